What follows belongs to an exercise in optimizing a design on an open flow for small area, a short achievable clock period and few clock cycles; a production flow would make more cautious choices. In this exercise RTL edits were held to simulation tests only and were not proved equivalent to the original. The runs stand in the order in which they began. Some may have run side by side, so a run need not build on the results above it, and the first need not be the original design. Not every run is shown, and edits may drop behaviour that the tests do not exercise.

## flow/run.sh

```bash
#!/bin/bash
# synth_recipe.tcl (not shown) runs the flow's synth.tcl, then flattens the netlist and writes it again
# the make line also repeats each setting of config.mk as NAME=value (left out here)
make -C /OpenROAD-flow-scripts/flow DESIGN_CONFIG=/design/flow/config.mk WORK_HOME=/design/flow/orfs CLKGATE_MAP_FILE= SYNTH_SCRIPT=/design/flow/synth_recipe.tcl finish
```

## flow/config.mk

```make
export PLATFORM = sky130hd
export DESIGN_NAME = random_heading_waypoint_stepper
export DESIGN_NICKNAME = random_heading_waypoint_stepper
export VERILOG_FILES = /design/flow/design.v
export SDC_FILE = /design/flow/constraint.sdc
export NUM_CORES = 4
export LEC_CHECK = 0
export CAP_MARGIN = 20
export CORE_MARGIN = 2
export CORE_UTILIZATION = 40
export SLEW_MARGIN = 20
```

## flow/constraint.sdc

```tcl
create_clock -name core_clock -period 13.0 [get_ports {clk}]
set_input_delay 2.6000 -clock core_clock [delete_from_list [all_inputs] [get_ports {clk}]]
set_output_delay 2.6000 -clock core_clock [all_outputs]
set_load 0.01 [all_outputs]
```

## flow/design.v

```verilog
`timescale 1ns / 1ps
`default_nettype none
package rhws_pkg;
    localparam int POSITION_BITS_DEF = 32;
    localparam int ANGLE_BITS_DEF    = 16;
    localparam int CORDIC_STEPS_DEF  = 16;
    localparam int CORDIC_XW = 50;
    localparam int CORDIC_ZW = 34;
    localparam int ATAN_IDX_BITS = 5;
    localparam logic [31:0] GAIN_Q30 = 32'd652032874;
    localparam int CFG_ADDR_BITS = 2;
    localparam int CFG_DATA_BITS = 31;
    localparam logic [CFG_ADDR_BITS-1:0] CFG_STEP_DISTANCE = 2'd0;
    localparam logic [CFG_ADDR_BITS-1:0] CFG_MAX_STEP      = 2'd1;
    localparam logic [CFG_ADDR_BITS-1:0] CFG_ARRIVAL_TOL   = 2'd2;
    localparam logic [CFG_ADDR_BITS-1:0] CFG_CHECK_INTV    = 2'd3;
    localparam logic [30:0] STEP_DISTANCE_RST = 31'd65536;
    localparam logic [30:0] MAX_STEP_RST      = 31'd65536;
    localparam logic [15:0] ARRIVAL_TOL_RST   = 16'd3277;
    localparam logic [15:0] CHECK_INTV_RST    = 16'd20;
    localparam logic [1:0] EV_IDLE    = 2'd0;
    localparam logic [1:0] EV_NEW     = 2'd1;
    localparam logic [1:0] EV_REACHED = 2'd2;
    localparam logic [1:0] EV_FAR     = 2'd3;
    localparam logic [31:0] DIST_SAT = 32'hFFFF_FFFF;
    typedef struct packed {
        logic busy;
        logic done;
    } rhws_cordic_stat_t;
endpackage
`default_nettype wire
`timescale 1ns / 1ps
`default_nettype none
import rhws_pkg::*;
module rhws_cordic
#(
    parameter int CORDIC_STEPS = CORDIC_STEPS_DEF
) (
    input  wire logic                        clk,
    input  wire logic                        rst_n,
    input  wire logic                        start,
    input  wire logic [CORDIC_XW-1:0]        x_start,
    input  wire logic [31:0]                 angle,
    output logic signed [CORDIC_XW-1:0]      x_out,
    output logic signed [CORDIC_XW-1:0]      y_out,
    output logic [1:0]                       stat
);
    localparam int ITW = $clog2(CORDIC_STEPS);
    localparam logic [ITW-1:0] IT_LAST = ITW'(CORDIC_STEPS - 1);
    logic signed [CORDIC_XW-1:0] x_reg, x_next;
    logic signed [CORDIC_XW-1:0] y_reg, y_next;
    logic signed [CORDIC_ZW-1:0] z_reg, z_next;
    logic [ITW-1:0]              it_reg, it_next;
    logic                        busy_reg, busy_next;
    logic                        done_reg, done_next;
    logic [1:0]                  quadrant;
    logic [31:0]                 angle_fold;
    logic signed [CORDIC_XW-1:0] dx;
    logic signed [CORDIC_XW-1:0] dy;
    logic signed [CORDIC_ZW-1:0] atan_z;
    function automatic logic [31:0] atan_lut(input logic [ATAN_IDX_BITS-1:0] idx);
        case (idx)
            5'd0:    atan_lut = 32'd536870912;
            5'd1:    atan_lut = 32'd316933406;
            5'd2:    atan_lut = 32'd167458907;
            5'd3:    atan_lut = 32'd85004756;
            5'd4:    atan_lut = 32'd42667331;
            5'd5:    atan_lut = 32'd21354465;
            5'd6:    atan_lut = 32'd10679838;
            5'd7:    atan_lut = 32'd5340245;
            5'd8:    atan_lut = 32'd2670163;
            5'd9:    atan_lut = 32'd1335087;
            5'd10:   atan_lut = 32'd667544;
            5'd11:   atan_lut = 32'd333772;
            5'd12:   atan_lut = 32'd166886;
            5'd13:   atan_lut = 32'd83443;
            5'd14:   atan_lut = 32'd41722;
            5'd15:   atan_lut = 32'd20861;
            5'd16:   atan_lut = 32'd10430;
            5'd17:   atan_lut = 32'd5215;
            5'd18:   atan_lut = 32'd2608;
            5'd19:   atan_lut = 32'd1304;
            5'd20:   atan_lut = 32'd652;
            5'd21:   atan_lut = 32'd326;
            5'd22:   atan_lut = 32'd163;
            5'd23:   atan_lut = 32'd81;
            default: atan_lut = 32'd0;
        endcase
    endfunction
    assign quadrant = angle[31:30];
    assign dx       = y_reg >>> it_reg;
    assign dy       = x_reg >>> it_reg;
    assign atan_z   = $signed(CORDIC_ZW'(atan_lut(ATAN_IDX_BITS'(it_reg))));
    always_comb
    begin
        x_next     = x_reg;
        y_next     = y_reg;
        z_next     = z_reg;
        it_next    = it_reg;
        busy_next  = busy_reg;
        done_next  = 1'b0;
        angle_fold = angle;
        if (start)
        begin
            if (quadrant == 2'b01 || quadrant == 2'b10)
            begin
                angle_fold = angle ^ 32'h8000_0000;
                x_next     = -$signed(x_start);
            end
            else
            begin
                x_next = $signed(x_start);
            end
            y_next    = '0;
            z_next    = CORDIC_ZW'($signed(angle_fold));
            it_next   = '0;
            busy_next = 1'b1;
        end
        else if (busy_reg)
        begin
            if (!z_reg[CORDIC_ZW-1])
            begin
                x_next = x_reg - dx;
                y_next = y_reg + dy;
                z_next = z_reg - atan_z;
            end
            else
            begin
                x_next = x_reg + dx;
                y_next = y_reg - dy;
                z_next = z_reg + atan_z;
            end
            it_next = it_reg + 1'b1;
            if (it_reg == IT_LAST)
            begin
                busy_next = 1'b0;
                done_next = 1'b1;
            end
        end
    end
    always_ff @(posedge clk or negedge rst_n)
    begin
        if (!rst_n)
        begin
            busy_reg <= 1'b0;
            done_reg <= 1'b0;
            it_reg   <= '0;
        end
        else
        begin
            busy_reg <= busy_next;
            done_reg <= done_next;
            it_reg   <= it_next;
        end
    end
    always_ff @(posedge clk)
    begin
        x_reg <= x_next;
        y_reg <= y_next;
        z_reg <= z_next;
    end
    assign x_out     = x_reg;
    assign y_out     = y_reg;
    assign stat[1]   = busy_reg;
    assign stat[0]   = done_reg;
endmodule
`default_nettype wire
`timescale 1ns / 1ps
`default_nettype none
import rhws_pkg::*;
module random_heading_waypoint_stepper
#(
    parameter int POSITION_BITS = POSITION_BITS_DEF,
    parameter int ANGLE_BITS    = ANGLE_BITS_DEF,
    parameter int CORDIC_STEPS  = CORDIC_STEPS_DEF
) (
    input  wire logic                     clk,
    input  wire logic                     rst_n,
    input  wire logic                     cfg_we,
    input  wire logic [CFG_ADDR_BITS-1:0] cfg_addr,
    input  wire logic [CFG_DATA_BITS-1:0] cfg_wdata,
    input  wire logic                     in_valid,
    output logic                          in_ready,
    input  wire logic [POSITION_BITS-1:0] in_current_north,
    input  wire logic [POSITION_BITS-1:0] in_current_east,
    input  wire logic [POSITION_BITS-1:0] in_current_down,
    input  wire logic [ANGLE_BITS-1:0]    in_heading,
    input  wire logic [15:0]              in_random_value,
    output logic                          out_valid,
    input  wire logic                     out_ready,
    output logic [1:0]                    out_event_res,
    output logic [POSITION_BITS-1:0]      out_target_north,
    output logic [POSITION_BITS-1:0]      out_target_east,
    output logic [POSITION_BITS-1:0]      out_target_down,
    output logic [31:0]                   out_distance_sq
);
    localparam int PB = POSITION_BITS;
    localparam int AB = ANGLE_BITS;
    localparam int CW = CORDIC_XW - 16;
    localparam int SW = ((PB > CW) ? PB : CW) + 1;
    localparam int AW = ((PB + 1) > 33) ? (PB + 1) : 33;
    localparam logic [SW-1:0] POS_HI = {{(SW - PB + 1){1'b0}}, {(PB - 1){1'b1}}};
    localparam logic [SW-1:0] POS_LO = ~POS_HI;
    localparam logic [AB-1:0] QUARTER = AB'(1) << (AB - 2);
    localparam logic [3:0] S_IDLE   = 4'd0;
    localparam logic [3:0] S_MUL    = 4'd1;
    localparam logic [3:0] S_ROT_GO = 4'd2;
    localparam logic [3:0] S_ROT    = 4'd3;
    localparam logic [3:0] S_FINISH = 4'd4;
    localparam logic [3:0] S_REM    = 4'd5;
    localparam logic [3:0] S_DIFF   = 4'd6;
    localparam logic [3:0] S_SQN    = 4'd7;
    localparam logic [3:0] S_SQE    = 4'd8;
    localparam logic [3:0] S_SQT    = 4'd9;
    localparam logic [3:0] S_SUM    = 4'd10;
    localparam logic [3:0] S_CMP    = 4'd11;
    localparam logic [3:0] S_DONE   = 4'd12;
    logic [3:0]  state_reg, state_next;
    logic [30:0] step_dist_reg;
    logic [30:0] max_step_reg;
    logic [15:0] tol_reg;
    logic [15:0] intv_reg;
    logic signed [PB-1:0] cn_reg, ce_reg, cd_reg;
    logic signed [AB-1:0] head_reg;
    logic [15:0]          rnd_reg;
    logic [15:0] tick_reg, tick_next;
    logic        held_reg, held_next;
    logic signed [PB-1:0] tn_reg, tn_next;
    logic signed [PB-1:0] te_reg, te_next;
    logic signed [PB-1:0] td_reg, td_next;
    logic [31:0] turn_reg, turn_next;
    logic [16:0] rem_reg, rem_next;
    logic [3:0]  rbit_reg, rbit_next;
    logic [31:0] an_reg, an_next;
    logic [31:0] ae_reg, ae_next;
    logic        big_reg, big_next;
    logic [63:0] sqn_reg, sqn_next;
    logic [63:0] sqe_reg, sqe_next;
    logic [31:0] tolsq_reg, tolsq_next;
    logic [64:0] total_reg, total_next;
    logic [1:0]  ev_reg, ev_next;
    logic [31:0] dist_reg, dist_next;
    logic [31:0] mul_a, mul_b;
    logic [63:0] mul_prod_reg, mul_prod_next;
    logic                 out_valid_reg, out_valid_next;
    logic [1:0]           out_ev_reg;
    logic signed [PB-1:0] out_tn_reg, out_te_reg, out_td_reg;
    logic [31:0]          out_dist_reg;
    logic                 out_load;
    logic                        in_fire;
    logic [30:0]                 step;
    logic [15:0]                 iv;
    logic [14+AB:0]              rnd_wide;
    logic [AB-1:0]               ang;
    logic [16:0]                 rem_sh;
    logic                        cordic_start;
    logic signed [CORDIC_XW-1:0] cx, cy;
    logic signed [CORDIC_XW-1:0] cx_rnd, cy_rnd;
    logic signed [CW-1:0]        cs, sn;
    logic signed [SW-1:0]        sum_n, sum_e;
    logic signed [AW-1:0]        d_n, d_e;
    logic [AW-1:0]               abs_n, abs_e;
    logic [1:0]                  cordic_stat;  
    rhws_cordic #(
        .CORDIC_STEPS (CORDIC_STEPS)
    ) u_cordic (
        .clk     (clk),
        .rst_n   (rst_n),
        .start   (cordic_start),
        .x_start (CORDIC_XW'(mul_prod_reg[60:14])),
        .angle   (turn_reg),
        .x_out   (cx),
        .y_out   (cy),
        .stat    (cordic_stat)
    );
    assign in_ready = (state_reg == S_IDLE);
    assign in_fire     = in_valid && in_ready;
    assign step = (step_dist_reg < max_step_reg) ? step_dist_reg : max_step_reg;
    assign iv   = (intv_reg == 16'd0) ? 16'd1 : intv_reg;
    assign rnd_wide = {rnd_reg, {(AB - 1){1'b0}}};
    assign ang      = head_reg + AB'(rnd_wide[14+AB:16]) - QUARTER;
    assign rem_sh = {rem_reg[15:0], tick_reg[rbit_reg]};
    assign cx_rnd = cx + CORDIC_XW'(32'sd32768);
    assign cy_rnd = cy + CORDIC_XW'(32'sd32768);
    assign cs     = cx_rnd[CORDIC_XW-1:16];
    assign sn     = cy_rnd[CORDIC_XW-1:16];
    assign sum_n  = SW'(cn_reg) + SW'(cs);
    assign sum_e  = SW'(ce_reg) + SW'(sn);
    assign d_n   = AW'(tn_reg) - AW'(cn_reg);
    assign d_e   = AW'(te_reg) - AW'(ce_reg);
    assign abs_n = d_n[AW-1] ? AW'(-d_n) : AW'(d_n);
    assign abs_e = d_e[AW-1] ? AW'(-d_e) : AW'(d_e);
    assign cordic_start = (state_reg == S_ROT_GO);
    always_comb
    begin
        unique case (state_reg)
            S_MUL:
            begin
                mul_a = {1'b0, step};
                mul_b = GAIN_Q30;
            end
            S_SQN:
            begin
                mul_a = an_reg;
                mul_b = an_reg;
            end
            S_SQE:
            begin
                mul_a = ae_reg;
                mul_b = ae_reg;
            end
            default:
            begin
                mul_a = {16'd0, tol_reg};
                mul_b = {16'd0, tol_reg};
            end
        endcase
        mul_prod_next = mul_a * mul_b;
    end
    always_comb
    begin
        state_next     = state_reg;
        tick_next      = tick_reg;
        held_next      = held_reg;
        tn_next        = tn_reg;
        te_next        = te_reg;
        td_next        = td_reg;
        turn_next      = turn_reg;
        rem_next       = rem_reg;
        rbit_next      = rbit_reg;
        an_next        = an_reg;
        ae_next        = ae_reg;
        big_next       = big_reg;
        sqn_next       = sqn_reg;
        sqe_next       = sqe_reg;
        tolsq_next     = tolsq_reg;
        total_next     = total_reg;
        ev_next        = ev_reg;
        dist_next      = dist_reg;
        out_load       = 1'b0;
        out_valid_next = out_valid_reg;
        if (out_valid_reg && out_ready)
        begin
            out_valid_next = 1'b0;
        end
        unique case (state_reg)
            S_IDLE:
            begin
                if (in_fire)
                begin
                    tick_next = tick_reg + 16'd1;
                    rem_next  = '0;
                    rbit_next = 4'd15;
                    state_next = held_reg ? S_REM : S_MUL;
                end
            end
            S_MUL:
            begin
                turn_next  = {ang, {(32 - AB){1'b0}}};
                state_next = S_ROT_GO;
            end
            S_ROT_GO:
            begin
                state_next = S_ROT;
            end
            S_ROT:
            begin
                if (cordic_stat[0])
                begin
                    state_next = S_FINISH;
                end
            end
            S_FINISH:
            begin
                if ($signed(sum_n) > $signed(POS_HI))
                    tn_next = POS_HI[PB-1:0];
                else if ($signed(sum_n) < $signed(POS_LO))
                    tn_next = POS_LO[PB-1:0];
                else
                    tn_next = sum_n[PB-1:0];
                if ($signed(sum_e) > $signed(POS_HI))
                    te_next = POS_HI[PB-1:0];
                else if ($signed(sum_e) < $signed(POS_LO))
                    te_next = POS_LO[PB-1:0];
                else
                    te_next = sum_e[PB-1:0];
                td_next    = cd_reg;
                held_next  = 1'b1;
                ev_next    = EV_NEW;
                dist_next  = '0;
                state_next = S_DONE;
            end
            S_REM:
            begin
                if (rem_sh >= {1'b0, iv})
                    rem_next = rem_sh - {1'b0, iv};
                else
                    rem_next = rem_sh;
                rbit_next = rbit_reg - 4'd1;
                if (rbit_reg == 4'd0)
                begin
                    if (rem_next == 17'd0)
                    begin
                        state_next = S_DIFF;
                    end
                    else
                    begin
                        ev_next    = EV_IDLE;
                        dist_next  = '0;
                        state_next = S_DONE;
                    end
                end
            end
            S_DIFF:
            begin
                an_next    = abs_n[31:0];
                ae_next    = abs_e[31:0];
                big_next   = (|abs_n[AW-1:32]) || (|abs_e[AW-1:32]);
                state_next = S_SQN;
            end
            S_SQN:
            begin
                state_next = S_SQE;
            end
            S_SQE:
            begin
                sqn_next   = mul_prod_reg;
                state_next = S_SQT;
            end
            S_SQT:
            begin
                sqe_next   = mul_prod_reg;
                state_next = S_SUM;
            end
            S_SUM:
            begin
                tolsq_next = mul_prod_reg[31:0];
                total_next = {1'b0, sqn_reg} + {1'b0, sqe_reg};
                state_next = S_CMP;
            end
            S_CMP:
            begin
                if (big_reg || (|total_reg[64:48]))
                    dist_next = DIST_SAT;
                else
                    dist_next = total_reg[47:16];
                if (!big_reg && (total_reg <= {33'd0, tolsq_reg}))
                begin
                    held_next = 1'b0;
                    ev_next   = EV_REACHED;
                end
                else
                begin
                    ev_next = EV_FAR;
                end
                state_next = S_DONE;
            end
            S_DONE:
            begin
                if (!out_valid_reg || out_ready)
                begin
                    out_load       = 1'b1;
                    out_valid_next = 1'b1;
                    state_next     = S_IDLE;
                end
            end
            default:
            begin
                state_next = S_IDLE;
            end
        endcase
    end
    always_ff @(posedge clk or negedge rst_n)
    begin
        if (!rst_n)
        begin
            state_reg     <= S_IDLE;
            tick_reg      <= '0;
            held_reg      <= 1'b0;
            tn_reg        <= '0;
            te_reg        <= '0;
            td_reg        <= '0;
            out_valid_reg <= 1'b0;
            step_dist_reg <= STEP_DISTANCE_RST;
            max_step_reg  <= MAX_STEP_RST;
            tol_reg       <= ARRIVAL_TOL_RST;
            intv_reg      <= CHECK_INTV_RST;
        end
        else
        begin
            state_reg     <= state_next;
            tick_reg      <= tick_next;
            held_reg      <= held_next;
            tn_reg        <= tn_next;
            te_reg        <= te_next;
            td_reg        <= td_next;
            out_valid_reg <= out_valid_next;
            if (cfg_we)
            begin
                unique case (cfg_addr)
                    CFG_STEP_DISTANCE: step_dist_reg <= cfg_wdata;
                    CFG_MAX_STEP:      max_step_reg  <= cfg_wdata;
                    CFG_ARRIVAL_TOL:   tol_reg       <= cfg_wdata[15:0];
                    CFG_CHECK_INTV:    intv_reg      <= cfg_wdata[15:0];
                    default:           ;
                endcase
            end
        end
    end
    always_ff @(posedge clk)
    begin
        if (in_fire)
        begin
            cn_reg   <= in_current_north;
            ce_reg   <= in_current_east;
            cd_reg   <= in_current_down;
            head_reg <= in_heading;
            rnd_reg  <= in_random_value;
        end
        mul_prod_reg <= mul_prod_next;
        turn_reg     <= turn_next;
        rem_reg      <= rem_next;
        rbit_reg     <= rbit_next;
        an_reg       <= an_next;
        ae_reg       <= ae_next;
        big_reg      <= big_next;
        sqn_reg      <= sqn_next;
        sqe_reg      <= sqe_next;
        tolsq_reg    <= tolsq_next;
        total_reg    <= total_next;
        ev_reg       <= ev_next;
        dist_reg     <= dist_next;
        if (out_load)
        begin
            out_ev_reg   <= ev_reg;
            out_tn_reg   <= tn_reg;
            out_te_reg   <= te_reg;
            out_td_reg   <= td_reg;
            out_dist_reg <= dist_reg;
        end
    end
    assign out_valid        = out_valid_reg;
    assign out_event_res    = out_ev_reg;
    assign out_target_north = out_tn_reg;
    assign out_target_east  = out_te_reg;
    assign out_target_down  = out_td_reg;
    assign out_distance_sq  = out_dist_reg;
endmodule
`default_nettype wire
```

==> results of run 1 <==
## layout make-up
cell class	instances	area (µm²)
Timing Repair Buffer	537	4802
Multi-Input combinational cell	7619	65410
Tap cell	3348	4189
Fill cell	24110	138500
Sequential cell	1033	28820
Clock inverter	80	1111
Clock buffer	150	3258
Antenna cell	12	30.03
Inverter	1279	4802
## per-layer routing
metal  GRT usage, %  vias up  routed length (µm)
met5              0        -                  59
met4          15.72        8               23930
met3          5.095      867               26890
met2          43.32     3299              159700
met1          34.97    40460              141300
li1               -    36080                   -
## synth_stat cells, drive strengths merged (33+ instances only)
master	number	area [µm²]
nand3	148	740.7
o21a	137	1028
dfrtp	207	5180
ha	712	8909
mux2i	109	1107
mux2	146	1659
nand2	902	3388
buf	104	544.3
clkbuf	368	1381
edfxtp	701	21050
o21ai	471	2361
a31oi	86	553.0
and2	73	459.2
nor4	43	281.5
or3	33	206.5
nor2	940	3546
o21bai	52	390.4
xnor2	404	3553
and3	86	543.0
fa	906	18140
dfxtp	114	2282
a21oi	684	3423
nand2b	103	644.4
a22oi	41	307.8
mux4	133	3037
a211oi	68	515.5
nor3	138	690.7
nor2b	93	581.8
inv	1273	4778
xor2	261	2286
a221o	69	690.7
a21o	272	2042
o31ai	41	307.8
nand4	87	544.3
## cells by family after synthesis
| family | count (synthesis) |
|---|---|
| xor gates and xnor gates | 665 |
| adders and majority gates | 1618 |
| DFF | 1033 |
| muxes | 388 |
| AOI/OAI and AO/OA | 2177 |
| buffers and inverters | 1751 |
| and+or+nand+nor | 2771 |
## worst max-delay path: cells and delay by family, from the launching register on
| kind | cells | cell delay, ns |
|---|---|---|
| AO/OA/AOI/OAI | 17 | 4.24 |
| AND/OR/NAND/NOR | 4 | 1.19 |
| flip-flops | 1 | 0.52 |
| XOR/XNOR | 1 | 0.15 |
| buffers and inverters | 8 | 1.02 |
| adder cells (fa/ha/maj) | 10 | 4.97 |
## worst min-delay path by stage
stage | startpoint | end | cells after the start
after global routing | td_reg[8] | out_td_reg[8] | 0
after floorplan | dist_reg[0] | out_dist_reg[0] | 0
after global placement | ev_reg[0] | out_ev_reg[0] | 0
final | td_reg[8] | out_td_reg[8] | 0
after CTS | td_reg[8] | out_td_reg[8] | 0
after detailed placement | ev_reg[1] | out_ev_reg[1] | 0
## cells in the final DEF (no fill, tap or decap), drive strengths merged, types with 109 or more instances in the layout
cell type and n:
a21o 272, a21oi 684, buf 239, clkbuf 153, clkdlybuf4s50 295, dfrtp 207
dfxtp 114, edfxtp 701, fa 906, ha 712, inv 1278, mux2 146
mux2i 109, mux4 133, nand2 902, nand3 148, nor2 940, nor3 138
o21a 137, o21ai 471, xnor2 404, xor2 261
## through the flow
stage | utilization [%] | hold WS [ns] | setup WS (ns)
after floorplan | - | 0.4003 | 1.641
after global placement | 43.02 | 0.4075 | 1.031
after detailed placement | 43.03 | 0.4045 | 1.057
after CTS | 44.77 | 0.3635 | 1.053
after global routing | 44.79 | 0.3662 | 0.1174
final | 44.80 | 0.3745 | 0.8030
==> out/results.tsv, run 1 <==
metric	value	unit
status	no timing/DRC/antenna violations	
Fmax achieved	81.99	MHz
number of port buffers	296	
Total GRT Usage	27.31	%
wirelength, routed	351900	µm
placed cell areas	108000	µm²
clk slew on worst S/H paths	0.07	ns
syn avg cell area	9.681	µm²
crit path launch	max_step_reg[16]	
Final Non-Filler Cells	14060	
IO Pins	298	
worst setup path end	mul_prod_reg[57]	
layout cell share with drive strength beyond 1	7.833	%
Yosys reg bits	1033	
final net count	12370	
Clock Tree Root	clkbuf_16	
core area	250900	µm²
CP max stage delay	0.78	ns
max reg flops	65	
Crit Path Category	flip-flop to flip-flop	
post-synthesis simple-gate area fraction	12.56	%
Worst R2R End	mul_prod_reg[57]	
post-synthesis xor/xnor area fraction	5.798	%
Syn Nets	12190	
worst reg2reg startpoint	max_step_reg[16]	
RSZ-0062 raised after global routing	false	
Compound-Gate Fraction of Synth Area	13.75	%
Async SR Flop Fraction	21.10	%
Slew @ Worst Pin	1.267	ns
Min-Delay Path Class	flip-flop to flip-flop	
Clock Sinks	1033	
crit-path max FO	16	
Initial Util	40.14	%
Row Count	184	
Slew Viols, Final	0	
DIE AREA	255800	µm²
post-CTS sizing	0	
Finished Cell Area	112400	µm²
overflow left after global routing	0	
post-synthesis mux area share	5.762	%
H-tree levels	3	
Post-CTS Hold Buffers	0	
largest net degree at the start of global routing	85	
Slew Limit Headroom	15.52	%
initial antenna violation count	15	
cell area after synthesis	100700	µm²
critical path arrival	12.91	ns
largest family of logic cells by synthesized area	adder cells	
first-pass GRT wire length	526900	µm
CTS buffer count	120	
Detail Route Antenna Nets	0	
CTS tree	done	
# setup viols final	0	
drt initial violations	7601	
clock skew	0.09773	ns
post-synthesis sequential area ratio	28.60	%
Die H	505.8	µm
postcts setup bufs	0	
final RePlAce weighted congestion	1.038	
sum of negative setup slack	0	ns
Critical Path RT	13.71	ns
Main synth FF type	edfxtp_1	
min cycle time layout	12.20	ns
Synth warnings	2	
Adder-Cell Fraction of Synth Area	26.85	%
Worst R2R Path Depth	40	
Clock Latency Late Sink	0.85	ns
number of global-route vias before repair	81480	
Setup crit end kind	flip-flop	
DRC Markers	0	
setup slack, reg-to-reg	0.80	ns
worst-case clock buffer depth	3	
slowest CP cell	nand2b_1	
Die Width	505.8	µm
Final Hold Vio Count	0	
Area growth syn-to-layout	11.62	%
most used cell, CP	fa_1	
drt wl/cell	25.03	µm
period utilization	93.82	%
Max Cap Violations	0	
DP HPWL	278100	µm
1st-pass router iterations	6	
vias	80710	
Netlist cell types	113	
placed cells	13810	
number of synthesized flops with an enable pin	701	
vias per inst	5.741	
cell count after synthesis	10400	
Setup crit start kind	flip-flop	
Testbench counts, summed over its fixed seeds: cycles 104,230.
Power of run 1 is not shown: default switching activity piles up to over one toggle a cycle in this logic, so the estimate is an artifact.
==> inputs of run 2 (changes only) <==
==> flow/design.v (replaced) <==
`timescale 1ns / 1ps
`default_nettype none
package rhws_pkg;
    localparam int XW = 48;    
    localparam int ZW = 32;    
    localparam logic [30:0] STEP_DISTANCE_RST = 31'd65536;
    localparam logic [30:0] MAX_STEP_RST      = 31'd65536;
    localparam logic [15:0] ARRIVAL_TOL_RST   = 16'd3277;
    localparam logic [15:0] CHECK_INTV_RST    = 16'd20;
    localparam logic [1:0] EV_IDLE    = 2'd0;
    localparam logic [1:0] EV_NEW     = 2'd1;
    localparam logic [1:0] EV_REACHED = 2'd2;
    localparam logic [1:0] EV_FAR     = 2'd3;
endpackage
`default_nettype wire
`timescale 1ns / 1ps
`default_nettype none
import rhws_pkg::*;
module rhws_cordic (
    input  wire logic                 clk,
    input  wire logic                 init,
    input  wire logic                 step,
    input  wire logic [46:0]          xmag,      
    input  wire logic [15:0]          ang,       
    output logic signed [XW-1:0]      x_out,
    output logic signed [XW-1:0]      y_out,
    output logic                      zpos,
    output logic [3:0]                it_out
);
    logic signed [XW-1:0] x_reg, y_reg;
    logic signed [ZW-1:0] z_reg;
    logic [3:0]           it_reg;
    function automatic logic [ZW-1:0] atan_lut(input logic [3:0] idx);
        case (idx)
            4'd1:    atan_lut = 32'd316933406;
            4'd2:    atan_lut = 32'd167458907;
            4'd3:    atan_lut = 32'd85004756;
            4'd4:    atan_lut = 32'd42667331;
            4'd5:    atan_lut = 32'd21354465;
            4'd6:    atan_lut = 32'd10679838;
            4'd7:    atan_lut = 32'd5340245;
            4'd8:    atan_lut = 32'd2670163;
            4'd9:    atan_lut = 32'd1335087;
            4'd10:   atan_lut = 32'd667544;
            4'd11:   atan_lut = 32'd333772;
            4'd12:   atan_lut = 32'd166886;
            4'd13:   atan_lut = 32'd83443;
            4'd14:   atan_lut = 32'd41722;
            4'd15:   atan_lut = 32'd20861;
            default: atan_lut = 32'd0;
        endcase
    endfunction
    logic                 fold, d0neg;
    logic [15:0]          angf;
    logic signed [XW-1:0] xp, xn;
    logic signed [ZW-1:0] z0;
    assign fold  = ang[15] ^ ang[14];
    assign angf  = {ang[15] ^ fold, ang[14:0]};
    assign z0    = $signed({angf, 16'd0});
    assign d0neg = z0[ZW-1];
    assign xp    = $signed({1'b0, xmag});
    assign xn    = -xp;
    logic [3:0]           ia, ib;
    logic                 pa, pb;
    logic signed [XW-1:0] xa, ya, xb, yb;
    logic signed [XW-1:0] sya, sxa, syb, sxb;
    logic signed [ZW-1:0] za, zb, ata, atb;
    assign ia  = it_reg;
    assign ib  = it_reg + 4'd1;
    assign ata = atan_lut(ia);
    assign atb = atan_lut(ib);
    assign sya = y_reg >>> ia;
    assign sxa = x_reg >>> ia;
    assign pa = !z_reg[ZW-1];
    assign xa = x_reg + (pa ? ~sya : sya) + XW'(pa);
    assign ya = y_reg + (pa ? sxa : ~sxa) + XW'(!pa);
    assign za = z_reg + (pa ? ~ata : ata) + ZW'(pa);
    assign syb = ya >>> ib;
    assign sxb = xa >>> ib;
    assign pb = !za[ZW-1];
    assign xb = xa + (pb ? ~syb : syb) + XW'(pb);
    assign yb = ya + (pb ? sxb : ~sxb) + XW'(!pb);
    assign zb = za + (pb ? ~atb : atb) + ZW'(pb);
    always_ff @(posedge clk)
    begin
        if (init)
        begin
            x_reg  <= fold ? xn : xp;
            y_reg  <= (fold ^ d0neg) ? xn : xp;
            z_reg  <= d0neg ? (z0 + 32'sd536870912) : (z0 - 32'sd536870912);
            it_reg <= 4'd1;
        end
        else if (step)
        begin
            x_reg  <= xb;
            y_reg  <= yb;
            z_reg  <= zb;
            it_reg <= it_reg + 4'd2;
        end
    end
    assign zpos   = !z_reg[ZW-1];
    assign x_out  = x_reg;
    assign y_out  = y_reg;
    assign it_out = it_reg;
endmodule
`default_nettype wire
`timescale 1ns / 1ps
`default_nettype none
module rhws_sq2 (
    input  wire logic [15:0] mn,
    input  wire logic        sn,
    input  wire logic [15:0] me,
    input  wire logic        se,
    output logic [33:0] sum
);
    logic pn_0_1, pn_0_2, pn_0_3, pn_0_4, pn_0_5, pn_0_6, pn_0_7, pn_0_8;
    logic pn_0_9, pn_0_10, pn_0_11, pn_0_12, pn_0_13, pn_0_14, pn_0_15, pn_1_2;
    logic pn_1_3, pn_1_4, pn_1_5, pn_1_6, pn_1_7, pn_1_8, pn_1_9, pn_1_10;
    logic pn_1_11, pn_1_12, pn_1_13, pn_1_14, pn_1_15, pn_2_3, pn_2_4, pn_2_5;
    logic pn_2_6, pn_2_7, pn_2_8, pn_2_9, pn_2_10, pn_2_11, pn_2_12, pn_2_13;
    logic pn_2_14, pn_2_15, pn_3_4, pn_3_5, pn_3_6, pn_3_7, pn_3_8, pn_3_9;
    logic pn_3_10, pn_3_11, pn_3_12, pn_3_13, pn_3_14, pn_3_15, pn_4_5, pn_4_6;
    logic pn_4_7, pn_4_8, pn_4_9, pn_4_10, pn_4_11, pn_4_12, pn_4_13, pn_4_14;
    logic pn_4_15, pn_5_6, pn_5_7, pn_5_8, pn_5_9, pn_5_10, pn_5_11, pn_5_12;
    logic pn_5_13, pn_5_14, pn_5_15, pn_6_7, pn_6_8, pn_6_9, pn_6_10, pn_6_11;
    logic pn_6_12, pn_6_13, pn_6_14, pn_6_15, pn_7_8, pn_7_9, pn_7_10, pn_7_11;
    logic pn_7_12, pn_7_13, pn_7_14, pn_7_15, pn_8_9, pn_8_10, pn_8_11, pn_8_12;
    logic pn_8_13, pn_8_14, pn_8_15, pn_9_10, pn_9_11, pn_9_12, pn_9_13, pn_9_14;
    logic pn_9_15, pn_10_11, pn_10_12, pn_10_13, pn_10_14, pn_10_15, pn_11_12, pn_11_13;
    logic pn_11_14, pn_11_15, pn_12_13, pn_12_14, pn_12_15, pn_13_14, pn_13_15, pn_14_15;
    logic cn_0, cn_1, cn_2, cn_3, cn_4, cn_5, cn_6, cn_7;
    logic cn_8, cn_9, cn_10, cn_11, cn_12, cn_13, cn_14, cn_15;
    logic pe_0_1, pe_0_2, pe_0_3, pe_0_4, pe_0_5, pe_0_6, pe_0_7, pe_0_8;
    logic pe_0_9, pe_0_10, pe_0_11, pe_0_12, pe_0_13, pe_0_14, pe_0_15, pe_1_2;
    logic pe_1_3, pe_1_4, pe_1_5, pe_1_6, pe_1_7, pe_1_8, pe_1_9, pe_1_10;
    logic pe_1_11, pe_1_12, pe_1_13, pe_1_14, pe_1_15, pe_2_3, pe_2_4, pe_2_5;
    logic pe_2_6, pe_2_7, pe_2_8, pe_2_9, pe_2_10, pe_2_11, pe_2_12, pe_2_13;
    logic pe_2_14, pe_2_15, pe_3_4, pe_3_5, pe_3_6, pe_3_7, pe_3_8, pe_3_9;
    logic pe_3_10, pe_3_11, pe_3_12, pe_3_13, pe_3_14, pe_3_15, pe_4_5, pe_4_6;
    logic pe_4_7, pe_4_8, pe_4_9, pe_4_10, pe_4_11, pe_4_12, pe_4_13, pe_4_14;
    logic pe_4_15, pe_5_6, pe_5_7, pe_5_8, pe_5_9, pe_5_10, pe_5_11, pe_5_12;
    logic pe_5_13, pe_5_14, pe_5_15, pe_6_7, pe_6_8, pe_6_9, pe_6_10, pe_6_11;
    logic pe_6_12, pe_6_13, pe_6_14, pe_6_15, pe_7_8, pe_7_9, pe_7_10, pe_7_11;
    logic pe_7_12, pe_7_13, pe_7_14, pe_7_15, pe_8_9, pe_8_10, pe_8_11, pe_8_12;
    logic pe_8_13, pe_8_14, pe_8_15, pe_9_10, pe_9_11, pe_9_12, pe_9_13, pe_9_14;
    logic pe_9_15, pe_10_11, pe_10_12, pe_10_13, pe_10_14, pe_10_15, pe_11_12, pe_11_13;
    logic pe_11_14, pe_11_15, pe_12_13, pe_12_14, pe_12_15, pe_13_14, pe_13_15, pe_14_15;
    logic ce_0, ce_1, ce_2, ce_3, ce_4, ce_5, ce_6, ce_7;
    logic ce_8, ce_9, ce_10, ce_11, ce_12, ce_13, ce_14, ce_15;
    logic hs0, hc0, hs1, hc1, fs2, fc2, hs3, hc3;
    logic fs4, fc4, hs5, hc5, fs6, fc6, fs7, fc7;
    logic fs8, fc8, hs9, hc9, fs10, fc10, fs11, fc11;
    logic fs12, fc12, hs13, hc13, fs14, fc14, fs15, fc15;
    logic fs16, fc16, fs17, fc17, fs18, fc18, fs19, fc19;
    logic fs20, fc20, fs21, fc21, hs22, hc22, fs23, fc23;
    logic fs24, fc24, fs25, fc25, hs26, hc26, fs27, fc27;
    logic hs28, hc28, fs29, fc29, hs30, hc30, hs31, hc31;
    logic fs32, fc32, hs33, hc33, fs34, fc34, hs35, hc35;
    logic fs36, fc36, fs37, fc37, fs38, fc38, fs39, fc39;
    logic fs40, fc40, fs41, fc41, hs42, hc42, fs43, fc43;
    logic fs44, fc44, fs45, fc45, fs46, fc46, fs47, fc47;
    logic fs48, fc48, fs49, fc49, fs50, fc50, fs51, fc51;
    logic fs52, fc52, fs53, fc53, fs54, fc54, fs55, fc55;
    logic fs56, fc56, fs57, fc57, fs58, fc58, fs59, fc59;
    logic fs60, fc60, fs61, fc61, fs62, fc62, fs63, fc63;
    logic fs64, fc64, fs65, fc65, fs66, fc66, fs67, fc67;
    logic fs68, fc68, fs69, fc69, fs70, fc70, fs71, fc71;
    logic fs72, fc72, fs73, fc73, fs74, fc74, fs75, fc75;
    logic fs76, fc76, fs77, fc77, fs78, fc78, fs79, fc79;
    logic fs80, fc80, fs81, fc81, hs82, hc82, fs83, fc83;
    logic fs84, fc84, fs85, fc85, hs86, hc86, fs87, fc87;
    logic hs88, hc88, fs89, fc89, hs90, hc90, fs91, fc91;
    logic hs92, hc92, fs93, fc93, fs94, fc94, fs95, fc95;
    logic fs96, fc96, hs97, hc97, fs98, fc98, fs99, fc99;
    logic fs100, fc100, fs101, fc101, fs102, fc102, fs103, fc103;
    logic fs104, fc104, fs105, fc105, fs106, fc106, fs107, fc107;
    logic fs108, fc108, fs109, fc109, fs110, fc110, fs111, fc111;
    logic fs112, fc112, fs113, fc113, fs114, fc114, fs115, fc115;
    logic fs116, fc116, fs117, fc117, fs118, fc118, fs119, fc119;
    logic fs120, fc120, fs121, fc121, fs122, fc122, fs123, fc123;
    logic fs124, fc124, fs125, fc125, fs126, fc126, fs127, fc127;
    logic fs128, fc128, fs129, fc129, fs130, fc130, fs131, fc131;
    logic fs132, fc132, fs133, fc133, fs134, fc134, fs135, fc135;
    logic fs136, fc136, fs137, fc137, fs138, fc138, fs139, fc139;
    logic fs140, fc140, fs141, fc141, fs142, fc142, fs143, fc143;
    logic fs144, fc144, fs145, fc145, fs146, fc146, fs147, fc147;
    logic fs148, fc148, fs149, fc149, fs150, fc150, hs151, hc151;
    logic fs152, fc152, fs153, fc153, hs154, hc154, hs155, hc155;
    logic hs156, hc156, fs157, fc157, hs158, hc158, fs159, fc159;
    logic hs160, hc160, fs161, fc161, fs162, fc162, fs163, fc163;
    logic fs164, fc164, fs165, fc165, fs166, fc166, fs167, fc167;
    logic fs168, fc168, fs169, fc169, fs170, fc170, fs171, fc171;
    logic fs172, fc172, fs173, fc173, fs174, fc174, fs175, fc175;
    logic fs176, fc176, fs177, fc177, fs178, fc178, fs179, fc179;
    logic fs180, fc180, fs181, fc181, fs182, fc182, fs183, fc183;
    logic fs184, fc184, fs185, fc185, fs186, fc186, fs187, fc187;
    logic fs188, fc188, fs189, fc189, fs190, fc190, fs191, fc191;
    logic fs192, fc192, fs193, fc193, fs194, fc194, fs195, fc195;
    logic fs196, fc196, fs197, fc197, fs198, fc198, fs199, fc199;
    logic fs200, fc200, fs201, fc201, fs202, fc202, fs203, fc203;
    logic fs204, fc204, fs205, fc205, fs206, fc206, fs207, fc207;
    logic fs208, fc208, hs209, hc209, hs210, hc210, hs211, hc211;
    logic hs212, hc212, fs213, fc213, fs214, fc214, fs215, fc215;
    logic fs216, fc216, fs217, fc217, fs218, fc218, fs219, fc219;
    logic fs220, fc220, fs221, fc221, fs222, fc222, fs223, fc223;
    logic fs224, fc224, fs225, fc225, fs226, fc226, fs227, fc227;
    logic fs228, fc228, fs229, fc229, fs230, fc230, fs231, fc231;
    logic fs232, fc232, fs233, fc233, fs234, fc234, fs235, fc235;
    logic fs236, fc236, fs237, fc237, fs238, fc238, fs239, fc239;
    logic fs240, fc240, hs241, hc241, fs242, fc242, fs243, fc243;
    logic fs244, fc244, fs245, fc245, fs246, fc246, fs247, fc247;
    logic fs248, fc248, fs249, fc249, fs250, fc250, fs251, fc251;
    logic fs252, fc252, fs253, fc253, fs254, fc254, fs255, fc255;
    logic fs256, fc256, fs257, fc257, fs258, fc258, fs259, fc259;
    logic fs260, fc260, fs261, fc261, fs262, fc262, fs263, fc263;
    logic fs264, fc264, fs265, fc265, fs266, fc266, fs267, fc267;
    logic fs268, fc268, fs269, fc269, fs270, fc270, fs271, fc271;
    logic hs272, hc272;
    assign pn_0_1 = mn[0] & mn[1];
    assign pn_0_2 = mn[0] & mn[2];
    assign pn_0_3 = mn[0] & mn[3];
    assign pn_0_4 = mn[0] & mn[4];
    assign pn_0_5 = mn[0] & mn[5];
    assign pn_0_6 = mn[0] & mn[6];
    assign pn_0_7 = mn[0] & mn[7];
    assign pn_0_8 = mn[0] & mn[8];
    assign pn_0_9 = mn[0] & mn[9];
    assign pn_0_10 = mn[0] & mn[10];
    assign pn_0_11 = mn[0] & mn[11];
    assign pn_0_12 = mn[0] & mn[12];
    assign pn_0_13 = mn[0] & mn[13];
    assign pn_0_14 = mn[0] & mn[14];
    assign pn_0_15 = mn[0] & mn[15];
    assign pn_1_2 = mn[1] & mn[2];
    assign pn_1_3 = mn[1] & mn[3];
    assign pn_1_4 = mn[1] & mn[4];
    assign pn_1_5 = mn[1] & mn[5];
    assign pn_1_6 = mn[1] & mn[6];
    assign pn_1_7 = mn[1] & mn[7];
    assign pn_1_8 = mn[1] & mn[8];
    assign pn_1_9 = mn[1] & mn[9];
    assign pn_1_10 = mn[1] & mn[10];
    assign pn_1_11 = mn[1] & mn[11];
    assign pn_1_12 = mn[1] & mn[12];
    assign pn_1_13 = mn[1] & mn[13];
    assign pn_1_14 = mn[1] & mn[14];
    assign pn_1_15 = mn[1] & mn[15];
    assign pn_2_3 = mn[2] & mn[3];
    assign pn_2_4 = mn[2] & mn[4];
    assign pn_2_5 = mn[2] & mn[5];
    assign pn_2_6 = mn[2] & mn[6];
    assign pn_2_7 = mn[2] & mn[7];
    assign pn_2_8 = mn[2] & mn[8];
    assign pn_2_9 = mn[2] & mn[9];
    assign pn_2_10 = mn[2] & mn[10];
    assign pn_2_11 = mn[2] & mn[11];
    assign pn_2_12 = mn[2] & mn[12];
    assign pn_2_13 = mn[2] & mn[13];
    assign pn_2_14 = mn[2] & mn[14];
    assign pn_2_15 = mn[2] & mn[15];
    assign pn_3_4 = mn[3] & mn[4];
    assign pn_3_5 = mn[3] & mn[5];
    assign pn_3_6 = mn[3] & mn[6];
    assign pn_3_7 = mn[3] & mn[7];
    assign pn_3_8 = mn[3] & mn[8];
    assign pn_3_9 = mn[3] & mn[9];
    assign pn_3_10 = mn[3] & mn[10];
    assign pn_3_11 = mn[3] & mn[11];
    assign pn_3_12 = mn[3] & mn[12];
    assign pn_3_13 = mn[3] & mn[13];
    assign pn_3_14 = mn[3] & mn[14];
    assign pn_3_15 = mn[3] & mn[15];
    assign pn_4_5 = mn[4] & mn[5];
    assign pn_4_6 = mn[4] & mn[6];
    assign pn_4_7 = mn[4] & mn[7];
    assign pn_4_8 = mn[4] & mn[8];
    assign pn_4_9 = mn[4] & mn[9];
    assign pn_4_10 = mn[4] & mn[10];
    assign pn_4_11 = mn[4] & mn[11];
    assign pn_4_12 = mn[4] & mn[12];
    assign pn_4_13 = mn[4] & mn[13];
    assign pn_4_14 = mn[4] & mn[14];
    assign pn_4_15 = mn[4] & mn[15];
    assign pn_5_6 = mn[5] & mn[6];
    assign pn_5_7 = mn[5] & mn[7];
    assign pn_5_8 = mn[5] & mn[8];
    assign pn_5_9 = mn[5] & mn[9];
    assign pn_5_10 = mn[5] & mn[10];
    assign pn_5_11 = mn[5] & mn[11];
    assign pn_5_12 = mn[5] & mn[12];
    assign pn_5_13 = mn[5] & mn[13];
    assign pn_5_14 = mn[5] & mn[14];
    assign pn_5_15 = mn[5] & mn[15];
    assign pn_6_7 = mn[6] & mn[7];
    assign pn_6_8 = mn[6] & mn[8];
    assign pn_6_9 = mn[6] & mn[9];
    assign pn_6_10 = mn[6] & mn[10];
    assign pn_6_11 = mn[6] & mn[11];
    assign pn_6_12 = mn[6] & mn[12];
    assign pn_6_13 = mn[6] & mn[13];
    assign pn_6_14 = mn[6] & mn[14];
    assign pn_6_15 = mn[6] & mn[15];
    assign pn_7_8 = mn[7] & mn[8];
    assign pn_7_9 = mn[7] & mn[9];
    assign pn_7_10 = mn[7] & mn[10];
    assign pn_7_11 = mn[7] & mn[11];
    assign pn_7_12 = mn[7] & mn[12];
    assign pn_7_13 = mn[7] & mn[13];
    assign pn_7_14 = mn[7] & mn[14];
    assign pn_7_15 = mn[7] & mn[15];
    assign pn_8_9 = mn[8] & mn[9];
    assign pn_8_10 = mn[8] & mn[10];
    assign pn_8_11 = mn[8] & mn[11];
    assign pn_8_12 = mn[8] & mn[12];
    assign pn_8_13 = mn[8] & mn[13];
    assign pn_8_14 = mn[8] & mn[14];
    assign pn_8_15 = mn[8] & mn[15];
    assign pn_9_10 = mn[9] & mn[10];
    assign pn_9_11 = mn[9] & mn[11];
    assign pn_9_12 = mn[9] & mn[12];
    assign pn_9_13 = mn[9] & mn[13];
    assign pn_9_14 = mn[9] & mn[14];
    assign pn_9_15 = mn[9] & mn[15];
    assign pn_10_11 = mn[10] & mn[11];
    assign pn_10_12 = mn[10] & mn[12];
    assign pn_10_13 = mn[10] & mn[13];
    assign pn_10_14 = mn[10] & mn[14];
    assign pn_10_15 = mn[10] & mn[15];
    assign pn_11_12 = mn[11] & mn[12];
    assign pn_11_13 = mn[11] & mn[13];
    assign pn_11_14 = mn[11] & mn[14];
    assign pn_11_15 = mn[11] & mn[15];
    assign pn_12_13 = mn[12] & mn[13];
    assign pn_12_14 = mn[12] & mn[14];
    assign pn_12_15 = mn[12] & mn[15];
    assign pn_13_14 = mn[13] & mn[14];
    assign pn_13_15 = mn[13] & mn[15];
    assign pn_14_15 = mn[14] & mn[15];
    assign cn_0 = sn & mn[0];
    assign cn_1 = sn & mn[1];
    assign cn_2 = sn & mn[2];
    assign cn_3 = sn & mn[3];
    assign cn_4 = sn & mn[4];
    assign cn_5 = sn & mn[5];
    assign cn_6 = sn & mn[6];
    assign cn_7 = sn & mn[7];
    assign cn_8 = sn & mn[8];
    assign cn_9 = sn & mn[9];
    assign cn_10 = sn & mn[10];
    assign cn_11 = sn & mn[11];
    assign cn_12 = sn & mn[12];
    assign cn_13 = sn & mn[13];
    assign cn_14 = sn & mn[14];
    assign cn_15 = sn & mn[15];
    assign pe_0_1 = me[0] & me[1];
    assign pe_0_2 = me[0] & me[2];
    assign pe_0_3 = me[0] & me[3];
    assign pe_0_4 = me[0] & me[4];
    assign pe_0_5 = me[0] & me[5];
    assign pe_0_6 = me[0] & me[6];
    assign pe_0_7 = me[0] & me[7];
    assign pe_0_8 = me[0] & me[8];
    assign pe_0_9 = me[0] & me[9];
    assign pe_0_10 = me[0] & me[10];
    assign pe_0_11 = me[0] & me[11];
    assign pe_0_12 = me[0] & me[12];
    assign pe_0_13 = me[0] & me[13];
    assign pe_0_14 = me[0] & me[14];
    assign pe_0_15 = me[0] & me[15];
    assign pe_1_2 = me[1] & me[2];
    assign pe_1_3 = me[1] & me[3];
    assign pe_1_4 = me[1] & me[4];
    assign pe_1_5 = me[1] & me[5];
    assign pe_1_6 = me[1] & me[6];
    assign pe_1_7 = me[1] & me[7];
    assign pe_1_8 = me[1] & me[8];
    assign pe_1_9 = me[1] & me[9];
    assign pe_1_10 = me[1] & me[10];
    assign pe_1_11 = me[1] & me[11];
    assign pe_1_12 = me[1] & me[12];
    assign pe_1_13 = me[1] & me[13];
    assign pe_1_14 = me[1] & me[14];
    assign pe_1_15 = me[1] & me[15];
    assign pe_2_3 = me[2] & me[3];
    assign pe_2_4 = me[2] & me[4];
    assign pe_2_5 = me[2] & me[5];
    assign pe_2_6 = me[2] & me[6];
    assign pe_2_7 = me[2] & me[7];
    assign pe_2_8 = me[2] & me[8];
    assign pe_2_9 = me[2] & me[9];
    assign pe_2_10 = me[2] & me[10];
    assign pe_2_11 = me[2] & me[11];
    assign pe_2_12 = me[2] & me[12];
    assign pe_2_13 = me[2] & me[13];
    assign pe_2_14 = me[2] & me[14];
    assign pe_2_15 = me[2] & me[15];
    assign pe_3_4 = me[3] & me[4];
    assign pe_3_5 = me[3] & me[5];
    assign pe_3_6 = me[3] & me[6];
    assign pe_3_7 = me[3] & me[7];
    assign pe_3_8 = me[3] & me[8];
    assign pe_3_9 = me[3] & me[9];
    assign pe_3_10 = me[3] & me[10];
    assign pe_3_11 = me[3] & me[11];
    assign pe_3_12 = me[3] & me[12];
    assign pe_3_13 = me[3] & me[13];
    assign pe_3_14 = me[3] & me[14];
    assign pe_3_15 = me[3] & me[15];
    assign pe_4_5 = me[4] & me[5];
    assign pe_4_6 = me[4] & me[6];
    assign pe_4_7 = me[4] & me[7];
    assign pe_4_8 = me[4] & me[8];
    assign pe_4_9 = me[4] & me[9];
    assign pe_4_10 = me[4] & me[10];
    assign pe_4_11 = me[4] & me[11];
    assign pe_4_12 = me[4] & me[12];
    assign pe_4_13 = me[4] & me[13];
    assign pe_4_14 = me[4] & me[14];
    assign pe_4_15 = me[4] & me[15];
    assign pe_5_6 = me[5] & me[6];
    assign pe_5_7 = me[5] & me[7];
    assign pe_5_8 = me[5] & me[8];
    assign pe_5_9 = me[5] & me[9];
    assign pe_5_10 = me[5] & me[10];
    assign pe_5_11 = me[5] & me[11];
    assign pe_5_12 = me[5] & me[12];
    assign pe_5_13 = me[5] & me[13];
    assign pe_5_14 = me[5] & me[14];
    assign pe_5_15 = me[5] & me[15];
    assign pe_6_7 = me[6] & me[7];
    assign pe_6_8 = me[6] & me[8];
    assign pe_6_9 = me[6] & me[9];
    assign pe_6_10 = me[6] & me[10];
    assign pe_6_11 = me[6] & me[11];
    assign pe_6_12 = me[6] & me[12];
    assign pe_6_13 = me[6] & me[13];
    assign pe_6_14 = me[6] & me[14];
    assign pe_6_15 = me[6] & me[15];
    assign pe_7_8 = me[7] & me[8];
    assign pe_7_9 = me[7] & me[9];
    assign pe_7_10 = me[7] & me[10];
    assign pe_7_11 = me[7] & me[11];
    assign pe_7_12 = me[7] & me[12];
    assign pe_7_13 = me[7] & me[13];
    assign pe_7_14 = me[7] & me[14];
    assign pe_7_15 = me[7] & me[15];
    assign pe_8_9 = me[8] & me[9];
    assign pe_8_10 = me[8] & me[10];
    assign pe_8_11 = me[8] & me[11];
    assign pe_8_12 = me[8] & me[12];
    assign pe_8_13 = me[8] & me[13];
    assign pe_8_14 = me[8] & me[14];
    assign pe_8_15 = me[8] & me[15];
    assign pe_9_10 = me[9] & me[10];
    assign pe_9_11 = me[9] & me[11];
    assign pe_9_12 = me[9] & me[12];
    assign pe_9_13 = me[9] & me[13];
    assign pe_9_14 = me[9] & me[14];
    assign pe_9_15 = me[9] & me[15];
    assign pe_10_11 = me[10] & me[11];
    assign pe_10_12 = me[10] & me[12];
    assign pe_10_13 = me[10] & me[13];
    assign pe_10_14 = me[10] & me[14];
    assign pe_10_15 = me[10] & me[15];
    assign pe_11_12 = me[11] & me[12];
    assign pe_11_13 = me[11] & me[13];
    assign pe_11_14 = me[11] & me[14];
    assign pe_11_15 = me[11] & me[15];
    assign pe_12_13 = me[12] & me[13];
    assign pe_12_14 = me[12] & me[14];
    assign pe_12_15 = me[12] & me[15];
    assign pe_13_14 = me[13] & me[14];
    assign pe_13_15 = me[13] & me[15];
    assign pe_14_15 = me[14] & me[15];
    assign ce_0 = se & me[0];
    assign ce_1 = se & me[1];
    assign ce_2 = se & me[2];
    assign ce_3 = se & me[3];
    assign ce_4 = se & me[4];
    assign ce_5 = se & me[5];
    assign ce_6 = se & me[6];
    assign ce_7 = se & me[7];
    assign ce_8 = se & me[8];
    assign ce_9 = se & me[9];
    assign ce_10 = se & me[10];
    assign ce_11 = se & me[11];
    assign ce_12 = se & me[12];
    assign ce_13 = se & me[13];
    assign ce_14 = se & me[14];
    assign ce_15 = se & me[15];
    assign hs0 = pn_0_15 ^ pn_1_14;
    assign hc0 = pn_0_15 & pn_1_14;
    assign hs1 = pn_0_9 ^ pn_1_8;
    assign hc1 = pn_0_9 & pn_1_8;
    assign fs2 = pn_0_11 ^ pn_1_10 ^ pn_2_9;
    assign fc2 = (pn_0_11 & pn_1_10) | (pn_0_11 & pn_2_9) | (pn_1_10 & pn_2_9);
    assign hs3 = pn_3_8 ^ pn_4_7;
    assign hc3 = pn_3_8 & pn_4_7;
    assign fs4 = pn_0_12 ^ pn_1_11 ^ pn_2_10;
    assign fc4 = (pn_0_12 & pn_1_11) | (pn_0_12 & pn_2_10) | (pn_1_11 & pn_2_10);
    assign hs5 = pn_3_9 ^ pn_4_8;
    assign hc5 = pn_3_9 & pn_4_8;
    assign fs6 = pn_0_13 ^ pn_1_12 ^ pn_2_11;
    assign fc6 = (pn_0_13 & pn_1_12) | (pn_0_13 & pn_2_11) | (pn_1_12 & pn_2_11);
    assign fs7 = pn_3_10 ^ pn_4_9 ^ pn_5_8;
    assign fc7 = (pn_3_10 & pn_4_9) | (pn_3_10 & pn_5_8) | (pn_4_9 & pn_5_8);
    assign fs8 = pn_6_7 ^ mn[7] ^ cn_13;
    assign fc8 = (pn_6_7 & mn[7]) | (pn_6_7 & cn_13) | (mn[7] & cn_13);
    assign hs9 = pe_0_13 ^ pe_1_12;
    assign hc9 = pe_0_13 & pe_1_12;
    assign fs10 = pn_0_14 ^ pn_1_13 ^ pn_2_12;
    assign fc10 = (pn_0_14 & pn_1_13) | (pn_0_14 & pn_2_12) | (pn_1_13 & pn_2_12);
    assign fs11 = pn_3_11 ^ pn_4_10 ^ pn_5_9;
    assign fc11 = (pn_3_11 & pn_4_10) | (pn_3_11 & pn_5_9) | (pn_4_10 & pn_5_9);
    assign fs12 = pn_6_8 ^ cn_14 ^ pe_0_14;
    assign fc12 = (pn_6_8 & cn_14) | (pn_6_8 & pe_0_14) | (cn_14 & pe_0_14);
    assign hs13 = pe_1_13 ^ pe_2_12;
    assign hc13 = pe_1_13 & pe_2_12;
    assign fs14 = hs0 ^ pn_2_13 ^ pn_3_12;
    assign fc14 = (hs0 & pn_2_13) | (hs0 & pn_3_12) | (pn_2_13 & pn_3_12);
    assign fs15 = pn_4_11 ^ pn_5_10 ^ pn_6_9;
    assign fc15 = (pn_4_11 & pn_5_10) | (pn_4_11 & pn_6_9) | (pn_5_10 & pn_6_9);
    assign fs16 = pn_7_8 ^ mn[8] ^ cn_15;
    assign fc16 = (pn_7_8 & mn[8]) | (pn_7_8 & cn_15) | (mn[8] & cn_15);
    assign fs17 = pe_0_15 ^ pe_1_14 ^ pe_2_13;
    assign fc17 = (pe_0_15 & pe_1_14) | (pe_0_15 & pe_2_13) | (pe_1_14 & pe_2_13);
    assign fs18 = pe_3_12 ^ pe_4_11 ^ pe_5_10;
    assign fc18 = (pe_3_12 & pe_4_11) | (pe_3_12 & pe_5_10) | (pe_4_11 & pe_5_10);
    assign fs19 = hc0 ^ pn_1_15 ^ pn_2_14;
    assign fc19 = (hc0 & pn_1_15) | (hc0 & pn_2_14) | (pn_1_15 & pn_2_14);
    assign fs20 = pn_3_13 ^ pn_4_12 ^ pn_5_11;
    assign fc20 = (pn_3_13 & pn_4_12) | (pn_3_13 & pn_5_11) | (pn_4_12 & pn_5_11);
    assign fs21 = pn_6_10 ^ pn_7_9 ^ pe_1_15;
    assign fc21 = (pn_6_10 & pn_7_9) | (pn_6_10 & pe_1_15) | (pn_7_9 & pe_1_15);
    assign hs22 = pe_2_14 ^ pe_3_13;
    assign hc22 = pe_2_14 & pe_3_13;
    assign fs23 = pn_2_15 ^ pn_3_14 ^ pn_4_13;
    assign fc23 = (pn_2_15 & pn_3_14) | (pn_2_15 & pn_4_13) | (pn_3_14 & pn_4_13);
    assign fs24 = pn_5_12 ^ pn_6_11 ^ pn_7_10;
    assign fc24 = (pn_5_12 & pn_6_11) | (pn_5_12 & pn_7_10) | (pn_6_11 & pn_7_10);
    assign fs25 = pn_8_9 ^ mn[9] ^ pe_2_15;
    assign fc25 = (pn_8_9 & mn[9]) | (pn_8_9 & pe_2_15) | (mn[9] & pe_2_15);
    assign hs26 = pe_3_14 ^ pe_4_13;
    assign hc26 = pe_3_14 & pe_4_13;
    assign fs27 = pn_3_15 ^ pn_4_14 ^ pn_5_13;
    assign fc27 = (pn_3_15 & pn_4_14) | (pn_3_15 & pn_5_13) | (pn_4_14 & pn_5_13);
    assign hs28 = pn_6_12 ^ pn_7_11;
    assign hc28 = pn_6_12 & pn_7_11;
    assign fs29 = pn_4_15 ^ pn_5_14 ^ pn_6_13;
    assign fc29 = (pn_4_15 & pn_5_14) | (pn_4_15 & pn_6_13) | (pn_5_14 & pn_6_13);
    assign hs30 = pn_7_12 ^ pn_8_11;
    assign hc30 = pn_7_12 & pn_8_11;
    assign hs31 = pn_0_5 ^ pn_1_4;
    assign hc31 = pn_0_5 & pn_1_4;
    assign fs32 = pn_0_7 ^ pn_1_6 ^ pn_2_5;
    assign fc32 = (pn_0_7 & pn_1_6) | (pn_0_7 & pn_2_5) | (pn_1_6 & pn_2_5);
    assign hs33 = pn_3_4 ^ mn[4];
    assign hc33 = pn_3_4 & mn[4];
    assign fs34 = pn_0_8 ^ pn_1_7 ^ pn_2_6;
    assign fc34 = (pn_0_8 & pn_1_7) | (pn_0_8 & pn_2_6) | (pn_1_7 & pn_2_6);
    assign hs35 = pn_3_5 ^ cn_8;
    assign hc35 = pn_3_5 & cn_8;
    assign fs36 = hs1 ^ pn_2_7 ^ pn_3_6;
    assign fc36 = (hs1 & pn_2_7) | (hs1 & pn_3_6) | (pn_2_7 & pn_3_6);
    assign fs37 = pn_4_5 ^ mn[5] ^ cn_9;
    assign fc37 = (pn_4_5 & mn[5]) | (pn_4_5 & cn_9) | (mn[5] & cn_9);
    assign fs38 = pe_0_9 ^ pe_1_8 ^ pe_2_7;
    assign fc38 = (pe_0_9 & pe_1_8) | (pe_0_9 & pe_2_7) | (pe_1_8 & pe_2_7);
    assign fs39 = hc1 ^ pn_0_10 ^ pn_1_9;
    assign fc39 = (hc1 & pn_0_10) | (hc1 & pn_1_9) | (pn_0_10 & pn_1_9);
    assign fs40 = pn_2_8 ^ pn_3_7 ^ pn_4_6;
    assign fc40 = (pn_2_8 & pn_3_7) | (pn_2_8 & pn_4_6) | (pn_3_7 & pn_4_6);
    assign fs41 = cn_10 ^ pe_0_10 ^ pe_1_9;
    assign fc41 = (cn_10 & pe_0_10) | (cn_10 & pe_1_9) | (pe_0_10 & pe_1_9);
    assign hs42 = pe_2_8 ^ pe_3_7;
    assign hc42 = pe_2_8 & pe_3_7;
    assign fs43 = fs2 ^ hs3 ^ pn_5_6;
    assign fc43 = (fs2 & hs3) | (fs2 & pn_5_6) | (hs3 & pn_5_6);
    assign fs44 = mn[6] ^ cn_11 ^ pe_0_11;
    assign fc44 = (mn[6] & cn_11) | (mn[6] & pe_0_11) | (cn_11 & pe_0_11);
    assign fs45 = pe_1_10 ^ pe_2_9 ^ pe_3_8;
    assign fc45 = (pe_1_10 & pe_2_9) | (pe_1_10 & pe_3_8) | (pe_2_9 & pe_3_8);
    assign fs46 = pe_4_7 ^ pe_5_6 ^ me[6];
    assign fc46 = (pe_4_7 & pe_5_6) | (pe_4_7 & me[6]) | (pe_5_6 & me[6]);
    assign fs47 = fc2 ^ hc3 ^ fs4;
    assign fc47 = (fc2 & hc3) | (fc2 & fs4) | (hc3 & fs4);
    assign fs48 = hs5 ^ pn_5_7 ^ cn_12;
    assign fc48 = (hs5 & pn_5_7) | (hs5 & cn_12) | (pn_5_7 & cn_12);
    assign fs49 = pe_0_12 ^ pe_1_11 ^ pe_2_10;
    assign fc49 = (pe_0_12 & pe_1_11) | (pe_0_12 & pe_2_10) | (pe_1_11 & pe_2_10);
    assign fs50 = pe_3_9 ^ pe_4_8 ^ pe_5_7;
    assign fc50 = (pe_3_9 & pe_4_8) | (pe_3_9 & pe_5_7) | (pe_4_8 & pe_5_7);
    assign fs51 = fc4 ^ hc5 ^ fs6;
    assign fc51 = (fc4 & hc5) | (fc4 & fs6) | (hc5 & fs6);
    assign fs52 = fs7 ^ fs8 ^ hs9;
    assign fc52 = (fs7 & fs8) | (fs7 & hs9) | (fs8 & hs9);
    assign fs53 = pe_2_11 ^ pe_3_10 ^ pe_4_9;
    assign fc53 = (pe_2_11 & pe_3_10) | (pe_2_11 & pe_4_9) | (pe_3_10 & pe_4_9);
    assign fs54 = pe_5_8 ^ pe_6_7 ^ me[7];
    assign fc54 = (pe_5_8 & pe_6_7) | (pe_5_8 & me[7]) | (pe_6_7 & me[7]);
    assign fs55 = fc6 ^ fc7 ^ fc8;
    assign fc55 = (fc6 & fc7) | (fc6 & fc8) | (fc7 & fc8);
    assign fs56 = hc9 ^ fs10 ^ fs11;
    assign fc56 = (hc9 & fs10) | (hc9 & fs11) | (fs10 & fs11);
    assign fs57 = fs12 ^ hs13 ^ pe_3_11;
    assign fc57 = (fs12 & hs13) | (fs12 & pe_3_11) | (hs13 & pe_3_11);
    assign fs58 = pe_4_10 ^ pe_5_9 ^ pe_6_8;
    assign fc58 = (pe_4_10 & pe_5_9) | (pe_4_10 & pe_6_8) | (pe_5_9 & pe_6_8);
    assign fs59 = fc10 ^ fc11 ^ fc12;
    assign fc59 = (fc10 & fc11) | (fc10 & fc12) | (fc11 & fc12);
    assign fs60 = hc13 ^ fs14 ^ fs15;
    assign fc60 = (hc13 & fs14) | (hc13 & fs15) | (fs14 & fs15);
    assign fs61 = fs16 ^ fs17 ^ fs18;
    assign fc61 = (fs16 & fs17) | (fs16 & fs18) | (fs17 & fs18);
    assign fs62 = pe_6_9 ^ pe_7_8 ^ me[8];
    assign fc62 = (pe_6_9 & pe_7_8) | (pe_6_9 & me[8]) | (pe_7_8 & me[8]);
    assign fs63 = fc14 ^ fc15 ^ fc16;
    assign fc63 = (fc14 & fc15) | (fc14 & fc16) | (fc15 & fc16);
    assign fs64 = fc17 ^ fc18 ^ fs19;
    assign fc64 = (fc17 & fc18) | (fc17 & fs19) | (fc18 & fs19);
    assign fs65 = fs20 ^ fs21 ^ hs22;
    assign fc65 = (fs20 & fs21) | (fs20 & hs22) | (fs21 & hs22);
    assign fs66 = pe_4_12 ^ pe_5_11 ^ pe_6_10;
    assign fc66 = (pe_4_12 & pe_5_11) | (pe_4_12 & pe_6_10) | (pe_5_11 & pe_6_10);
    assign fs67 = fc19 ^ fc20 ^ fc21;
    assign fc67 = (fc19 & fc20) | (fc19 & fc21) | (fc20 & fc21);
    assign fs68 = hc22 ^ fs23 ^ fs24;
    assign fc68 = (hc22 & fs23) | (hc22 & fs24) | (fs23 & fs24);
    assign fs69 = fs25 ^ hs26 ^ pe_5_12;
    assign fc69 = (fs25 & hs26) | (fs25 & pe_5_12) | (hs26 & pe_5_12);
    assign fs70 = pe_6_11 ^ pe_7_10 ^ pe_8_9;
    assign fc70 = (pe_6_11 & pe_7_10) | (pe_6_11 & pe_8_9) | (pe_7_10 & pe_8_9);
    assign fs71 = fc23 ^ fc24 ^ fc25;
    assign fc71 = (fc23 & fc24) | (fc23 & fc25) | (fc24 & fc25);
    assign fs72 = hc26 ^ fs27 ^ hs28;
    assign fc72 = (hc26 & fs27) | (hc26 & hs28) | (fs27 & hs28);
    assign fs73 = pn_8_10 ^ pe_3_15 ^ pe_4_14;
    assign fc73 = (pn_8_10 & pe_3_15) | (pn_8_10 & pe_4_14) | (pe_3_15 & pe_4_14);
    assign fs74 = pe_5_13 ^ pe_6_12 ^ pe_7_11;
    assign fc74 = (pe_5_13 & pe_6_12) | (pe_5_13 & pe_7_11) | (pe_6_12 & pe_7_11);
    assign fs75 = fc27 ^ hc28 ^ fs29;
    assign fc75 = (fc27 & hc28) | (fc27 & fs29) | (hc28 & fs29);
    assign fs76 = hs30 ^ pn_9_10 ^ mn[10];
    assign fc76 = (hs30 & pn_9_10) | (hs30 & mn[10]) | (pn_9_10 & mn[10]);
    assign fs77 = pe_4_15 ^ pe_5_14 ^ pe_6_13;
    assign fc77 = (pe_4_15 & pe_5_14) | (pe_4_15 & pe_6_13) | (pe_5_14 & pe_6_13);
    assign fs78 = pe_7_12 ^ pe_8_11 ^ pe_9_10;
    assign fc78 = (pe_7_12 & pe_8_11) | (pe_7_12 & pe_9_10) | (pe_8_11 & pe_9_10);
    assign fs79 = fc29 ^ hc30 ^ pn_5_15;
    assign fc79 = (fc29 & hc30) | (fc29 & pn_5_15) | (hc30 & pn_5_15);
    assign fs80 = pn_6_14 ^ pn_7_13 ^ pn_8_12;
    assign fc80 = (pn_6_14 & pn_7_13) | (pn_6_14 & pn_8_12) | (pn_7_13 & pn_8_12);
    assign fs81 = pn_9_11 ^ pe_5_15 ^ pe_6_14;
    assign fc81 = (pn_9_11 & pe_5_15) | (pn_9_11 & pe_6_14) | (pe_5_15 & pe_6_14);
    assign hs82 = pe_7_13 ^ pe_8_12;
    assign hc82 = pe_7_13 & pe_8_12;
    assign fs83 = pn_6_15 ^ pn_7_14 ^ pn_8_13;
    assign fc83 = (pn_6_15 & pn_7_14) | (pn_6_15 & pn_8_13) | (pn_7_14 & pn_8_13);
    assign fs84 = pn_9_12 ^ pn_10_11 ^ mn[11];
    assign fc84 = (pn_9_12 & pn_10_11) | (pn_9_12 & mn[11]) | (pn_10_11 & mn[11]);
    assign fs85 = pe_6_15 ^ pe_7_14 ^ pe_8_13;
    assign fc85 = (pe_6_15 & pe_7_14) | (pe_6_15 & pe_8_13) | (pe_7_14 & pe_8_13);
    assign hs86 = pe_9_12 ^ pe_10_11;
    assign hc86 = pe_9_12 & pe_10_11;
    assign fs87 = pn_7_15 ^ pn_8_14 ^ pn_9_13;
    assign fc87 = (pn_7_15 & pn_8_14) | (pn_7_15 & pn_9_13) | (pn_8_14 & pn_9_13);
    assign hs88 = pn_10_12 ^ pe_7_15;
    assign hc88 = pn_10_12 & pe_7_15;
    assign fs89 = pn_8_15 ^ pn_9_14 ^ pn_10_13;
    assign fc89 = (pn_8_15 & pn_9_14) | (pn_8_15 & pn_10_13) | (pn_9_14 & pn_10_13);
    assign hs90 = pn_11_12 ^ mn[12];
    assign hc90 = pn_11_12 & mn[12];
    assign fs91 = pn_0_3 ^ pn_1_2 ^ mn[2];
    assign fc91 = (pn_0_3 & pn_1_2) | (pn_0_3 & mn[2]) | (pn_1_2 & mn[2]);
    assign hs92 = pn_0_4 ^ pn_1_3;
    assign hc92 = pn_0_4 & pn_1_3;
    assign fs93 = hs31 ^ pn_2_3 ^ mn[3];
    assign fc93 = (hs31 & pn_2_3) | (hs31 & mn[3]) | (pn_2_3 & mn[3]);
    assign fs94 = cn_5 ^ pe_0_5 ^ pe_1_4;
    assign fc94 = (cn_5 & pe_0_5) | (cn_5 & pe_1_4) | (pe_0_5 & pe_1_4);
    assign fs95 = hc31 ^ pn_0_6 ^ pn_1_5;
    assign fc95 = (hc31 & pn_0_6) | (hc31 & pn_1_5) | (pn_0_6 & pn_1_5);
    assign fs96 = pn_2_4 ^ cn_6 ^ pe_0_6;
    assign fc96 = (pn_2_4 & cn_6) | (pn_2_4 & pe_0_6) | (cn_6 & pe_0_6);
    assign hs97 = pe_1_5 ^ pe_2_4;
    assign hc97 = pe_1_5 & pe_2_4;
    assign fs98 = fs32 ^ hs33 ^ cn_7;
    assign fc98 = (fs32 & hs33) | (fs32 & cn_7) | (hs33 & cn_7);
    assign fs99 = pe_0_7 ^ pe_1_6 ^ pe_2_5;
    assign fc99 = (pe_0_7 & pe_1_6) | (pe_0_7 & pe_2_5) | (pe_1_6 & pe_2_5);
    assign fs100 = pe_3_4 ^ me[4] ^ ce_7;
    assign fc100 = (pe_3_4 & me[4]) | (pe_3_4 & ce_7) | (me[4] & ce_7);
    assign fs101 = fc32 ^ hc33 ^ fs34;
    assign fc101 = (fc32 & hc33) | (fc32 & fs34) | (hc33 & fs34);
    assign fs102 = hs35 ^ pe_0_8 ^ pe_1_7;
    assign fc102 = (hs35 & pe_0_8) | (hs35 & pe_1_7) | (pe_0_8 & pe_1_7);
    assign fs103 = pe_2_6 ^ pe_3_5 ^ ce_8;
    assign fc103 = (pe_2_6 & pe_3_5) | (pe_2_6 & ce_8) | (pe_3_5 & ce_8);
    assign fs104 = fc34 ^ hc35 ^ fs36;
    assign fc104 = (fc34 & hc35) | (fc34 & fs36) | (hc35 & fs36);
    assign fs105 = fs37 ^ fs38 ^ pe_3_6;
    assign fc105 = (fs37 & fs38) | (fs37 & pe_3_6) | (fs38 & pe_3_6);
    assign fs106 = pe_4_5 ^ me[5] ^ ce_9;
    assign fc106 = (pe_4_5 & me[5]) | (pe_4_5 & ce_9) | (me[5] & ce_9);
    assign fs107 = fc36 ^ fc37 ^ fc38;
    assign fc107 = (fc36 & fc37) | (fc36 & fc38) | (fc37 & fc38);
    assign fs108 = fs39 ^ fs40 ^ fs41;
    assign fc108 = (fs39 & fs40) | (fs39 & fs41) | (fs40 & fs41);
    assign fs109 = hs42 ^ pe_4_6 ^ ce_10;
    assign fc109 = (hs42 & pe_4_6) | (hs42 & ce_10) | (pe_4_6 & ce_10);
    assign fs110 = fc39 ^ fc40 ^ fc41;
    assign fc110 = (fc39 & fc40) | (fc39 & fc41) | (fc40 & fc41);
    assign fs111 = hc42 ^ fs43 ^ fs44;
    assign fc111 = (hc42 & fs43) | (hc42 & fs44) | (fs43 & fs44);
    assign fs112 = fs45 ^ fs46 ^ ce_11;
    assign fc112 = (fs45 & fs46) | (fs45 & ce_11) | (fs46 & ce_11);
    assign fs113 = fc43 ^ fc44 ^ fc45;
    assign fc113 = (fc43 & fc44) | (fc43 & fc45) | (fc44 & fc45);
    assign fs114 = fc46 ^ fs47 ^ fs48;
    assign fc114 = (fc46 & fs47) | (fc46 & fs48) | (fs47 & fs48);
    assign fs115 = fs49 ^ fs50 ^ ce_12;
    assign fc115 = (fs49 & fs50) | (fs49 & ce_12) | (fs50 & ce_12);
    assign fs116 = fc47 ^ fc48 ^ fc49;
    assign fc116 = (fc47 & fc48) | (fc47 & fc49) | (fc48 & fc49);
    assign fs117 = fc50 ^ fs51 ^ fs52;
    assign fc117 = (fc50 & fs51) | (fc50 & fs52) | (fs51 & fs52);
    assign fs118 = fs53 ^ fs54 ^ ce_13;
    assign fc118 = (fs53 & fs54) | (fs53 & ce_13) | (fs54 & ce_13);
    assign fs119 = fc51 ^ fc52 ^ fc53;
    assign fc119 = (fc51 & fc52) | (fc51 & fc53) | (fc52 & fc53);
    assign fs120 = fc54 ^ fs55 ^ fs56;
    assign fc120 = (fc54 & fs55) | (fc54 & fs56) | (fs55 & fs56);
    assign fs121 = fs57 ^ fs58 ^ ce_14;
    assign fc121 = (fs57 & fs58) | (fs57 & ce_14) | (fs58 & ce_14);
    assign fs122 = fc55 ^ fc56 ^ fc57;
    assign fc122 = (fc55 & fc56) | (fc55 & fc57) | (fc56 & fc57);
    assign fs123 = fc58 ^ fs59 ^ fs60;
    assign fc123 = (fc58 & fs59) | (fc58 & fs60) | (fs59 & fs60);
    assign fs124 = fs61 ^ fs62 ^ ce_15;
    assign fc124 = (fs61 & fs62) | (fs61 & ce_15) | (fs62 & ce_15);
    assign fs125 = fc59 ^ fc60 ^ fc61;
    assign fc125 = (fc59 & fc60) | (fc59 & fc61) | (fc60 & fc61);
    assign fs126 = fc62 ^ fs63 ^ fs64;
    assign fc126 = (fc62 & fs63) | (fc62 & fs64) | (fs63 & fs64);
    assign fs127 = fs65 ^ fs66 ^ pe_7_9;
    assign fc127 = (fs65 & fs66) | (fs65 & pe_7_9) | (fs66 & pe_7_9);
    assign fs128 = fc63 ^ fc64 ^ fc65;
    assign fc128 = (fc63 & fc64) | (fc63 & fc65) | (fc64 & fc65);
    assign fs129 = fc66 ^ fs67 ^ fs68;
    assign fc129 = (fc66 & fs67) | (fc66 & fs68) | (fs67 & fs68);
    assign fs130 = fs69 ^ fs70 ^ me[9];
    assign fc130 = (fs69 & fs70) | (fs69 & me[9]) | (fs70 & me[9]);
    assign fs131 = fc67 ^ fc68 ^ fc69;
    assign fc131 = (fc67 & fc68) | (fc67 & fc69) | (fc68 & fc69);
    assign fs132 = fc70 ^ fs71 ^ fs72;
    assign fc132 = (fc70 & fs71) | (fc70 & fs72) | (fs71 & fs72);
    assign fs133 = fs73 ^ fs74 ^ pe_8_10;
    assign fc133 = (fs73 & fs74) | (fs73 & pe_8_10) | (fs74 & pe_8_10);
    assign fs134 = fc71 ^ fc72 ^ fc73;
    assign fc134 = (fc71 & fc72) | (fc71 & fc73) | (fc72 & fc73);
    assign fs135 = fc74 ^ fs75 ^ fs76;
    assign fc135 = (fc74 & fs75) | (fc74 & fs76) | (fs75 & fs76);
    assign fs136 = fs77 ^ fs78 ^ me[10];
    assign fc136 = (fs77 & fs78) | (fs77 & me[10]) | (fs78 & me[10]);
    assign fs137 = fc75 ^ fc76 ^ fc77;
    assign fc137 = (fc75 & fc76) | (fc75 & fc77) | (fc76 & fc77);
    assign fs138 = fc78 ^ fs79 ^ fs80;
    assign fc138 = (fc78 & fs79) | (fc78 & fs80) | (fs79 & fs80);
    assign fs139 = fs81 ^ hs82 ^ pe_9_11;
    assign fc139 = (fs81 & hs82) | (fs81 & pe_9_11) | (hs82 & pe_9_11);
    assign fs140 = fc79 ^ fc80 ^ fc81;
    assign fc140 = (fc79 & fc80) | (fc79 & fc81) | (fc80 & fc81);
    assign fs141 = hc82 ^ fs83 ^ fs84;
    assign fc141 = (hc82 & fs83) | (hc82 & fs84) | (fs83 & fs84);
    assign fs142 = fs85 ^ hs86 ^ me[11];
    assign fc142 = (fs85 & hs86) | (fs85 & me[11]) | (hs86 & me[11]);
    assign fs143 = fc83 ^ fc84 ^ fc85;
    assign fc143 = (fc83 & fc84) | (fc83 & fc85) | (fc84 & fc85);
    assign fs144 = hc86 ^ fs87 ^ hs88;
    assign fc144 = (hc86 & fs87) | (hc86 & hs88) | (fs87 & hs88);
    assign fs145 = pe_8_14 ^ pe_9_13 ^ pe_10_12;
    assign fc145 = (pe_8_14 & pe_9_13) | (pe_8_14 & pe_10_12) | (pe_9_13 & pe_10_12);
    assign fs146 = fc87 ^ hc88 ^ fs89;
    assign fc146 = (fc87 & hc88) | (fc87 & fs89) | (hc88 & fs89);
    assign fs147 = hs90 ^ pe_8_15 ^ pe_9_14;
    assign fc147 = (hs90 & pe_8_15) | (hs90 & pe_9_14) | (pe_8_15 & pe_9_14);
    assign fs148 = pe_10_13 ^ pe_11_12 ^ me[12];
    assign fc148 = (pe_10_13 & pe_11_12) | (pe_10_13 & me[12]) | (pe_11_12 & me[12]);
    assign fs149 = fc89 ^ hc90 ^ pn_9_15;
    assign fc149 = (fc89 & hc90) | (fc89 & pn_9_15) | (hc90 & pn_9_15);
    assign fs150 = pn_10_14 ^ pn_11_13 ^ pe_9_15;
    assign fc150 = (pn_10_14 & pn_11_13) | (pn_10_14 & pe_9_15) | (pn_11_13 & pe_9_15);
    assign hs151 = pe_10_14 ^ pe_11_13;
    assign hc151 = pe_10_14 & pe_11_13;
    assign fs152 = pn_10_15 ^ pn_11_14 ^ pn_12_13;
    assign fc152 = (pn_10_15 & pn_11_14) | (pn_10_15 & pn_12_13) | (pn_11_14 & pn_12_13);
    assign fs153 = mn[13] ^ pe_10_15 ^ pe_11_14;
    assign fc153 = (mn[13] & pe_10_15) | (mn[13] & pe_11_14) | (pe_10_15 & pe_11_14);
    assign hs154 = pe_12_13 ^ me[13];
    assign hc154 = pe_12_13 & me[13];
    assign hs155 = pn_11_15 ^ pn_12_14;
    assign hc155 = pn_11_15 & pn_12_14;
    assign hs156 = pn_12_15 ^ pn_13_14;
    assign hc156 = pn_12_15 & pn_13_14;
    assign fs157 = pn_0_1 ^ mn[1] ^ cn_1;
    assign fc157 = (pn_0_1 & mn[1]) | (pn_0_1 & cn_1) | (mn[1] & cn_1);
    assign hs158 = pn_0_2 ^ cn_2;
    assign hc158 = pn_0_2 & cn_2;
    assign fs159 = fs91 ^ cn_3 ^ pe_0_3;
    assign fc159 = (fs91 & cn_3) | (fs91 & pe_0_3) | (cn_3 & pe_0_3);
    assign hs160 = pe_1_2 ^ me[2];
    assign hc160 = pe_1_2 & me[2];
    assign fs161 = fc91 ^ hs92 ^ cn_4;
    assign fc161 = (fc91 & hs92) | (fc91 & cn_4) | (hs92 & cn_4);
    assign fs162 = pe_0_4 ^ pe_1_3 ^ ce_4;
    assign fc162 = (pe_0_4 & pe_1_3) | (pe_0_4 & ce_4) | (pe_1_3 & ce_4);
    assign fs163 = hc92 ^ fs93 ^ fs94;
    assign fc163 = (hc92 & fs93) | (hc92 & fs94) | (fs93 & fs94);
    assign fs164 = pe_2_3 ^ me[3] ^ ce_5;
    assign fc164 = (pe_2_3 & me[3]) | (pe_2_3 & ce_5) | (me[3] & ce_5);
    assign fs165 = fc93 ^ fc94 ^ fs95;
    assign fc165 = (fc93 & fc94) | (fc93 & fs95) | (fc94 & fs95);
    assign fs166 = fs96 ^ hs97 ^ ce_6;
    assign fc166 = (fs96 & hs97) | (fs96 & ce_6) | (hs97 & ce_6);
    assign fs167 = fc95 ^ fc96 ^ hc97;
    assign fc167 = (fc95 & fc96) | (fc95 & hc97) | (fc96 & hc97);
    assign fs168 = fs98 ^ fs99 ^ fs100;
    assign fc168 = (fs98 & fs99) | (fs98 & fs100) | (fs99 & fs100);
    assign fs169 = fc98 ^ fc99 ^ fc100;
    assign fc169 = (fc98 & fc99) | (fc98 & fc100) | (fc99 & fc100);
    assign fs170 = fs101 ^ fs102 ^ fs103;
    assign fc170 = (fs101 & fs102) | (fs101 & fs103) | (fs102 & fs103);
    assign fs171 = fc101 ^ fc102 ^ fc103;
    assign fc171 = (fc101 & fc102) | (fc101 & fc103) | (fc102 & fc103);
    assign fs172 = fs104 ^ fs105 ^ fs106;
    assign fc172 = (fs104 & fs105) | (fs104 & fs106) | (fs105 & fs106);
    assign fs173 = fc104 ^ fc105 ^ fc106;
    assign fc173 = (fc104 & fc105) | (fc104 & fc106) | (fc105 & fc106);
    assign fs174 = fs107 ^ fs108 ^ fs109;
    assign fc174 = (fs107 & fs108) | (fs107 & fs109) | (fs108 & fs109);
    assign fs175 = fc107 ^ fc108 ^ fc109;
    assign fc175 = (fc107 & fc108) | (fc107 & fc109) | (fc108 & fc109);
    assign fs176 = fs110 ^ fs111 ^ fs112;
    assign fc176 = (fs110 & fs111) | (fs110 & fs112) | (fs111 & fs112);
    assign fs177 = fc110 ^ fc111 ^ fc112;
    assign fc177 = (fc110 & fc111) | (fc110 & fc112) | (fc111 & fc112);
    assign fs178 = fs113 ^ fs114 ^ fs115;
    assign fc178 = (fs113 & fs114) | (fs113 & fs115) | (fs114 & fs115);
    assign fs179 = fc113 ^ fc114 ^ fc115;
    assign fc179 = (fc113 & fc114) | (fc113 & fc115) | (fc114 & fc115);
    assign fs180 = fs116 ^ fs117 ^ fs118;
    assign fc180 = (fs116 & fs117) | (fs116 & fs118) | (fs117 & fs118);
    assign fs181 = fc116 ^ fc117 ^ fc118;
    assign fc181 = (fc116 & fc117) | (fc116 & fc118) | (fc117 & fc118);
    assign fs182 = fs119 ^ fs120 ^ fs121;
    assign fc182 = (fs119 & fs120) | (fs119 & fs121) | (fs120 & fs121);
    assign fs183 = fc119 ^ fc120 ^ fc121;
    assign fc183 = (fc119 & fc120) | (fc119 & fc121) | (fc120 & fc121);
    assign fs184 = fs122 ^ fs123 ^ fs124;
    assign fc184 = (fs122 & fs123) | (fs122 & fs124) | (fs123 & fs124);
    assign fs185 = fc122 ^ fc123 ^ fc124;
    assign fc185 = (fc122 & fc123) | (fc122 & fc124) | (fc123 & fc124);
    assign fs186 = fs125 ^ fs126 ^ fs127;
    assign fc186 = (fs125 & fs126) | (fs125 & fs127) | (fs126 & fs127);
    assign fs187 = fc125 ^ fc126 ^ fc127;
    assign fc187 = (fc125 & fc126) | (fc125 & fc127) | (fc126 & fc127);
    assign fs188 = fs128 ^ fs129 ^ fs130;
    assign fc188 = (fs128 & fs129) | (fs128 & fs130) | (fs129 & fs130);
    assign fs189 = fc128 ^ fc129 ^ fc130;
    assign fc189 = (fc128 & fc129) | (fc128 & fc130) | (fc129 & fc130);
    assign fs190 = fs131 ^ fs132 ^ fs133;
    assign fc190 = (fs131 & fs132) | (fs131 & fs133) | (fs132 & fs133);
    assign fs191 = fc131 ^ fc132 ^ fc133;
    assign fc191 = (fc131 & fc132) | (fc131 & fc133) | (fc132 & fc133);
    assign fs192 = fs134 ^ fs135 ^ fs136;
    assign fc192 = (fs134 & fs135) | (fs134 & fs136) | (fs135 & fs136);
    assign fs193 = fc134 ^ fc135 ^ fc136;
    assign fc193 = (fc134 & fc135) | (fc134 & fc136) | (fc135 & fc136);
    assign fs194 = fs137 ^ fs138 ^ fs139;
    assign fc194 = (fs137 & fs138) | (fs137 & fs139) | (fs138 & fs139);
    assign fs195 = fc137 ^ fc138 ^ fc139;
    assign fc195 = (fc137 & fc138) | (fc137 & fc139) | (fc138 & fc139);
    assign fs196 = fs140 ^ fs141 ^ fs142;
    assign fc196 = (fs140 & fs141) | (fs140 & fs142) | (fs141 & fs142);
    assign fs197 = fc140 ^ fc141 ^ fc142;
    assign fc197 = (fc140 & fc141) | (fc140 & fc142) | (fc141 & fc142);
    assign fs198 = fs143 ^ fs144 ^ fs145;
    assign fc198 = (fs143 & fs144) | (fs143 & fs145) | (fs144 & fs145);
    assign fs199 = fc143 ^ fc144 ^ fc145;
    assign fc199 = (fc143 & fc144) | (fc143 & fc145) | (fc144 & fc145);
    assign fs200 = fs146 ^ fs147 ^ fs148;
    assign fc200 = (fs146 & fs147) | (fs146 & fs148) | (fs147 & fs148);
    assign fs201 = fc146 ^ fc147 ^ fc148;
    assign fc201 = (fc146 & fc147) | (fc146 & fc148) | (fc147 & fc148);
    assign fs202 = fs149 ^ fs150 ^ hs151;
    assign fc202 = (fs149 & fs150) | (fs149 & hs151) | (fs150 & hs151);
    assign fs203 = fc149 ^ fc150 ^ hc151;
    assign fc203 = (fc149 & fc150) | (fc149 & hc151) | (fc150 & hc151);
    assign fs204 = fs152 ^ fs153 ^ hs154;
    assign fc204 = (fs152 & fs153) | (fs152 & hs154) | (fs153 & hs154);
    assign fs205 = fc152 ^ fc153 ^ hc154;
    assign fc205 = (fc152 & fc153) | (fc152 & hc154) | (fc153 & hc154);
    assign fs206 = hs155 ^ pe_11_15 ^ pe_12_14;
    assign fc206 = (hs155 & pe_11_15) | (hs155 & pe_12_14) | (pe_11_15 & pe_12_14);
    assign fs207 = hc155 ^ hs156 ^ mn[14];
    assign fc207 = (hc155 & hs156) | (hc155 & mn[14]) | (hs156 & mn[14]);
    assign fs208 = pe_12_15 ^ pe_13_14 ^ me[14];
    assign fc208 = (pe_12_15 & pe_13_14) | (pe_12_15 & me[14]) | (pe_13_14 & me[14]);
    assign hs209 = hc156 ^ pn_13_15;
    assign hc209 = hc156 & pn_13_15;
    assign hs210 = pn_14_15 ^ mn[15];
    assign hc210 = pn_14_15 & mn[15];
    assign hs211 = mn[0] ^ sn;
    assign hc211 = mn[0] & sn;
    assign hs212 = fs157 ^ pe_0_1;
    assign hc212 = fs157 & pe_0_1;
    assign fs213 = fc157 ^ hs158 ^ pe_0_2;
    assign fc213 = (fc157 & hs158) | (fc157 & pe_0_2) | (hs158 & pe_0_2);
    assign fs214 = hc158 ^ fs159 ^ hs160;
    assign fc214 = (hc158 & fs159) | (hc158 & hs160) | (fs159 & hs160);
    assign fs215 = fc159 ^ hc160 ^ fs161;
    assign fc215 = (fc159 & hc160) | (fc159 & fs161) | (hc160 & fs161);
    assign fs216 = fc161 ^ fc162 ^ fs163;
    assign fc216 = (fc161 & fc162) | (fc161 & fs163) | (fc162 & fs163);
    assign fs217 = fc163 ^ fc164 ^ fs165;
    assign fc217 = (fc163 & fc164) | (fc163 & fs165) | (fc164 & fs165);
    assign fs218 = fc165 ^ fc166 ^ fs167;
    assign fc218 = (fc165 & fc166) | (fc165 & fs167) | (fc166 & fs167);
    assign fs219 = fc167 ^ fc168 ^ fs169;
    assign fc219 = (fc167 & fc168) | (fc167 & fs169) | (fc168 & fs169);
    assign fs220 = fc169 ^ fc170 ^ fs171;
    assign fc220 = (fc169 & fc170) | (fc169 & fs171) | (fc170 & fs171);
    assign fs221 = fc171 ^ fc172 ^ fs173;
    assign fc221 = (fc171 & fc172) | (fc171 & fs173) | (fc172 & fs173);
    assign fs222 = fc173 ^ fc174 ^ fs175;
    assign fc222 = (fc173 & fc174) | (fc173 & fs175) | (fc174 & fs175);
    assign fs223 = fc175 ^ fc176 ^ fs177;
    assign fc223 = (fc175 & fc176) | (fc175 & fs177) | (fc176 & fs177);
    assign fs224 = fc177 ^ fc178 ^ fs179;
    assign fc224 = (fc177 & fc178) | (fc177 & fs179) | (fc178 & fs179);
    assign fs225 = fc179 ^ fc180 ^ fs181;
    assign fc225 = (fc179 & fc180) | (fc179 & fs181) | (fc180 & fs181);
    assign fs226 = fc181 ^ fc182 ^ fs183;
    assign fc226 = (fc181 & fc182) | (fc181 & fs183) | (fc182 & fs183);
    assign fs227 = fc183 ^ fc184 ^ fs185;
    assign fc227 = (fc183 & fc184) | (fc183 & fs185) | (fc184 & fs185);
    assign fs228 = fc185 ^ fc186 ^ fs187;
    assign fc228 = (fc185 & fc186) | (fc185 & fs187) | (fc186 & fs187);
    assign fs229 = fc187 ^ fc188 ^ fs189;
    assign fc229 = (fc187 & fc188) | (fc187 & fs189) | (fc188 & fs189);
    assign fs230 = fc189 ^ fc190 ^ fs191;
    assign fc230 = (fc189 & fc190) | (fc189 & fs191) | (fc190 & fs191);
    assign fs231 = fc191 ^ fc192 ^ fs193;
    assign fc231 = (fc191 & fc192) | (fc191 & fs193) | (fc192 & fs193);
    assign fs232 = fc193 ^ fc194 ^ fs195;
    assign fc232 = (fc193 & fc194) | (fc193 & fs195) | (fc194 & fs195);
    assign fs233 = fc195 ^ fc196 ^ fs197;
    assign fc233 = (fc195 & fc196) | (fc195 & fs197) | (fc196 & fs197);
    assign fs234 = fc197 ^ fc198 ^ fs199;
    assign fc234 = (fc197 & fc198) | (fc197 & fs199) | (fc198 & fs199);
    assign fs235 = fc199 ^ fc200 ^ fs201;
    assign fc235 = (fc199 & fc200) | (fc199 & fs201) | (fc200 & fs201);
    assign fs236 = fc201 ^ fc202 ^ fs203;
    assign fc236 = (fc201 & fc202) | (fc201 & fs203) | (fc202 & fs203);
    assign fs237 = fc203 ^ fc204 ^ fs205;
    assign fc237 = (fc203 & fc204) | (fc203 & fs205) | (fc204 & fs205);
    assign fs238 = fc205 ^ fc206 ^ fs207;
    assign fc238 = (fc205 & fc206) | (fc205 & fs207) | (fc206 & fs207);
    assign fs239 = fc207 ^ fc208 ^ hs209;
    assign fc239 = (fc207 & fc208) | (fc207 & hs209) | (fc208 & hs209);
    assign fs240 = hc209 ^ hs210 ^ pe_14_15;
    assign fc240 = (hc209 & hs210) | (hc209 & pe_14_15) | (hs210 & pe_14_15);
    assign hs241 = hs211 ^ me[0];
    assign hc241 = hs211 & me[0];
    assign fs242 = hc211 ^ cn_0 ^ ce_0;
    assign fc242 = (hc211 & cn_0) | (hc211 & ce_0) | (cn_0 & ce_0);
    assign fs243 = hs212 ^ me[1] ^ ce_1;
    assign fc243 = (hs212 & me[1]) | (hs212 & ce_1) | (me[1] & ce_1);
    assign fs244 = hc212 ^ fs213 ^ ce_2;
    assign fc244 = (hc212 & fs213) | (hc212 & ce_2) | (fs213 & ce_2);
    assign fs245 = fc213 ^ fs214 ^ ce_3;
    assign fc245 = (fc213 & fs214) | (fc213 & ce_3) | (fs214 & ce_3);
    assign fs246 = fc214 ^ fs215 ^ fs162;
    assign fc246 = (fc214 & fs215) | (fc214 & fs162) | (fs215 & fs162);
    assign fs247 = fc215 ^ fs216 ^ fs164;
    assign fc247 = (fc215 & fs216) | (fc215 & fs164) | (fs216 & fs164);
    assign fs248 = fc216 ^ fs217 ^ fs166;
    assign fc248 = (fc216 & fs217) | (fc216 & fs166) | (fs217 & fs166);
    assign fs249 = fc217 ^ fs218 ^ fs168;
    assign fc249 = (fc217 & fs218) | (fc217 & fs168) | (fs218 & fs168);
    assign fs250 = fc218 ^ fs219 ^ fs170;
    assign fc250 = (fc218 & fs219) | (fc218 & fs170) | (fs219 & fs170);
    assign fs251 = fc219 ^ fs220 ^ fs172;
    assign fc251 = (fc219 & fs220) | (fc219 & fs172) | (fs220 & fs172);
    assign fs252 = fc220 ^ fs221 ^ fs174;
    assign fc252 = (fc220 & fs221) | (fc220 & fs174) | (fs221 & fs174);
    assign fs253 = fc221 ^ fs222 ^ fs176;
    assign fc253 = (fc221 & fs222) | (fc221 & fs176) | (fs222 & fs176);
    assign fs254 = fc222 ^ fs223 ^ fs178;
    assign fc254 = (fc222 & fs223) | (fc222 & fs178) | (fs223 & fs178);
    assign fs255 = fc223 ^ fs224 ^ fs180;
    assign fc255 = (fc223 & fs224) | (fc223 & fs180) | (fs224 & fs180);
    assign fs256 = fc224 ^ fs225 ^ fs182;
    assign fc256 = (fc224 & fs225) | (fc224 & fs182) | (fs225 & fs182);
    assign fs257 = fc225 ^ fs226 ^ fs184;
    assign fc257 = (fc225 & fs226) | (fc225 & fs184) | (fs226 & fs184);
    assign fs258 = fc226 ^ fs227 ^ fs186;
    assign fc258 = (fc226 & fs227) | (fc226 & fs186) | (fs227 & fs186);
    assign fs259 = fc227 ^ fs228 ^ fs188;
    assign fc259 = (fc227 & fs228) | (fc227 & fs188) | (fs228 & fs188);
    assign fs260 = fc228 ^ fs229 ^ fs190;
    assign fc260 = (fc228 & fs229) | (fc228 & fs190) | (fs229 & fs190);
    assign fs261 = fc229 ^ fs230 ^ fs192;
    assign fc261 = (fc229 & fs230) | (fc229 & fs192) | (fs230 & fs192);
    assign fs262 = fc230 ^ fs231 ^ fs194;
    assign fc262 = (fc230 & fs231) | (fc230 & fs194) | (fs231 & fs194);
    assign fs263 = fc231 ^ fs232 ^ fs196;
    assign fc263 = (fc231 & fs232) | (fc231 & fs196) | (fs232 & fs196);
    assign fs264 = fc232 ^ fs233 ^ fs198;
    assign fc264 = (fc232 & fs233) | (fc232 & fs198) | (fs233 & fs198);
    assign fs265 = fc233 ^ fs234 ^ fs200;
    assign fc265 = (fc233 & fs234) | (fc233 & fs200) | (fs234 & fs200);
    assign fs266 = fc234 ^ fs235 ^ fs202;
    assign fc266 = (fc234 & fs235) | (fc234 & fs202) | (fs235 & fs202);
    assign fs267 = fc235 ^ fs236 ^ fs204;
    assign fc267 = (fc235 & fs236) | (fc235 & fs204) | (fs236 & fs204);
    assign fs268 = fc236 ^ fs237 ^ fs206;
    assign fc268 = (fc236 & fs237) | (fc236 & fs206) | (fs237 & fs206);
    assign fs269 = fc237 ^ fs238 ^ fs208;
    assign fc269 = (fc237 & fs238) | (fc237 & fs208) | (fs238 & fs208);
    assign fs270 = fc238 ^ fs239 ^ pe_13_15;
    assign fc270 = (fc238 & fs239) | (fc238 & pe_13_15) | (fs239 & pe_13_15);
    assign fs271 = fc239 ^ fs240 ^ me[15];
    assign fc271 = (fc239 & fs240) | (fc239 & me[15]) | (fs240 & me[15]);
    assign hs272 = fc240 ^ hc210;
    assign hc272 = fc240 & hc210;
    logic [32:0] row0, row1;
    assign row0 = {hc272, fc271, fc270, fc269, fc268, fc267, fc266, fc265, fc264, fc263, fc262, fc261, fc260, fc259, fc258, fc257, fc256, fc255, fc254, fc253, fc252, fc251, fc250, fc249, fc248, fc247, fc246, fc245, fc244, fc243, fc242, hc241, hs241};
    assign row1 = {1'b0, hs272, fs271, fs270, fs269, fs268, fs267, fs266, fs265, fs264, fs263, fs262, fs261, fs260, fs259, fs258, fs257, fs256, fs255, fs254, fs253, fs252, fs251, fs250, fs249, fs248, fs247, fs246, fs245, fs244, fs243, fs242, se};
    assign sum  = {1'b0, row0} + {1'b0, row1};
endmodule
`default_nettype wire
`timescale 1ns / 1ps
`default_nettype none
import rhws_pkg::*;
module random_heading_waypoint_stepper (
    input  wire logic        clk,
    input  wire logic        rst_n,
    input  wire logic        cfg_we,
    input  wire logic [1:0]  cfg_addr,
    input  wire logic [30:0] cfg_wdata,
    input  wire logic        in_valid,
    output logic             in_ready,
    input  wire logic [31:0] in_current_north,
    input  wire logic [31:0] in_current_east,
    input  wire logic [31:0] in_current_down,
    input  wire logic [15:0] in_heading,
    input  wire logic [15:0] in_random_value,
    output logic             out_valid,
    input  wire logic        out_ready,
    output logic [1:0]       out_event_res,
    output logic [31:0]      out_target_north,
    output logic [31:0]      out_target_east,
    output logic [31:0]      out_target_down,
    output logic [31:0]      out_distance_sq
);
    localparam logic [29:0] GAIN = 30'd652032874;
    logic [30:0] step_dist_reg, max_step_reg;
    logic [15:0] tol_reg, intv_reg;
    logic [30:0] stepv;
    logic [15:0] iv;
    assign stepv = (step_dist_reg < max_step_reg) ? step_dist_reg : max_step_reg;
    assign iv    = (intv_reg == 16'd0) ? 16'd1 : intv_reg;
    always_ff @(posedge clk or negedge rst_n)
    begin
        if (!rst_n)
        begin
            step_dist_reg <= STEP_DISTANCE_RST;
            max_step_reg  <= MAX_STEP_RST;
            tol_reg       <= ARRIVAL_TOL_RST;
            intv_reg      <= CHECK_INTV_RST;
        end
        else if (cfg_we)
        begin
            case (cfg_addr)
                2'd0:    step_dist_reg <= cfg_wdata;
                2'd1:    max_step_reg  <= cfg_wdata;
                2'd2:    tol_reg       <= cfg_wdata[15:0];
                default: intv_reg      <= cfg_wdata[15:0];
            endcase
        end
    end
    logic        xbusy;
    logic [2:0]  xcnt;
    logic [29:0] xacc;
    logic [19:0] xsr;
    logic [3:0]  xdig;
    logic [33:0] xmul;
    logic [34:0] xsum;
    logic [46:0] xmag;
    assign xdig = 4'(stepv >> {xcnt, 2'b00});
    assign xmul = 34'(xdig) * 34'(GAIN);
    assign xsum = 35'((xcnt == 3'd0) ? 30'd0 : xacc) + 35'(xmul);
    assign xmag = {xacc[28:0], xsr[19:2]};
    always_ff @(posedge clk or negedge rst_n)
    begin
        if (!rst_n)
        begin
            xbusy <= 1'b1;
            xcnt  <= 3'd0;
        end
        else if (cfg_we && (cfg_addr == 2'd0 || cfg_addr == 2'd1))
        begin
            xbusy <= 1'b1;
            xcnt  <= 3'd0;
        end
        else if (xbusy)
        begin
            xcnt <= xcnt + 3'd1;
            if (xcnt == 3'd7)
                xbusy <= 1'b0;
        end
    end
    always_ff @(posedge clk)
    begin
        if (xbusy)
        begin
            xacc <= xsum[33:4];
            xsr  <= {xsum[3:0], xsr[19:4]};
        end
    end
    logic [15:0] tick_reg, rem_reg;
    logic        rbusy;
    logic [3:0]  rcnt;
    logic [15:0] tick_inc, rem_inc;
    logic [16:0] ra;
    logic [16:0] ra_s;
    logic        fire;
    assign tick_inc = tick_reg + 16'd1;
    assign rem_inc  = (tick_inc == 16'd0 || rem_reg + 16'd1 == iv) ? 16'd0 : rem_reg + 16'd1;
    assign ra   = {(rcnt == 4'd0) ? 16'd0 : rem_reg, tick_reg[4'd15 - rcnt]};
    assign ra_s = ra - {1'b0, iv};
    always_ff @(posedge clk or negedge rst_n)
    begin
        if (!rst_n)
        begin
            tick_reg <= 16'd0;
            rem_reg  <= 16'd0;
            rbusy    <= 1'b0;
            rcnt     <= 4'd0;
        end
        else if (cfg_we && cfg_addr == 2'd3)
        begin
            rbusy <= 1'b1;
            rcnt  <= 4'd0;
        end
        else if (rbusy)
        begin
            rem_reg <= ra_s[16] ? ra[15:0] : ra_s[15:0];
            rcnt    <= rcnt + 4'd1;
            if (rcnt == 4'd15)
                rbusy <= 1'b0;
        end
        else if (fire)
        begin
            tick_reg <= tick_inc;
            rem_reg  <= rem_inc;
        end
    end
    logic [1:0]  tolst;
    logic [31:0] tolsq_reg;
    always_ff @(posedge clk or negedge rst_n)
    begin
        if (!rst_n)
            tolst <= 2'd1;
        else if (cfg_we && cfg_addr == 2'd2)
            tolst <= 2'd1;
        else if (tolst == 2'd1)
            tolst <= 2'd2;
        else
            tolst <= 2'd0;
    end
    logic        held_reg;
    logic [31:0] tn_reg, te_reg, td_reg;
    logic        r1v;
    logic        r1_chk;
    logic [32:0] r1_dn, r1_de;
    logic [31:0] r1_d;
    logic        r1_small, r1_big, r1_mid;
    logic        ov, sv;
    logic [1:0]  o_ev, s_ev;
    logic [31:0] o_dist, s_dist;
    logic        push_sq, push_new, push;
    logic [1:0]  p_ev;
    logic [31:0] p_dist;
    logic [32:0] dn, de, mn, me;
    logic        sm_n, sm_e, bg_n, bg_e;
    logic [15:0] ang_in;
    assign dn = {tn_reg[31], tn_reg} - {in_current_north[31], in_current_north};
    assign de = {te_reg[31], te_reg} - {in_current_east[31], in_current_east};
    assign mn = dn ^ {33{dn[32]}};
    assign me = de ^ {33{de[32]}};
    assign sm_n = (mn[32:16] == 17'd0);
    assign sm_e = (me[32:16] == 17'd0);
    assign bg_n = (mn[32:24] != 9'd0);
    assign bg_e = (me[32:24] != 9'd0);
    assign ang_in = in_heading + {1'b0, in_random_value[15:1]} - 16'd16384;
    logic signed [XW-1:0] cx, cy;
    logic                 czpos;
    logic [3:0]           cit;
    logic                 r1_new, c_last, c_hold;
    assign r1_new = r1v && !held_reg;
    assign c_last = r1_new && (cit == 4'd15);
    assign c_hold = c_last && (ov || sv);
    rhws_cordic u_cordic (
        .clk    (clk),
        .init   (fire),
        .step   (!c_hold),
        .xmag   (xmag),
        .ang    (ang_in),
        .x_out  (cx),
        .y_out  (cy),
        .zpos   (czpos),
        .it_out (cit)
    );
    logic        slow_word;
    logic [4:0]  scnt;
    logic [24:0] mag_n, mag_e;
    logic [26:0] sacc;
    logic [24:0] slow_lo;
    logic [27:0] ssum;
    logic [31:0] slow_dist;
    assign slow_word = r1_chk && r1_mid;
    assign mag_n = (r1_dn[24:0] ^ {25{r1_dn[32]}}) + 25'(r1_dn[32]);
    assign mag_e = (r1_de[24:0] ^ {25{r1_de[32]}}) + 25'(r1_de[32]);
    assign ssum  = 28'((scnt == 5'd0) ? 27'd0 : sacc)
                 + (mag_n[scnt] ? 28'(mag_n) : 28'd0)
                 + (mag_e[scnt] ? 28'(mag_e) : 28'd0);
    assign slow_dist = (sacc[26:23] != 4'd0) ? 32'hFFFF_FFFF : {sacc[22:0], slow_lo[24:16]};
    always_ff @(posedge clk or negedge rst_n)
    begin
        if (!rst_n)
            scnt <= 5'd0;
        else if (r1v && held_reg && slow_word && scnt != 5'd25)
            scnt <= scnt + 5'd1;
        else if (push)
            scnt <= 5'd0;
    end
    always_ff @(posedge clk)
    begin
        if (scnt != 5'd25)
        begin
            sacc    <= ssum[27:1];
            slow_lo <= {ssum[0], slow_lo[24:1]};
        end
    end
    logic r1_moves;
    assign r1_moves = r1v && held_reg && !sv && (!slow_word || scnt == 5'd25);
    assign in_ready = !xbusy && !rbusy && (tolst == 2'd0) && (!r1v || r1_moves);
    assign fire     = in_valid && in_ready;
    always_ff @(posedge clk)
    begin
        if (in_ready || tolst == 2'd1)
        begin
            r1_d   <= in_current_down;
            r1_chk <= (rem_inc == 16'd0);
            if (tolst == 2'd1)
            begin
                r1_dn    <= {17'd0, tol_reg};
                r1_de    <= 33'd0;
                r1_small <= 1'b1;
                r1_big   <= 1'b0;
                r1_mid   <= 1'b0;
            end
            else
            begin
                r1_dn    <= dn;
                r1_de    <= de;
                r1_small <= sm_n && sm_e;
                r1_big   <= bg_n || bg_e;
                r1_mid   <= !(sm_n && sm_e) && !(bg_n || bg_e);
            end
        end
    end
    logic [33:0] sq;
    logic        reach;
    rhws_sq2 u_sq (
        .mn  (r1_dn[15:0] ^ {16{r1_dn[32]}}),
        .sn  (r1_dn[32]),
        .me  (r1_de[15:0] ^ {16{r1_de[32]}}),
        .se  (r1_de[32]),
        .sum (sq)
    );
    assign reach = r1_small && (sq[33:32] == 2'd0) && (sq[31:0] <= tolsq_reg);
    always_ff @(posedge clk)
    begin
        if (tolst == 2'd2)
            tolsq_reg <= sq[31:0];
    end
    logic signed [XW-1:0] xs, ys, xsel, ysel;
    logic signed [51:0]   fn, fe;
    logic [31:0]          new_n, new_e;
    assign xs   = cx >>> 15;
    assign ys   = cy >>> 15;
    assign ysel = czpos ? ~ys : ys;
    assign xsel = czpos ? xs : ~xs;
    assign fn = {{4{tn_reg[31]}}, tn_reg, 16'd0} - {{3{r1_dn[32]}}, r1_dn, 16'd0}
              + {{4{cx[XW-1]}}, cx} + {{4{ysel[XW-1]}}, ysel} + {51'd0, czpos} + 52'd32768;
    assign fe = {{4{te_reg[31]}}, te_reg, 16'd0} - {{3{r1_de[32]}}, r1_de, 16'd0}
              + {{4{cy[XW-1]}}, cy} + {{4{xsel[XW-1]}}, xsel} + {51'd0, !czpos} + 52'd32768;
    function automatic logic [31:0] sat32(input logic signed [35:0] v);
        if (v > 36'sh0_7FFF_FFFF)
            sat32 = 32'h7FFF_FFFF;
        else if (v < -36'sh0_8000_0000)
            sat32 = 32'h8000_0000;
        else
            sat32 = v[31:0];
    endfunction
    assign new_n = sat32(fn[51:16]);
    assign new_e = sat32(fe[51:16]);
    assign push_sq  = r1_moves;
    assign push_new = c_last && !ov && !sv;
    assign push     = push_sq || push_new;
    always_comb
    begin
        if (push_new)
        begin
            p_ev   = EV_NEW;
            p_dist = 32'd0;
        end
        else if (!r1_chk)
        begin
            p_ev   = EV_IDLE;
            p_dist = 32'd0;
        end
        else if (r1_big)
        begin
            p_ev   = EV_FAR;
            p_dist = 32'hFFFF_FFFF;
        end
        else if (r1_mid)
        begin
            p_ev   = EV_FAR;
            p_dist = slow_dist;
        end
        else
        begin
            p_ev   = reach ? EV_REACHED : EV_FAR;
            p_dist = {14'd0, sq[33:16]};
        end
    end
    always_ff @(posedge clk or negedge rst_n)
    begin
        if (!rst_n)
        begin
            held_reg <= 1'b0;
            r1v      <= 1'b0;
            ov       <= 1'b0;
            sv       <= 1'b0;
        end
        else
        begin
            if (push_new)
                held_reg <= 1'b1;
            else if (push_sq && r1_chk && reach)
                held_reg <= 1'b0;
            if (fire)
                r1v <= 1'b1;
            else if (push)
                r1v <= 1'b0;
            if (ov && out_ready)
            begin
                if (sv)
                    sv <= 1'b0;
                else if (!push)
                    ov <= 1'b0;
            end
            else if (!ov)
            begin
                if (push)
                    ov <= 1'b1;
            end
            else if (push)
            begin
                sv <= 1'b1;
            end
        end
    end
    always_ff @(posedge clk)
    begin
        if (push_new)
        begin
            tn_reg <= new_n;
            te_reg <= new_e;
            td_reg <= r1_d;
        end
        if (ov && out_ready)
        begin
            if (sv)
            begin
                o_ev   <= s_ev;
                o_dist <= s_dist;
            end
            else
            begin
                o_ev   <= p_ev;
                o_dist <= p_dist;
            end
        end
        else if (!ov)
        begin
            o_ev   <= p_ev;
            o_dist <= p_dist;
        end
        else if (push)
        begin
            s_ev   <= p_ev;
            s_dist <= p_dist;
        end
    end
    assign out_valid        = ov;
    assign out_event_res    = o_ev;
    assign out_distance_sq  = o_dist;
    assign out_target_north = tn_reg;
    assign out_target_east  = te_reg;
    assign out_target_down  = td_reg;
endmodule
`default_nettype wire
--- a/flow/config.mk
+++ b/flow/config.mk
@@ -5,7 +5,9 @@
 export SDC_FILE = /design/flow/constraint.sdc
 export NUM_CORES = 4
 export LEC_CHECK = 0
+export ABC_CLOCK_PERIOD_IN_PS = 5000
 export CAP_MARGIN = 20
 export CORE_MARGIN = 2
 export CORE_UTILIZATION = 40
+export SETUP_SLACK_MARGIN = 5
 export SLEW_MARGIN = 20
==> run 2 against run 1 <==
  * Sequential cell count is 351 lower
  * Register-to-register slack better by 3.3 ns
  * Cell area is 14% lower
  * Sequential share of layout area is 5.4 points lower
  * Hold slack better by 0.044 ns
  * Non-clock buffer count is 255 higher
  * Final cell count is 13% lower
  * Maximum frequency is 37% higher
  * Critical endpoint is now xacc[28]
  * Critical path type unchanged
==> out/results.tsv, run 2 <==
metric	value	unit
overflow left after global routing	0	
Setup crit start kind	flip-flop	
Die H	452.7	µm
largest net degree at the start of global routing	93	
Final Hold Vio Count	0	
area occupied by multi-input gates	59820	µm²
Slew Viols, Final	0	
Synth top area share	19.01	%
cell accounting for the most synthesized area	edfxtp_1	
CP max stage delay	0.66	ns
first-pass GRT wire length	410400	µm
Critical Path RT	13.50	ns
syn avg cell area	9.018	µm²
clock skew	0.06835	ns
vias per inst	5.717	
Slew @ Worst Pin	1.159	ns
cell area after synthesis	80540	µm²
H-tree levels	3	
Max Cap Violations	0	
Crit Path Category	flip-flop to flip-flop	
number of synthesized flops with an enable pin	510	
drt initial violations	6723	
Clock Latency Late Sink	0.76	ns
core area	199900	µm²
# setup viols final	0	
final RePlAce weighted congestion	0.9817	
Total GRT Usage	25.97	%
cell count after synthesis	8931	
post-synthesis sequential area ratio	24.22	%
Detail Route Antenna Nets	0	
vias	69670	
clk slew on worst S/H paths	0.06	ns
sum of negative setup slack	0	ns
Slew Limit Headroom	22.76	%
Finished Cell Area	96480	µm²
number of global-route vias before repair	68360	
worst-case clock buffer depth	3	
Netlist cell types	108	
period utilization	68.35	%
Min-Delay Path Class	flip-flop to flip-flop	
Reg area	19520	µm²
CTS buffer count	86	
wirelength, routed	277500	µm
slowest CP cell	mux4_2	
Area growth syn-to-layout	19.79	%
initial antenna violation count	6	
Post-synth top cells	838 x inv_1, 787 x ha_1, 763 x nor2_1	
Initial Util	40.30	%
most frequent cells in the layout	805 x inv_1, 736 x nor2_1, 697 x ha_1	
critical path arrival	9.38	ns
status	no timing/DRC/antenna violations	
Async SR Flop Fraction	21.41	%
Clock Tree Root	clkbuf_16	
drt wl/cell	22.77	µm
1st-pass router iterations	8	
min cycle time layout	8.885	ns
Clock Sinks	682	
Yosys reg bits	682	
final net count	10810	
Filler Cells Inserted	18590	
Syn Nets	10280	
CTS tree	done	
Row Count	164	
RSZ-0062 raised after global routing	true	
DP HPWL	209400	µm
count leader, synth	inv_1	
Main synth FF type	edfxtp_1	
Setup crit end kind	flip-flop	
most common cell after layout, fill and taps aside	inv_1	
crit-path max FO	5	
Fmax achieved	112.5	MHz
number of port buffers	296	
most area-consuming cells after synthesis	edfxtp_1 19%, ha_1 12%, fa_1 9.9%	
Die Width	452.7	µm
DRC Markers	0	
Synth warnings	2	
DIE AREA	205000	µm²
IO Pins	298	
layout cell share with drive strength beyond 1	15.89	%
placed cell areas	86410	µm²
run 2: cell types whose count changed in the layout (fill, tap and decap cells not counted), moves of 67 or more:
cell and delta:
dfrtp_1 -69, mux2i_1 +86, buf_4 +179, a21oi_2 +67, inv_1 -463, xnor2_1 +218, nand2_1 -263, dfxtp_1 -91
nor2_1 -187, a21oi_1 -124, edfxtp_1 -191, fa_1 -523
run 2: logic make-up (layout without fill, tap and decap cells):
group           after synthesis  count (layout)  synth area share, %
simple gates               2365            2365                13.82
compound gates             2090            2091                16.55
buf+inv                    1201            1797                5.627
fa+ha+maj                  1187            1187                22.17
xor+xnor                    972             972                10.58
flops                       682             682                24.22
mux                         434             434                7.039
other cells                   0               3                    0
run 2: layout make-up:
class	count	share of cell area [%]
Inverter	843	3.351
Clock buffer	106	2.395
Timing Repair Buffer	792	7.975
Clock inverter	55	0.5913
Multi-Input combinational cell	7049	62.00
Antenna cell	3	0.007781
Tap cell	2656	3.444
Timing Repair inverter	1	0.009078
Sequential cell	682	20.23
run 2: through the flow:
stage / util, % / hold slack, ns / setup WS, ns / std cells
2_1_floorplan: - / 0.4003 / 4.705 / 8931
3_3_place_gp: 43.23 / 0.4001 / 2.994 / 11600
3_5_place_dp: 43.24 / 0.4045 / 2.814 / 11600
4_1_cts: 46.71 / 0.4167 / 4.150 / 12000
5_1_grt: 48.27 / 0.4225 / 3.752 / 12190
6_report: 48.27 / 0.4181 / 4.115 / 12190
run 2: worst paths after layout:
kind	start	to	slack, ns	depth (start not counted)
worst max register to register	max_step_reg[12]	xacc[28]	4.11	36
worst min-delay path	r1_d[19]	td_reg[19]	0.42	0
min in group asynchronous	rst_n	tick_reg[8]	1.90	1
worst min register to register	r1_d[19]	td_reg[19]	0.42	0
max in group asynchronous	rst_n	max_step_reg[11]	9.78	2
worst max-delay path	max_step_reg[12]	xacc[28]	4.11	36
run 2: layer usage:
layer	track usage, %	vias up	wire [µm]
met5	0	-	13
met4	11.91	2	14470
met3	3.754	629	19920
met2	43.10	2815	129600
met1	33.36	33900	113500
li1	-	32320	-
run 2: critical path: cells and delay by family, from the launching register on:
family | cells | cell delay, ns
compound gates | 17 | 3.78
simple gates | 5 | 0.84
fa+ha+maj | 4 | 1.35
buf+inv | 5 | 0.71
mux | 3 | 1.32
xor+xnor | 2 | 0.27
flops | 1 | 0.34
run 2: what timing repair did:
item,CTS,global route
pin swaps,158,238
gates cloned,14,6
setup buffers,226,177
hold buffers,0,0
endpoints found under the setup margin,132,77
gates resized for setup,368,351
Testbench counts for the RTL of run 2, summed over its fixed seeds: cycles 11,047.
Power of run 2 is left out for the same reason.
==> inputs of run 3 (changes only) <==
--- a/flow/design.v
+++ b/flow/design.v
@@ -19,7 +19,6 @@
 module rhws_cordic (
     input  wire logic                 clk,
     input  wire logic                 init,
-    input  wire logic                 step,
     input  wire logic [46:0]          xmag,      
     input  wire logic [15:0]          ang,       
     output logic signed [XW-1:0]      x_out,
@@ -90,7 +89,7 @@
             z_reg  <= d0neg ? (z0 + 32'sd536870912) : (z0 - 32'sd536870912);
             it_reg <= 4'd1;
         end
-        else if (step)
+        else
         begin
             x_reg  <= xb;
             y_reg  <= yb;
@@ -111,7 +110,8 @@
     input  wire logic        sn,
     input  wire logic [15:0] me,
     input  wire logic        se,
-    output logic [33:0] sum
+    output logic [32:0] row0,
+    output logic [32:0] row1
 );
     logic pn_0_1, pn_0_2, pn_0_3, pn_0_4, pn_0_5, pn_0_6, pn_0_7, pn_0_8;
     logic pn_0_9, pn_0_10, pn_0_11, pn_0_12, pn_0_13, pn_0_14, pn_0_15, pn_1_2;
@@ -1034,10 +1034,8 @@
     assign fc271 = (fc239 & fs240) | (fc239 & me[15]) | (fs240 & me[15]);
     assign hs272 = fc240 ^ hc210;
     assign hc272 = fc240 & hc210;
-    logic [32:0] row0, row1;
     assign row0 = {hc272, fc271, fc270, fc269, fc268, fc267, fc266, fc265, fc264, fc263, fc262, fc261, fc260, fc259, fc258, fc257, fc256, fc255, fc254, fc253, fc252, fc251, fc250, fc249, fc248, fc247, fc246, fc245, fc244, fc243, fc242, hc241, hs241};
     assign row1 = {1'b0, hs272, fs271, fs270, fs269, fs268, fs267, fs266, fs265, fs264, fs263, fs262, fs261, fs260, fs259, fs258, fs257, fs256, fs255, fs254, fs253, fs252, fs251, fs250, fs249, fs248, fs247, fs246, fs245, fs244, fs243, fs242, se};
-    assign sum  = {1'b0, row0} + {1'b0, row1};
 endmodule
 `default_nettype wire
 `timescale 1ns / 1ps
@@ -1090,43 +1088,94 @@
             endcase
         end
     end
-    logic        xbusy;
-    logic [2:0]  xcnt;
-    logic [29:0] xacc;
-    logic [19:0] xsr;
+    localparam logic [1:0] MU_IDLE = 2'd0;
+    localparam logic [1:0] MU_X    = 2'd1;
+    localparam logic [1:0] MU_SLOW = 2'd2;
+    localparam logic [1:0] MU_DONE = 2'd3;
+    logic [1:0]  mu_st;
+    logic [5:0]  mu_cnt;
+    logic [29:0] mu_acc;
+    logic [24:0] mu_sr;
     logic [3:0]  xdig;
-    logic [33:0] xmul;
-    logic [34:0] xsum;
+    logic [33:0] mu_op;
+    logic [34:0] mu_sum;
     logic [46:0] xmag;
-    assign xdig = 4'(stepv >> {xcnt, 2'b00});
-    assign xmul = 34'(xdig) * 34'(GAIN);
-    assign xsum = 35'((xcnt == 3'd0) ? 30'd0 : xacc) + 35'(xmul);
-    assign xmag = {xacc[28:0], xsr[19:2]};
+    logic [24:0] mag_n, mag_e;
+    logic [24:0] slow_op;
+    logic        slow_bit;
+    logic [31:0] slow_dist;
+    logic        slow_start;
+    assign xdig     = 4'(stepv >> {mu_cnt[2:0], 2'b00});
+    assign slow_op  = mu_cnt[0] ? mag_e : mag_n;
+    assign slow_bit = slow_op[mu_cnt[5:1]];
+    assign mu_op    = (mu_st == MU_X) ? 34'(xdig) * 34'(GAIN) : (slow_bit ? 34'(slow_op) : 34'd0);
+    assign mu_sum   = 35'((mu_cnt == 6'd0) ? 30'd0 : mu_acc) + 35'(mu_op);
+    assign xmag     = {mu_acc[28:0], mu_sr[24:7]};
+    assign slow_dist = (mu_acc[29:23] != 7'd0) ? 32'hFFFF_FFFF : {mu_acc[22:0], mu_sr[24:16]};
     always_ff @(posedge clk or negedge rst_n)
     begin
         if (!rst_n)
         begin
-            xbusy <= 1'b1;
-            xcnt  <= 3'd0;
+            mu_st  <= MU_X;
+            mu_cnt <= 6'd0;
         end
         else if (cfg_we && (cfg_addr == 2'd0 || cfg_addr == 2'd1))
         begin
-            xbusy <= 1'b1;
-            xcnt  <= 3'd0;
+            mu_st  <= MU_X;
+            mu_cnt <= 6'd0;
         end
-        else if (xbusy)
+        else
         begin
-            xcnt <= xcnt + 3'd1;
-            if (xcnt == 3'd7)
-                xbusy <= 1'b0;
+            case (mu_st)
+                MU_X:
+                begin
+                    mu_cnt <= mu_cnt + 6'd1;
+                    if (mu_cnt == 6'd7)
+                        mu_st <= MU_IDLE;
+                end
+                MU_SLOW:
+                begin
+                    mu_cnt <= mu_cnt + 6'd1;
+                    if (mu_cnt == 6'd49)
+                        mu_st <= MU_DONE;
+                end
+                MU_DONE:
+                begin
+                    if (push)
+                    begin
+                        mu_st  <= MU_X;
+                        mu_cnt <= 6'd0;
+                    end
+                end
+                default:
+                begin
+                    if (slow_start)
+                    begin
+                        mu_st  <= MU_SLOW;
+                        mu_cnt <= 6'd0;
+                    end
+                end
+            endcase
         end
     end
     always_ff @(posedge clk)
     begin
-        if (xbusy)
+        if (mu_st == MU_X)
+        begin
+            mu_acc <= mu_sum[33:4];
+            mu_sr  <= {mu_sum[3:0], mu_sr[24:4]};
+        end
+        else if (mu_st == MU_SLOW)
         begin
-            xacc <= xsum[33:4];
-            xsr  <= {xsum[3:0], xsr[19:4]};
+            if (mu_cnt[0])
+            begin
+                mu_acc <= mu_sum[30:1];
+                mu_sr  <= {mu_sum[0], mu_sr[24:1]};
+            end
+            else
+            begin
+                mu_acc <= mu_sum[29:0];
+            end
         end
     end
     logic [15:0] tick_reg, rem_reg;
@@ -1167,134 +1216,85 @@
             rem_reg  <= rem_inc;
         end
     end
-    logic [1:0]  tolst;
+    logic        tolst;
     logic [31:0] tolsq_reg;
     always_ff @(posedge clk or negedge rst_n)
     begin
         if (!rst_n)
-            tolst <= 2'd1;
+            tolst <= 1'b1;
         else if (cfg_we && cfg_addr == 2'd2)
-            tolst <= 2'd1;
-        else if (tolst == 2'd1)
-            tolst <= 2'd2;
+            tolst <= 1'b1;
         else
-            tolst <= 2'd0;
+            tolst <= 1'b0;
     end
     logic        held_reg;
     logic [31:0] tn_reg, te_reg, td_reg;
     logic        r1v;
     logic        r1_chk;
-    logic [32:0] r1_dn, r1_de;
-    logic [31:0] r1_d;
-    logic        r1_small, r1_big, r1_mid;
-    logic        ov, sv;
-    logic [1:0]  o_ev, s_ev;
-    logic [31:0] o_dist, s_dist;
+    logic [31:0] r1_n, r1_e, r1_d;
+    logic [15:0] r1_ang;
+    logic        ov;
+    logic [1:0]  o_ev;
+    logic [31:0] o_dist;
+    logic        o_free;
     logic        push_sq, push_new, push;
     logic [1:0]  p_ev;
     logic [31:0] p_dist;
-    logic [32:0] dn, de, mn, me;
-    logic        sm_n, sm_e, bg_n, bg_e;
-    logic [15:0] ang_in;
-    assign dn = {tn_reg[31], tn_reg} - {in_current_north[31], in_current_north};
-    assign de = {te_reg[31], te_reg} - {in_current_east[31], in_current_east};
-    assign mn = dn ^ {33{dn[32]}};
-    assign me = de ^ {33{de[32]}};
-    assign sm_n = (mn[32:16] == 17'd0);
-    assign sm_e = (me[32:16] == 17'd0);
-    assign bg_n = (mn[32:24] != 9'd0);
-    assign bg_e = (me[32:24] != 9'd0);
-    assign ang_in = in_heading + {1'b0, in_random_value[15:1]} - 16'd16384;
+    assign o_free = !ov || out_ready;
+    logic [15:0]          ang_in;
     logic signed [XW-1:0] cx, cy;
     logic                 czpos;
     logic [3:0]           cit;
     logic                 r1_new, c_last, c_hold;
+    assign ang_in = in_heading + {1'b0, in_random_value[15:1]} - 16'd16384;
     assign r1_new = r1v && !held_reg;
     assign c_last = r1_new && (cit == 4'd15);
-    assign c_hold = c_last && (ov || sv);
+    assign c_hold = c_last && !o_free;
     rhws_cordic u_cordic (
         .clk    (clk),
-        .init   (fire),
-        .step   (!c_hold),
+        .init   (fire || c_hold),
         .xmag   (xmag),
-        .ang    (ang_in),
+        .ang    (fire ? ang_in : r1_ang),
         .x_out  (cx),
         .y_out  (cy),
         .zpos   (czpos),
         .it_out (cit)
     );
-    logic        slow_word;
-    logic [4:0]  scnt;
-    logic [24:0] mag_n, mag_e;
-    logic [26:0] sacc;
-    logic [24:0] slow_lo;
-    logic [27:0] ssum;
-    logic [31:0] slow_dist;
-    assign slow_word = r1_chk && r1_mid;
-    assign mag_n = (r1_dn[24:0] ^ {25{r1_dn[32]}}) + 25'(r1_dn[32]);
-    assign mag_e = (r1_de[24:0] ^ {25{r1_de[32]}}) + 25'(r1_de[32]);
-    assign ssum  = 28'((scnt == 5'd0) ? 27'd0 : sacc)
-                 + (mag_n[scnt] ? 28'(mag_n) : 28'd0)
-                 + (mag_e[scnt] ? 28'(mag_e) : 28'd0);
-    assign slow_dist = (sacc[26:23] != 4'd0) ? 32'hFFFF_FFFF : {sacc[22:0], slow_lo[24:16]};
-    always_ff @(posedge clk or negedge rst_n)
-    begin
-        if (!rst_n)
-            scnt <= 5'd0;
-        else if (r1v && held_reg && slow_word && scnt != 5'd25)
-            scnt <= scnt + 5'd1;
-        else if (push)
-            scnt <= 5'd0;
-    end
-    always_ff @(posedge clk)
-    begin
-        if (scnt != 5'd25)
-        begin
-            sacc    <= ssum[27:1];
-            slow_lo <= {ssum[0], slow_lo[24:1]};
-        end
-    end
-    logic r1_moves;
-    assign r1_moves = r1v && held_reg && !sv && (!slow_word || scnt == 5'd25);
-    assign in_ready = !xbusy && !rbusy && (tolst == 2'd0) && (!r1v || r1_moves);
-    assign fire     = in_valid && in_ready;
-    always_ff @(posedge clk)
-    begin
-        if (in_ready || tolst == 2'd1)
-        begin
-            r1_d   <= in_current_down;
-            r1_chk <= (rem_inc == 16'd0);
-            if (tolst == 2'd1)
-            begin
-                r1_dn    <= {17'd0, tol_reg};
-                r1_de    <= 33'd0;
-                r1_small <= 1'b1;
-                r1_big   <= 1'b0;
-                r1_mid   <= 1'b0;
-            end
-            else
-            begin
-                r1_dn    <= dn;
-                r1_de    <= de;
-                r1_small <= sm_n && sm_e;
-                r1_big   <= bg_n || bg_e;
-                r1_mid   <= !(sm_n && sm_e) && !(bg_n || bg_e);
-            end
-        end
-    end
+    logic [32:0] dn, de, mn, me;
+    logic        sgn_n, sgn_e;
+    logic        d_small, d_big, d_mid;
+    assign dn    = {tn_reg[31], tn_reg} - {r1_n[31], r1_n};
+    assign de    = {te_reg[31], te_reg} - {r1_e[31], r1_e};
+    assign sgn_n = dn[32];
+    assign sgn_e = de[32];
+    assign mn    = dn ^ {33{sgn_n}};      
+    assign me    = de ^ {33{sgn_e}};
+    assign d_small = (mn[32:16] == 17'd0) && (me[32:16] == 17'd0);
+    assign d_big   = (mn[32:24] != 9'd0) || (me[32:24] != 9'd0);
+    assign d_mid   = !d_small && !d_big;
+    logic [32:0] sq0, sq1;
     logic [33:0] sq;
+    logic [34:0] sqd;
     logic        reach;
     rhws_sq2 u_sq (
-        .mn  (r1_dn[15:0] ^ {16{r1_dn[32]}}),
-        .sn  (r1_dn[32]),
-        .me  (r1_de[15:0] ^ {16{r1_de[32]}}),
-        .se  (r1_de[32]),
-        .sum (sq)
+        .mn   (tolst ? tol_reg : mn[15:0]),
+        .sn   (!tolst && sgn_n),
+        .me   (tolst ? 16'd0 : me[15:0]),
+        .se   (!tolst && sgn_e),
+        .row0 (sq0),
+        .row1 (sq1)
     );
-    assign reach = r1_small && (sq[33:32] == 2'd0) && (sq[31:0] <= tolsq_reg);
+    assign sq    = {1'b0, sq0} + {1'b0, sq1};
+    assign sqd   = {2'b0, sq0} + {2'b0, sq1} + ~{3'b0, tolsq_reg};
+    assign reach = d_small && sqd[34];
+    logic slow_word;
+    assign slow_word  = r1_chk && d_mid;
+    assign slow_start = r1v && held_reg && slow_word;
+    assign mag_n      = mn[24:0] + 25'(sgn_n);
+    assign mag_e      = me[24:0] + 25'(sgn_e);
     always_ff @(posedge clk)
     begin
-        if (tolst == 2'd2)
+        if (tolst)
             tolsq_reg <= sq[31:0];
     end
     logic signed [XW-1:0] xs, ys, xsel, ysel;
@@ -1304,9 +1304,9 @@
     assign ys   = cy >>> 15;
     assign ysel = czpos ? ~ys : ys;
     assign xsel = czpos ? xs : ~xs;
-    assign fn = {{4{tn_reg[31]}}, tn_reg, 16'd0} - {{3{r1_dn[32]}}, r1_dn, 16'd0}
+    assign fn = {{4{r1_n[31]}}, r1_n, 16'd0}
               + {{4{cx[XW-1]}}, cx} + {{4{ysel[XW-1]}}, ysel} + {51'd0, czpos} + 52'd32768;
-    assign fe = {{4{te_reg[31]}}, te_reg, 16'd0} - {{3{r1_de[32]}}, r1_de, 16'd0}
+    assign fe = {{4{r1_e[31]}}, r1_e, 16'd0}
               + {{4{cy[XW-1]}}, cy} + {{4{xsel[XW-1]}}, xsel} + {51'd0, !czpos} + 52'd32768;
     function automatic logic [31:0] sat32(input logic signed [35:0] v);
         if (v > 36'sh0_7FFF_FFFF)
@@ -1318,9 +1318,22 @@
     endfunction
     assign new_n = sat32(fn[51:16]);
     assign new_e = sat32(fe[51:16]);
-    assign push_sq  = r1_moves;
-    assign push_new = c_last && !ov && !sv;
+    assign push_sq  = r1v && held_reg && o_free && (!slow_word || mu_st == MU_DONE);
+    assign push_new = c_last && o_free;
     assign push     = push_sq || push_new;
+    assign in_ready = (mu_st == MU_IDLE) && !rbusy && !tolst && (!r1v || push);
+    assign fire     = in_valid && in_ready;
+    always_ff @(posedge clk)
+    begin
+        if (in_ready)
+        begin
+            r1_n   <= in_current_north;
+            r1_e   <= in_current_east;
+            r1_d   <= in_current_down;
+            r1_ang <= ang_in;
+            r1_chk <= (rem_inc == 16'd0);
+        end
+    end
     always_comb
     begin
         if (push_new)
@@ -1333,12 +1346,12 @@
             p_ev   = EV_IDLE;
             p_dist = 32'd0;
         end
-        else if (r1_big)
+        else if (d_big)
         begin
             p_ev   = EV_FAR;
             p_dist = 32'hFFFF_FFFF;
         end
-        else if (r1_mid)
+        else if (d_mid)
         begin
             p_ev   = EV_FAR;
             p_dist = slow_dist;
@@ -1356,7 +1369,6 @@
             held_reg <= 1'b0;
             r1v      <= 1'b0;
             ov       <= 1'b0;
-            sv       <= 1'b0;
         end
         else
         begin
@@ -1368,22 +1380,10 @@
                 r1v <= 1'b1;
             else if (push)
                 r1v <= 1'b0;
-            if (ov && out_ready)
-            begin
-                if (sv)
-                    sv <= 1'b0;
-                else if (!push)
-                    ov <= 1'b0;
-            end
-            else if (!ov)
-            begin
-                if (push)
-                    ov <= 1'b1;
-            end
-            else if (push)
-            begin
-                sv <= 1'b1;
-            end
+            if (push)
+                ov <= 1'b1;
+            else if (out_ready)
+                ov <= 1'b0;
         end
     end
     always_ff @(posedge clk)
@@ -1394,29 +1394,11 @@
             te_reg <= new_e;
             td_reg <= r1_d;
         end
-        if (ov && out_ready)
-        begin
-            if (sv)
-            begin
-                o_ev   <= s_ev;
-                o_dist <= s_dist;
-            end
-            else
-            begin
-                o_ev   <= p_ev;
-                o_dist <= p_dist;
-            end
-        end
-        else if (!ov)
+        if (push)
         begin
             o_ev   <= p_ev;
             o_dist <= p_dist;
         end
-        else if (push)
-        begin
-            s_ev   <= p_ev;
-            s_dist <= p_dist;
-        end
     end
     assign out_valid        = ov;
     assign out_event_res    = o_ev;
--- a/flow/config.mk
+++ b/flow/config.mk
@@ -5,9 +5,9 @@
 export SDC_FILE = /design/flow/constraint.sdc
 export NUM_CORES = 4
 export LEC_CHECK = 0
-export ABC_CLOCK_PERIOD_IN_PS = 5000
+export ABC_CLOCK_PERIOD_IN_PS = 6000
 export CAP_MARGIN = 20
 export CORE_MARGIN = 2
-export CORE_UTILIZATION = 40
+export CORE_UTILIZATION = 55
 export SETUP_SLACK_MARGIN = 5
 export SLEW_MARGIN = 20
==> run 3 against run 2 <==
  * Still clean on timing, DRC and antenna
  * Global-route usage up 14 points
  * First-iteration DRC count up 18%
  * Non-clock buffer count up 104
==> out/results.tsv, run 3 <==
metric	value	unit
critical path arrival	10.24	ns
Compound-Gate Fraction of Synth Area	18.05	%
Synth warnings	2	
Filler Cells Inserted	11360	
number of synthesized flops with an enable pin	323	
Die H	375.8	µm
Final Non-Filler Cells	11350	
Crit Path Category	flip-flop to flip-flop	
clock skew	0.06461	ns
overflow left after global routing	0	
sum of negative setup slack	0	ns
Setup crit start kind	flip-flop	
Area growth syn-to-layout	22.19	%
Clock Sinks	620	
drt wl/cell	25.52	µm
number of port buffers	296	
RSZ-0062 raised after global routing	true	
largest net degree at the start of global routing	123	
period utilization	75.04	%
largest family of logic cells by synthesized area	adder cells	
wirelength, routed	289700	µm
1st-pass router iterations	8	
Main synth FF type	edfxtp_1	
first-pass GRT wire length	426600	µm
most common cell after layout, fill and taps aside	inv_1	
Row Count	136	
Syn Nets	10110	
core area	137300	µm²
Slew Viols, Final	0	
initial antenna violation count	12	
Setup crit end kind	flip-flop	
placed cells	10700	
min cycle time layout	9.755	ns
layout cell share with drive strength beyond 1	18.75	%
DRC Markers	0	
cell area after synthesis	76030	µm²
Async SR Flop Fraction	23.06	%
Fmax achieved	102.5	MHz
cell accounting for the most synthesized area	edfxtp_1	
Slew @ Worst Pin	1.260	ns
post-synthesis xor/xnor area fraction	10.84	%
Min-Delay Path Class	flip-flop to flip-flop	
Slew Limit Headroom	16.00	%
Critical Path RT	13.49	ns
final core occ	67.65	%
Total GRT Usage	39.75	%
Synth top area share	12.76	%
slowest CP cell	fa_2	
Netlist cell types	109	
post-synthesis sequential area ratio	21.54	%
worst-case clock buffer depth	3	
post-synthesis simple-gate area fraction	15.29	%
post-synthesis mux area share	7.654	%
CP max stage delay	0.57	ns
most frequent cells in the layout	828 x inv_1, 669 x nand2_1, 654 x nor2_1	
Post-synth top cells	865 x inv_1, 701 x xnor2_1, 700 x ha_1	
crit-path max FO	4	
number of global-route vias before repair	69290	
clk slew on worst S/H paths	0.06	ns
post-route setup slack	3.245	ns
Detail Route Antenna Nets	0	
final net count	10690	
H-tree levels	3	
final RePlAce weighted congestion	1.018	
Max Cap Violations	0	
Post-Place Worst Slack	1.791	ns
CTS buffer count	77	
DP HPWL	220400	µm
vias	71620	
Clock Tree Root	clkbuf_16	
Yosys reg bits	620	
vias per inst	6.308	
most area-consuming cells after synthesis	edfxtp_1 13%, ha_1 12%, fa_1 8.8%	
syn avg cell area	8.539	µm²
count leader, synth	inv_1	
Adder-Cell Fraction of Synth Area	20.34	%
cell count after synthesis	8904	
DIE AREA	141200	µm²
CTS tree	done	
Die Width	375.8	µm
Clock Latency Late Sink	0.75	ns
drt initial violations	7938	
# setup viols final	0	
status	no timing/DRC/antenna violations	
Final Hold Vio Count	0	
IO Pins	298	
Initial Util	55.37	%
run 3: changes by cell type after synthesis, sizes merged, moves of 43 or more:
cell,previous run,this run
edfxtp,510,323
dfxtp,26,154
ha,787,700
nor2,764,690
fa,400,335
a21o,321,257
xor2,303,240
or2,92,40
o21ai,478,527
or3,41,88
nand3,135,181
mux2i,218,263
nand2,645,688
run 3: metrics by stage:
step                      hold slack (ns)  area, µm²
after floorplan                    0.4003      76790
after global placement             0.4003      81240
after detailed placement           0.4045      81240
after CTS                          0.4182      89720
after global routing               0.4215      92900
final                              0.4161      92900
run 3: worst paths after layout:
kind | start | to | slack, ns | cells past startpoint
min in group asynchronous | rst_n | rem_reg[13] | 1.90 | 1
worst min-delay path | r1_d[21] | td_reg[21] | 0.42 | 0
worst max-delay path | r1_n[2] | o_dist[15] | 3.24 | 41
worst max register to register | r1_n[2] | o_dist[15] | 3.24 | 41
max in group asynchronous | rst_n | mu_cnt[0] | 9.66 | 2
worst min register to register | r1_d[21] | td_reg[21] | 0.42 | 0
run 3: critical path: cells and delay by family (launching register included):
family	cells	cell delay, ns
DFF	1	0.40
adders and majority gates	9	3.55
buffers and inverters	12	1.24
and+or+nand+nor	5	0.81
AOI/OAI and AO/OA	14	3.38
xor gates and xnor gates	1	0.09
run 3: timing repair:
action	in CTS	in global routing
endpoints found under the hold margin	0	0
hold buffers	0	0
cloned	9	2
pin swaps	291	281
setup buffers	336	157
gates resized for setup	632	407
setup endpoints to repair	211	144
run 3: final cells by class:
cell class / instances / area [µm²] / area share [%]
well taps: 1794 / 2245 / 2.416
repair buffers: 896 / 8308 / 8.943
clock buffers: 91 / 2039 / 2.195
repair inverters: 1 / 8.758 / 0.009428
inverters: 874 / 3354 / 3.611
diodes: 3 / 7.507 / 0.008081
multi-input cells: 7023 / 59920 / 64.50
clock inverters: 52 / 618.1 / 0.6653
flip-flops and latches: 620 / 16390 / 17.65
run 3: layer usage:
layer / wire length [µm] / global-route usage, % / up-vias / part of all wire (%)
li1: - / - / 32430 / -
met1: 114000 / 51.86 / 34730 / 39
met2: 124000 / 59.96 / 3640 / 43
met3: 31890 / 10.21 / 811 / 11
met4: 19810 / 22.25 / 4 / 6.8
met5: 31 / 0 / - / 0.011
run 3: cells by family after synthesis:
| family | after synthesis |
|---|---|
| AO/OA/AOI/OAI | 2146 |
| XOR/XNOR | 941 |
| adder cells (fa/ha/maj) | 1035 |
| buffers and inverters | 1263 |
| flip-flops | 620 |
| multiplexers | 462 |
| AND/OR/NAND/NOR | 2437 |
Testbench counts for the RTL of run 3, summed over its fixed seeds: cycles 10,284.
Power of run 3 is left out for the same reason.
==> inputs of run 4 (changes only) <==
--- a/flow/design.v
+++ b/flow/design.v
@@ -59,27 +59,45 @@
     assign d0neg = z0[ZW-1];
     assign xp    = $signed({1'b0, xmag});
     assign xn    = -xp;
-    logic [3:0]           ia, ib;
+    logic [3:0]           ia, ib, iab;
     logic                 pa, pb;
-    logic signed [XW-1:0] xa, ya, xb, yb;
-    logic signed [XW-1:0] sya, sxa, syb, sxb;
     logic signed [ZW-1:0] za, zb, ata, atb;
+    logic signed [XW-1:0] ysa, ysb, ysab, xsa, xsb, xsab;
+    logic [14:0]          bmask;
+    logic [15:0]          cx_sum, cy_sum;
+    logic                 cxc, cyc;
+    logic signed [XW-1:0] ax1, ax2, ax3, ay1, ay2, ay3;
+    logic [1:0]           kx, ky;
+    logic signed [XW-1:0] xb, yb;
     assign ia  = it_reg;
     assign ib  = it_reg + 4'd1;
     assign ata = atan_lut(ia);
     assign atb = atan_lut(ib);
-    assign sya = y_reg >>> ia;
-    assign sxa = x_reg >>> ia;
     assign pa = !z_reg[ZW-1];
-    assign xa = x_reg + (pa ? ~sya : sya) + XW'(pa);
-    assign ya = y_reg + (pa ? sxa : ~sxa) + XW'(!pa);
     assign za = z_reg + (pa ? ~ata : ata) + ZW'(pa);
-    assign syb = ya >>> ib;
-    assign sxb = xa >>> ib;
     assign pb = !za[ZW-1];
-    assign xb = xa + (pb ? ~syb : syb) + XW'(pb);
-    assign yb = ya + (pb ? sxb : ~sxb) + XW'(!pb);
     assign zb = za + (pb ? ~atb : atb) + ZW'(pb);
+    assign ysa  = y_reg >>> ia;
+    assign ysb  = y_reg >>> ib;
+    assign ysab = y_reg >>> ({1'b0, ia} + {1'b0, ib});
+    assign xsa  = x_reg >>> ia;
+    assign xsb  = x_reg >>> ib;
+    assign xsab = x_reg >>> ({1'b0, ia} + {1'b0, ib});
+    assign bmask  = ~(15'h7FFF << ib);
+    assign cx_sum = {1'b0, y_reg[14:0] | ~bmask} + {1'b0, (pa ? xsa[14:0] : ~xsa[14:0]) & bmask} + 16'(!pa);
+    assign cy_sum = {1'b0, x_reg[14:0] | ~bmask} + {1'b0, (pa ? ~ysa[14:0] : ysa[14:0]) & bmask} + 16'(pa);
+    assign cxc    = cx_sum[15];
+    assign cyc    = cy_sum[15];
+    assign ax1 = pa ? ~ysa : ysa;
+    assign ax2 = pb ? ~ysb : ysb;
+    assign ax3 = (pa ^ pb) ? xsab : ~xsab;
+    assign kx  = 2'(pa) + (pb ? 2'(2'd2 - 2'(cxc)) : 2'(cxc));
+    assign ay1 = pa ? xsa : ~xsa;
+    assign ay2 = pb ? xsb : ~xsb;
+    assign ay3 = (pa ^ pb) ? ysab : ~ysab;
+    assign ky  = 2'(!pa) + (pb ? 2'(cyc) : 2'(2'd2 - 2'(cyc)));
+    assign xb = x_reg + ax1 + ax2 + ax3 + {{(XW-2){1'b0}}, kx};
+    assign yb = y_reg + ay1 + ay2 + ay3 + {{(XW-2){1'b0}}, ky};
     always_ff @(posedge clk)
     begin
         if (init)
@@ -1101,15 +1119,18 @@
     logic [34:0] mu_sum;
     logic [46:0] xmag;
     logic [24:0] mag_n, mag_e;
-    logic [24:0] slow_op;
-    logic        slow_bit;
+    logic [24:0] slow_op, sop_v;
+    logic        slow_bit, sop_b;
+    logic        mu_first, mu_shift;
     logic [31:0] slow_dist;
     logic        slow_start;
     assign xdig     = 4'(stepv >> {mu_cnt[2:0], 2'b00});
     assign slow_op  = mu_cnt[0] ? mag_e : mag_n;
     assign slow_bit = slow_op[mu_cnt[5:1]];
-    assign mu_op    = (mu_st == MU_X) ? 34'(xdig) * 34'(GAIN) : (slow_bit ? 34'(slow_op) : 34'd0);
-    assign mu_sum   = 35'((mu_cnt == 6'd0) ? 30'd0 : mu_acc) + 35'(mu_op);
+    assign mu_op    = (mu_st == MU_X) ? 34'(xdig) * 34'(GAIN) : (sop_b ? 34'(sop_v) : 34'd0);
+    assign mu_first = (mu_st == MU_X) ? (mu_cnt == 6'd0) : (mu_cnt == 6'd1);
+    assign mu_shift = !mu_cnt[0] && (mu_cnt != 6'd0);
+    assign mu_sum   = 35'(mu_first ? 30'd0 : mu_acc) + 35'(mu_op);
     assign xmag     = {mu_acc[28:0], mu_sr[24:7]};
     assign slow_dist = (mu_acc[29:23] != 7'd0) ? 32'hFFFF_FFFF : {mu_acc[22:0], mu_sr[24:16]};
     always_ff @(posedge clk or negedge rst_n)
@@ -1136,7 +1157,7 @@
                 MU_SLOW:
                 begin
                     mu_cnt <= mu_cnt + 6'd1;
-                    if (mu_cnt == 6'd49)
+                    if (mu_cnt == 6'd50)
                         mu_st <= MU_DONE;
                 end
                 MU_DONE:
@@ -1165,9 +1186,9 @@
             mu_acc <= mu_sum[33:4];
             mu_sr  <= {mu_sum[3:0], mu_sr[24:4]};
         end
-        else if (mu_st == MU_SLOW)
+        else if (mu_st == MU_SLOW && mu_cnt != 6'd0)
         begin
-            if (mu_cnt[0])
+            if (mu_shift)
             begin
                 mu_acc <= mu_sum[30:1];
                 mu_sr  <= {mu_sum[0], mu_sr[24:1]};
@@ -1177,6 +1198,11 @@
                 mu_acc <= mu_sum[29:0];
             end
         end
+        if (mu_st == MU_SLOW)
+        begin
+            sop_v <= slow_op;
+            sop_b <= slow_bit;
+        end
     end
     logic [15:0] tick_reg, rem_reg;
     logic        rbusy;
@@ -1216,40 +1242,53 @@
             rem_reg  <= rem_inc;
         end
     end
-    logic        tolst;
+    logic [1:0]  tolst;
     logic [31:0] tolsq_reg;
     always_ff @(posedge clk or negedge rst_n)
     begin
         if (!rst_n)
-            tolst <= 1'b1;
+            tolst <= 2'd1;
         else if (cfg_we && cfg_addr == 2'd2)
-            tolst <= 1'b1;
+            tolst <= 2'd1;
+        else if (tolst == 2'd1)
+            tolst <= 2'd2;
         else
-            tolst <= 1'b0;
+            tolst <= 2'd0;
     end
     logic        held_reg;
     logic [31:0] tn_reg, te_reg, td_reg;
     logic        r1v;
     logic        r1_chk;
-    logic [31:0] r1_n, r1_e, r1_d;
+    logic [32:0] r1_mn, r1_me;       
+    logic        r1_sn, r1_se;       
+    logic [31:0] r1_d;
     logic [15:0] r1_ang;
-    logic        ov;
-    logic [1:0]  o_ev;
-    logic [31:0] o_dist;
-    logic        o_free;
+    logic        r1_small, r1_big, r1_mid;
+    logic        ov, sv;
+    logic [1:0]  o_ev, s_ev;
+    logic [31:0] o_dist, s_dist;
     logic        push_sq, push_new, push;
     logic [1:0]  p_ev;
     logic [31:0] p_dist;
-    assign o_free = !ov || out_ready;
-    logic [15:0]          ang_in;
+    logic [32:0] dn, de, mn, me;
+    logic        sm_n, sm_e, bg_n, bg_e;
+    logic [15:0] ang_in;
+    assign dn = {tn_reg[31], tn_reg} - {in_current_north[31], in_current_north};
+    assign de = {te_reg[31], te_reg} - {in_current_east[31], in_current_east};
+    assign mn = dn ^ {33{dn[32]}};
+    assign me = de ^ {33{de[32]}};
+    assign sm_n = (mn[32:16] == 17'd0);
+    assign sm_e = (me[32:16] == 17'd0);
+    assign bg_n = (mn[32:24] != 9'd0);
+    assign bg_e = (me[32:24] != 9'd0);
+    assign ang_in = in_heading + {1'b0, in_random_value[15:1]} - 16'd16384;
     logic signed [XW-1:0] cx, cy;
     logic                 czpos;
     logic [3:0]           cit;
     logic                 r1_new, c_last, c_hold;
-    assign ang_in = in_heading + {1'b0, in_random_value[15:1]} - 16'd16384;
     assign r1_new = r1v && !held_reg;
     assign c_last = r1_new && (cit == 4'd15);
-    assign c_hold = c_last && !o_free;
+    assign c_hold = c_last && (ov || sv);
     rhws_cordic u_cordic (
         .clk    (clk),
         .init   (fire || c_hold),
@@ -1260,53 +1299,78 @@
         .zpos   (czpos),
         .it_out (cit)
     );
-    logic [32:0] dn, de, mn, me;
-    logic        sgn_n, sgn_e;
-    logic        d_small, d_big, d_mid;
-    assign dn    = {tn_reg[31], tn_reg} - {r1_n[31], r1_n};
-    assign de    = {te_reg[31], te_reg} - {r1_e[31], r1_e};
-    assign sgn_n = dn[32];
-    assign sgn_e = de[32];
-    assign mn    = dn ^ {33{sgn_n}};      
-    assign me    = de ^ {33{sgn_e}};
-    assign d_small = (mn[32:16] == 17'd0) && (me[32:16] == 17'd0);
-    assign d_big   = (mn[32:24] != 9'd0) || (me[32:24] != 9'd0);
-    assign d_mid   = !d_small && !d_big;
+    logic slow_word;
+    assign slow_word  = r1_chk && r1_mid;
+    assign slow_start = r1v && held_reg && slow_word;
+    assign mag_n      = r1_mn[24:0] + 25'(r1_sn);
+    assign mag_e      = r1_me[24:0] + 25'(r1_se);
+    logic r1_moves;
+    assign r1_moves = r1v && held_reg && !sv && (!slow_word || mu_st == MU_DONE);
+    assign in_ready = (mu_st == MU_IDLE) && !rbusy && (tolst == 2'd0)
+                   && (!r1v || r1_moves || (c_last && !ov && !sv && rem_inc != 16'd0));
+    assign fire     = in_valid && in_ready;
+    always_ff @(posedge clk)
+    begin
+        if (in_ready || tolst == 2'd1)
+        begin
+            r1_d   <= in_current_down;
+            r1_ang <= ang_in;
+            r1_chk <= (rem_inc == 16'd0);
+            if (tolst == 2'd1)
+            begin
+                r1_mn    <= {17'd0, tol_reg};
+                r1_me    <= 33'd0;
+                r1_sn    <= 1'b0;
+                r1_se    <= 1'b0;
+                r1_small <= 1'b1;
+                r1_big   <= 1'b0;
+                r1_mid   <= 1'b0;
+            end
+            else
+            begin
+                r1_mn    <= mn;
+                r1_me    <= me;
+                r1_sn    <= dn[32];
+                r1_se    <= de[32];
+                r1_small <= sm_n && sm_e;
+                r1_big   <= bg_n || bg_e;
+                r1_mid   <= !(sm_n && sm_e) && !(bg_n || bg_e);
+            end
+        end
+    end
     logic [32:0] sq0, sq1;
     logic [33:0] sq;
     logic [34:0] sqd;
     logic        reach;
     rhws_sq2 u_sq (
-        .mn   (tolst ? tol_reg : mn[15:0]),
-        .sn   (!tolst && sgn_n),
-        .me   (tolst ? 16'd0 : me[15:0]),
-        .se   (!tolst && sgn_e),
+        .mn   (r1_mn[15:0]),
+        .sn   (r1_sn),
+        .me   (r1_me[15:0]),
+        .se   (r1_se),
         .row0 (sq0),
         .row1 (sq1)
     );
     assign sq    = {1'b0, sq0} + {1'b0, sq1};
     assign sqd   = {2'b0, sq0} + {2'b0, sq1} + ~{3'b0, tolsq_reg};
-    assign reach = d_small && sqd[34];
-    logic slow_word;
-    assign slow_word  = r1_chk && d_mid;
-    assign slow_start = r1v && held_reg && slow_word;
-    assign mag_n      = mn[24:0] + 25'(sgn_n);
-    assign mag_e      = me[24:0] + 25'(sgn_e);
+    assign reach = r1_small && sqd[34];
     always_ff @(posedge clk)
     begin
-        if (tolst)
+        if (tolst == 2'd2)
             tolsq_reg <= sq[31:0];
     end
     logic signed [XW-1:0] xs, ys, xsel, ysel;
+    logic [32:0]          r1_dn, r1_de;
     logic signed [51:0]   fn, fe;
     logic [31:0]          new_n, new_e;
+    assign r1_dn = r1_mn ^ {33{r1_sn}};
+    assign r1_de = r1_me ^ {33{r1_se}};
     assign xs   = cx >>> 15;
     assign ys   = cy >>> 15;
     assign ysel = czpos ? ~ys : ys;
     assign xsel = czpos ? xs : ~xs;
-    assign fn = {{4{r1_n[31]}}, r1_n, 16'd0}
+    assign fn = {{4{tn_reg[31]}}, tn_reg, 16'd0} - {{3{r1_dn[32]}}, r1_dn, 16'd0}
               + {{4{cx[XW-1]}}, cx} + {{4{ysel[XW-1]}}, ysel} + {51'd0, czpos} + 52'd32768;
-    assign fe = {{4{r1_e[31]}}, r1_e, 16'd0}
+    assign fe = {{4{te_reg[31]}}, te_reg, 16'd0} - {{3{r1_de[32]}}, r1_de, 16'd0}
               + {{4{cy[XW-1]}}, cy} + {{4{xsel[XW-1]}}, xsel} + {51'd0, !czpos} + 52'd32768;
     function automatic logic [31:0] sat32(input logic signed [35:0] v);
         if (v > 36'sh0_7FFF_FFFF)
@@ -1318,22 +1382,9 @@
     endfunction
     assign new_n = sat32(fn[51:16]);
     assign new_e = sat32(fe[51:16]);
-    assign push_sq  = r1v && held_reg && o_free && (!slow_word || mu_st == MU_DONE);
-    assign push_new = c_last && o_free;
+    assign push_sq  = r1_moves;
+    assign push_new = c_last && !ov && !sv;
     assign push     = push_sq || push_new;
-    assign in_ready = (mu_st == MU_IDLE) && !rbusy && !tolst && (!r1v || push);
-    assign fire     = in_valid && in_ready;
-    always_ff @(posedge clk)
-    begin
-        if (in_ready)
-        begin
-            r1_n   <= in_current_north;
-            r1_e   <= in_current_east;
-            r1_d   <= in_current_down;
-            r1_ang <= ang_in;
-            r1_chk <= (rem_inc == 16'd0);
-        end
-    end
     always_comb
     begin
         if (push_new)
@@ -1346,12 +1397,12 @@
             p_ev   = EV_IDLE;
             p_dist = 32'd0;
         end
-        else if (d_big)
+        else if (r1_big)
         begin
             p_ev   = EV_FAR;
             p_dist = 32'hFFFF_FFFF;
         end
-        else if (d_mid)
+        else if (r1_mid)
         begin
             p_ev   = EV_FAR;
             p_dist = slow_dist;
@@ -1369,6 +1420,7 @@
             held_reg <= 1'b0;
             r1v      <= 1'b0;
             ov       <= 1'b0;
+            sv       <= 1'b0;
         end
         else
         begin
@@ -1380,10 +1432,22 @@
                 r1v <= 1'b1;
             else if (push)
                 r1v <= 1'b0;
-            if (push)
-                ov <= 1'b1;
-            else if (out_ready)
-                ov <= 1'b0;
+            if (ov && out_ready)
+            begin
+                if (sv)
+                    sv <= 1'b0;
+                else if (!push)
+                    ov <= 1'b0;
+            end
+            else if (!ov)
+            begin
+                if (push)
+                    ov <= 1'b1;
+            end
+            else if (push)
+            begin
+                sv <= 1'b1;
+            end
         end
     end
     always_ff @(posedge clk)
@@ -1394,11 +1458,29 @@
             te_reg <= new_e;
             td_reg <= r1_d;
         end
-        if (push)
+        if (ov && out_ready)
+        begin
+            if (sv)
+            begin
+                o_ev   <= s_ev;
+                o_dist <= s_dist;
+            end
+            else
+            begin
+                o_ev   <= p_ev;
+                o_dist <= p_dist;
+            end
+        end
+        else if (!ov)
         begin
             o_ev   <= p_ev;
             o_dist <= p_dist;
         end
+        else if (push)
+        begin
+            s_ev   <= p_ev;
+            s_dist <= p_dist;
+        end
     end
     assign out_valid        = ov;
     assign out_event_res    = o_ev;
==> flow/flow/run.sh (new file) <==
#!/bin/bash
set -euo pipefail
cat config.mk > config_in.log 2>&1
sed 's/SETUP_SLACK_MARGIN=[0-9.]*/SETUP_SLACK_MARGIN=6.5/' standard.sh > standard_margin.sh
cat standard_margin.sh > standard_margin_sh.log
bash standard_margin.sh > standard_run.log 2>&1
==> flow/standard.sh (new file) <==
#!/bin/bash
# synth_recipe.tcl (not shown) runs the flow's synth.tcl, then flattens the netlist and writes it again
# the make line also repeats each setting of config.mk as NAME=value (left out here)
make -C /OpenROAD-flow-scripts/flow DESIGN_CONFIG=/design/flow/config.mk WORK_HOME=/design/flow/orfs CLKGATE_MAP_FILE= SYNTH_SCRIPT=/design/flow/synth_recipe.tcl "${@:-finish}"
removed: flow/run.sh
==> run 4 against run 3 <==
  * Clock skew fell by 0.0021 ns
  * Utilization fell by 1.7 points
  * Hold slack got worse by 0.0031 ns
  * Critical path type unchanged
==> out/results.tsv, run 4 <==
metric	value	unit
final RePlAce weighted congestion	0.9983	
post-synthesis sequential area ratio	21.78	%
most used cell, CP	ha_4	
CTS buffer count	86	
final net count	11010	
Total GRT Usage	38.49	%
number of global-route vias before repair	71900	
Die H	395.7	µm
worst-case clock buffer depth	3	
crit-path max FO	6	
number of synthesized flops with an enable pin	388	
Detail Route Antenna Nets	0	
RSZ-0062 raised after global routing	true	
post-synthesis mux area share	9.294	%
Synth top area share	13.95	%
critical path arrival	8.70	ns
cell area after synthesis	84380	µm²
drt wl/cell	26.56	µm
Slew Limit Headroom	23.65	%
most area-consuming cells after synthesis	fa_1 14%, edfxtp_1 14%, ha_1 10%	
Slew @ Worst Pin	1.145	ns
IO Pins	298	
post-synthesis simple-gate area fraction	13.21	%
sum of negative setup slack	0	ns
syn avg cell area	9.226	µm²
drt initial violations	8269	
Clock Latency Late Sink	0.73	ns
first-pass GRT wire length	454300	µm
Slew Viols, Final	0	
DRC Markers	0	
core area	152100	µm²
delay-heaviest family, CP	compound AO/OA/AOI/OAI gates	
most frequent cells in the layout	690 x xnor2_1, 690 x inv_1, 645 x ha_1	
vias	73590	
Compound-Gate Fraction of Synth Area	15.08	%
Area growth syn-to-layout	18.82	%
count leader, synth	xnor2_1	
DIE AREA	156600	µm²
1st-pass router iterations	9	
clock skew	0.06255	ns
CTS tree	done	
layout cell share with drive strength beyond 1	16.43	%
clk slew on worst S/H paths	0.06	ns
Critical Path RT	13.43	ns
cell count after synthesis	9146	
CP Buf/Inv Count	3	
initial antenna violation count	14	
Fmax achieved	120.8	MHz
period utilization	63.66	%
largest family of logic cells by synthesized area	adder cells	
Crit Path Category	flip-flop to flip-flop	
vias per inst	6.310	
Synth warnings	2	
Main synth FF type	edfxtp_1	
Max Cap Violations	0	
Clock Sinks	687	
Row Count	143	
Initial Util	55.48	%
Adder-Cell Fraction of Synth Area	24.37	%
Final Hold Vio Count	0	
number of port buffers	296	
Setup crit end kind	flip-flop	
Netlist cell types	101	
status	no timing/DRC/antenna violations	
DP HPWL	224200	µm
# setup viols final	0	
Min-Delay Path Class	flip-flop to flip-flop	
Yosys reg bits	687	
Clock Tree Root	clkbuf_16	
slowest CP cell	mux4_2	
Setup crit start kind	flip-flop	
min cycle time layout	8.276	ns
wirelength, routed	309800	µm
post-synthesis xor/xnor area fraction	10.66	%
largest net degree at the start of global routing	138	
Async SR Flop Fraction	21.11	%
Die Width	395.7	µm
overflow left after global routing	0	
CP max stage delay	0.63	ns
Syn Nets	10600	
cell accounting for the most synthesized area	fa_1	
H-tree levels	3	
Post-synth top cells	755 x xnor2_1, 720 x inv_1, 702 x ha_1	
==> run 4: cell count changes after synthesis, sizes merged, moves of 47 or more <==
cell | previous run | this run
or3 | 88 | 41
clkbuf | 300 | 396
inv | 868 | 724
edfxtp | 323 | 388
o21ai | 527 | 478
mux4 | 84 | 149
fa | 335 | 588
and2 | 96 | 251
xnor2 | 701 | 755
nor2 | 690 | 602
==> run 4: area by class of cell <==
cell class	instances	area (µm²)
timing repair buffer	826	8438
multi-input combinational	7225	65080
clock inverter	43	486.7
fill	12610	51830
tap	2030	2540
sequential	687	18400
antenna	3	7.507
timing repair inverter	2	17.52
inverter	727	2788
clock buffer	119	2505
==> run 4: metal layers <==
layer	part of all wire, %	vias up	GRT usage, %
li1	-	32680	-
met1	41	36090	53.38
met2	42	3990	56.55
met3	12	819	10.67
met4	5.0	10	15.96
met5	0.025	-	0
==> run 4: through the flow <==
stage	util, %	setup slack, ns	hold WS (ns)	cells	instance area (µm²)
finish	65.92	4.724	0.4130	11660	100300
global placement	59.33	3.121	0.4004	11160	90220
floorplan	-	5.204	0.4003	9146	85460
detailed placement	59.33	3.053	0.4045	11160	90220
global route	65.92	4.433	0.4202	11660	100300
CTS	64.50	5.048	0.4157	11580	98100
==> run 4: cell families (layout without fill, tap and decap cells) <==
logic type,count (synthesis),after routing
AOI/OAI and AO/OA,2026,2027
xor gates and xnor gates,1024,1024
and+or+nand+nor,2305,2305
DFF,687,687
buffers and inverters,1235,1717
muxes,578,578
other,0,3
adders and majority gates,1291,1291
==> run 4: final timing paths <==
kind / startpoint / to / slack (ns) / depth (start not counted)
setup / recovery: max_step_reg[16] / mu_acc[29] / 4.72 / 34
max in group asynchronous: rst_n / mu_cnt[0] / 9.61 / 2
hold / removal: r1_d[15] / td_reg[15] / 0.41 / 0
hold reg to reg: r1_d[15] / td_reg[15] / 0.41 / 0
setup reg to reg: max_step_reg[16] / mu_acc[29] / 4.72 / 34
min in group asynchronous: rst_n / tol_reg[15] / 1.91 / 1
==> run 4: timing repair <==
action | 4_1_cts | 5_1_grt
gates resized for setup | 498 | 304
pin swaps | 274 | 207
hold buffers | 0 | 0
setup buffers | 234 | 81
setup endpoints to repair | 348 | 239
gates cloned | 22 | 3
Testbench counts for the RTL of run 4, summed over its fixed seeds: cycles 10,937.
Power of run 4 is left out for the same reason.
==> inputs of run 5 (changes only) <==
--- a/flow/design.v
+++ b/flow/design.v
@@ -27,7 +27,8 @@
     output logic [3:0]                it_out
 );
     logic signed [XW-1:0] x_reg, y_reg;
-    logic signed [ZW-1:0] z_reg;
+    logic signed [ZW-1:0] z_reg;         
+    logic                 pa_reg;        
     logic [3:0]           it_reg;
     function automatic logic [ZW-1:0] atan_lut(input logic [3:0] idx);
         case (idx)
@@ -61,22 +62,27 @@
     assign xn    = -xp;
     logic [3:0]           ia, ib, iab;
     logic                 pa, pb;
-    logic signed [ZW-1:0] za, zb, ata, atb;
+    logic signed [ZW-1:0] z1, z2, zc, zd, at1, atb, atc;
     logic signed [XW-1:0] ysa, ysb, ysab, xsa, xsb, xsab;
     logic [14:0]          bmask;
     logic [15:0]          cx_sum, cy_sum;
     logic                 cxc, cyc;
     logic signed [XW-1:0] ax1, ax2, ax3, ay1, ay2, ay3;
-    logic [1:0]           kx, ky;
+    logic                 ex, ey;
+    logic [XW-1:0]        xs1, xc1, xs2, xc2, ys1, yc1, ys2, yc2;
+    logic [XW:0]          xt, yt;
     logic signed [XW-1:0] xb, yb;
     assign ia  = it_reg;
     assign ib  = it_reg + 4'd1;
-    assign ata = atan_lut(ia);
     assign atb = atan_lut(ib);
-    assign pa = !z_reg[ZW-1];
-    assign za = z_reg + (pa ? ~ata : ata) + ZW'(pa);
-    assign pb = !za[ZW-1];
-    assign zb = za + (pb ? ~atb : atb) + ZW'(pb);
+    assign atc = atan_lut(ib + 4'd1);
+    assign pa = pa_reg;
+    assign pb = !z_reg[ZW-1];
+    assign zc = z_reg + (pb ? ~atb : atb) + ZW'(pb);
+    assign zd = zc + (!zc[ZW-1] ? ~atc : atc) + ZW'(!zc[ZW-1]);
+    assign at1 = atan_lut(4'd1);
+    assign z1  = d0neg ? (z0 + 32'sd536870912) : (z0 - 32'sd536870912);
+    assign z2  = z1 + (!z1[ZW-1] ? ~at1 : at1) + ZW'(!z1[ZW-1]);
     assign ysa  = y_reg >>> ia;
     assign ysb  = y_reg >>> ib;
     assign ysab = y_reg >>> ({1'b0, ia} + {1'b0, ib});
@@ -91,31 +97,43 @@
     assign ax1 = pa ? ~ysa : ysa;
     assign ax2 = pb ? ~ysb : ysb;
     assign ax3 = (pa ^ pb) ? xsab : ~xsab;
-    assign kx  = 2'(pa) + (pb ? 2'(2'd2 - 2'(cxc)) : 2'(cxc));
+    assign ex  = pb ^ cxc;
     assign ay1 = pa ? xsa : ~xsa;
     assign ay2 = pb ? xsb : ~xsb;
     assign ay3 = (pa ^ pb) ? ysab : ~ysab;
-    assign ky  = 2'(!pa) + (pb ? 2'(cyc) : 2'(2'd2 - 2'(cyc)));
-    assign xb = x_reg + ax1 + ax2 + ax3 + {{(XW-2){1'b0}}, kx};
-    assign yb = y_reg + ay1 + ay2 + ay3 + {{(XW-2){1'b0}}, ky};
+    assign ey  = !(pb ^ cyc);
+    assign xs1 = x_reg ^ ax1 ^ ax2;
+    assign xc1 = {(x_reg[XW-2:0] & ax1[XW-2:0]) | (x_reg[XW-2:0] & ax2[XW-2:0]) | (ax1[XW-2:0] & ax2[XW-2:0]), pa};
+    assign xs2 = xs1 ^ xc1 ^ ax3;
+    assign xc2 = {(xs1[XW-2:0] & xc1[XW-2:0]) | (xs1[XW-2:0] & ax3[XW-2:0]) | (xc1[XW-2:0] & ax3[XW-2:0]), pb};
+    assign xt  = {xs2, ex} + {xc2, ex};
+    assign xb  = xt[XW:1];
+    assign ys1 = y_reg ^ ay1 ^ ay2;
+    assign yc1 = {(y_reg[XW-2:0] & ay1[XW-2:0]) | (y_reg[XW-2:0] & ay2[XW-2:0]) | (ay1[XW-2:0] & ay2[XW-2:0]), !pa};
+    assign ys2 = ys1 ^ yc1 ^ ay3;
+    assign yc2 = {(ys1[XW-2:0] & yc1[XW-2:0]) | (ys1[XW-2:0] & ay3[XW-2:0]) | (yc1[XW-2:0] & ay3[XW-2:0]), !pb};
+    assign yt  = {ys2, ey} + {yc2, ey};
+    assign yb  = yt[XW:1];
     always_ff @(posedge clk)
     begin
         if (init)
         begin
             x_reg  <= fold ? xn : xp;
             y_reg  <= (fold ^ d0neg) ? xn : xp;
-            z_reg  <= d0neg ? (z0 + 32'sd536870912) : (z0 - 32'sd536870912);
+            pa_reg <= !z1[ZW-1];
+            z_reg  <= z2;
             it_reg <= 4'd1;
         end
         else
         begin
             x_reg  <= xb;
             y_reg  <= yb;
-            z_reg  <= zb;
+            pa_reg <= !zc[ZW-1];
+            z_reg  <= zd;
             it_reg <= it_reg + 4'd2;
         end
     end
-    assign zpos   = !z_reg[ZW-1];
+    assign zpos   = pa_reg;
     assign x_out  = x_reg;
     assign y_out  = y_reg;
     assign it_out = it_reg;
@@ -1114,7 +1132,7 @@
     logic [5:0]  mu_cnt;
     logic [29:0] mu_acc;
     logic [24:0] mu_sr;
-    logic [3:0]  xdig;
+    logic [3:0]  xdig, xd_reg;
     logic [33:0] mu_op;
     logic [34:0] mu_sum;
     logic [46:0] xmag;
@@ -1127,8 +1145,8 @@
     assign xdig     = 4'(stepv >> {mu_cnt[2:0], 2'b00});
     assign slow_op  = mu_cnt[0] ? mag_e : mag_n;
     assign slow_bit = slow_op[mu_cnt[5:1]];
-    assign mu_op    = (mu_st == MU_X) ? 34'(xdig) * 34'(GAIN) : (sop_b ? 34'(sop_v) : 34'd0);
-    assign mu_first = (mu_st == MU_X) ? (mu_cnt == 6'd0) : (mu_cnt == 6'd1);
+    assign mu_op    = (mu_st == MU_X) ? 34'(xd_reg) * 34'(GAIN) : (sop_b ? 34'(sop_v) : 34'd0);
+    assign mu_first = (mu_cnt == 6'd1);
     assign mu_shift = !mu_cnt[0] && (mu_cnt != 6'd0);
     assign mu_sum   = 35'(mu_first ? 30'd0 : mu_acc) + 35'(mu_op);
     assign xmag     = {mu_acc[28:0], mu_sr[24:7]};
@@ -1151,7 +1169,7 @@
                 MU_X:
                 begin
                     mu_cnt <= mu_cnt + 6'd1;
-                    if (mu_cnt == 6'd7)
+                    if (mu_cnt == 6'd8)
                         mu_st <= MU_IDLE;
                 end
                 MU_SLOW:
@@ -1181,7 +1199,8 @@
     end
     always_ff @(posedge clk)
     begin
-        if (mu_st == MU_X)
+        xd_reg <= xdig;
+        if (mu_st == MU_X && mu_cnt != 6'd0)
         begin
             mu_acc <= mu_sum[33:4];
             mu_sr  <= {mu_sum[3:0], mu_sr[24:4]};
==> run 5 against run 4 <==
  * Routed wire length rose by 6.8%
  * Worst setup slack improved by 1.4 ns
  * Utilization down 2.4 points
  * Highest routed layer unchanged
  * Register-to-register slack gained 1.4 ns
  * Synthesized cell count rose by 7.6%
  * Synthesized area is 3.1% higher
  * Largest cell class unchanged
  * Maximum frequency is 20% higher
  * Via count rose by 5.2%
  * Count of clock-buffer cells in the layout decreased by 11
  * Clock skew grew 0.0037 ns
  * Hold slack improved by 0.0056 ns
  * Sequential cell count shrank 18
==> out/results.tsv, run 5 <==
metric	value	unit
status	no timing/DRC/antenna violations	
post-synthesis simple-gate area fraction	13.45	%
overflow left after global routing	0	
syn avg cell area	8.843	µm²
setup slack, reg-to-reg	6.10	ns
Slew Viols, Final	0	
Synth warnings	2	
Detail Route Antenna Nets	0	
first-pass GRT wire length	481200	µm
DIE AREA	161400	µm²
Slew @ Worst Pin	1.276	ns
Die H	401.8	µm
Setup crit start kind	flip-flop	
drt wl/cell	27.13	µm
IO Pins	298	
Post-CTS Hold Buffers	0	
most used cell, CP	buf_6	
H-tree levels	3	
Setup crit end kind	flip-flop	
Die Width	401.8	µm
drt initial violations	9031	
1st-pass router iterations	8	
Compound-Gate Fraction of Synth Area	15.41	%
Crit Path Category	flip-flop to flip-flop	
Main synth FF type	edfxtp_1	
most area-consuming cells after synthesis	fa_1 14%, edfxtp_1 13%, ha_1 10%	
Synth top area share	13.57	%
Final Non-Filler Cells	12190	
placed cells	11810	
Total GRT Usage	39.65	%
crit-path max FO	5	
wirelength, routed	330800	µm
final RePlAce weighted congestion	1.065	
Finished Cell Area	99580	µm²
worst-case clock buffer depth	3	
cell accounting for the most synthesized area	fa_1	
Netlist cell types	105	
Yosys reg bits	669	
post-synthesis xor/xnor area fraction	10.57	%
delay-heaviest family, CP	adder cells	
Critical Path RT	13.44	ns
hold_ws	0.4187	ns
critical path arrival	7.34	ns
most common cell after layout, fill and taps aside	inv_1	
Clock Sinks	669	
Clock Latency Late Sink	0.75	ns
RSZ-0062 raised after global routing	true	
Final Hold Vio Count	0	
clk slew on worst S/H paths	0.06	ns
CTS tree	done	
period utilization	53.06	%
Syn Nets	11310	
sum of negative setup slack	0	ns
cell count after synthesis	9840	
Fmax achieved	145.0	MHz
Slew Limit Headroom	13.84	%
number of global-route vias before repair	74450	
vias per inst	6.351	
Clock Tree Root	clkbuf_16	
CP max stage delay	0.56	ns
core area	156800	µm²
largest net degree at the start of global routing	99	
# setup viols final	0	
number of port buffers	296	
Async SR Flop Fraction	21.67	%
Post-synth top cells	1,125 x inv_1, 851 x nand2_1, 716 x xnor2_1	
CTS buffer count	84	
initial antenna violation count	19	
Min-Delay Path Class	flip-flop to flip-flop	
DRC Markers	0	
Initial Util	55.51	%
number of synthesized flops with an enable pin	388	
Row Count	145	
cell area after synthesis	87020	µm²
vias	77420	
most frequent cells in the layout	1,107 x inv_1, 841 x nand2_1, 683 x xnor2_1	
slowest CP cell	fa_2	
Area growth syn-to-layout	14.44	%
min cycle time layout	6.898	ns
count leader, synth	inv_1	
Max Cap Violations	0	
DP HPWL	249500	µm
layout cell share with drive strength beyond 1	12.31	%
Adder-Cell Fraction of Synth Area	23.80	%
post-synthesis sequential area ratio	20.71	%
final net count	11520	
largest family of logic cells by synthesized area	adder cells	
clock skew	0.06624	ns
post-synthesis mux area share	8.764	%
CP Buf/Inv Count	9	
placed cell areas	92020	µm²
[run 5: per-layer routing]
metal	GRT usage [%]	wire, µm	vias up
li1	-	-	34240
met2	59.63	141400	4368
met1	52.31	130200	37820
met3	11.14	38350	973
met5	1.160	535	-
met4	19.67	20310	26
[run 5: final cells by class]
| cell class | instances | area (µm²) |
|---|---|---|
| multi-input cells | 7501 | 65090 |
| repair buffers | 662 | 6556 |
| flip-flops and latches | 669 | 18060 |
| diodes | 10 | 25.02 |
| fillers | 13310 | 57170 |
| clock buffers | 108 | 2236 |
| clock inverters | 50 | 742.0 |
| inverters | 1133 | 4292 |
| well taps | 2058 | 2575 |
[run 5: what timing repair did]
item,in CTS,in global routing
resized for setup,277,285
endpoints found under the setup margin,254,179
setup buffers,120,86
hold endpoints to repair,0,0
gates cloned,6,4
pin swaps,112,152
[run 5: logic make-up (layout without fill, tap and decap cells)]
family	count (synthesis)	in the layout
and+or+nand+nor	2449	2449
AOI/OAI and AO/OA	2129	2130
buffers and inverters	1672	1953
adders and majority gates	1301	1301
xor gates and xnor gates	1047	1048
DFF	669	669
muxes	573	573
other	0	10
[run 5: worst reg2reg max path, cell delays in order, from the launching register on]
cell	delay, ns
edfxtp_1	0.55
buf_6	0.22
buf_6	0.11
buf_6	0.12
nand2_4	0.06
fa_1	0.43
fa_1	0.52
fa_2	0.56
inv_2	0.04
fa_2	0.34
inv_2	0.06
fa_1	0.40
inv_1	0.08
fa_2	0.47
buf_6	0.14
ha_4	0.27
nand4_1	0.19
buf_4	0.20
nor2_1	0.21
a21oi_4	0.08
a31oi_4	0.23
o31ai_4	0.07
buf_6	0.14
o211ai_1	0.26
nand2_1	0.14
xnor2_2	0.19
a21bo_2	0.24
mux2_2	0.26
[run 5: worst paths after layout]
check | from | to | depth (start not counted)
min reg2reg | r1_d[16] | td_reg[16] | 0
min | r1_d[16] | td_reg[16] | 0
max in group asynchronous | rst_n | rem_reg[2] | 2
min in group asynchronous | rst_n | step_dist_reg[29] | 1
max | r1_mn[1] | o_dist[15] | 27
max reg2reg | r1_mn[1] | o_dist[15] | 27
[run 5: metrics by stage]
stage	worst slack, ns	util [%]
after detailed placement	3.633	58.71
final	6.102	63.53
after CTS	6.234	62.17
after global routing	5.983	63.51
after global placement	3.776	58.69
after floorplan	6.331	-
Testbench counts for the RTL of run 5, summed over its fixed seeds: cycles 10,937.
Power of run 5 is left out for the same reason.
==> inputs of run 6 (changes only) <==
--- a/flow/design.v
+++ b/flow/design.v
@@ -84,10 +84,10 @@
     assign z1  = d0neg ? (z0 + 32'sd536870912) : (z0 - 32'sd536870912);
     assign z2  = z1 + (!z1[ZW-1] ? ~at1 : at1) + ZW'(!z1[ZW-1]);
     assign ysa  = y_reg >>> ia;
-    assign ysb  = y_reg >>> ib;
+    assign ysb  = ysa >>> 1;         
     assign ysab = y_reg >>> ({1'b0, ia} + {1'b0, ib});
     assign xsa  = x_reg >>> ia;
-    assign xsb  = x_reg >>> ib;
+    assign xsb  = xsa >>> 1;
     assign xsab = x_reg >>> ({1'b0, ia} + {1'b0, ib});
     assign bmask  = ~(15'h7FFF << ib);
     assign cx_sum = {1'b0, y_reg[14:0] | ~bmask} + {1'b0, (pa ? xsa[14:0] : ~xsa[14:0]) & bmask} + 16'(!pa);
@@ -1283,9 +1283,9 @@
     logic [31:0] r1_d;
     logic [15:0] r1_ang;
     logic        r1_small, r1_big, r1_mid;
-    logic        ov, sv;
-    logic [1:0]  o_ev, s_ev;
-    logic [31:0] o_dist, s_dist;
+    logic        ov, o_free;
+    logic [1:0]  o_ev;
+    logic [31:0] o_dist;
     logic        push_sq, push_new, push;
     logic [1:0]  p_ev;
     logic [31:0] p_dist;
@@ -1307,7 +1307,8 @@
     logic                 r1_new, c_last, c_hold;
     assign r1_new = r1v && !held_reg;
     assign c_last = r1_new && (cit == 4'd15);
-    assign c_hold = c_last && (ov || sv);
+    assign o_free = !ov || out_ready;
+    assign c_hold = c_last && !o_free;
     rhws_cordic u_cordic (
         .clk    (clk),
         .init   (fire || c_hold),
@@ -1323,10 +1324,12 @@
     assign slow_start = r1v && held_reg && slow_word;
     assign mag_n      = r1_mn[24:0] + 25'(r1_sn);
     assign mag_e      = r1_me[24:0] + 25'(r1_se);
-    logic r1_moves;
-    assign r1_moves = r1v && held_reg && !sv && (!slow_word || mu_st == MU_DONE);
-    assign in_ready = (mu_st == MU_IDLE) && !rbusy && (tolst == 2'd0)
-                   && (!r1v || r1_moves || (c_last && !ov && !sv && rem_inc != 16'd0));
+    logic r1_moves, rdy_go, rdy_q;
+    assign r1_moves = r1v && held_reg && o_free && (!slow_word || mu_st == MU_DONE);
+    assign rdy_go   = (mu_st == MU_IDLE) && !rbusy && (tolst == 2'd0);
+    assign rdy_q    = (r1v && held_reg && (!slow_word || mu_st == MU_DONE))
+                   || (c_last && rem_inc != 16'd0);
+    assign in_ready = rdy_go && (!r1v || (rdy_q && !ov) || (rdy_q && out_ready));
     assign fire     = in_valid && in_ready;
     always_ff @(posedge clk)
     begin
@@ -1402,7 +1405,7 @@
     assign new_n = sat32(fn[51:16]);
     assign new_e = sat32(fe[51:16]);
     assign push_sq  = r1_moves;
-    assign push_new = c_last && !ov && !sv;
+    assign push_new = c_last && o_free;
     assign push     = push_sq || push_new;
     always_comb
     begin
@@ -1439,7 +1442,6 @@
             held_reg <= 1'b0;
             r1v      <= 1'b0;
             ov       <= 1'b0;
-            sv       <= 1'b0;
         end
         else
         begin
@@ -1451,22 +1453,10 @@
                 r1v <= 1'b1;
             else if (push)
                 r1v <= 1'b0;
-            if (ov && out_ready)
-            begin
-                if (sv)
-                    sv <= 1'b0;
-                else if (!push)
-                    ov <= 1'b0;
-            end
-            else if (!ov)
-            begin
-                if (push)
-                    ov <= 1'b1;
-            end
-            else if (push)
-            begin
-                sv <= 1'b1;
-            end
+            if (push)
+                ov <= 1'b1;
+            else if (out_ready)
+                ov <= 1'b0;
         end
     end
     always_ff @(posedge clk)
@@ -1477,29 +1467,11 @@
             te_reg <= new_e;
             td_reg <= r1_d;
         end
-        if (ov && out_ready)
-        begin
-            if (sv)
-            begin
-                o_ev   <= s_ev;
-                o_dist <= s_dist;
-            end
-            else
-            begin
-                o_ev   <= p_ev;
-                o_dist <= p_dist;
-            end
-        end
-        else if (!ov)
+        if (push)
         begin
             o_ev   <= p_ev;
             o_dist <= p_dist;
         end
-        else if (push)
-        begin
-            s_ev   <= p_ev;
-            s_dist <= p_dist;
-        end
     end
     assign out_valid        = ov;
     assign out_event_res    = o_ev;
==> flow/flow/run.sh (replaced) <==
#!/bin/bash
set -euo pipefail
cat config.mk > config_in.log 2>&1
sed 's/SETUP_SLACK_MARGIN=[0-9.]*/SETUP_SLACK_MARGIN=6.3/' standard.sh > standard_margin.sh
cat standard_margin.sh > standard_margin_sh.log
bash standard_margin.sh > standard_run.log 2>&1
--- a/flow/config.mk
+++ b/flow/config.mk
@@ -8,6 +8,6 @@
 export ABC_CLOCK_PERIOD_IN_PS = 6000
 export CAP_MARGIN = 20
 export CORE_MARGIN = 2
-export CORE_UTILIZATION = 55
+export CORE_UTILIZATION = 50
 export SETUP_SLACK_MARGIN = 5
 export SLEW_MARGIN = 20
==> run 6 against run 5 <==
  * Critical endpoint is now r1_big
  * Utilization shrank 6.3 points
  * Non-clock buffer count fell by 106
  * Sequential share of layout area up 0.11 points
  * First-iteration DRC count is 18% lower
  * Critical path depth decreased by 10
==> out/results.tsv, run 6 <==
metric	value	unit
Netlist cell types	95	
DP HPWL	226200	µm
number of global-route vias before repair	69120	
status	no timing/DRC/antenna violations	
CP max stage delay	0.53	ns
drt wl/cell	24.80	µm
vias	70840	
cell area after synthesis	82110	µm²
Post-CTS Hold Buffers	0	
Max Cap Violations	0	
Synth top area share	14.39	%
1st-pass router iterations	6	
post-synthesis sequential area ratio	20.67	%
Setup crit end kind	flip-flop	
cell count after synthesis	9387	
Die Width	409.2	µm
Row Count	148	
wirelength, routed	293700	µm
Final Hold Vio Count	0	
most area-consuming cells after synthesis	fa_1 14%, edfxtp_1 13%, ha_1 11%	
vias per inst	5.982	
setup slack, reg-to-reg	6.39	ns
Synth warnings	2	
largest net degree at the start of global routing	83	
syn avg cell area	8.747	µm²
RSZ-0062 raised after global routing	true	
CTS buffer count	82	
worst reg2reg startpoint	r1_mn[0]	
DRC Markers	0	
Die H	409.2	µm
Setup crit start kind	input port	
Clock Sinks	634	
slowest CP cell	o2111ai_1	
first-pass GRT wire length	435600	µm
Post-synth top cells	1,127 x inv_1, 831 x nand2_1, 712 x ha_1	
most frequent cells in the layout	1,116 x inv_1, 825 x nand2_1, 694 x xnor2_1	
Initial Util	50.39	%
Total GRT Usage	34.31	%
Min-Delay Path Class	flip-flop to flip-flop	
count leader, synth	inv_1	
Yosys reg bits	634	
Hold EP	td_reg[9]	
number of synthesized flops with an enable pin	354	
Slew Limit Headroom	19.00	%
crit-path cells	clkdlybuf4s50_1, inv_1, ha_1, or3_1, or2_2, o211ai_1, a21oi_1, o2111ai_1, o221ai_1, o41ai_2, o21ai_0, o32ai_1, buf_4, o2111a_1, nand4_1, buf_4, and2_1	
clock skew	0.07182	ns
Hold Path Cell Cnt	0	
drt initial violations	7361	
# setup viols final	0	
initial antenna violation count	13	
CTS tree	done	
DIE AREA	167500	µm²
core area	163000	µm²
layout cell share with drive strength beyond 1	9.097	%
critical path arrival	7.13	ns
min cycle time layout	6.629	ns
overflow left after global routing	0	
number of port buffers	296	
final net count	11060	
cell accounting for the most synthesized area	fa_1	
Slew Viols, Final	0	
H-tree levels	3	
clk slew on worst S/H paths	0.06	ns
period utilization	50.99	%
Clock Tree Root	clkbuf_16	
Slew @ Worst Pin	1.202	ns
sum of negative setup slack	0	ns
final RePlAce weighted congestion	0.9875	
Min-Delay Startpoint	r1_d[9]	
worst-case clock buffer depth	3	
Detail Route Antenna Nets	0	
IO Pins	298	
Async SR Flop Fraction	22.71	%
Worst R2R Path Depth	27	
Area growth syn-to-layout	13.51	%
most common cell after layout, fill and taps aside	inv_1	
crit-path max FO	4	
Main synth FF type	edfxtp_1	
Fmax achieved	150.9	MHz
Clock Latency Late Sink	0.76	ns
Worst R2R End	o_ev[0]	
Crit Path Category	input port to flip-flop	
hold_ws	0.4126	ns
most used cell, CP	buf_4	
Critical Path RT	13.50	ns
Syn Nets	10860	
[run 6: area by class of cell]
cell class / instances / area [µm²]
Antenna cell: 5 / 12.51
Clock buffer: 106 / 2265
Clock inverter: 46 / 763.2
Fill cell: 14850 / 69760
Inverter: 1132 / 4265
Multi-Input combinational cell: 7186 / 60670
Sequential cell: 634 / 17010
Tap cell: 2175 / 2721
Timing Repair Buffer: 556 / 5480
Timing Repair inverter: 2 / 12.51
[run 6: through the flow]
stage | utilization, % | std cells | setup slack (ns) | cell area [µm²]
after floorplan | - | 9387 | 5.687 | 82280
after detailed placement | 53.63 | 11550 | 3.545 | 87400
after global routing | 57.19 | 11840 | 6.126 | 93190
after CTS | 56.45 | 11790 | 6.279 | 91990
after global placement | 53.63 | 11550 | 3.683 | 87400
final | 57.19 | 11840 | 6.371 | 93200
[run 6: timing repair]
action / CTS / global route
resized for setup: 159 / 171
setup buffers: 84 / 38
cloned: 7 / 4
pin swaps: 41 / 87
hold endpoints to repair: 0 / 0
setup endpoints to repair: 223 / 118
[run 6: routing by layer]
| layer | share of wire [%] | vias up | GRT usage [%] |
|---|---|---|---|
| li1 | - | 32490 | - |
| met1 | 42 | 34830 | 47.99 |
| met2 | 43 | 3006 | 51.76 |
| met3 | 9.7 | 515 | 7.242 |
| met4 | 4.6 | 6 | 13.60 |
| met5 | 0.015 | - | 0 |
[run 6: kinds of logic after synthesis]
family | count (synthesis) | share of synthesized area, %
and+or+nand+nor | 2360 | 13.69
AOI/OAI and AO/OA | 2102 | 16.21
xor gates and xnor gates | 1045 | 11.15
DFF | 634 | 20.67
muxes | 376 | 5.772
adders and majority gates | 1302 | 25.24
buffers and inverters | 1568 | 7.269
[run 6: how the worst max path moves through the flow]
stage / from / end / slack [ns] / depth (start not counted)
after floorplan: out_ready / u_cordic.z_reg[29] / 5.69 / 21
after global placement: u_cordic.it_reg[2] / u_cordic.z_reg[31] / 3.68 / 26
after detailed placement: u_cordic.it_reg[2] / u_cordic.z_reg[31] / 3.55 / 26
after CTS: r1_mn[8] / o_dist[16] / 6.28 / 24
after global routing: r1_mn[10] / held_reg / 6.13 / 29
final: in_current_north[6] / r1_big / 6.37 / 17
[run 6: worst max-delay path: cells and delay by family]
kind	cells	cell delay [ns]
fa+ha+maj	1	0.27
buf+inv	4	1.02
simple gates	4	0.97
compound gates	8	2.24
Testbench counts for the RTL of run 6, summed over its fixed seeds: cycles 10,937.
Power of run 6 is left out for the same reason.
==> inputs of run 7 (changes only) <==
--- a/flow/config.mk
+++ b/flow/config.mk
@@ -6,8 +6,8 @@
 export NUM_CORES = 4
 export LEC_CHECK = 0
 export ABC_CLOCK_PERIOD_IN_PS = 6000
-export CAP_MARGIN = 20
+export CAP_MARGIN = 10
 export CORE_MARGIN = 2
 export CORE_UTILIZATION = 50
 export SETUP_SLACK_MARGIN = 5
-export SLEW_MARGIN = 20
+export SLEW_MARGIN = 10
==> run 7 against run 6 <==
  * Non-clock buffer count up 5
  * Critical path depth grew 11
  * Still clean
  * Utilization about the same
  * Cell area about the same
  * Routed wire length is essentially flat
  * Worst setup slack gained 0.021 ns
==> out/results.tsv, run 7 <==
metric	value	unit
status	no timing/DRC/antenna violations	
most common cell after layout, fill and taps aside	inv_1	
initial antenna violation count	13	
setup slack, reg-to-reg	6.39	ns
Setup crit end kind	flip-flop	
Setup crit start kind	flip-flop	
vias per inst	5.978	
final net count	11070	
overflow left after global routing	0	
Clock Sinks	634	
wirelength, routed	293600	µm
Clock Tree Root	clkbuf_16	
worst reg2reg startpoint	r1_mn[10]	
clk slew on worst S/H paths	0.06	ns
Min-Delay Startpoint	r1_d[9]	
CTS tree	done	
most area-consuming cells after synthesis	fa_1 14%, edfxtp_1 13%, ha_1 11%	
Synth top area share	14.39	%
cell count after synthesis	9387	
worst-case clock buffer depth	3	
Max Cap Violations	0	
Hold EP	td_reg[9]	
cell area after synthesis	82110	µm²
Post-Place Worst Slack	3.545	ns
CTS buffer count	82	
Netlist cell types	95	
number of synthesized flops with an enable pin	354	
count leader, synth	inv_1	
Yosys reg bits	634	
most used cell, CP	fa_1	
Area growth syn-to-layout	13.51	%
Filler Cells Inserted	14860	
final RePlAce weighted congestion	0.9875	
H-tree levels	3	
DP HPWL	226200	µm
Critical Path RT	13.49	ns
CP max stage delay	0.58	ns
1st-pass router iterations	5	
Die Width	409.2	µm
Clock Latency Late Sink	0.76	ns
layout cell share with drive strength beyond 1	9.134	%
syn avg cell area	8.747	µm²
RSZ-0062 raised after global routing	true	
IO Pins	298	
number of global-route vias before repair	69120	
core area	163000	µm²
Row Count	148	
cell accounting for the most synthesized area	fa_1	
Post-synth top cells	1,127 x inv_1, 831 x nand2_1, 712 x ha_1	
Synth warnings	2	
Slew @ Worst Pin	1.190	ns
Worst R2R Path Depth	28	
Worst R2R End	o_ev[0]	
Detail Route Antenna Nets	0	
clock skew	0.07209	ns
drt wl/cell	24.79	µm
most frequent cells in the layout	1,116 x inv_1, 826 x nand2_1, 694 x xnor2_1	
first-pass GRT wire length	435600	µm
vias	70810	
drt initial violations	7473	
Slew Limit Headroom	20.45	%
Fmax achieved	151.3	MHz
post-route setup slack	6.392	ns
Initial Util	50.39	%
number of port buffers	296	
# setup viols final	0	
DRC Markers	0	
sum of negative setup slack	0	ns
critical path arrival	7.10	ns
Crit Path Category	flip-flop to flip-flop	
Die H	409.2	µm
crit-path max FO	3	
min cycle time layout	6.608	ns
Final Hold Vio Count	0	
Main synth FF type	edfxtp_1	
Total GRT Usage	34.31	%
Syn Nets	10860	
Async SR Flop Fraction	22.71	%
post-synthesis sequential area ratio	20.67	%
period utilization	50.83	%
slowest CP cell	fa_1	
Hold Path Cell Cnt	0	
largest net degree at the start of global routing	83	
DIE AREA	167500	µm²
Slew Viols, Final	0	
Min-Delay Path Class	flip-flop to flip-flop	
-- run 7: cell types whose count changed in the layout (fill, tap and decap cells not counted) --
cell,before,now
buf_4,207,214
buf_16,6,5
nand2_1,825,826
buf_12,13,12
diode_2,5,4
clkinvlp_4,5,4
nand2_2,6,5
clkinvlp_2,1,2
-- run 7: final cells by class --
cell class / instances / area [µm²] / share of cell area, %
sequential: 634 / 17010 / 18.25
antenna: 4 / 10.01 / 0.01074
multi-input combinational: 7186 / 60670 / 65.10
timing repair buffer: 561 / 5485 / 5.886
inverter: 1132 / 4265 / 4.577
clock inverter: 46 / 763.2 / 0.8189
clock buffer: 106 / 2265 / 2.430
timing repair inverter: 2 / 10.01 / 0.01074
tap: 2175 / 2721 / 2.920
-- run 7: critical path, delay by kind of cell (launching register included) --
kind                       cells  cell delay [ns]
AOI/OAI and AO/OA              8             1.25
adders and majority gates      8             3.57
buffers and inverters          7             0.47
DFF                            1             0.50
and+or+nand+nor                5             0.54
-- run 7: kinds of logic (layout without fill, tap and decap cells) --
logic type | Yosys count | count (layout) | synth area share, %
XOR/XNOR | 1045 | 1045 | 11.15
buffers and inverters | 1568 | 1847 | 7.269
multiplexers | 376 | 376 | 5.772
AND/OR/NAND/NOR | 2360 | 2360 | 13.69
other | 0 | 4 | 0
adder cells (fa/ha/maj) | 1302 | 1302 | 25.24
AO/OA/AOI/OAI | 2102 | 2103 | 16.21
flip-flops | 634 | 634 | 20.67
-- run 7: worst max-delay path by stage --
stage                        from            endpoint  slack [ns]  cells past startpoint
6_report                r1_mn[10]             o_ev[0]        6.39                     28
5_1_grt                 r1_mn[10]            held_reg        6.13                     29
4_1_cts                  r1_mn[8]          o_dist[16]        6.28                     24
3_5_place_dp   u_cordic.it_reg[2]  u_cordic.z_reg[31]        3.55                     26
3_3_place_gp   u_cordic.it_reg[2]  u_cordic.z_reg[31]        3.68                     26
2_1_floorplan           out_ready  u_cordic.z_reg[29]        5.69                     21
-- run 7: what timing repair did --
item                       4_1_cts  5_1_grt
hold buffers                     0        0
resized for setup              159      171
setup endpoints to repair      223      119
cloned                           7        4
pin swaps                       41       88
setup buffers                   84       45
-- run 7: per-stage QoR --
| stage | cells | cell area (µm²) | util (%) | hold WS [ns] |
|---|---|---|---|---|
| final | 11850 | 93200 | 57.19 | 0.4134 |
| after global routing | 11840 | 93190 | 57.19 | 0.4194 |
| after CTS | 11790 | 91990 | 56.45 | 0.4113 |
| after detailed placement | 11550 | 87400 | 53.63 | 0.4045 |
| after global placement | 11550 | 87400 | 53.63 | 0.4001 |
| after floorplan | 9387 | 82280 | - | 0.4003 |
-- run 7: metal layers --
metal | part of all wire, % | GRT usage [%] | wire (µm)
met1 | 42 | 47.99 | 124300
met2 | 43 | 51.76 | 126500
met3 | 9.9 | 7.242 | 29020
met4 | 4.7 | 13.60 | 13690
met5 | 0.015 | 0 | 43
Power of run 7 is left out for the same reason.
==> inputs of run 8 (changes only) <==
==> flow/flow/run.sh (replaced) <==
#!/bin/bash
set -euo pipefail
cat config.mk > config_in.log 2>&1
sed 's/SETUP_SLACK_MARGIN=[0-9.]*/SETUP_SLACK_MARGIN=6.6/' standard.sh > standard_margin.sh
cat standard_margin.sh > standard_margin_sh.log
bash standard_margin.sh > standard_run.log 2>&1
--- a/flow/config.mk
+++ b/flow/config.mk
@@ -6,8 +6,8 @@
 export NUM_CORES = 4
 export LEC_CHECK = 0
 export ABC_CLOCK_PERIOD_IN_PS = 6000
-export CAP_MARGIN = 10
+export CAP_MARGIN = 20
 export CORE_MARGIN = 2
 export CORE_UTILIZATION = 50
 export SETUP_SLACK_MARGIN = 5
-export SLEW_MARGIN = 10
+export SLEW_MARGIN = 20
==> run 8 against run 7 <==
  * Synthesized cell count is the same
  * Maximum frequency grew 1.2%
  * Final cell count grew 0.98%
  * Register-to-register slack gained 0.08 ns
  * Global-route usage grew 0.88 points
  * Worst setup slack gained 0.079 ns
  * Largest cell class unchanged
==> out/results.tsv, run 8 <==
metric	value	unit
status	no timing/DRC/antenna violations	
cell area after synthesis	82110	µm²
Row Count	148	
Main synth FF type	edfxtp_1	
largest net degree at the start of global routing	91	
vias	71540	
clock skew	0.09251	ns
Netlist cell types	95	
Max Cap Violations	0	
Final Hold Vio Count	0	
CTS buffer count	82	
vias per inst	5.981	
CTS tree	done	
DRC Markers	0	
Critical Path RT	13.52	ns
critical path arrival	7.05	ns
period utilization	50.22	%
most used cell, CP	fa_1	
crit-path cells	buf_12, buf_12, nand2_4, fa_1, fa_1, fa_2, fa_1, fa_1, inv_2, fa_2, ha_4, a21o_1, a21o_1, a21oi_2, o221ai_2, o41ai_4, o21a_2, o21ai_4, o31ai_4, nand2b_1, a21oi_2, xnor2_2, a21bo_2	
final net count	11180	
Clock Latency Late Sink	0.77	ns
setup slack, reg-to-reg	6.47	ns
Post-synth top cells	1,127 x inv_1, 831 x nand2_1, 712 x ha_1	
number of port buffers	296	
Die Width	409.2	µm
count leader, synth	inv_1	
H-tree levels	3	
Slew Viols, Final	0	
Slew Limit Headroom	25.96	%
sum of negative setup slack	0	ns
Slew @ Worst Pin	1.108	ns
worst-case clock buffer depth	3	
clk slew on worst S/H paths	0.07	ns
cell count after synthesis	9387	
min cycle time layout	6.529	ns
# setup viols final	0	
post-synthesis sequential area ratio	20.67	%
crit-path max FO	6	
drt wl/cell	25.17	µm
most area-consuming cells after synthesis	fa_1 14%, edfxtp_1 13%, ha_1 11%	
Post-Place Worst Slack	4.272	ns
most common cell after layout, fill and taps aside	inv_1	
wirelength, routed	301100	µm
DP HPWL	227900	µm
Synth warnings	2	
Syn Nets	10860	
Synth top area share	14.39	%
Clock Sinks	634	
Die H	409.2	µm
Min-Delay Path Class	flip-flop to flip-flop	
final RePlAce weighted congestion	1.008	
Setup crit start kind	flip-flop	
Async SR Flop Fraction	22.71	%
slowest CP cell	fa_1	
number of synthesized flops with an enable pin	354	
core area	163000	µm²
drt initial violations	7468	
syn avg cell area	8.747	µm²
post-route setup slack	6.471	ns
number of global-route vias before repair	69820	
Clock Tree Root	clkbuf_16	
1st-pass router iterations	8	
Initial Util	50.39	%
Total GRT Usage	35.19	%
Fmax achieved	153.2	MHz
first-pass GRT wire length	445900	µm
DIE AREA	167500	µm²
Detail Route Antenna Nets	0	
Setup crit end kind	flip-flop	
overflow left after global routing	0	
IO Pins	298	
RSZ-0062 raised after global routing	true	
Yosys reg bits	634	
Area growth syn-to-layout	15.66	%
most frequent cells in the layout	1,091 x inv_1, 817 x nand2_1, 690 x xnor2_1	
Crit Path Category	flip-flop to flip-flop	
CP max stage delay	0.58	ns
cell accounting for the most synthesized area	fa_1	
initial antenna violation count	8	
layout cell share with drive strength beyond 1	11.77	%
## run 8: cell types whose count changed in the layout (fill, tap and decap cells not counted), sizes merged
cell / change
a21boi: -1
nand2b: +1
clkdlybuf4s15: +3
buf: +111
diode: +1
bufbuf: +2
dlygate4sd2: +1
clkinv: -2
bufinv: -5
dlymetal6s2s: -1
clkdlybuf4s50: -8
clkinvlp: +10
inv: +4
## run 8: critical path, delay by kind of cell, from the launching register on
kind	cells	cell delay (ns)
AO/OA/AOI/OAI	10	2.08
XOR/XNOR	1	0.09
adder cells (fa/ha/maj)	7	3.26
buffers and inverters	3	0.31
flip-flops	1	0.40
AND/OR/NAND/NOR	2	0.17
## run 8: final timing paths
check | cells past startpoint | endpoint | startpoint
worst min-delay path | 0 | td_reg[31] | r1_d[31]
worst max register to register | 23 | o_dist[14] | r1_mn[10]
min in group asynchronous | 1 | tick_reg[4] | rst_n
max in group asynchronous | 2 | max_step_reg[23] | rst_n
worst max-delay path | 23 | o_dist[14] | r1_mn[10]
worst min register to register | 0 | td_reg[31] | r1_d[31]
## run 8: cells by family after synthesis
| group | Yosys count | synth area share, % |
|---|---|---|
| AOI/OAI and AO/OA | 2102 | 16.21 |
| xor gates and xnor gates | 1045 | 11.15 |
| adders and majority gates | 1302 | 25.24 |
| buffers and inverters | 1568 | 7.269 |
| DFF | 634 | 20.67 |
| muxes | 376 | 5.772 |
| and+or+nand+nor | 2360 | 13.69 |
## run 8: routing by layer
layer	vias to the layer above	track usage, %	routed length [µm]
met5	-	0	0
met4	0	14.41	14130
met3	566	7.860	30580
met2	3156	52.93	129900
met1	35120	48.90	126600
li1	32700	-	-
## run 8: metrics by stage
step,area [µm²],std cells,hold slack [ns],utilization [%]
floorplan,82430,9387,0.4003,-
global route,94950,11960,0.4203,58.27
finish,94960,11960,0.4150,58.28
global placement,87430,11550,0.4004,53.65
detailed placement,87450,11550,0.4045,53.66
CTS,93150,11870,0.4187,57.16
## run 8: final cells by class
cell class	instances	area, µm²
fill	14680	67990
multi-input combinational	7186	61360
sequential	634	17010
timing repair buffer	675	6653
inverter	1132	4275
tap	2175	2721
clock buffer	100	2203
clock inverter	54	716.9
antenna	5	12.51
timing repair inverter	1	5.005
## run 8: repair_timing
| item | in CTS | in global routing |
|---|---|---|
| hold buffers | 0 | 0 |
| setup endpoints to repair | 247 | 128 |
| resized for setup | 305 | 252 |
| cloned | 8 | 6 |
| setup buffers | 157 | 84 |
| pin swaps | 143 | 113 |
Power of run 8 is left out for the same reason.
==> inputs of run 9 (changes only) <==
--- a/flow/design.v
+++ b/flow/design.v
@@ -1131,26 +1131,26 @@
     logic [1:0]  mu_st;
     logic [5:0]  mu_cnt;
     logic [29:0] mu_acc;
-    logic [24:0] mu_sr;
+    logic [17:0] mu_sr;
     logic [3:0]  xdig, xd_reg;
     logic [33:0] mu_op;
     logic [34:0] mu_sum;
     logic [46:0] xmag;
     logic [24:0] mag_n, mag_e;
-    logic [24:0] slow_op, sop_v;
-    logic        slow_bit, sop_b;
+    logic [24:0] slow_op;
+    logic        slow_bit;
     logic        mu_first, mu_shift;
     logic [31:0] slow_dist;
     logic        slow_start;
     assign xdig     = 4'(stepv >> {mu_cnt[2:0], 2'b00});
     assign slow_op  = mu_cnt[0] ? mag_e : mag_n;
     assign slow_bit = slow_op[mu_cnt[5:1]];
-    assign mu_op    = (mu_st == MU_X) ? 34'(xd_reg) * 34'(GAIN) : (sop_b ? 34'(sop_v) : 34'd0);
-    assign mu_first = (mu_cnt == 6'd1);
-    assign mu_shift = !mu_cnt[0] && (mu_cnt != 6'd0);
+    assign mu_op    = (mu_st == MU_X) ? 34'(xd_reg) * 34'(GAIN) : (slow_bit ? 34'(slow_op) : 34'd0);
+    assign mu_first = (mu_st == MU_X) ? (mu_cnt == 6'd1) : (mu_cnt == 6'd0);
+    assign mu_shift = mu_cnt[0];
     assign mu_sum   = 35'(mu_first ? 30'd0 : mu_acc) + 35'(mu_op);
-    assign xmag     = {mu_acc[28:0], mu_sr[24:7]};
-    assign slow_dist = (mu_acc[29:23] != 7'd0) ? 32'hFFFF_FFFF : {mu_acc[22:0], mu_sr[24:16]};
+    assign xmag     = {mu_acc[28:0], mu_sr};
+    assign slow_dist = (mu_acc[29:23] != 7'd0) ? 32'hFFFF_FFFF : {mu_acc[22:0], mu_sr[17:9]};
     always_ff @(posedge clk or negedge rst_n)
     begin
         if (!rst_n)
@@ -1175,7 +1175,7 @@
                 MU_SLOW:
                 begin
                     mu_cnt <= mu_cnt + 6'd1;
-                    if (mu_cnt == 6'd50)
+                    if (mu_cnt == 6'd49)
                         mu_st <= MU_DONE;
                 end
                 MU_DONE:
@@ -1203,25 +1203,20 @@
         if (mu_st == MU_X && mu_cnt != 6'd0)
         begin
             mu_acc <= mu_sum[33:4];
-            mu_sr  <= {mu_sum[3:0], mu_sr[24:4]};
+            mu_sr  <= {mu_sum[3:0], mu_sr[17:4]};
         end
-        else if (mu_st == MU_SLOW && mu_cnt != 6'd0)
+        else if (mu_st == MU_SLOW)
         begin
             if (mu_shift)
             begin
                 mu_acc <= mu_sum[30:1];
-                mu_sr  <= {mu_sum[0], mu_sr[24:1]};
+                mu_sr  <= {mu_sum[0], mu_sr[17:1]};
             end
             else
             begin
                 mu_acc <= mu_sum[29:0];
             end
         end
-        if (mu_st == MU_SLOW)
-        begin
-            sop_v <= slow_op;
-            sop_b <= slow_bit;
-        end
     end
     logic [15:0] tick_reg, rem_reg;
     logic        rbusy;
==> flow/flow/run.sh (replaced) <==
#!/bin/bash
set -euo pipefail
cat config.mk > config_in.log 2>&1
sed 's/SETUP_SLACK_MARGIN=[0-9.]*/SETUP_SLACK_MARGIN=6.3/' standard.sh > standard_margin.sh
cat standard_margin.sh > standard_margin_sh.log
bash standard_margin.sh > standard_run.log 2>&1
==> run 9 against run 8 <==
  * Worst setup slack worse by 0.40 ns
  * Maximum frequency down 5.7%
  * Sequential share of layout area down 0.42 points
  * Via count down 2.7%
  * Utilization down 0.77 points
  * Global-route usage down 1.4 points
  * Count of clock-buffer cells in the layout down 5
  * Cell area down 2.4%
  * Sequential cell count down 26
  * First-iteration DRC count up 2.2%
==> out/results.tsv, run 9 <==
metric	value	unit
period utilization	53.28	%
vias	69620	
Synth warnings	2	
Crit Path Category	flip-flop to flip-flop	
Area growth syn-to-layout	13.96	%
Slew Limit Headroom	24.43	%
cell count after synthesis	9218	
delay-heaviest family, CP	adder cells	
IO Pins	298	
wirelength, routed	287000	µm
clock skew	0.04312	ns
Min-Delay Startpoint	r1_d[23]	
critical path arrival	7.36	ns
final core occ	57.51	%
Die H	407.3	µm
number of synthesized flops with an enable pin	328	
Total GRT Usage	33.76	%
1st-pass router iterations	8	
cell area after synthesis	81310	µm²
Final Hold Vio Count	0	
DP HPWL	220200	µm
largest net degree at the start of global routing	88	
Setup crit start kind	flip-flop	
Setup crit end kind	flip-flop	
clk slew on worst S/H paths	0.07	ns
Clock Latency Late Sink	0.73	ns
Row Count	147	
crit-path max FO	2	
Critical Path RT	13.44	ns
DIE AREA	165900	µm²
CP max stage delay	0.54	ns
post-synthesis sequential area ratio	19.91	%
Main synth FF type	edfxtp_1	
layout cell share with drive strength beyond 1	10.11	%
sum of negative setup slack	0	ns
min cycle time layout	6.926	ns
DRC Markers	0	
initial antenna violation count	20	
crit path launch	r1_mn[10]	
most common cell after layout, fill and taps aside	inv_1	
cell accounting for the most synthesized area	fa_1	
Fmax achieved	144.4	MHz
drt initial violations	7632	
RSZ-0062 raised after global routing	true	
count leader, synth	inv_1	
Die Width	407.3	µm
final RePlAce weighted congestion	0.9962	
Post-CTS Hold Buffers	0	
# setup viols final	0	
Async SR Flop Fraction	23.68	%
Clock Sinks	608	
most used cell, CP	fa_1	
vias per inst	5.962	
CTS tree	done	
Synth top area share	14.53	%
Clock Tree Root	clkbuf_16	
Yosys reg bits	608	
first-pass GRT wire length	428500	µm
Syn Nets	10690	
Initial Util	50.47	%
CTS buffer count	82	
worst-case clock buffer depth	3	
most frequent cells in the layout	1,082 x inv_1, 762 x nand2_1, 710 x xnor2_1	
Slew @ Worst Pin	1.122	ns
core area	161100	µm²
worst reg2reg startpoint	r1_mn[10]	
CP Buf/Inv Count	8	
drt wl/cell	24.58	µm
Netlist cell types	120	
overflow left after global routing	0	
Post-synth top cells	1,099 x inv_1, 767 x nand2_1, 722 x xnor2_1	
number of port buffers	296	
syn avg cell area	8.821	µm²
Slew Viols, Final	0	
final net count	10910	
Min-Delay Path Class	flip-flop to flip-flop	
slowest CP cell	fa_1	
number of global-route vias before repair	68140	
H-tree levels	3	
Detail Route Antenna Nets	0	
Max Cap Violations	0	
most area-consuming cells after synthesis	fa_1 15%, edfxtp_1 12%, ha_1 11%	
status	no timing/DRC/antenna violations	
-- run 9: worst paths after layout --
path	end	slack, ns	cells past startpoint
setup / recovery	o_ev[0]	6.07	29
hold / removal	td_reg[23]	0.42	0
setup reg to reg	o_ev[0]	6.07	29
hold reg to reg	td_reg[23]	0.42	0
max in group asynchronous	mu_cnt[0]	9.67	2
min in group asynchronous	tick_reg[4]	1.88	1
-- run 9: logic make-up (layout without fill, tap and decap cells) --
| family | Yosys count | after routing | share of synthesized area, % |
|---|---|---|---|
| AOI/OAI and AO/OA | 2069 | 2070 | 16.26 |
| xor gates and xnor gates | 1049 | 1049 | 11.32 |
| other | 0 | 8 | 0 |
| adders and majority gates | 1301 | 1301 | 25.47 |
| buffers and inverters | 1544 | 1834 | 7.392 |
| muxes | 396 | 396 | 6.298 |
| and+or+nand+nor | 2251 | 2252 | 13.35 |
| DFF | 608 | 608 | 19.91 |
-- run 9: metrics by stage --
stage	area [µm²]	setup slack (ns)	cells	hold WS, ns
floorplan	81510	5.685	9218	0.4003
global placement	86340	3.482	11350	0.4008
detailed placement	86340	3.367	11350	0.4045
CTS	91340	6.112	11610	0.4165
finish	92660	6.074	11680	0.4170
global route	92650	5.762	11680	0.4230
-- run 9: what timing repair did --
action / CTS / global route
pin swaps: 108 / 66
gates cloned: 9 / 7
resized for setup: 240 / 166
setup endpoints to repair: 215 / 140
setup buffers: 99 / 48
-- run 9: layout make-up --
type / count / area [µm²]
multi-input cells: 7068 / 60770
flip-flops and latches: 608 / 16210
fillers: 14710 / 68460
repair buffers: 576 / 5841
inverters: 1105 / 4197
clock inverters: 56 / 747.0
well taps: 2160 / 2703
diodes: 8 / 20.02
repair inverters: 2 / 17.52
clock buffers: 95 / 2145
-- run 9: metal layers --
layer | wire, µm | GRT usage [%] | vias to the layer above
met5 | 10 | 0 | -
met1 | 122600 | 47.70 | 34070
li1 | - | - | 31980
met2 | 123700 | 51.04 | 3085
met4 | 11550 | 11.93 | 2
met3 | 29100 | 7.070 | 491
-- run 9: worst reg2reg max path: cells and delay by family, from the launching register on --
family	cells	cell delay [ns]
flops	1	0.44
buf+inv	8	0.67
fa+ha+maj	8	3.60
compound gates	8	1.50
simple gates	5	0.45
Testbench counts for the RTL of run 9, summed over its fixed seeds: cycles 10,937.
Power of run 9 is left out for the same reason.

[port drivers added, routing unchanged]
Ports are ideal in the flow. The routed layouts listed here were re-timed in OpenROAD. Step 1 sets driving cells, clkbuf_16 on the clock port and buf_2 on the other inputs (assumed; they add their load-dependent delay and slew). Step 2 times the ports against the registers' clock, not the clock port: input delays grow and output delays shrink by t, the midpoint of the rising clock arrivals with the driver on. Slacks: ideal ports / drivers / drivers and shift; pairs: ideal ports / drivers.
| run | t, ns | setup slack, ns | hold WS [ns] | worst setup path after step 2 | pins driven straight from the clock port |
|---|---|---|---|---|---|
| run 1 | 0.894 | 0.803 / 0.803 / 0.803 | 0.375 / 0.375 / 0.375 | register to register | 1 |
| run 2 | 0.817 | 4.115 / 4.115 / 4.115 | 0.418 / 0.418 / 0.418 | register to register | 1 |
| run 3 | 0.803 | 3.245 / 3.245 / 3.245 | 0.416 / 0.416 / 0.416 | register to register | 1 |
| run 4 | 0.791 | 4.724 / 4.724 / 4.724 | 0.413 / 0.413 / 0.413 | register to register | 1 |
| run 5 | 0.802 | 6.102 / 6.102 / 5.801 | 0.419 / 0.419 / 0.419 | input to register | 1 |
| run 6 | 0.811 | 6.371 / 6.362 / 5.620 | 0.413 / 0.413 / 0.413 | input to register | 1 |
| run 7 | 0.812 | 6.392 / 6.360 / 5.660 | 0.413 / 0.413 / 0.413 | input to register | 1 |
| run 8 | 0.807 | 6.471 / 6.471 / 6.012 | 0.415 / 0.415 / 0.415 | input to register | 1 |
| run 9 | 0.794 | 6.074 / 6.074 / 5.655 | 0.417 / 0.417 / 0.417 | input to register | 1 |
After both steps setup and hold are still met in every run listed. For run 6, which loses most, drivers alone change the setup slack by -0.009 ns; drivers and shift together by -0.751 ns.
